Context: an optimization exercise on an open-source flow, tuned for small area, a short achievable clock period and few clock cycles per item. The choices shown serve that exercise and are no tape-out recipe.
Where RTL was checked, it was by simulation tests only, not by an equivalence proof against the original.
The runs stand in the order in which they began. Some may have run side by side, so a run need not build on the results above it, and the first need not be the original design.
Some runs may be left out. An edit can pass the tests and still lose a function that they never use.
The RTL of runs 1, 2, 4 and 6 was laid out without a check of its function.
Power is estimated from default activity; no workload was simulated.

`design/flow/run.sh`:
```
#!/bin/bash
# synth_recipe.tcl (not shown) runs the flow's synth.tcl, then flattens the netlist and writes it again
# the make line also repeats each setting of config.mk as NAME=value (left out here)
make -C /OpenROAD-flow-scripts/flow DESIGN_CONFIG=/design/flow/config.mk WORK_HOME=/design/flow/orfs CLKGATE_MAP_FILE= SYNTH_SCRIPT=/design/flow/synth_recipe.tcl finish
```
`design/flow/config.mk`:
```
export PLATFORM = sky130hd
export DESIGN_NAME = instr_mem_pipe
export DESIGN_NICKNAME = instr_mem_pipe
export VERILOG_FILES = /design/flow/design.v
export SDC_FILE = /design/flow/constraint.sdc
export NUM_CORES = 4
export LEC_CHECK = 0
export CAP_MARGIN = 20
export CORE_MARGIN = 2
export CORE_UTILIZATION = 40
export SLEW_MARGIN = 20
```
`design/flow/constraint.sdc`:
```
create_clock -name core_clock -period 3.5 [get_ports {clk}]
set_input_delay 0.7000 -clock core_clock [delete_from_list [all_inputs] [get_ports {clk}]]
set_output_delay 0.7000 -clock core_clock [all_outputs]
set_load 0.01 [all_outputs]
```
`design/flow/design.v`:
```
module instr_mem_pipe #(
    parameter int                DATA_W = 32,
    parameter int                DEPTH  = 64,
    parameter int                ADDR_W = 32,
    parameter logic [DATA_W-1:0] FILL   = 32'h0000_0013
) (
    input  logic              clk,
    input  logic              reset_n,
    input  logic              req_valid,
    output logic              req_ready,
    input  logic [ADDR_W-1:0] req_addr,
    output logic              resp_valid,
    input  logic              resp_ready,
    output logic [DATA_W-1:0] resp_data,
    output logic              resp_fault,
    input  logic              wr_en,
    input  logic [ADDR_W-1:0] wr_addr,
    input  logic [DATA_W-1:0] wr_data,
    output logic              busy
);
    localparam int BYTES = DATA_W / 8;
    localparam int OFF   = $clog2(BYTES);
    localparam int IDX_W = $clog2(DEPTH);
    localparam logic [ADDR_W:0] LIMIT = (ADDR_W + 1)'(DEPTH * BYTES);
    typedef enum logic {
        ST_INIT = 1'b0,
        ST_RUN  = 1'b1
    } state_t;
    state_t            r_state;
    state_t            w_state_nxt;
    logic [IDX_W-1:0]  r_init_cnt;
    logic [DATA_W-1:0] r_mem [DEPTH];
    logic              r_resp_valid;
    logic [DATA_W-1:0] r_resp_data;
    logic              r_resp_fault;
    logic              w_req_ok;
    logic [IDX_W-1:0]  w_req_idx;
    logic              w_wr_ok;
    logic [IDX_W-1:0]  w_wr_idx;
    logic              w_req_ready;
    logic              w_accept;
    logic [DATA_W-1:0] w_rd_word;
    logic              w_mem_we;
    logic [IDX_W-1:0]  w_mem_idx;
    logic [DATA_W-1:0] w_mem_wdata;
    function automatic logic addr_ok(input logic [ADDR_W-1:0] a);
        addr_ok = (a[OFF-1:0] == '0) && ({1'b0, a} < LIMIT);
    endfunction
    always_comb begin
        w_req_ok  = addr_ok(req_addr);
        w_req_idx = req_addr[OFF+IDX_W-1:OFF];
        w_wr_ok   = addr_ok(wr_addr);
        w_wr_idx  = wr_addr[OFF+IDX_W-1:OFF];
    end
    always_comb begin
        w_req_ready = (r_state == ST_RUN) && (!r_resp_valid || resp_ready);
        w_accept    = req_valid && w_req_ready;
        w_rd_word   = r_mem[w_req_idx];
    end
    always_ff @(posedge clk or negedge reset_n) begin
        if (!reset_n) begin
            r_state    <= ST_INIT;
            r_init_cnt <= '0;
        end else begin
            r_state <= w_state_nxt;
            if (r_state == ST_INIT) begin
                r_init_cnt <= r_init_cnt + IDX_W'(1);
            end
        end
    end
    always_comb begin
        w_state_nxt = r_state;
        case (r_state)
            ST_INIT: begin
                if (r_init_cnt == IDX_W'(DEPTH - 1)) begin
                    w_state_nxt = ST_RUN;
                end
            end
            ST_RUN:  w_state_nxt = ST_RUN;
            default: w_state_nxt = ST_INIT;
        endcase
    end
    always_comb begin
        w_mem_we    = 1'b0;
        w_mem_idx   = w_wr_idx;
        w_mem_wdata = wr_data;
        if (r_state == ST_INIT) begin
            w_mem_we    = 1'b1;
            w_mem_idx   = r_init_cnt;
            w_mem_wdata = FILL;
        end else if (wr_en && w_wr_ok) begin
            w_mem_we = 1'b1;
        end
    end
    always_ff @(posedge clk) begin
        if (w_mem_we) begin
            r_mem[w_mem_idx] <= w_mem_wdata;
        end
    end
    always_ff @(posedge clk or negedge reset_n) begin
        if (!reset_n) begin
            r_resp_valid <= 1'b0;
            r_resp_data  <= '0;
            r_resp_fault <= 1'b0;
        end else if (w_accept) begin
            r_resp_valid <= 1'b1;
            r_resp_data  <= w_req_ok ? w_rd_word : FILL;
            r_resp_fault <= !w_req_ok;
        end else if (resp_ready) begin
            r_resp_valid <= 1'b0;
        end
    end
    always_comb begin
        req_ready  = w_req_ready;
        resp_valid = r_resp_valid;
        resp_data  = r_resp_data;
        resp_fault = r_resp_fault;
        busy       = (r_state == ST_INIT);
    end
endmodule
```
==> notes.md, run 1 <==
- Outcome: timing/DRC/antenna clean
- Post-synth EDFFs: just over 2000
- Routed Antenna Nets: 0
- # hold bufs at CTS: 1
- Cell family with most CP delay: buffers and inverters
- Vias in the first global route: a little under 40000
- Total grt overflow: 0
- CTS Buf Count: approximately 210
- CP Max Fanout: 32
- Crit Path Class: flip-flop to primary output
- Share of cells above drive strength 1: 0.325
- Worst Path Buf+Inv: 3
- FP Rows: ~160
- Top-count cell post-synth: edfxtp_1
- I/O pin total: around 140
- Synthesized flop and latch total: 2089
- Synth-to-Final Area Change: 19.5%
- Worst vdd ir: about 0.53 mV
- Slew HR: 0.268
- Worst-Skew Late Latency: 0.84 ns
- Unrepaired setup endpoints after global routing: false
- Syn Area/Cell: roughly 24 µm²
- Final hold vios: 0
- Worst Path Arrival: roughly 2.6 ns
- Fin nets: between 3000 and 4000
- Setup violators final: 0
- Cell Chain, Critical Path: buf_4, clkinv_1, clkdlybuf4s50_1
- Gpl congestion: between 0.9 and 1
- Core ar.: between 150000 and 200000 µm²
- Top cells by count, synth: edfxtp_1 (2048), mux4_2 (573), a22oi_1 (102), clkbuf_1 (76), nor2_1 (72)
- Worst Skew: approximately 0.031 ns
- Drt wl/cell: between 30 and 40 µm
- Tcrit/Tclk final: 0.948
- Clock transition at path regs: roughly 0.06 ns
- Post-synth top flop: edfxtp_1
- Pleak: approximately 25 nW
- Share of flip-flops with an asynchronous set or reset: 0.0196
- CP Launch Type: flip-flop
- Die width: between 400 and 500 µm
- Vias post-DR: ~40000
- Post-DP HPWL: 142000 µm
- CP endpoint kind: primary output
- DR DRC count: 0
- Critical Path RT: roughly 2.8 ns
- Post-synth cell types: 43
- Clk buf depth: 3
- Drt total wl: 221000 µm
- Final std cells w/o fill: about 6700
- Flip-flop and latch area: between 60000 and 70000 µm²
- Multi-input gate area: approximately 17000 µm²
- Vias/cell: between 5 and 6
- First-pass GRT wire length: 309000 µm
- Post-CTS Setup Repair Bufs: 0
- Finished Core Util: 0.482
- Chip Height: roughly 450 µm
- DRT Pass-1 Iters: 6
- Slowest-stage cell, CP: clkdlybuf4s50_1
- Port bufs: between 100 and 150
- Sequential area share after synthesis: 0.784
- Max Cap Viol: 0
- Initial drt markers: ~5300
- Cell Area, Synth: 79800 µm²
- H-Tree Depth: 4
- Synth Net Count: between 3000 and 4000
- Total GRT Usage: 0.217
- P per Cell Area: between 500 and 600 nW/µm²
- Fmax: 302 MHz
- Synth area leaders: edfxtp_1 (77%), mux4_2 (16%), dfrtp_1 (1.3%)
- Inst Count DP: 6298
- Initial core utilization: 0.403
- Syn Inst Count: 3378
- Final Total Pwr: slightly above 50 mW
- Die ar.: about 200000 µm²
- Final Cell Area: around 95000 µm²
- Top cell type by total area after synthesis: edfxtp_1
- Cts repair resizes: 0
- Area after DPL: roughly 90000 µm²
- Worst-Margin Slew: 1.10 ns
- Share of Yosys cell area claimed by the top area cell type: 0.771
- Worst Hold Class: flip-flop to flip-flop
- Initial antenna violation count: 20
- Max Slew Vio Count: 0
- Pin count of the biggest net entering global routing: 65
- # fillers: between 15000 and 20000
- Root Buffer Master: clkbuf_16
- Clk sinks: between 2000 and 2500
- Crit-path max cell delay: approximately 0.56 ns
- CTS tree: done
- Synthesis Warnings: 1
- Minimum clock period after layout: 3.32 ns
==> per-stage QoR <==
stage / hold WS [ns] / setup WS (ns) / TNS (ns)
finish: 0.501 / 0.184 / 0
global route: 0.515 / 0.0360 / 0
CTS: 0.499 / 0.118 / 0
detailed placement: 0.487 / -0.0803 / -13.51
global placement: 0.478 / -0.194 / -123.19
floorplan: 0.404 / -0.195 / -249.84
==> worst paths after layout <==
check	from	to	slack, ns	cells after the start
worst max-delay path	r_state	busy	0.18	3
worst min-delay path	r_resp_fault	r_resp_fault	0.50	1
worst max register to register	r_state	r_mem[27][18]	0.62	8
worst min register to register	r_resp_fault	r_resp_fault	0.50	1
max in group asynchronous	reset_n	r_state	2.10	3
min in group asynchronous	reset_n	r_resp_data[5]	0.58	2
==> state kept, by name (all words and copies together), names as in the netlist <==
register / count
r_init_cnt: 6
r_resp_data: 32
r_resp_fault: 1
r_resp_valid: 1
r_mem: 2048
r_state: 1
==> report_power, final <==
group,leakage [nW],internal (mW),switching [mW]
clock,3.30,12.6,9.59
sequential,14.8,27.0,0
combinational,6.71,0.556,0.673
total,24.8,40.1,10.3
==> final cells by class <==
cell class                 count  share of cell area
antenna                        3           0.0000788
clock buffer                 248              0.0564
clock inverter               140              0.0147
inverter                      10            0.000420
multi-input combinational   1094               0.177
sequential                  2089               0.656
tap                         2640              0.0347
timing repair buffer         466              0.0607
==> routing by layer <==
metal  global-route usage  vias up  wire [µm]
li1                     -    15600          -
met1                0.295    21100      86100
met2                0.353     1834     109000
met3               0.0412      307      18400
met4               0.0726        2       7640
met5                    0        -         20
==> logic make-up after synthesis <==
| group | count (synthesis) | synth area share |
|---|---|---|
| compound gates | 179 | 0.0172 |
| xor+xnor | 5 | 0.000549 |
| fa+ha+maj | 1 | 0.000157 |
| buf+inv | 195 | 0.0122 |
| flops | 2089 | 0.784 |
| mux | 632 | 0.169 |
| simple gates | 277 | 0.0170 |
==> cell usage in the layout (no fill, tap or decap), types with 57 or more instances in the layout <==
cell | synthesis | layout
a22oi_1 | 102 | 102
buf_12 | 0 | 155
buf_4 | 22 | 175
clkbuf_16 | 0 | 209
clkdlybuf4s50_1 | 0 | 130
edfxtp_1 | 2048 | 2048
mux2i_1 | 57 | 57
mux4_2 | 573 | 573
nand3_1 | 68 | 68
nor2_4 | 0 | 61
==> run 2, diff against run 1 <==
==> design/flow/design.v (replaced) <==
module instr_mem_pipe #(
    parameter int                DATA_W = 32,
    parameter int                DEPTH  = 64,
    parameter int                ADDR_W = 32,
    parameter logic [DATA_W-1:0] FILL   = 32'h0000_0013
) (
    input  logic              clk,
    input  logic              reset_n,
    input  logic              req_valid,
    output logic              req_ready,
    input  logic [ADDR_W-1:0] req_addr,
    output logic              resp_valid,
    input  logic              resp_ready,
    output logic [DATA_W-1:0] resp_data,
    output logic              resp_fault,
    input  logic              wr_en,
    input  logic [ADDR_W-1:0] wr_addr,
    input  logic [DATA_W-1:0] wr_data,
    output logic              busy
);
    localparam int BYTES = DATA_W / 8;
    localparam int OFF   = $clog2(BYTES);
    localparam int IDX_W = $clog2(DEPTH);
    localparam logic [ADDR_W:0] LIMIT = (ADDR_W + 1)'(DEPTH * BYTES);
    logic              r_busy;
    logic [DATA_W-1:0] r_mem [DEPTH];
    logic              r_resp_valid;
    logic [DATA_W-1:0] r_resp_data;
    logic              r_resp_fault;
    logic              w_req_ok;
    logic [IDX_W-1:0]  w_req_idx;
    logic              w_wr_ok;
    logic [IDX_W-1:0]  w_wr_idx;
    logic              w_req_ready;
    logic              w_accept;
    function automatic logic addr_ok(input logic [ADDR_W-1:0] a);
        addr_ok = (a[OFF-1:0] == '0) && ({1'b0, a} < LIMIT);
    endfunction
    always_comb begin
        w_req_ok  = addr_ok(req_addr);
        w_req_idx = req_addr[OFF+IDX_W-1:OFF];
        w_wr_ok   = addr_ok(wr_addr);
        w_wr_idx  = wr_addr[OFF+IDX_W-1:OFF];
    end
    always_comb begin
        w_req_ready = !r_busy && (!r_resp_valid || resp_ready);
        w_accept    = req_valid && w_req_ready;
    end
    always_ff @(posedge clk or negedge reset_n) begin
        if (!reset_n) r_busy <= 1'b1;
        else          r_busy <= 1'b0;
    end
    always_ff @(posedge clk) begin
        for (int i = 0; i < DEPTH; i++) begin
            if (r_busy) begin
                r_mem[i] <= FILL;
            end else if (wr_en && w_wr_ok && w_wr_idx == IDX_W'(i)) begin
                r_mem[i] <= wr_data;
            end
        end
    end
    always_ff @(posedge clk or negedge reset_n) begin
        if (!reset_n) begin
            r_resp_valid <= 1'b0;
        end else if (w_accept) begin
            r_resp_valid <= 1'b1;
        end else if (resp_ready) begin
            r_resp_valid <= 1'b0;
        end
    end
    always_ff @(posedge clk) begin
        if (w_req_ready) begin
            r_resp_data  <= w_req_ok ? r_mem[w_req_idx] : FILL;
            r_resp_fault <= !w_req_ok;
        end
    end
    always_comb begin
        req_ready  = w_req_ready;
        resp_valid = r_resp_valid;
        resp_data  = r_resp_data;
        resp_fault = r_resp_fault;
        busy       = r_busy;
    end
endmodule
--- a/design/flow/config.mk
+++ b/design/flow/config.mk
@@ -9,3 +9,4 @@
 export CORE_MARGIN = 2
-export CORE_UTILIZATION = 40
+export CORE_UTILIZATION = 60
+export SETUP_SLACK_MARGIN = 1.5
 export SLEW_MARGIN = 20
==> run 2 against run 1 <==
Effect of this change: the flow now stops in global routing; area after synthesis grew 7.4%; synthesized cell count grew to 3.3 times the previous value.
==> notes.md, run 2 <==
- Top-count cell post-synth: nand2_1
- Root Buffer Master: clkbuf_16
- Share of flip-flops with an asynchronous set or reset: 0.000960 (-0.0187)
- Outcome: stopped before the end
- Synthesis Warnings: 2 (+1)
- Port bufs: 136 (unchanged)
- Post-synth cell types: 70 (+63%)
- Top cell type by total area after synthesis: dfxtp_1
- H-Tree Depth: 4 (unchanged)
- Log Error: [ERROR GRT-0116] Global routing finished with congestion. Check the congestion regions in the DRC Viewer.
- Clk buf depth: 3 (unchanged)
- Sequential area share after synthesis: 0.491 (-0.293)
- Post-DP HPWL: 330000 µm (+130%)
- Pin count of the biggest net entering global routing: ~170
- Synthesized flop and latch total: 2083 (-0.29%)
- Share of Yosys cell area claimed by the top area cell type: 0.479 (-0.292)
- Total grt overflow: between 15000 and 20000
- Synth area leaders: dfxtp_1 (48%), nand2_1 (19%), a21oi_1 (11%)
- Syn Inst Count: 11300 (+230%)
- Cell Area, Synth: 85700 µm² (+7.4%)
- Top cells by count, synth: nand2_1 (4254), dfxtp_1 (2048), a21oi_1 (1895), clkbuf_1 (847), a22oi_1 (685)
- Post-synth top flop: dfxtp_1
- I/O pin total: 137 (unchanged)
- Syn Area/Cell: 7.58 µm² (-68%)
- Gpl congestion: 1.12 (+23%)
- Synth Net Count: 11400 (+230%)
- Die width: 382 µm (-15%)
- Clk sinks: 2083 (-0.29%)
- Vias in the first global route: ~130k
- Initial core utilization: 0.605 (+0.202)
- First-pass GRT wire length: roughly 1200000 µm
- Last step reached: global routing
- Post-synth EDFFs: 33 (-98%)
- FP Rows: 138 (-15%)
- CTS Buf Count: 206 (-0.96%)
- Total GRT Usage: 1.13
- Chip Height: 382 µm (-15%)
run 2: cell types whose count changed after synthesis, moves of 52 or more:
cell      previous run  this run
nand2_1             55      4254
dfxtp_1              0      2048
edfxtp_1          2048        33
a21oi_1              2      1895
clkbuf_1            76       847
a22oi_1            102       685
mux4_2             573         1
nand3_1             68       265
buf_2               59       253
and3_1               1       116
nand4_1              9       124
a22o_1               0        79
nor3_1               0        52
run 2: per-layer routing:
metal / global-route usage / overflow
met5: 0.938 / 246
met2: 1.37 / 11400
met4: 1.14 / 2748
met3: 1.00 / 1897
met1: 1.04 / 2670
run 2: worst max path at each step:
| stage | slack [ns] | end |
|---|---|---|
| 4_1_cts | 0.99 | req_ready |
| 3_5_place_dp | -0.40 | r_resp_data[22] |
| 3_3_place_gp | -0.37 | r_resp_data[22] |
| 2_1_floorplan | 0.84 | r_resp_data[20] |
run 2: logic make-up after synthesis:
logic type      share of synthesized area
simple gates                        0.244
compound gates                      0.200
flops                               0.491
buf+inv                            0.0551
mux                               0.00967
other cells                     0.0000438
run 2: metrics by stage:
stage	power, mW	cell area (µm²)	setup slack, ns	std cells
floorplan	25.3	90200	0.838	11300
global placement	26.4	96100	-0.367	13000
detailed placement	26.4	96200	-0.399	13000
CTS	49.0	129000	0.988	14300
run 2: what timing repair did:
item                                   in CTS
pin swaps                                1444
setup buffers                             696
resized for setup                        3244
cloned                                    283
endpoints found under the hold margin       1
hold buffers                                1
setup endpoints to repair                2116
run 2: power by group through the flow:
stage / Clock [mW] / Sequential, mW / Combinational [mW]
floorplan: 0 / 24.3 / 0.981
global placement: 0 / 24.3 / 2.04
detailed placement: 0 / 24.3 / 2.05
CTS: 22.5 / 23.8 / 2.75
==> run 3, diff against run 2 <==
--- a/design/flow/design.v
+++ b/design/flow/design.v
@@ -52,8 +52,14 @@
     end
+    logic [DATA_W-1:0] w_wdata;
+    logic [DEPTH-1:0]  w_we;
+    always_comb begin
+        w_wdata = (wr_data & {DATA_W{!r_busy}}) | (FILL & {DATA_W{r_busy}});
+        for (int i = 0; i < DEPTH; i++) begin
+            w_we[i] = r_busy || (wr_en && w_wr_ok && w_wr_idx == IDX_W'(i));
+        end
+    end
     always_ff @(posedge clk) begin
         for (int i = 0; i < DEPTH; i++) begin
-            if (r_busy) begin
-                r_mem[i] <= FILL;
-            end else if (wr_en && w_wr_ok && w_wr_idx == IDX_W'(i)) begin
-                r_mem[i] <= wr_data;
+            if (w_we[i]) begin
+                r_mem[i] <= w_wdata;
             end
--- a/design/flow/config.mk
+++ b/design/flow/config.mk
@@ -9,4 +9,3 @@
 export CORE_MARGIN = 2
-export CORE_UTILIZATION = 60
-export SETUP_SLACK_MARGIN = 1.5
+export CORE_UTILIZATION = 40
 export SLEW_MARGIN = 20
==> run 3 against run 2 <==
Effect of this change: the run now finishes clean; synthesized cell count is 63% lower; area after synthesis down 10%.
==> notes.md, run 3 <==
- Share of cells above drive strength 1: 0.220
- Most common cell after layout, fill and taps aside: edfxtp_1
- Setup TNS: 0 ns
- Minimum clock period after layout: around 3.1 ns
- Gpl congestion: 0.956 (-15%)
- Synthesis Warnings: 2 (unchanged)
- Total GRT Usage: 0.287
- CTS tree: done
- Vias/cell: 6.43
- Tcrit/Tclk final: 0.891
- Place WS: -0.513 ns (-0.114 ns)
- Fmax: between 300 and 400 MHz
- Cts repair resizes: 0 (-100%)
- Clk sinks: 2083 (unchanged)
- Cell Area, Synth: 77000 µm² (-10%)
- I/O pin total: 137 (unchanged)
- Root Buffer Master: clkbuf_16
- Initial core utilization: 0.404 (-0.201)
- Syn Inst Count: 4165 (-63%)
- Syn Area/Cell: 18.5 µm² (+140%)
- Most frequent cells in the layout: edfxtp_1 (2081), a22oi_1 (760), buf_4 (425)
- Post-synth top flop: edfxtp_1
- Vias post-DR: ~50000
- Pleak: approximately 33 nW
- Post-DP HPWL: 191000 µm (-42%)
- Max Cap Viol: 0
- Share of Yosys cell area claimed by the top area cell type: 0.812 (+0.333)
- First-pass GRT wire length: just under 400000 µm
- Initial antenna violation count: 11
- Vias in the first global route: 45600
- Max Slew Vio Count: 0
- Synth-to-Final Area Change: 23.0%
- Critical Path RT: just over 4 ns
- Worst Skew: between 0.05 and 0.06 ns
- H-Tree Depth: 4 (unchanged)
- Pin count of the biggest net entering global routing: between 60 and 70
- Fin nets: 4981
- Clk buf depth: 3 (unchanged)
- Synth area leaders: edfxtp_1 (81%), a22oi_1 (7.4%), nand4_1 (1.1%)
- DR DRC count: 0
- CP Launch Type: primary input
- Post-synth EDFFs: 2081 (+6200%)
- Clock transition at path regs: about 0.060 ns
- Outcome: timing/DRC/antenna clean
- Worst hold slack: slightly below 0.5 ns
- Setup ws final: 0.383 ns
- P per Cell Area: ~570 nW/µm²
- Synthesized flop and latch total: 2083 (unchanged)
- Clock group share of total power: 0.394
- Routed Antenna Nets: 0
- Initial drt markers: between 9000 and 10000
- Switching portion of total power: 0.226
- Worst Hold Class: primary input to flip-flop
- Reg with most FFs: r_mem
- Top cell type by total area after synthesis: edfxtp_1
- Worst-Skew Late Latency: around 0.9 ns
- Final std cells w/o fill: roughly 7600
- Sequential area share after synthesis: 0.813 (+0.322)
- Final Total Pwr: approximately 54 mW
- CTS Buf Count: 203 (-1.5%)
- FP Rows: 160 (+16%)
- CP Max Fanout: 10
- Comb pwr share: 0.060
- Cell internal pwr: 41.7 mW
- P_sw: about 12 mW
- Slew HR: 0.180
- Diodes inserted: 0
- Setup violators final: 0
- Die width: 443 µm (+16%)
- Die ar.: 196000 µm²
- Top-count cell post-synth: edfxtp_1
- DRT Pass-1 Iters: 6
- Max reg flops: roughly 2000
- Post-synth cell types: 67 (-4.3%)
- Worst-Margin Slew: around 1.2 ns
- Drt wl/cell: 38.1 µm
- Sequential Power Share: 0.546
- Final hold vios: 0
- Biggest regs: r_mem (2048), r_resp_data (32)
- Port bufs: 136 (unchanged)
- Total grt overflow: 0
- Unrepaired setup endpoints after global routing: false
- Core ar.: 191000 µm²
- Synth Net Count: 4266 (-63%)
- Crit Path Class: primary input to flip-flop
- Flop-to-flop setup slack: 1.08 ns
- Worst Path Arrival: 3.68 ns
- Top cells by count, synth: edfxtp_1 (2081), a22oi_1 (760), nand4_1 (139), nand2_1 (127), buf_2 (103)
- Drt total wl: roughly 290000 µm
- Chip Height: 443 µm (+16%)
- CP endpoint kind: flip-flop
- Share of flip-flops with an asynchronous set or reset: 0.000960 (unchanged)
- Worst vdd ir: 0.556 mV
- Inst Count DP: 7185 (-45%)
-- run 3: changes by cell type after synthesis, sizes merged, moves of 62 or more --
| cell | delta |
|---|---|
| nand2 | -4126 |
| clkbuf | -763 |
| edfxtp | +2048 |
| dfxtp | -2048 |
| buf | -144 |
| and3 | -62 |
| a22oi | +75 |
| a21oi | -1866 |
| nand3 | -225 |
| and2 | -65 |
| o21ai | +80 |
-- run 3: layout make-up --
cell class	count	area, µm²
timing repair buffer	744	8190
sequential	2083	62500
tap	2511	3140
multi-input combinational	1845	14400
fill	15500	95900
clock buffer	256	5280
clock inverter	108	1070
inverter	3	16.3
-- run 3: worst paths after layout --
path,endpoint,start,cells after the start
worst max register to register,r_resp_data[31],r_mem[61][31],6
worst max-delay path,r_resp_data[16],req_addr[2],10
max in group asynchronous,r_busy,reset_n,2
min in group asynchronous,r_resp_valid,reset_n,2
worst min-delay path,r_resp_valid,req_valid,2
worst min register to register,r_resp_valid,r_resp_valid,1
-- run 3: metrics by stage --
stage | utilization | cell area (µm²)
final | 0.497 | 94700
after global routing | 0.497 | 94700
after CTS | 0.497 | 94700
after detailed placement | 0.463 | 88300
after global placement | 0.463 | 88300
after floorplan | - | 77100
-- run 3: power groups by stage --
stage | Sequential [mW] | Combinational (mW) | Clock, mW
floorplan | 29.9 | 1.11 | 0
global placement | 29.9 | 3.09 | 0
detailed placement | 29.9 | 3.13 | 0
CTS | 29.4 | 3.14 | 21.3
global route | 29.5 | 3.24 | 22.2
finish | 29.4 | 3.22 | 21.2
-- run 3: kinds of logic after synthesis --
group | after synthesis | synth area share
compound gates | 1089 | 0.105
buf+inv | 237 | 0.0164
flops | 2083 | 0.813
mux | 114 | 0.0156
other cells | 1 | 0.0000487
simple gates | 641 | 0.0505
-- run 3: per-layer routing --
metal,wire [µm],track usage,up-vias,share of wire
li1,-,-,19000,-
met1,105000,0.374,24800,0.36
met2,128000,0.439,3874,0.45
met3,36100,0.0772,903,0.13
met4,18600,0.151,18,0.064
met5,115,0.00147,-,0.00040
-- run 3: worst max-delay path: stages --
cell and delay [ns]:
clkdlybuf4s50_1 0.45, buf_12 0.17, buf_12 0.14, and4b_1 0.33, nand2_1 0.37, buf_12 0.18, buf_4 0.23, o211ai_1 0.19
nor4_1 0.74, a211oi_1 0.16
-- run 3: repair_timing --
action                                 4_1_cts  5_1_grt
hold buffers                                 1        0
endpoints found under the hold margin        1        0
setup buffers                                0        0
Testbench counts for the RTL of run 3, summed over its fixed seeds: cycles 12,528, items 12,000.
==> run 4, diff against run 3 <==
--- a/design/flow/design.v
+++ b/design/flow/design.v
@@ -24,3 +24,5 @@
     localparam logic [ADDR_W:0] LIMIT = (ADDR_W + 1)'(DEPTH * BYTES);
-    logic              r_busy;
+    logic              r_busy;       
+    logic              r_run;        
+    logic              r_ready;
     logic [DATA_W-1:0] r_mem [DEPTH];
@@ -29,2 +31,5 @@
     logic              r_resp_fault;
+    logic              r_skid_valid;
+    logic [DATA_W-1:0] r_skid_data;
+    logic              r_skid_fault;
     logic              w_req_ok;
@@ -33,4 +38,8 @@
     logic [IDX_W-1:0]  w_wr_idx;
-    logic              w_req_ready;
     logic              w_accept;
+    logic              w_out_free;
+    logic [DATA_W-1:0] w_rd_word;
+    logic [DATA_W-1:0] w_new_data;
+    logic [DATA_W-1:0] w_wdata;
+    logic [DEPTH-1:0]  w_we;
     function automatic logic addr_ok(input logic [ADDR_W-1:0] a);
@@ -45,15 +54,20 @@
     always_comb begin
-        w_req_ready = !r_busy && (!r_resp_valid || resp_ready);
-        w_accept    = req_valid && w_req_ready;
+        w_accept   = req_valid && r_ready;
+        w_out_free = !r_resp_valid || resp_ready;
+        w_rd_word  = r_mem[w_req_idx];
+        w_new_data = w_req_ok ? w_rd_word : FILL;
     end
     always_ff @(posedge clk or negedge reset_n) begin
-        if (!reset_n) r_busy <= 1'b1;
-        else          r_busy <= 1'b0;
+        if (!reset_n) begin
+            r_busy <= 1'b1;
+            r_run  <= 1'b0;
+        end else begin
+            r_busy <= 1'b0;
+            r_run  <= 1'b1;
+        end
     end
-    logic [DATA_W-1:0] w_wdata;
-    logic [DEPTH-1:0]  w_we;
     always_comb begin
-        w_wdata = (wr_data & {DATA_W{!r_busy}}) | (FILL & {DATA_W{r_busy}});
+        w_wdata = (wr_data & {DATA_W{r_run}}) | (FILL & {DATA_W{!r_run}});
         for (int i = 0; i < DEPTH; i++) begin
-            w_we[i] = r_busy || (wr_en && w_wr_ok && w_wr_idx == IDX_W'(i));
+            w_we[i] = !r_run || (wr_en && w_wr_ok && w_wr_idx == IDX_W'(i));
         end
@@ -70,6 +84,13 @@
             r_resp_valid <= 1'b0;
-        end else if (w_accept) begin
-            r_resp_valid <= 1'b1;
-        end else if (resp_ready) begin
-            r_resp_valid <= 1'b0;
+            r_skid_valid <= 1'b0;
+            r_ready      <= 1'b0;
+        end else begin
+            if (w_out_free) begin
+                r_resp_valid <= r_skid_valid || w_accept;
+                r_skid_valid <= 1'b0;
+                r_ready      <= 1'b1;
+            end else begin
+                r_skid_valid <= r_skid_valid || w_accept;
+                r_ready      <= !(r_skid_valid || w_accept);
+            end
         end
@@ -77,5 +98,16 @@
     always_ff @(posedge clk) begin
-        if (w_req_ready) begin
-            r_resp_data  <= w_req_ok ? r_mem[w_req_idx] : FILL;
-            r_resp_fault <= !w_req_ok;
+        if (w_out_free) begin
+            if (r_skid_valid) begin
+                r_resp_data  <= r_skid_data;
+                r_resp_fault <= r_skid_fault;
+            end else begin
+                r_resp_data  <= w_new_data;
+                r_resp_fault <= !w_req_ok;
+            end
+        end
+    end
+    always_ff @(posedge clk) begin
+        if (!w_out_free && !r_skid_valid) begin
+            r_skid_data  <= w_new_data;
+            r_skid_fault <= !w_req_ok;
         end
@@ -83,3 +115,3 @@
     always_comb begin
-        req_ready  = w_req_ready;
+        req_ready  = r_ready;
         resp_valid = r_resp_valid;
--- a/design/flow/config.mk
+++ b/design/flow/config.mk
@@ -9,3 +9,4 @@
 export CORE_MARGIN = 2
-export CORE_UTILIZATION = 40
+export CORE_UTILIZATION = 45
+export SETUP_SLACK_MARGIN = 1.5
 export SLEW_MARGIN = 20
==> run 4 against run 3 <==
Effect of this change: still clean; hold slack got worse by 0.44 ns; sequential power increased by 5%; clock skew decreased by 0.0071 ns; die area decreased by 9.0%; synthesized cell count increased by 4.3%; via count increased by 39%; core utilization increased by 19 points; clock power increased by 6%; clock-buffer cell count increased by 3; global-route usage increased by 21 points; sequential share of layout area decreased by 13 points; cell area increased by 27%.
==> notes.md, run 4 <==
- Outcome: timing/DRC/antenna clean
- First-pass GRT wire length: 577000 µm (+50%)
- Drt total wl: 467000 µm (+62%)
- Worst Hold Class: primary input to async pin
- Share of cells above drive strength 1: 0.434 (+0.214)
- Drt wl/cell: 53.1 µm (+39%)
- Core ar.: 174000 µm² (-8.8%)
- P_sw: 15.4 mW (+27%)
- Initial core utilization: 0.453 (+0.0489)
- Slew HR: 0.259 (+0.0786)
- Final hold vios: 0 (unchanged)
- CTS Buf Count: 210 (+3.4%)
- DR DRC count: 0 (unchanged)
- Routing usage on met1: 0.560 (+0.185)
- Place WS: -0.674 ns (-0.161 ns)
- Post-DP HPWL: 265000 µm (+39%)
- Worst-Margin Slew: 1.10 ns (-0.127 ns)
- DRT Pass-1 Iters: 13 (+7)
- FP Rows: 153 (-4.4%)
- Initial antenna violation count: 50 (+39)
- Synthesis Warnings: 2 (unchanged)
- Share of Yosys cell area claimed by the top area cell type: 0.807 (-0.00525)
- Synth-to-Final Area Change: 52.2%
- Top cell type by total area after synthesis: edfxtp_1
- Max reg flops: 2048 (unchanged)
- Max Slew Vio Count: 0 (unchanged)
- CP Launch Type: primary input
- Cell internal pwr: 45.0 mW (+7.9%)
- Most common cell after layout, fill and taps aside: edfxtp_1
- Post-synth top flop: edfxtp_1
- M3 GR Usage: 0.317 (+0.240)
- Most frequent cells in the layout: edfxtp_1 (2114), buf_4 (622), buf_12 (565)
- Vias in the first global route: 58800 (+29%)
- Sequential Power Share: 0.510 (-0.036)
- Tcrit/Tclk final: 0.828 (-0.0629)
- Total grt overflow: 0 (unchanged)
- Syn Area/Cell: 18.1 µm² (-1.9%)
- Final Cell Area: 120000 µm² (+27%)
- I/O pin total: 137 (unchanged)
- Post-synth EDFFs: 2114 (+1.6%)
- Critical Path RT: 4.29 ns (+0.22 ns)
- Syn Inst Count: 4343 (+4.3%)
- M2 GR Usage: 0.644 (+0.205)
- Setup violators final: 0 (unchanged)
- Comb pwr share: 0.118 (+0.058)
- Worst r2r path cells: 8 (+2)
- Worst Skew: 0.0468 ns (-0.00712 ns)
- Pleak: 43.6 nW (+31%)
- CP Max Fanout: 6 (-4)
- Synth Net Count: 4444 (+4.2%)
- CTS tree: done
- Worst hold slack: 0.0371 ns (-0.443 ns)
- Worst vdd ir: 0.621 mV (+12%)
- Worst Path Arrival: 3.68 ns (about the same)
- Root Buffer Master: clkbuf_16
- Inst Count DP: 7663 (+6.7%)
- H-Tree Depth: 4 (unchanged)
- Top cells by count, synth: edfxtp_1 (2114), a22oi_1 (634), nand4_1 (159), and3_1 (127), clkbuf_1 (117)
- # hold bufs at CTS: 0 (-1)
- Initial drt markers: 16400 (+82%)
- Port bufs: 136 (unchanged)
- Sequential area share after synthesis: 0.808 (-0.00431)
- Unrepaired setup endpoints after global routing: true
- Final std cells w/o fill: 8804 (+17%)
- Flop-to-flop setup slack: 0.72 ns (-0.36 ns)
- Die ar.: 178000 µm² (-9.0%)
- Crit Path Class: primary input to flip-flop
- Routed Antenna Nets: 0 (unchanged)
- Setup ws final: 0.603 ns (+0.220 ns)
- Minimum clock period after layout: 2.90 ns (-0.220 ns)
- CP endpoint kind: flip-flop
- Fmax: 345 MHz (+7.6%)
- Vias post-DR: 67300 (+39%)
- Worst flop-to-flop path startpoint: r_mem[55][13]
- Max Cap Viol: 0 (unchanged)
- P per Cell Area: 504 nW/µm² (-11%)
- Share of flip-flops with an asynchronous set or reset: 0.00236 (+0.00140)
- Reg-to-Reg End: r_resp_data[13]
- Clk buf depth: 3 (unchanged)
- Clk sinks: 2119 (+1.7%)
- Cell Area, Synth: 78700 µm² (+2.2%)
- Synth area leaders: edfxtp_1 (81%), a22oi_1 (6.0%), nand4_1 (1.3%)
- Final Total Pwr: 60.4 mW (+12%)
- Top-count cell post-synth: edfxtp_1
- Switching portion of total power: 0.255 (+0.0292)
- Pin count of the biggest net entering global routing: 65 (unchanged)
- Total GRT Usage: 0.501 (+0.214)
- Area after DPL: 96600 µm² (+9.3%)
- Biggest regs: r_mem (2048), r_resp_data (32), r_skid_data (32)
- Reg with most FFs: r_mem
- Gpl congestion: 1.02 (+6.3%)
- Post-synth cell types: 73 (+9.0%)
- Clock group share of total power: 0.372 (-0.022)
- GRT busiest layer: met2
- Synthesized flop and latch total: 2119 (+1.7%)
- Die width: 422 µm (-4.6%)
- Clock transition at path regs: 0.06 ns (about the same)
- Vias/cell: 7.65 (+19%)
- Worst-Skew Late Latency: 0.93 ns (+0.04 ns)
- Chip Height: 422 µm (-4.6%)
- Fin nets: 6356 (+28%)
==> run 4: cell types whose count changed in the layout (fill, tap and decap cells not counted), sizes merged, moves of 31 or more <==
cell,before,now
buf,612,1859
nor2,41,112
nand3,40,99
clkdlybuf4s50,131,41
nand2,129,70
and3,56,129
diode,0,49
edfxtp,2081,2114
nor3,91,43
a221oi,8,39
a22oi,760,634
and2,2,33
==> run 4: worst max-delay path by stage <==
| stage | start | to | slack (ns) | depth (start not counted) |
|---|---|---|---|---|
| final | req_addr[5] | r_resp_data[20] | 0.60 | 13 |
| after global placement | req_addr[5] | r_resp_data[23] | -1.03 | 12 |
| after global routing | r_mem[21][22] | r_resp_data[22] | 0.71 | 6 |
| after floorplan | req_addr[6] | r_resp_data[21] | 0.50 | 10 |
| after detailed placement | req_addr[6] | r_resp_data[16] | -0.67 | 10 |
| after CTS | r_mem[55][13] | r_resp_data[13] | 0.76 | 8 |
==> run 4: power by group through the flow <==
stage          logic (mW)  clock network, mW  registers, mW
2_1_floorplan        1.32                  0           31.0
3_3_place_gp         4.40                  0           31.1
3_5_place_dp         4.43                  0           31.1
4_1_cts              6.20               22.0           30.6
5_1_grt              6.86               23.1           30.9
6_report             7.15               22.5           30.8
==> run 4: area by class of cell <==
cell class              count  area [µm²]
flip-flops and latches   2119       63600
fillers                 10600       54000
repair buffers           1954       28400
multi-input cells        1966       18100
clock buffers             259        5460
well taps                2325        2910
clock inverters           128        1150
diodes                     49         123
inverters                   4        27.5
==> run 4: cells by family after synthesis <==
logic type / share of synthesized area
and+or+nand+nor: 0.0594
buffers and inverters: 0.0157
muxes: 0.0159
other: 0.0000954
AOI/OAI and AO/OA: 0.101
DFF: 0.808
==> run 4: through the flow <==
| stage | utilization | setup TNS (ns) |
|---|---|---|
| after global routing | 0.689 | 0 |
| after floorplan | - | 0 |
| final | 0.689 | 0 |
| after CTS | 0.669 | 0 |
| after detailed placement | 0.556 | -37.47 |
| after global placement | 0.555 | -21.62 |
==> run 4: critical path, stage by stage <==
cell and delay [ns]:
buf_16 0.13, buf_8 0.12, buf_4 0.11, nand2_1 0.25, buf_4 0.29, nor4_1 0.77
a21oi_1 0.12, nand4_1 0.25, nor4_2 0.08, buf_4 0.16, a211oi_4 0.37, buf_6 0.17
mux2_4 0.13
==> run 4: metal layers <==
layer / routed length [µm] / up-vias
met2: 176000 / 8983
li1: - / 22300
met1: 136000 / 32800
met3: 93300 / 3215
met5: 3400 / -
met4: 57700 / 78
==> run 4: what timing repair did <==
action                                  4_1_cts  5_1_grt
gates cloned                                143        6
pin swaps                                   204      203
gates resized for setup                    1219      359
endpoints found under the setup margin     2880     2694
setup buffers                               397      159
hold endpoints to repair                      0        0
==> run 5, diff against run 4 <==
==> design/flow/design.v: back to that of run 3 <==
--- a/design/flow/config.mk
+++ b/design/flow/config.mk
@@ -10,3 +10,3 @@
 export CORE_UTILIZATION = 45
-export SETUP_SLACK_MARGIN = 1.5
+export SETUP_SLACK_MARGIN = 1.2
 export SLEW_MARGIN = 20
==> run 5 against run 4 <==
Effect of this change: hold slack better by 0.41 ns; final cell count is 15% lower; largest power group unchanged; non-clock buffer count is 1014 lower; clock-buffer cell count is 8 lower; synthesized cell count is 4.1% lower; still clean; register-to-register slack better by 0.19 ns; first-iteration DRC count is 44% lower; die area is 2.2% lower; cell area is 18% lower; combinational power is 46% lower; fmax is 12% higher; area after synthesis is 2.2% lower.
==> notes.md, run 5 <==
- First-pass GRT wire length: 406000 µm (-30%)
- Worst Skew: 0.0612 ns (+0.0144 ns)
- Initial antenna violation count: 26 (-48%)
- Initial core utilization: 0.454 (+0.000912)
- Most common cell after layout, fill and taps aside: edfxtp_1
- Switching portion of total power: 0.232 (-0.0234)
- Syn Inst Count: 4165 (-4.1%)
- Unrepaired setup endpoints after global routing: true
- Top cells by count, synth: edfxtp_1 (2081), a22oi_1 (760), nand4_1 (139), nand2_1 (127), buf_2 (103)
- Gpl congestion: 0.967 (-4.8%)
- Worst vdd ir: 0.598 mV (-3.7%)
- Critical Path RT: 4.02 ns (-0.27 ns)
- Syn Area/Cell: 18.5 µm² (+2.0%)
- Pin count of the biggest net entering global routing: 65 (unchanged)
- Outcome: timing/DRC/antenna clean
- Worst flop-to-flop path startpoint: r_busy
- CTS Buf Count: 203 (-3.3%)
- CP endpoint kind: flip-flop
- Worst-Skew Late Latency: 0.88 ns (-0.05 ns)
- Worst-Margin Slew: 1.10 ns (-0.00760 ns)
- Post-DP HPWL: 190000 µm (-28%)
- Final Cell Area: 98400 µm² (-18%)
- Core ar.: 170000 µm² (-2.4%)
- Reg with most FFs: r_mem
- Setup violators final: 0 (unchanged)
- Synthesis Warnings: 2 (unchanged)
- Share of flip-flops with an asynchronous set or reset: 0.000960 (-0.00140)
- CP Launch Type: flip-flop
- Root Buffer Master: clkbuf_16
- Pleak: 35.3 nW (-19%)
- Vias in the first global route: 47400 (-19%)
- # fillers: 12600 (+19%)
- Worst hold slack: 0.452 ns (+0.415 ns)
- Post-synth EDFFs: 2081 (-1.6%)
- Biggest regs: r_mem (2048), r_resp_data (32)
- Synth area leaders: edfxtp_1 (81%), a22oi_1 (7.4%), nand4_1 (1.1%)
- Share of Yosys cell area claimed by the top area cell type: 0.812 (+0.00525)
- Sequential area share after synthesis: 0.813 (+0.00431)
- Area after DPL: 88100 µm² (-8.8%)
- Top-count cell post-synth: edfxtp_1
- CP endpoint: r_mem[40][5]
- Vias/cell: 6.76 (-12%)
- Worst r2r path cells: 5 (-3)
- Worst Path Arrival: 3.11 ns (-0.57 ns)
- Critical Path Start: r_busy
- Total grt overflow: 0 (unchanged)
- Sequential Power Share: 0.543 (+0.033)
- DR DRC count: 0 (unchanged)
- Clock group share of total power: 0.386 (+0.014)
- Tcrit/Tclk final: 0.739 (-0.0889)
- P_sw: 12.6 mW (-19%)
- CTS tree: done
- DRT Pass-1 Iters: 8 (-5)
- Initial drt markers: 9189 (-44%)
- Synth Net Count: 4266 (-4.0%)
- Clk sinks: 2083 (-1.7%)
- Max Slew Vio Count: 0 (unchanged)
- Minimum clock period after layout: 2.59 ns (-0.311 ns)
- Cell Area, Synth: 77000 µm² (-2.2%)
- CP Max Fanout: 53 (+47)
- Slew HR: 0.263 (+0.00445)
- Drt wl/cell: 41.4 µm (-22%)
- Total GRT Usage: 0.347 (-0.154)
- Final Total Pwr: 54.1 mW (-10%)
- Clk buf depth: 3 (unchanged)
- Crit Path Class: flip-flop to flip-flop
- Die ar.: 174000 µm² (-2.2%)
- Worst Hold Class: primary input to flip-flop
- Top cell type by total area after synthesis: edfxtp_1
- P per Cell Area: 550 nW/µm² (+9.1%)
- Die width: 418 µm (-1.1%)
- Most frequent cells in the layout: edfxtp_1 (2081), a22oi_1 (740), buf_4 (476)
- Synth-to-Final Area Change: 27.9%
- Cell internal pwr: 41.6 mW (-7.6%)
- Max reg flops: 2048 (unchanged)
- Max Cap Viol: 0 (unchanged)
- I/O pin total: 137 (unchanged)
- Synthesized flop and latch total: 2083 (-1.7%)
- Chip Height: 418 µm (-1.1%)
- Share of cells above drive strength 1: 0.278 (-0.157)
- Fmax: 387 MHz (+12%)
- Post-synth cell types: 67 (-8.2%)
- Post-synth top flop: edfxtp_1
- Inst Count DP: 6913 (-9.8%)
- H-Tree Depth: 4 (unchanged)
- Drt total wl: 309000 µm (-34%)
- Final std cells w/o fill: 7470 (-15%)
- Routed Antenna Nets: 0 (unchanged)
- FP Rows: 151 (-1.3%)
- Port bufs: 136 (unchanged)
- Clock transition at path regs: 0.06 ns (about the same)
- Vias post-DR: 50500 (-25%)
- Comb pwr share: 0.071 (-0.047)
- Flop-to-flop setup slack: 0.91 ns (+0.19 ns)
- Fin nets: 5182 (-18%)
- Reg-to-Reg End: r_mem[40][5]
- Final hold vios: 0 (unchanged)
## run 5: repair_timing
| action | in CTS | in global routing |
|---|---|---|
| gates cloned | 34 | 9 |
| resized for setup | 362 | 138 |
| endpoints found under the hold margin | 1 | 0 |
| setup buffers | 96 | 41 |
| hold buffers | 1 | 0 |
| pin swaps | 59 | 57 |
| setup endpoints to repair | 2940 | 2965 |
## run 5: kinds of logic after synthesis
| family | after synthesis | synth area share |
|---|---|---|
| flops | 2083 | 0.813 |
| compound gates | 1089 | 0.105 |
| simple gates | 641 | 0.0505 |
| buf+inv | 237 | 0.0164 |
| mux | 114 | 0.0156 |
| other cells | 1 | 0.0000487 |
## run 5: cell type report
class                   instances  area [µm²]  share of cell area
well taps                    2218        2780              0.0282
inverters                       3        23.8            0.000242
diodes                          9        22.5            0.000229
repair buffers                940       11300               0.115
clock inverters               116         980             0.00995
multi-input cells            1850       15500               0.158
clock buffers                 251        5260              0.0534
flip-flops and latches       2083       62500               0.635
## run 5: through the flow
step | worst slack [ns] | utilization | TNS [ns]
after floorplan | 0.573 | - | 0
after global placement | -0.815 | 0.519 | -13.48
after detailed placement | -0.685 | 0.519 | -10.31
after CTS | 0.901 | 0.573 | 0
after global routing | 0.899 | 0.580 | 0
final | 0.914 | 0.580 | 0
## run 5: critical path: stages (launching register included)
cell and delay [ns]:
dfstp_4 0.66, buf_4 0.38, inv_12 0.27, buf_4 0.33, o21ai_4 0.13, buf_12 0.29
## run 5: power by group through the flow
stage	Sequential [mW]	Combinational, mW	Clock [mW]
2_1_floorplan	29.8	1.17	0
3_3_place_gp	29.9	3.14	0
3_5_place_dp	29.9	3.17	0
4_1_cts	29.4	3.62	20.9
5_1_grt	29.5	3.84	21.8
6_report	29.4	3.85	20.9
## run 5: how the worst min path moves through the flow
| stage | slack, ns | cells past startpoint | endpoint | startpoint |
|---|---|---|---|---|
| floorplan | 0.40 | 0 | r_resp_valid | reset_n |
| global placement | 0.58 | 1 | r_resp_valid | r_resp_valid |
| detailed placement | 0.57 | 1 | r_resp_valid | r_resp_valid |
| CTS | 0.41 | 2 | r_resp_valid | req_valid |
| global route | 0.46 | 2 | r_resp_valid | req_valid |
| finish | 0.45 | 2 | r_resp_valid | req_valid |
## run 5: layer usage
metal  GRT usage  routed length [µm]  vias to the layer above
li1            -                   -                    19400
met1       0.449              107000                    25800
met2       0.511              134000                     4261
met3       0.110               44300                      946
met4       0.214               23200                       16
met5           0                 103                        -
Testbench counts for the RTL of run 5, summed over its fixed seeds: cycles 12,528, items 12,000.
==> run 6, diff against run 5 <==
--- a/design/flow/design.v
+++ b/design/flow/design.v
@@ -23,5 +23,16 @@
     localparam int IDX_W = $clog2(DEPTH);
+    localparam int NGRP  = 4;                   
+    localparam int GRP_W = $clog2(NGRP);
+    localparam int GSIZE = DEPTH / NGRP;        
+    localparam int LOW_W = IDX_W - GRP_W;
     localparam logic [ADDR_W:0] LIMIT = (ADDR_W + 1)'(DEPTH * BYTES);
-    logic              r_busy;
+    logic              r_run;        
+    logic              r_idle;       
+    logic              r_rdy_any;    
+    logic              r_rdy_hold;   
     logic [DATA_W-1:0] r_mem [DEPTH];
+    logic              r_a_valid;
+    logic [DATA_W-1:0] r_a_word [NGRP];
+    logic [NGRP-1:0]   r_a_gsel;     
+    logic              r_a_bad;
     logic              r_resp_valid;
@@ -33,4 +44,13 @@
     logic [IDX_W-1:0]  w_wr_idx;
+    logic              w_out_free;
+    logic              w_a_free;
     logic              w_req_ready;
     logic              w_accept;
+    logic [GSIZE-1:0]  w_lo_sel;
+    logic [DATA_W-1:0] w_cand [NGRP];
+    logic [DATA_W-1:0] w_a_data;
+    logic [DATA_W-1:0] w_wdata;
+    logic [DEPTH-1:0]  w_we;
+    logic              w_a_valid_nxt;
+    logic              w_b_valid_nxt;
     function automatic logic addr_ok(input logic [ADDR_W-1:0] a);
@@ -45,15 +65,31 @@
     always_comb begin
-        w_req_ready = !r_busy && (!r_resp_valid || resp_ready);
+        w_out_free  = !r_resp_valid || resp_ready;
+        w_a_free    = !r_a_valid || w_out_free;
+        w_req_ready = r_rdy_hold || (resp_ready && r_rdy_any);
         w_accept    = req_valid && w_req_ready;
+        w_a_valid_nxt = w_accept || (r_a_valid && !w_out_free);
+        w_b_valid_nxt = w_out_free ? r_a_valid : 1'b1;
     end
     always_ff @(posedge clk or negedge reset_n) begin
-        if (!reset_n) r_busy <= 1'b1;
-        else          r_busy <= 1'b0;
+        if (!reset_n) begin
+            r_run        <= 1'b0;
+            r_idle       <= 1'b0;
+            r_rdy_any    <= 1'b0;
+            r_rdy_hold   <= 1'b0;
+            r_a_valid    <= 1'b0;
+            r_resp_valid <= 1'b0;
+        end else begin
+            r_run        <= 1'b1;
+            r_idle       <= r_run;
+            r_rdy_any    <= r_run;
+            r_rdy_hold   <= r_run && !(w_a_valid_nxt && w_b_valid_nxt);
+            r_a_valid    <= w_a_valid_nxt;
+            r_resp_valid <= w_b_valid_nxt;
+        end
     end
-    logic [DATA_W-1:0] w_wdata;
-    logic [DEPTH-1:0]  w_we;
     always_comb begin
-        w_wdata = (wr_data & {DATA_W{!r_busy}}) | (FILL & {DATA_W{r_busy}});
+        w_wdata = (wr_data & {DATA_W{r_run}}) | (FILL & {DATA_W{!r_run}});
         for (int i = 0; i < DEPTH; i++) begin
-            w_we[i] = r_busy || (wr_en && w_wr_ok && w_wr_idx == IDX_W'(i));
+            w_we[i] = !r_run ||
+                      (r_idle && wr_en && w_wr_ok && w_wr_idx == IDX_W'(i));
         end
@@ -67,9 +103,11 @@
     end
-    always_ff @(posedge clk or negedge reset_n) begin
-        if (!reset_n) begin
-            r_resp_valid <= 1'b0;
-        end else if (w_accept) begin
-            r_resp_valid <= 1'b1;
-        end else if (resp_ready) begin
-            r_resp_valid <= 1'b0;
+    always_comb begin
+        for (int j = 0; j < GSIZE; j++) begin
+            w_lo_sel[j] = (w_req_idx[LOW_W-1:0] == LOW_W'(j));
+        end
+        for (int g = 0; g < NGRP; g++) begin
+            w_cand[g] = '0;
+            for (int j = 0; j < GSIZE; j++) begin
+                w_cand[g] = w_cand[g] | (r_mem[g*GSIZE+j] & {DATA_W{w_lo_sel[j]}});
+            end
         end
@@ -77,5 +115,20 @@
     always_ff @(posedge clk) begin
-        if (w_req_ready) begin
-            r_resp_data  <= w_req_ok ? r_mem[w_req_idx] : FILL;
-            r_resp_fault <= !w_req_ok;
+        if (w_a_free) begin
+            for (int g = 0; g < NGRP; g++) begin
+                r_a_word[g] <= w_cand[g];
+                r_a_gsel[g] <= w_req_ok && (w_req_idx[IDX_W-1:LOW_W] == GRP_W'(g));
+            end
+            r_a_bad <= !w_req_ok;
+        end
+    end
+    always_comb begin
+        w_a_data = FILL & {DATA_W{r_a_bad}};
+        for (int g = 0; g < NGRP; g++) begin
+            w_a_data = w_a_data | (r_a_word[g] & {DATA_W{r_a_gsel[g]}});
+        end
+    end
+    always_ff @(posedge clk) begin
+        if (w_out_free) begin
+            r_resp_data  <= w_a_data;
+            r_resp_fault <= r_a_bad;
         end
@@ -87,3 +140,3 @@
         resp_fault = r_resp_fault;
-        busy       = r_busy;
+        busy       = !r_idle;
     end
--- a/design/flow/config.mk
+++ b/design/flow/config.mk
@@ -9,4 +9,6 @@
 export CORE_MARGIN = 2
-export CORE_UTILIZATION = 45
-export SETUP_SLACK_MARGIN = 1.2
+export CORE_UTILIZATION = 42
+export CTS_CLUSTER_DIAMETER = 100
+export CTS_CLUSTER_SIZE = 30
+export SETUP_SLACK_MARGIN = 1.1
 export SLEW_MARGIN = 20
==> run 6 against run 5 <==
Effect of this change: cell area fell by 3.7%; global-route usage fell by 9.9 points; clock skew decreased by 0.014 ns; synthesized cell count up 4.2%; final cell count down 2.3%; hold slack worse by 0.31 ns; critical path depth is 3 higher; combinational power is 19% higher; die area is 12% higher.
==> notes.md, run 6 <==
- First-pass GRT wire length: 344000 µm (-15%)
- H-Tree Depth: 3 (-1)
- Total grt overflow: 0 (unchanged)
- Synth area leaders: edfxtp_1 (83%), a22oi_1 (10%), o22ai_1 (2.0%)
- Finished Core Util: 0.498 (-0.0821)
- Fin nets: 4874 (-5.9%)
- Clk sinks: 2219 (+6.5%)
- Worst hold slack: 0.143 ns (-0.309 ns)
- Place WS: 0.0180 ns (+0.703 ns)
- Vias in the first global route: 43500 (-8.2%)
- Pleak: 30.7 nW (-13%)
- Top-count cell post-synth: edfxtp_1
- Switching portion of total power: 0.236 (+0.00445)
- WP depth: 8 (+3)
- Initial core utilization: 0.423 (-0.0306)
- Final Total Pwr: 49.5 mW (-8.5%)
- Routed Antenna Nets: 0 (unchanged)
- Reg-to-Reg End: r_mem[29][31]
- Gpl congestion: 0.933 (-3.5%)
- Unrepaired setup endpoints after global routing: true
- Routing usage on met1: 0.341 (-0.108)
- Total GRT Usage: 0.248 (-0.0985)
- CTS Buf Count: 84 (-59%)
- DR DRC count: 0 (unchanged)
- Worst Hold Class: primary input to async pin
- Crit-path max cell delay: 0.59 ns (-0.07 ns)
- Worst r2r path cells: 8 (+3)
- Cell Chain, Critical Path: nor4bb_4, and4_4, nand4b_4, buf_12, buf_12, o21ai_4, buf_12, clkbuf_16
- Slowest-stage cell, CP: dfrtp_4
- CP Max Fanout: 6 (-89%)
- Chip Height: 442 µm (+5.8%)
- Reg with most FFs: r_mem
- M2 GR Usage: 0.395 (-0.116)
- Top cell type by total area after synthesis: edfxtp_1
- Comb pwr share: 0.093 (+0.022)
- Max Cap Viol: 0 (unchanged)
- Tcrit/Tclk final: 0.725 (-0.0135)
- Die ar.: 195000 µm² (+12%)
- Flop-to-flop setup slack: 0.96 ns (+0.05 ns)
- Vias post-DR: 47100 (-6.7%)
- DRT Pass-1 Iters: 8 (unchanged)
- Post-synth top flop: edfxtp_1
- CTS tree: done
- CP endpoint kind: flip-flop
- Synthesized flop and latch total: 2219 (+6.5%)
- Clk buf depth: 3 (unchanged)
- Most frequent cells in the layout: edfxtp_1 (2214), a22oi_1 (1075), o22ai_1 (255)
- Syn Area/Cell: 18.6 µm² (+0.44%)
- Worst flop-to-flop path startpoint: r_rdy_any
- Sequential area share after synthesis: 0.827 (+0.0143)
- Synth-to-Final Area Change: 17.7%
- GRT busiest layer: met2
- Critical Path Start: r_rdy_any
- Cell Area, Synth: 80500 µm² (+4.7%)
- Die width: 442 µm (+5.8%)
- Worst vdd ir: 0.376 mV (-37%)
- Cell family with most CP delay: simple AND/OR/NAND/NOR gates
- Initial antenna violation count: 25 (-3.8%)
- Slew HR: 0.294 (+0.0311)
- M3 GR Usage: 0.0396 (-0.0708)
- Max reg flops: 2048 (unchanged)
- Crit Path Class: flip-flop to flip-flop
- Worst-Skew Late Latency: 0.79 ns (-0.09 ns)
- Setup TNS: 0 ns (unchanged)
- Worst Path Buf+Inv: 4 (unchanged)
- Outcome: timing/DRC/antenna clean
- Synth Net Count: 4441 (+4.1%)
- Vias/cell: 6.45 (-4.6%)
- Max Slew Vio Count: 0 (unchanged)
- Drt wl/cell: 35.8 µm (-14%)
- Setup violators final: 0 (unchanged)
- FP Rows: 160 (+6.0%)
- P per Cell Area: 522 nW/µm² (-5.0%)
- # hold bufs at CTS: 0 (-1)
- Cell internal pwr: 37.8 mW (-9.0%)
- Core ar.: 190000 µm² (+12%)
- Worst path most repeated cell: buf_12
- Drt total wl: 261000 µm (-16%)
- Post-DP HPWL: 153000 µm (-20%)
- Clock group share of total power: 0.246 (-0.140)
- Biggest regs: r_mem (2048), r_a_word (128), r_resp_data (32)
- Pin count of the biggest net entering global routing: 75 (+15%)
- Setup ws final: 0.962 ns (+0.0473 ns)
- Syn Inst Count: 4340 (+4.2%)
- Root Buffer Master: clkbuf_16
- CP endpoint: r_mem[29][31]
- Share of flip-flops with an asynchronous set or reset: 0.00225 (+0.00129)
- Most common cell after layout, fill and taps aside: edfxtp_1
- Final hold vios: 0 (unchanged)
- P_sw: 11.7 mW (-6.7%)
- Minimum clock period after layout: 2.54 ns (-0.0473 ns)
- Post-synth EDFFs: 2214 (+6.4%)
- Synthesis Warnings: 4 (+2)
- Share of Yosys cell area claimed by the top area cell type: 0.825 (+0.0135)
- Share of cells above drive strength 1: 0.158 (-0.120)
- Top cells by count, synth: edfxtp_1 (2214), a22oi_1 (1082), o22ai_1 (256), clkbuf_1 (162), nand4_1 (130)
- Worst Skew: 0.0475 ns (-0.0138 ns)
- Worst-Margin Slew: 1.06 ns (-0.0366 ns)
- Sequential Power Share: 0.661 (+0.118)
- Clock transition at path regs: 0.11 ns (+0.05 ns)
- Critical Path RT: 3.98 ns (-0.04 ns)
- CP Launch Type: flip-flop
- Port bufs: 136 (unchanged)
- Post-synth cell types: 39 (-42%)
- I/O pin total: 137 (unchanged)
- Worst Path Arrival: 3.02 ns (-0.09 ns)
- Initial drt markers: 7584 (-17%)
- Fmax: 394 MHz (+1.9%)
==> run 6: cell types whose count changed in the layout (fill, tap and decap cells not counted), moves of 50 or more <==
cell	change
and3_1	-54
clkbuf_16	-79
buf_6	-50
buf_4	-269
clkinv_1	-60
o22ai_1	+246
a22oi_1	+335
nand2_1	-74
mux2i_1	-69
edfxtp_1	+133
or3_1	+127
==> run 6: worst min-delay path by stage <==
| stage | startpoint | to | slack, ns | cells after the start |
|---|---|---|---|---|
| floorplan | reset_n | r_a_valid | 0.40 | 0 |
| global placement | r_rdy_hold | r_a_valid | 0.56 | 3 |
| detailed placement | r_rdy_hold | r_a_valid | 0.56 | 3 |
| CTS | reset_n | r_rdy_hold | 0.10 | 1 |
| global route | reset_n | r_rdy_hold | 0.14 | 1 |
| finish | reset_n | r_resp_valid | 0.14 | 1 |
==> run 6: kinds of logic (layout without fill, tap and decap cells) <==
group / after synthesis / after routing / share of synthesized area
flip-flops: 2219 / 2219 / 0.827
AO/OA/AOI/OAI: 1410 / 1410 / 0.125
AND/OR/NAND/NOR: 397 / 398 / 0.0300
buffers and inverters: 313 / 754 / 0.0175
other: 1 / 9 / 0.0000466
==> run 6: power groups by stage <==
stage	registers, mW	logic (mW)	clock network (mW)
after floorplan	32.8	1.83	0
after global placement	33.2	4.11	0
after detailed placement	33.3	4.17	0
after CTS	32.7	4.24	12.3
after global routing	32.9	4.75	13.1
final	32.7	4.59	12.2
==> run 6: through the flow <==
step	std cells	area (µm²)
floorplan	4340	81100
global placement	7058	89800
detailed placement	7058	89800
CTS	7188	92700
global route	7295	94800
finish	7301	94800
==> run 6: area by class of cell <==
class                           instances  area, µm²
Timing Repair Buffer                  656       9260
Sequential cell                      2219      66600
Multi-Input combinational cell       1809      13500
Inverter                                3       11.3
Antenna cell                            8       20.0
Fill cell                           15200      95600
Clock inverter                         10        144
Tap cell                             2511       3140
Clock buffer                           85       2110
==> run 6: worst reg2reg max path, delay by kind of cell (launching register included) <==
kind	cells	cell delay, ns
AO/OA/AOI/OAI	1	0.18
AND/OR/NAND/NOR	3	0.76
buffers and inverters	4	0.74
flip-flops	1	0.59
==> run 6: timing repair <==
action | in CTS | in global routing
resized for setup | 47 | 60
setup endpoints to repair | 2179 | 1945
setup buffers | 28 | 47
pin swaps | 10 | 31
cloned | 7 | 58
==> run 6: metal layers <==
layer	vias up	part of all wire	wire, µm
met5	-	0.00024	63
met4	8	0.049	12700
met3	417	0.10	26500
met2	2920	0.47	124000
met1	24600	0.38	98000
li1	19100	-	-
==> run 7, diff against run 6 <==
--- a/design/flow/design.v
+++ b/design/flow/design.v
@@ -30,4 +30,3 @@
     logic              r_idle;       
-    logic              r_rdy_any;    
-    logic              r_rdy_hold;   
+    logic              r_ready;      
     logic [DATA_W-1:0] r_mem [DEPTH];
@@ -37,2 +36,5 @@
     logic              r_a_bad;
+    logic              r_s_valid;
+    logic [DATA_W-1:0] r_s_data;
+    logic              r_s_fault;
     logic              r_resp_valid;
@@ -53,3 +55,5 @@
     logic [DEPTH-1:0]  w_we;
+    logic              w_a_move;
     logic              w_a_valid_nxt;
+    logic              w_s_valid_nxt;
     logic              w_b_valid_nxt;
@@ -66,7 +70,14 @@
         w_out_free  = !r_resp_valid || resp_ready;
-        w_a_free    = !r_a_valid || w_out_free;
-        w_req_ready = r_rdy_hold || (resp_ready && r_rdy_any);
+        w_a_move    = r_a_valid && (w_out_free || !r_s_valid);
+        w_a_free    = !r_a_valid || w_a_move;
+        w_req_ready = r_ready;
         w_accept    = req_valid && w_req_ready;
-        w_a_valid_nxt = w_accept || (r_a_valid && !w_out_free);
-        w_b_valid_nxt = w_out_free ? r_a_valid : 1'b1;
+        w_a_valid_nxt = w_accept || (r_a_valid && !w_a_move);
+        if (w_out_free) begin
+            w_b_valid_nxt = r_s_valid || r_a_valid;
+            w_s_valid_nxt = r_s_valid && r_a_valid;
+        end else begin
+            w_b_valid_nxt = 1'b1;
+            w_s_valid_nxt = r_s_valid || r_a_valid;
+        end
     end
@@ -76,5 +87,5 @@
             r_idle       <= 1'b0;
-            r_rdy_any    <= 1'b0;
-            r_rdy_hold   <= 1'b0;
+            r_ready      <= 1'b0;
             r_a_valid    <= 1'b0;
+            r_s_valid    <= 1'b0;
             r_resp_valid <= 1'b0;
@@ -83,5 +94,5 @@
             r_idle       <= r_run;
-            r_rdy_any    <= r_run;
-            r_rdy_hold   <= r_run && !(w_a_valid_nxt && w_b_valid_nxt);
+            r_ready      <= r_run && !(w_a_valid_nxt && w_s_valid_nxt && w_b_valid_nxt);
             r_a_valid    <= w_a_valid_nxt;
+            r_s_valid    <= w_s_valid_nxt;
             r_resp_valid <= w_b_valid_nxt;
@@ -131,4 +142,15 @@
         if (w_out_free) begin
-            r_resp_data  <= w_a_data;
-            r_resp_fault <= r_a_bad;
+            if (r_s_valid) begin
+                r_resp_data  <= r_s_data;
+                r_resp_fault <= r_s_fault;
+            end else begin
+                r_resp_data  <= w_a_data;
+                r_resp_fault <= r_a_bad;
+            end
+        end
+    end
+    always_ff @(posedge clk) begin
+        if (w_out_free || !r_s_valid) begin
+            r_s_data  <= w_a_data;
+            r_s_fault <= r_a_bad;
         end
==> design/flow/flow/run.sh (new file) <==
#!/bin/bash
# The standard ORFS layout, with the port buffers made from buf_4 instead of
# the default cell (a slow delay buffer on sky130hd). Every input and output
# port still gets its own buffer. ORFS's full output goes to orfs_flow.log.
set -euo pipefail
export BUFFER_PORTS_ARGS="-buffer_cell sky130_fd_sc_hd__buf_4"
bash standard.sh finish > orfs_flow.log 2>&1
==> design/flow/standard.sh (new file) <==
#!/bin/bash
# synth_recipe.tcl (not shown) runs the flow's synth.tcl, then flattens the netlist and writes it again
# the make line also repeats each setting of config.mk as NAME=value (left out here)
make -C /OpenROAD-flow-scripts/flow DESIGN_CONFIG=/design/flow/config.mk WORK_HOME=/design/flow/orfs CLKGATE_MAP_FILE= SYNTH_SCRIPT=/design/flow/synth_recipe.tcl "${@:-finish}"
--- a/design/flow/config.mk
+++ b/design/flow/config.mk
@@ -7,2 +7,3 @@
 export LEC_CHECK = 0
+export ABC_CLOCK_PERIOD_IN_PS = 2000
 export CAP_MARGIN = 20
@@ -10,5 +11,5 @@
 export CORE_UTILIZATION = 42
-export CTS_CLUSTER_DIAMETER = 100
-export CTS_CLUSTER_SIZE = 30
-export SETUP_SLACK_MARGIN = 1.1
+export CTS_CLUSTER_DIAMETER = 90
+export CTS_CLUSTER_SIZE = 24
+export SETUP_SLACK_MARGIN = 1.3
 export SLEW_MARGIN = 20
removed: design/flow/run.sh
==> run 7 against run 6 <==
Effect of this change: clock skew shrank 0.0034 ns; hold slack gained 0.027 ns; largest cell class unchanged; clock-buffer cell count grew 34; sequential power is essentially flat; sequential cell count grew 34; synthesized cell count grew 1.8%; critical path depth grew 2; largest power group unchanged.
==> notes.md, run 7 <==
- Outcome: timing/DRC/antenna clean
- CP Launch Type: flip-flop
- Gpl congestion: 0.933 (about the same)
- Synth area leaders: edfxtp_1 (82%), a22oi_1 (9.8%), o22ai_1 (2.0%)
- Cell Area, Synth: 82000 µm² (+1.8%)
- CTS Buf Count: 106 (+26%)
- Core ar.: 194000 µm² (+2.1%)
- Most frequent cells in the layout: edfxtp_1 (2247), a22oi_1 (1059), buf_4 (267)
- Synthesized flop and latch total: 2253 (+1.5%)
- Root Buffer Master: clkbuf_16
- Fin nets: 4916 (+0.86%)
- Cell Chain, Critical Path: nor4bb_4, and4_4, buf_12, buf_8, nand2_8, buf_12, buf_6, o21ai_4, buf_12, clkbuf_16
- Reg with most FFs: r_mem
- Worst Hold Class: primary input to flip-flop
- H-Tree Depth: 3 (unchanged)
- Post-synth top flop: edfxtp_1
- Share of cells above drive strength 1: 0.189 (+0.0306)
- Slew HR: 0.231 (-0.0629)
- Synth-to-Final Area Change: 18.0%
- Sequential area share after synthesis: 0.825 (-0.00201)
- Critical Path RT: 4.01 ns (+0.03 ns)
- First-pass GRT wire length: 340000 µm (-1.3%)
- Top cells by count, synth: edfxtp_1 (2247), a22oi_1 (1072), o22ai_1 (256), clkbuf_1 (158), nand4_1 (130)
- Chip Height: 446 µm (+0.87%)
- Max Slew Vio Count: 0 (unchanged)
- CP endpoint: r_mem[58][28]
- Flop-to-flop setup slack: 1.21 ns (+0.24 ns)
- Post-DP HPWL: 142000 µm (-7.4%)
- Max reg flops: 2048 (unchanged)
- Initial core utilization: 0.422 (-0.00136)
- P per Cell Area: 529 nW/µm² (+1.2%)
- Synth Net Count: 4518 (+1.7%)
- Initial antenna violation count: 10 (-60%)
- Clock group share of total power: 0.271 (+0.025)
- Clk buf depth: 3 (unchanged)
- Worst path most repeated cell: buf_12
- Vias in the first global route: 43600 (+0.33%)
- Setup TNS: 0 ns (unchanged)
- Total grt overflow: 0 (unchanged)
- Top cell type by total area after synthesis: edfxtp_1
- Max Cap Viol: 0 (unchanged)
- Vias/cell: 6.45 (about the same)
- Unrepaired setup endpoints after global routing: true
- Die width: 446 µm (+0.87%)
- CP endpoint kind: flip-flop
- Top-count cell post-synth: edfxtp_1
- Reg-to-Reg End: r_mem[58][28]
- Comb pwr share: 0.085 (-0.008)
- Worst r2r path cells: 10 (+2)
- Share of flip-flops with an asynchronous set or reset: 0.00266 (+0.000410)
- Slowest-stage cell, CP: dfrtp_1
- DR DRC count: 0 (unchanged)
- Post-synth EDFFs: 2247 (+1.5%)
- Worst Path Arrival: 2.80 ns (-0.22 ns)
- Syn Area/Cell: 18.6 µm² (about the same)
- Final Cell Area: 96700 µm² (+2.0%)
- Flip-flop and latch area: 67600 µm² (+1.5%)
- Worst-Margin Slew: 1.15 ns (+0.0944 ns)
- Finished Core Util: 0.498 (-0.000528)
- Setup violators final: 0 (unchanged)
- Worst vdd ir: 0.430 mV (+14%)
- Share of Yosys cell area claimed by the top area cell type: 0.823 (-0.00229)
- Drt total wl: 260000 µm (-0.47%)
- Routed Antenna Nets: 0 (unchanged)
- DRT Pass-1 Iters: 6 (-2)
- Final hold vios: 0 (unchanged)
- Critical Path Start: r_idle
- Worst Path Buf+Inv: 6 (+2)
- Worst Skew: 0.0440 ns (-0.00344 ns)
- Die ar.: 199000 µm² (+1.8%)
- I/O pin total: 137 (unchanged)
- Synthesis Warnings: 4 (unchanged)
- Post-synth cell types: 38 (-2.6%)
- Cell internal pwr: 39.3 mW (+3.9%)
- Most common cell after layout, fill and taps aside: edfxtp_1
- Syn Inst Count: 4417 (+1.8%)
- Vias post-DR: 47600 (+1.2%)
- P_sw: 11.8 mW (+1.1%)
- Clock transition at path regs: 0.09 ns (-0.02 ns)
- # fillers: 15500 (+2.2%)
- Total GRT Usage: 0.240 (-0.00787)
- Biggest regs: r_mem (2048), r_a_word (128)
- Initial drt markers: 7932 (+4.6%)
- Sequential Power Share: 0.644 (-0.017)
- Area after DPL: 89100 µm² (-0.78%)
- Cell family with most CP delay: buffers and inverters
- Minimum clock period after layout: 2.29 ns (-0.244 ns)
- CP Max Fanout: 16 (+10)
- Switching portion of total power: 0.232 (-0.00486)
- FP Rows: 162 (+1.3%)
- Tcrit/Tclk final: 0.656 (-0.0697)
- Fmax: 436 MHz (+11%)
- Drt wl/cell: 35.2 µm (-1.6%)
- Crit Path Class: flip-flop to flip-flop
- Multi-input gate area: 14100 µm² (+4.2%)
- Clk sinks: 2253 (+1.5%)
- Pleak: 31.6 nW (+2.8%)
- WP depth: 10 (+2)
- CTS tree: done
- Crit-path max cell delay: 0.36 ns (-0.23 ns)
- Pin count of the biggest net entering global routing: 116 (+55%)
- Port bufs: 136 (unchanged)
- Worst-Skew Late Latency: 0.80 ns (about the same)
- Worst flop-to-flop path startpoint: r_idle
[run 7: cell types whose count changed after synthesis, moves of 10 or more]
cell	delta
a22oi_1	-10
a22oi_2	+10
buf_2	+13
buf_6	-11
edfxtp_1	+33
mux2_2	+33
[run 7: final cells by class]
type	count	share of cell area
Sequential cell	2253	0.699
Multi-Input combinational cell	1849	0.146
Timing Repair Buffer	601	0.0915
Tap cell	2542	0.0329
Clock buffer	119	0.0286
Clock inverter	12	0.00167
Inverter	4	0.000155
Antenna cell	4	0.000103
[run 7: worst min-delay path by stage]
stage / startpoint / end / slack [ns] / depth (start not counted)
global placement: r_ready / r_a_valid / 0.50 / 2
global route: req_valid / r_a_valid / 0.20 / 3
detailed placement: reset_n / r_resp_valid / 0.51 / 1
CTS: req_valid / r_a_valid / 0.13 / 3
floorplan: reset_n / r_a_valid / 0.40 / 0
finish: req_valid / r_a_valid / 0.17 / 3
[run 7: cell families (layout without fill, tap and decap cells)]
group           Yosys count  in the layout  synth area share
mux                      33             33           0.00453
buf+inv                 318            736            0.0168
other cells               1              5         0.0000457
fa+ha+maj                 1              1          0.000122
flops                  2253           2253             0.825
compound gates         1411           1411             0.124
simple gates            400            403            0.0297
[run 7: worst reg2reg max path: stages, from the launching register on]
cell,delay [ns]
dfrtp_1,0.36
nor4bb_4,0.21
and4_4,0.31
buf_12,0.14
buf_8,0.11
nand2_8,0.07
buf_12,0.17
buf_6,0.13
o21ai_4,0.17
buf_12,0.17
clkbuf_16,0.20
[run 7: layer usage]
layer  wire length [µm]  up-vias  GRT usage  share of wire
met5                 13        -          0       0.000050
met4              10700        2     0.0891          0.041
met3              26700      345     0.0369           0.10
met2             122000     2858      0.377           0.47
met1             100000    25000      0.341           0.39
li1                   -    19400          -              -
[run 7: metrics by stage]
step	std cells	hold WS [ns]	power (mW)	setup slack (ns)
floorplan	4417	0.404	34.9	0.396
global placement	7033	0.505	37.0	0.0988
detailed placement	7033	0.514	37.1	0.259
CTS	7237	0.129	50.7	1.15
global route	7381	0.199	52.4	1.13
finish	7384	0.170	51.1	1.21
[run 7: what timing repair did]
| action | 4_1_cts | 5_1_grt |
|---|---|---|
| setup buffers | 51 | 47 |
| gates resized for setup | 70 | 101 |
| setup endpoints to repair | 2308 | 1574 |
| pin swaps | 14 | 20 |
| endpoints found under the hold margin | 6 | 0 |
| hold buffers | 1 | 0 |
| cloned | 21 | 96 |
[run 7: power groups by stage]
stage          clock network, mW  logic, mW  registers, mW
2_1_floorplan                  0       1.78           33.1
3_3_place_gp                   0       3.58           33.4
3_5_place_dp                   0       3.64           33.5
4_1_cts                     14.0       3.81           32.9
5_1_grt                     14.8       4.50           33.1
6_report                    13.9       4.35           32.9
Testbench counts for the RTL of run 7, summed over its fixed seeds: cycles 12,544, items 12,000.
==> run 8, diff against run 7 <==
--- a/design/flow/design.v
+++ b/design/flow/design.v
@@ -29,3 +29,3 @@
     logic              r_run;        
-    logic              r_idle;       
+    logic              r_busy;       
     logic              r_ready;      
@@ -86,3 +86,3 @@
             r_run        <= 1'b0;
-            r_idle       <= 1'b0;
+            r_busy       <= 1'b1;
             r_ready      <= 1'b0;
@@ -93,4 +93,4 @@
             r_run        <= 1'b1;
-            r_idle       <= r_run;
-            r_ready      <= r_run && !(w_a_valid_nxt && w_s_valid_nxt && w_b_valid_nxt);
+            r_busy       <= 1'b0;
+            r_ready      <= !(w_a_valid_nxt && w_s_valid_nxt && w_b_valid_nxt);
             r_a_valid    <= w_a_valid_nxt;
@@ -103,4 +103,3 @@
         for (int i = 0; i < DEPTH; i++) begin
-            w_we[i] = !r_run ||
-                      (r_idle && wr_en && w_wr_ok && w_wr_idx == IDX_W'(i));
+            w_we[i] = !r_run || (wr_en && w_wr_ok && w_wr_idx == IDX_W'(i));
         end
@@ -162,3 +161,3 @@
         resp_fault = r_resp_fault;
-        busy       = !r_idle;
+        busy       = r_busy;
     end
==> run 8 against run 7 <==
Effect of this change: sequential cell count is the same; cell area fell by 4.6%; non-clock buffer count is 190 lower; combinational power is 6.9% higher; clock skew rose by 0.0054 ns; hold slack improved by 0.016 ns; core utilization shrank 2.3 points; first-iteration DRC count fell by 13%; global-route usage down 0.18 points; largest cell class unchanged; clock power about the same; sequential power is 2% higher; the layout now fails its checks (antenna violations); clock-buffer cell count shrank 2.
==> notes.md, run 8 <==
- Switching portion of total power: 0.238 (+0.00657)
- Max Slew Vio Count: 0 (unchanged)
- Die width: 446 µm (about the same)
- Chip Height: 446 µm (about the same)
- Max reg flops: 2048 (unchanged)
- Synthesized flop and latch total: 2253 (unchanged)
- Worst-Skew Late Latency: 0.78 ns (-0.02 ns)
- Share of cells above drive strength 1: 0.151 (-0.0372)
- CP Launch Type: primary input
- Syn Area/Cell: 18.6 µm² (about the same)
- Total GRT Usage: 0.239 (-0.00177)
- Worst path most repeated cell: buf_4
- Die ar.: 199000 µm² (about the same)
- Cell Area, Synth: 81900 µm² (about the same)
- Vias in the first global route: 42900 (-1.6%)
- Share of Yosys cell area claimed by the top area cell type: 0.824 (about the same)
- I/O pin total: 137 (unchanged)
- Post-DP HPWL: 146000 µm (+2.8%)
- Reg with most FFs: r_mem
- Unrepaired setup endpoints after global routing: true
- Final hold vios: 0 (unchanged)
- Drt wl/cell: 34.2 µm (-2.9%)
- Synth area leaders: edfxtp_1 (82%), a22oi_1 (9.9%), o22ai_1 (2.0%)
- Post-synth EDFFs: 2247 (unchanged)
- First-pass GRT wire length: 335000 µm (-1.5%)
- Share of flip-flops with an asynchronous set or reset: 0.00266 (unchanged)
- Setup violators final: 0 (unchanged)
- Final Total Pwr: 51.8 mW (+1.4%)
- Clk buf depth: 3 (unchanged)
- Initial core utilization: 0.421 (about the same)
- Top cell type by total area after synthesis: edfxtp_1
- Synth-to-Final Area Change: 12.6%
- Minimum clock period after layout: 2.29 ns (-0.00229 ns)
- Top-count cell post-synth: edfxtp_1
- Flip-flop and latch area: 67600 µm² (about the same)
- P per Cell Area: 562 nW/µm² (+6.3%)
- Clock transition at path regs: 0.09 ns (about the same)
- CTS tree: done
- Port bufs: 136 (unchanged)
- FP Rows: 162 (unchanged)
- # fillers: 15900 (+2.9%)
- Comb pwr share: 0.090 (+0.005)
- Clk sinks: 2253 (unchanged)
- Finished Core Util: 0.475 (-0.0229)
- Clock group share of total power: 0.262 (-0.009)
- Worst Skew: 0.0494 ns (+0.00538 ns)
- Slew HR: 0.250 (+0.0184)
- Biggest regs: r_mem (2048), r_a_word (128)
- Fin nets: 4725 (-3.9%)
- Initial drt markers: 6878 (-13%)
- Worst vdd ir: 0.411 mV (-4.4%)
- CTS Buf Count: 105 (-0.94%)
- Total grt overflow: 0 (unchanged)
- Top cells by count, synth: edfxtp_1 (2247), a22oi_1 (1082), o22ai_1 (256), clkbuf_1 (155), buf_2 (141)
- CP Max Fanout: 19 (+3)
- Worst Path Arrival: 2.82 ns (+0.02 ns)
- Cell internal pwr: 39.5 mW (+0.51%)
- Setup TNS: 0 ns (unchanged)
- Synth Net Count: 4517 (-0.022%)
- Vias/cell: 6.32 (-2.0%)
- Critical Path RT: 4.03 ns (+0.02 ns)
- Syn Inst Count: 4416 (-0.023%)
- Worst Hold Class: primary input to flip-flop
- Pin count of the biggest net entering global routing: 73 (-37%)
- Most common cell after layout, fill and taps aside: edfxtp_1
- Vias post-DR: 45500 (-4.5%)
- Initial antenna violation count: 19 (+9)
- Sequential area share after synthesis: 0.825 (about the same)
- Crit-path max cell delay: 0.48 ns (+0.12 ns)
- Tcrit/Tclk final: 0.655 (about the same)
- Drt total wl: 246000 µm (-5.4%)
- Fmax: 436 MHz (about the same)
- Most frequent cells in the layout: edfxtp_1 (2247), a22oi_1 (1070), buf_4 (272)
- Core ar.: 194000 µm² (unchanged)
- Worst-Margin Slew: 1.13 ns (-0.0276 ns)
- Root Buffer Master: clkbuf_16
- Outcome: failed layout checks
- Gpl congestion: 0.863 (-7.5%)
- H-Tree Depth: 3 (unchanged)
- Routed Antenna Nets: 1 (+1)
- Multi-input gate area: 14000 µm² (-0.96%)
- Sequential Power Share: 0.648 (+0.004)
- P_sw: 12.3 mW (+4.3%)
- Crit Path Class: primary input to flip-flop
- Slowest-stage cell, CP: or3_1
- SO Faults: antenna violations
- DRT Pass-1 Iters: 6 (unchanged)
- DR DRC count: 0 (unchanged)
- Worst hold slack: 0.185 ns (+0.0155 ns)
- Synthesis Warnings: 4 (unchanged)
- Post-synth cell types: 37 (-2.6%)
- Pleak: 29.4 nW (-6.9%)
- Post-synth top flop: edfxtp_1
- CP endpoint kind: flip-flop
- Max Cap Viol: 0 (unchanged)
- Cell Chain, Critical Path: buf_8, nor4bb_4, buf_4, buf_4, clkbuf_16, a22oi_1, nand4_1, or3_1
## run 8: changes by cell type in the layout (fill, tap and decap cells not counted), moves of 5 or more
cell and delta:
buf_8 -9, buf_16 -22, a22oi_1 +11, diode_2 +8, and2_4 +7, buf_6 -16, a22oi_2 -11, and2_2 -7
buf_4 +5, clkbuf_16 -71, buf_12 -79
## run 8: cell type report
type                       count  area share
antenna                       12    0.000325
clock buffer                 117      0.0292
clock inverter                11     0.00106
inverter                       2    0.000108
multi-input combinational   1851       0.151
sequential                  2253       0.733
tap                         2542      0.0345
timing repair buffer         411      0.0504
## run 8: cell families (layout without fill, tap and decap cells)
logic type,after synthesis,after routing,synth area share
DFF,2253,2253,0.825
AOI/OAI and AO/OA,1411,1411,0.123
and+or+nand+nor,401,405,0.0297
buffers and inverters,316,541,0.0168
muxes,33,33,0.00454
other,2,14,0.0000917
## run 8: timing repair
action	CTS	global route
pin swaps	6	9
endpoints found under the hold margin	6	0
hold buffers	1	0
cloned	1	5
setup buffers	10	5
setup endpoints to repair	557	888
gates resized for setup	36	16
## run 8: through the flow
step	area (µm²)	std cells	worst slack [ns]
2_1_floorplan	82500	4416	0.396
3_3_place_gp	89000	7037	0.0644
3_5_place_dp	89000	7037	0.0561
4_1_cts	92100	7177	1.20
5_1_grt	92200	7189	1.12
6_report	92300	7199	1.21
## run 8: power groups by stage
stage | Sequential [mW] | Clock [mW] | Combinational (mW)
floorplan | 33.7 | 0 | 2.16
global placement | 34.1 | 0 | 4.46
detailed placement | 34.2 | 0 | 4.54
CTS | 33.6 | 13.7 | 4.62
global route | 33.8 | 14.5 | 4.85
finish | 33.6 | 13.6 | 4.65
## run 8: metal layers
| layer | share of wire | global-route usage | vias to the layer above | wire, µm |
|---|---|---|---|---|
| met4 | 0.038 | 0.0854 | 2 | 9340 |
| li1 | - | - | 19000 | - |
| met2 | 0.48 | 0.383 | 2386 | 117000 |
| met5 | 0.00069 | 0 | - | 170 |
| met3 | 0.091 | 0.0349 | 265 | 22300 |
| met1 | 0.39 | 0.333 | 23900 | 96700 |
## run 8: critical path, delay by kind of cell
| family | cells | cell delay [ns] |
|---|---|---|
| simple gates | 3 | 1.04 |
| buf+inv | 4 | 0.72 |
| compound gates | 1 | 0.32 |
## run 8: path summary, 6_finish.rpt
path,slack [ns],end,cells after the start,start
max in group asynchronous,3.02,r_busy,2,reset_n
min reg2reg,0.53,r_a_valid,2,r_ready
min in group asynchronous,0.28,r_ready,2,reset_n
min,0.19,r_a_valid,3,req_valid
max reg2reg,1.23,r_resp_data[4],6,r_a_gsel[2]
max,1.21,r_a_word[1][14],8,req_addr[2]
Testbench counts for the RTL of run 8, summed over its fixed seeds: cycles 12,536, items 12,000.
==> run 9, diff against run 8 <==
--- a/design/flow/config.mk
+++ b/design/flow/config.mk
@@ -13,3 +13,3 @@
 export CTS_CLUSTER_SIZE = 24
-export SETUP_SLACK_MARGIN = 1.3
+export SETUP_SLACK_MARGIN = 1.5
 export SLEW_MARGIN = 20
==> run 9 against run 8 <==
Effect of this change: total power rose by 2.3%; first-iteration DRC count rose by 18%; sequential share of layout area fell by 4.4 points; critical endpoint is now r_resp_data[4]; via count rose by 6.6%; the run now finishes clean; fmax rose by 2.0%; non-clock buffer count rose by 250; global-route usage rose by 1.4 points; clock-buffer cell count did not move; clock skew rose by 0.0015 ns; die area did not move.
==> notes.md, run 9 <==
- Top cell type by total area after synthesis: edfxtp_1
- Crit-path max cell delay: 0.85 ns (+0.37 ns)
- Initial drt markers: 8115 (+18%)
- Biggest regs: r_mem (2048), r_a_word (128)
- Vias/cell: 6.51 (+3.0%)
- H-Tree Depth: 3 (unchanged)
- Routed Antenna Nets: 0 (-1)
- CP endpoint kind: flip-flop
- Die width: 446 µm (unchanged)
- FP Rows: 162 (unchanged)
- Gpl congestion: 0.863 (unchanged)
- Max Cap Viol: 0 (unchanged)
- Inst Count DP: 7037 (unchanged)
- Share of cells above drive strength 1: 0.206 (+0.0547)
- Synth area leaders: edfxtp_1 (82%), a22oi_1 (9.9%), o22ai_1 (2.0%)
- Cell family with most CP delay: compound AO/OA/AOI/OAI gates
- Initial antenna violation count: 18 (-1)
- Core ar.: 194000 µm² (unchanged)
- Die ar.: 199000 µm² (unchanged)
- Outcome: timing/DRC/antenna clean
- Share of Yosys cell area claimed by the top area cell type: 0.824 (unchanged)
- I/O pin total: 137 (unchanged)
- CTS tree: done
- Minimum clock period after layout: 2.25 ns (-0.0448 ns)
- Finished Core Util: 0.505 (+0.0302)
- Critical Path RT: 4.02 ns (about the same)
- Place WS: 0.0561 ns (unchanged)
- Unrepaired setup endpoints after global routing: true
- Worst Path Buf+Inv: 2 (-2)
- Critical Path Start: r_a_gsel[1]
- P per Cell Area: 540 nW/µm² (-3.8%)
- Post-synth EDFFs: 2247 (unchanged)
- Setup TNS: 0 ns (unchanged)
- Max Slew Vio Count: 0 (unchanged)
- Fmax: 445 MHz (+2.0%)
- Max reg flops: 2048 (unchanged)
- Chip Height: 446 µm (unchanged)
- WP depth: 5 (-3)
- Worst flop-to-flop path startpoint: r_a_gsel[1]
- Reg-to-Reg End: r_resp_data[4]
- Worst Path Arrival: 2.77 ns (-0.05 ns)
- Reg with most FFs: r_mem
- Worst Skew: 0.0509 ns (+0.00149 ns)
- CTS Buf Count: 105 (unchanged)
- Worst r2r path cells: 5 (-1)
- Synth Net Count: 4517 (unchanged)
- Final std cells w/o fill: 7451 (+3.5%)
- Top-count cell post-synth: edfxtp_1
- Synthesized flop and latch total: 2253 (unchanged)
- Top cells by count, synth: edfxtp_1 (2247), a22oi_1 (1082), o22ai_1 (256), clkbuf_1 (155), buf_2 (141)
- Most common cell after layout, fill and taps aside: edfxtp_1
- Cell Chain, Critical Path: buf_6, a222oi_1, nand2_1, buf_6, mux2_2
- Worst-Skew Late Latency: 0.79 ns (about the same)
- Syn Inst Count: 4416 (unchanged)
- Total grt overflow: 0 (unchanged)
- Syn Area/Cell: 18.6 µm² (unchanged)
- Post-synth cell types: 37 (unchanged)
- Synth-to-Final Area Change: 19.8%
- Setup violators final: 0 (unchanged)
- Vias in the first global route: 44100 (+2.6%)
- Most frequent cells in the layout: edfxtp_1 (2247), a22oi_1 (1028), o22ai_1 (256)
- Setup ws final: 1.25 ns (+0.0448 ns)
- Initial core utilization: 0.421 (unchanged)
- Post-DP HPWL: 146000 µm (unchanged)
- Worst path most repeated cell: buf_6
- Vias post-DR: 48500 (+6.6%)
- CP Max Fanout: 5 (-14)
- CP endpoint: r_resp_data[4]
- Worst vdd ir: 0.401 mV (-2.3%)
- Drt wl/cell: 36.5 µm (+6.7%)
- Fin nets: 4981 (+5.4%)
- Final hold vios: 0 (unchanged)
- Final Cell Area: 98200 µm² (+6.4%)
- Worst-Margin Slew: 1.15 ns (+0.0281 ns)
- Sequential area share after synthesis: 0.825 (unchanged)
- Area after DPL: 89000 µm² (unchanged)
- Total GRT Usage: 0.252 (+0.0138)
- Pleak: 32.1 nW (+9.2%)
- Drt total wl: 272000 µm (+10%)
- DRT Pass-1 Iters: 9 (+3)
- Flop-to-flop setup slack: 1.25 ns (+0.02 ns)
- Pin count of the biggest net entering global routing: 73 (unchanged)
- CP Launch Type: flip-flop
- Tcrit/Tclk final: 0.642 (-0.0128)
- Clk buf depth: 3 (unchanged)
- Share of flip-flops with an asynchronous set or reset: 0.00266 (unchanged)
- Worst Hold Class: primary input to flip-flop
- Crit Path Class: flip-flop to flip-flop
- Worst hold slack: 0.180 ns (-0.00543 ns)
- Root Buffer Master: clkbuf_16
- Slew HR: 0.231 (-0.0187)
- Clock transition at path regs: 0.09 ns (about the same)
- Final Total Pwr: 53.0 mW (+2.3%)
- Port bufs: 136 (unchanged)
- # fillers: 15300 (-4.0%)
- Synthesis Warnings: 4 (unchanged)
- Slowest-stage cell, CP: a222oi_1
- Clk sinks: 2253 (unchanged)
- DR DRC count: 0 (unchanged)
- Post-synth top flop: edfxtp_1
- First-pass GRT wire length: 351000 µm (+5.0%)
- Cell Area, Synth: 81900 µm² (unchanged)
-- run 9: cell counts after synthesis --
Identical to the previous run, type by type.
-- run 9: area by class of cell --
cell class | instances | area [µm²] | share of cell area
clock buffers | 117 | 2690 | 0.0274
well taps | 2542 | 3180 | 0.0324
clock inverters | 11 | 97.6 | 0.000994
inverters | 2 | 10.0 | 0.000102
repair buffers | 661 | 10200 | 0.104
diodes | 8 | 20.0 | 0.000204
multi-input cells | 1857 | 14300 | 0.146
flip-flops and latches | 2253 | 67600 | 0.689
-- run 9: layer usage --
metal / track usage / vias to the layer above / wire [µm]
met5: 0 / - / 17
met3: 0.0359 / 421 / 30000
li1: - / 19600 / -
met1: 0.353 / 25200 / 101000
met4: 0.104 / 2 / 12700
met2: 0.399 / 3283 / 128000
-- run 9: repair_timing --
| item | 4_1_cts | 5_1_grt |
|---|---|---|
| pin swaps | 40 | 65 |
| resized for setup | 208 | 130 |
| cloned | 59 | 97 |
| hold buffers | 1 | 0 |
| setup buffers | 71 | 50 |
| endpoints found under the setup margin | 3174 | 2247 |
| hold endpoints to repair | 6 | 0 |
-- run 9: logic make-up (layout without fill, tap and decap cells) --
group,Yosys count,count (layout),share of synthesized area
compound gates,1411,1411,0.123
mux,33,33,0.00454
flops,2253,2253,0.825
simple gates,401,411,0.0297
other cells,2,10,0.0000917
buf+inv,316,791,0.0168
-- run 9: tightest hold or removal path: stages --
cell	delay, ns
buf_4	0.08
nand2_1	0.07
nand2_1	0.07
-- run 9: where the power goes --
group          total [mW]  internal, mW  switching (mW)
Clock                13.7          5.51            8.18
Sequential           33.7          32.5            1.13
Combinational        5.69          2.14            3.55
-- run 9: how the worst min path moves through the flow --
| stage | slack, ns | start | end | cells past startpoint |
|---|---|---|---|---|
| after global routing | 0.18 | req_valid | r_a_valid | 3 |
| after global placement | 0.51 | r_ready | r_a_valid | 2 |
| final | 0.18 | req_valid | r_a_valid | 3 |
| after CTS | 0.14 | req_valid | r_a_valid | 3 |
| after detailed placement | 0.51 | r_ready | r_a_valid | 2 |
| after floorplan | 0.40 | reset_n | r_a_valid | 0 |
==> run 10, diff against run 9 <==
--- a/design/flow/design.v
+++ b/design/flow/design.v
@@ -30,3 +30,4 @@
     logic              r_busy;       
-    logic              r_ready;      
+    logic              r_rdy_any;    
+    logic              r_rdy_hold;   
     logic [DATA_W-1:0] r_mem [DEPTH];
@@ -36,5 +37,2 @@
     logic              r_a_bad;
-    logic              r_s_valid;
-    logic [DATA_W-1:0] r_s_data;
-    logic              r_s_fault;
     logic              r_resp_valid;
@@ -55,5 +53,3 @@
     logic [DEPTH-1:0]  w_we;
-    logic              w_a_move;
     logic              w_a_valid_nxt;
-    logic              w_s_valid_nxt;
     logic              w_b_valid_nxt;
@@ -70,14 +66,7 @@
         w_out_free  = !r_resp_valid || resp_ready;
-        w_a_move    = r_a_valid && (w_out_free || !r_s_valid);
-        w_a_free    = !r_a_valid || w_a_move;
-        w_req_ready = r_ready;
+        w_a_free    = !r_a_valid || w_out_free;
+        w_req_ready = r_rdy_hold || (resp_ready && r_rdy_any);
         w_accept    = req_valid && w_req_ready;
-        w_a_valid_nxt = w_accept || (r_a_valid && !w_a_move);
-        if (w_out_free) begin
-            w_b_valid_nxt = r_s_valid || r_a_valid;
-            w_s_valid_nxt = r_s_valid && r_a_valid;
-        end else begin
-            w_b_valid_nxt = 1'b1;
-            w_s_valid_nxt = r_s_valid || r_a_valid;
-        end
+        w_a_valid_nxt = w_accept || (r_a_valid && !w_out_free);
+        w_b_valid_nxt = w_out_free ? r_a_valid : 1'b1;
     end
@@ -87,5 +76,5 @@
             r_busy       <= 1'b1;
-            r_ready      <= 1'b0;
+            r_rdy_any    <= 1'b0;
+            r_rdy_hold   <= 1'b0;
             r_a_valid    <= 1'b0;
-            r_s_valid    <= 1'b0;
             r_resp_valid <= 1'b0;
@@ -94,5 +83,5 @@
             r_busy       <= 1'b0;
-            r_ready      <= !(w_a_valid_nxt && w_s_valid_nxt && w_b_valid_nxt);
+            r_rdy_any    <= r_run;
+            r_rdy_hold   <= !(w_a_valid_nxt && w_b_valid_nxt);
             r_a_valid    <= w_a_valid_nxt;
-            r_s_valid    <= w_s_valid_nxt;
             r_resp_valid <= w_b_valid_nxt;
@@ -141,15 +130,4 @@
         if (w_out_free) begin
-            if (r_s_valid) begin
-                r_resp_data  <= r_s_data;
-                r_resp_fault <= r_s_fault;
-            end else begin
-                r_resp_data  <= w_a_data;
-                r_resp_fault <= r_a_bad;
-            end
-        end
-    end
-    always_ff @(posedge clk) begin
-        if (w_out_free || !r_s_valid) begin
-            r_s_data  <= w_a_data;
-            r_s_fault <= r_a_bad;
+            r_resp_data  <= w_a_data;
+            r_resp_fault <= r_a_bad;
         end
--- a/design/flow/config.mk
+++ b/design/flow/config.mk
@@ -13,3 +13,3 @@
 export CTS_CLUSTER_SIZE = 24
-export SETUP_SLACK_MARGIN = 1.5
+export SETUP_SLACK_MARGIN = 1.3
 export SLEW_MARGIN = 20
==> run 10 against run 9 <==
Effect of this change: highest routed layer unchanged; first-iteration DRC count up 1.7%; register-to-register slack better by 0.03 ns; clock skew fell by 0.010 ns.
==> notes.md, run 10 <==
- Max Cap Viol: 0 (unchanged)
- First-pass GRT wire length: 345000 µm (-1.8%)
- Initial core utilization: 0.423 (+0.00141)
- Inst Count DP: 6933 (-1.5%)
- Pin count of the biggest net entering global routing: 134 (+84%)
- Setup violators final: 0 (unchanged)
- Share of flip-flops with an asynchronous set or reset: 0.00270 (+0.0000396)
- Chip Height: 442 µm (-0.86%)
- Synth-to-Final Area Change: 18.7%
- Max reg flops: 2048 (unchanged)
- Cell Area, Synth: 80500 µm² (-1.7%)
- Syn Area/Cell: 18.5 µm² (about the same)
- Max Slew Vio Count: 0 (unchanged)
- Final std cells w/o fill: 7298 (-2.1%)
- Vias post-DR: 46800 (-3.5%)
- Minimum clock period after layout: 2.47 ns (+0.218 ns)
- Worst-Skew Late Latency: 0.78 ns (about the same)
- Most common cell after layout, fill and taps aside: edfxtp_1
- Fin nets: 4860 (-2.4%)
- DRT Pass-1 Iters: 8 (-1)
- P per Cell Area: 535 nW/µm² (-0.91%)
- Core ar.: 190000 µm² (-2.1%)
- # fillers: 15000 (-1.9%)
- Critical Path RT: 3.97 ns (-0.05 ns)
- I/O pin total: 137 (unchanged)
- Unrepaired setup endpoints after global routing: true
- CP Launch Type: primary input
- Die width: 442 µm (-0.86%)
- Finished Core Util: 0.502 (-0.00300)
- Slew HR: 0.192 (-0.0389)
- DR DRC count: 0 (unchanged)
- Final hold vios: 0 (unchanged)
- Die ar.: 195000 µm² (-1.7%)
- Root Buffer Master: clkbuf_16
- Post-DP HPWL: 142000 µm (-2.8%)
- Setup TNS: 0 ns (unchanged)
- Vias in the first global route: 43300 (-1.7%)
- Post-synth EDFFs: 2214 (-1.5%)
- Synthesized flop and latch total: 2220 (-1.5%)
- Biggest regs: r_mem (2048), r_a_word (128), r_resp_data (32)
- Post-synth top flop: edfxtp_1
- Share of cells above drive strength 1: 0.189 (-0.0167)
- Vias/cell: 6.41 (-1.5%)
- Clock transition at path regs: 0.09 ns (about the same)
- Top-count cell post-synth: edfxtp_1
- Worst Path Arrival: 2.94 ns (+0.17 ns)
- Worst hold slack: 0.189 ns (+0.00910 ns)
- Worst Hold Class: primary input to flip-flop
- Worst vdd ir: 0.384 mV (-4.4%)
- Tcrit/Tclk final: 0.704 (+0.0623)
- CP Max Fanout: 8 (+3)
- Worst Skew: 0.0408 ns (-0.0100 ns)
- Total GRT Usage: 0.248 (-0.00462)
- Synthesis Warnings: 4 (unchanged)
- CP endpoint kind: flip-flop
- Worst-Margin Slew: 1.21 ns (+0.0583 ns)
- Port bufs: 136 (unchanged)
- Reg with most FFs: r_mem
- Top cell type by total area after synthesis: edfxtp_1
- Routed Antenna Nets: 0 (unchanged)
- Fmax: 406 MHz (-8.8%)
- Initial antenna violation count: 24 (+6)
- Pleak: 31.1 nW (-3.1%)
- Gpl congestion: 0.849 (-1.6%)
- Drt total wl: 258000 µm (-4.9%)
- CTS Buf Count: 103 (-1.9%)
- Share of Yosys cell area claimed by the top area cell type: 0.826 (+0.00221)
- Setup ws final: 1.03 ns (-0.218 ns)
- Synth area leaders: edfxtp_1 (83%), a22oi_1 (10%), o22ai_1 (2.0%)
- Total grt overflow: 0 (unchanged)
- Place WS: 0.356 ns (+0.300 ns)
- Drt wl/cell: 35.4 µm (-3.0%)
- H-Tree Depth: 3 (unchanged)
- Synth Net Count: 4441 (-1.7%)
- Outcome: timing/DRC/antenna clean
- Post-synth cell types: 37 (unchanged)
- Top cells by count, synth: edfxtp_1 (2214), a22oi_1 (1082), o22ai_1 (256), clkbuf_1 (154), buf_2 (135)
- Syn Inst Count: 4340 (-1.7%)
- CTS tree: done
- FP Rows: 160 (-1.2%)
- Clk buf depth: 3 (unchanged)
- Most frequent cells in the layout: edfxtp_1 (2214), a22oi_1 (1044), buf_4 (268)
- Sequential area share after synthesis: 0.828 (+0.00224)
- Crit Path Class: primary input to flip-flop
- Initial drt markers: 8252 (+1.7%)
- Clk sinks: 2220 (-1.5%)
[run 10: changes by cell type in the layout (fill, tap and decap cells not counted), sizes merged, moves of 3 or more]
cell,previous run,this run
buf,581,569
edfxtp,2247,2214
bufbuf,6,1
clkbuf,190,165
mux2,33,0
inv,7,4
and4bb,7,1
[run 10: timing repair]
item / CTS / global route
resized for setup: 82 / 112
endpoints found under the setup margin: 2116 / 1634
hold endpoints to repair: 6 / 0
setup buffers: 77 / 38
cloned: 50 / 66
hold buffers: 1 / 0
pin swaps: 14 / 30
[run 10: layer usage]
layer,vias up,wire length [µm],global-route usage
li1,19100,-,-
met1,24400,98800,0.353
met2,2872,121000,0.386
met3,362,26400,0.0382
met4,8,12000,0.0961
met5,-,45,0
[run 10: area by class of cell]
class / count / area [µm²] / area share
flip-flops and latches: 2220 / 66600 / 0.697
diodes: 9 / 22.5 / 0.000236
inverters: 1 / 3.75 / 0.0000393
repair buffers: 621 / 9210 / 0.0964
well taps: 2511 / 3140 / 0.0329
clock buffers: 115 / 2710 / 0.0283
multi-input cells: 1812 / 13800 / 0.144
clock inverters: 9 / 78.8 / 0.000825
[run 10: cell families (layout without fill, tap and decap cells)]
family,after synthesis,in the layout,synth area share
buf+inv,311,746,0.0167
flops,2220,2220,0.828
other cells,2,11,0.0000933
simple gates,398,401,0.0301
compound gates,1409,1409,0.125
[run 10: where the power goes]
part | switching, mW | internal, mW | total, mW
logic | 3.21 | 1.71 | 4.93
registers | 0.975 | 31.8 | 32.8
clock network | 7.93 | 5.52 | 13.4
total | 12.1 | 39.0 | 51.2
[run 10: critical path: stages]
cell and delay [ns]:
buf_6 0.09, or4_4 0.55, nor3_4 0.30, buf_6 0.16, buf_12 0.09, nand4b_4 0.10, buf_12 0.15, buf_12 0.15
o21ai_4 0.24, buf_12 0.16, buf_12 0.10, buf_16 0.13
[run 10: final timing paths]
| check | to | depth (start not counted) | startpoint | slack, ns |
|---|---|---|---|---|
| setup / recovery | r_mem[35][15] | 12 | wr_addr[16] | 1.03 |
| hold / removal | r_a_valid | 3 | req_valid | 0.19 |
| setup reg to reg | r_resp_data[11] | 3 | r_a_gsel[0] | 1.28 |
| hold reg to reg | r_resp_valid | 1 | r_a_valid | 0.50 |
| max in group asynchronous | r_busy | 2 | reset_n | 3.01 |
| min in group asynchronous | r_rdy_hold | 2 | reset_n | 0.29 |
[run 10: metrics by stage]
step | area (µm²) | total power, mW
2_1_floorplan | 81600 | 34.8
3_3_place_gp | 87800 | 37.4
3_5_place_dp | 87800 | 37.5
4_1_cts | 93100 | 50.8
5_1_grt | 95500 | 52.4
6_report | 95600 | 51.2
Testbench counts for the RTL of run 10, summed over its fixed seeds: cycles 12,536, items 12,000.
==> run 11, diff against run 10 <==
==> design/flow/design.v: back to that of run 8 <==
==> design/flow/flow/run.sh (replaced) <==
#!/bin/bash
# The standard ORFS layout, with the port buffers made from buf_4 instead of
# the default cell (a slow delay buffer on sky130hd). Every input and output
# port still gets its own buffer. If the routed layout is left with an
# antenna violation, routing is redone with another detailed-router seed
# (up to twice). Each make run's full output goes to its own log file here.
set -euo pipefail
export BUFFER_PORTS_ARGS="-buffer_cell sky130_fd_sc_hd__buf_4"
bash standard.sh finish > orfs_flow.log 2>&1
ant=orfs/reports/${FLOW_PLATFORM:-sky130hd}/instr_mem_pipe/base/drt_antennas.log
for try in 1 2; do
  if [[ -f $ant ]] && grep -q VIOLATED "$ant"; then
    cp "$ant" "antennas_before_reroute_$try.log"
    export OR_SEED=$((try * 17))
    bash standard.sh clean_route clean_finish finish > "orfs_reroute_$try.log" 2>&1
  fi
done
--- a/design/flow/config.mk
+++ b/design/flow/config.mk
@@ -10,3 +10,3 @@
 export CORE_MARGIN = 2
-export CORE_UTILIZATION = 42
+export CORE_UTILIZATION = 47
 export CTS_CLUSTER_DIAMETER = 90
==> run 11 against run 10 <==
Effect of this change: still clean; combinational power decreased by 1%; fmax increased by 4.9%; clock power increased by 4%; die area decreased by 9.0%; clock-buffer cell count increased by 16; sequential cell count increased by 33; clock skew increased by 0.014 ns; area after synthesis increased by 1.8%; cell area decreased by 2.9%; largest cell class unchanged; highest routed layer unchanged.
==> notes.md, run 11 <==
- Outcome: timing/DRC/antenna clean
- Clk sinks: 2253 (+1.5%)
- Share of Yosys cell area claimed by the top area cell type: 0.824 (-0.00221)
- # fillers: 13600 (-9.3%)
- CP Max Fanout: 12 (+4)
- Post-synth top flop: edfxtp_1
- Total grt overflow: 0 (unchanged)
- Minimum clock period after layout: 2.35 ns (-0.115 ns)
- Switching portion of total power: 0.239 (+0.00264)
- Max Cap Viol: 0 (unchanged)
- Initial antenna violation count: 29 (+21%)
- Cell internal pwr: 39.8 mW (+1.9%)
- Flop-to-flop setup slack: 1.15 ns (-0.13 ns)
- Fin nets: 4760 (-2.1%)
- Final hold vios: 0 (unchanged)
- Pin count of the biggest net entering global routing: 81 (-40%)
- Area after DPL: 89100 µm² (+1.5%)
- Routed Antenna Nets: 0 (unchanged)
- Syn Area/Cell: 18.6 µm² (about the same)
- Critical Path RT: 4.03 ns (+0.06 ns)
- Tcrit/Tclk final: 0.672 (-0.0329)
- Final Cell Area: 92700 µm² (-2.9%)
- Post-synth EDFFs: 2247 (+1.5%)
- Worst Path Arrival: 2.88 ns (-0.06 ns)
- Share of flip-flops with an asynchronous set or reset: 0.00266 (-0.0000396)
- Vias in the first global route: 43100 (-0.56%)
- Synth-to-Final Area Change: 13.2%
- Worst Skew: 0.0544 ns (+0.0136 ns)
- Vias post-DR: 46000 (-1.6%)
- Most frequent cells in the layout: edfxtp_1 (2247), a22oi_1 (1073), buf_4 (284)
- Vias/cell: 6.55 (+2.2%)
- Gpl congestion: 0.879 (+3.5%)
- H-Tree Depth: 3 (unchanged)
- Drt total wl: 252000 µm (-2.2%)
- Core ar.: 173000 µm² (-8.9%)
- Top cells by count, synth: edfxtp_1 (2247), a22oi_1 (1082), o22ai_1 (256), clkbuf_1 (155), buf_2 (141)
- Post-DP HPWL: 153000 µm (+7.9%)
- Synth area leaders: edfxtp_1 (82%), a22oi_1 (9.9%), o22ai_1 (2.0%)
- Synth Net Count: 4517 (+1.7%)
- Die width: 422 µm (-4.6%)
- Comb pwr share: 0.093 (-0.003)
- Most common cell after layout, fill and taps aside: edfxtp_1
- Setup violators final: 0 (unchanged)
- Die ar.: 178000 µm² (-9.0%)
- Clk buf depth: 3 (unchanged)
- Syn Inst Count: 4416 (+1.8%)
- Max Slew Vio Count: 0 (unchanged)
- Crit Path Class: flip-flop to flip-flop
- Setup TNS: 0 ns (unchanged)
- Initial core utilization: 0.472 (+0.0495)
- Crit-path max cell delay: 0.81 ns (+0.26 ns)
- Clock transition at path regs: 0.10 ns (about the same)
- Total GRT Usage: 0.275 (+0.0272)
- P_sw: 12.5 mW (+3.4%)
- CP endpoint kind: flip-flop
- Worst Hold Class: primary input to flip-flop
- Biggest regs: r_mem (2048), r_a_word (128)
- Reg with most FFs: r_mem
- Synthesized flop and latch total: 2253 (+1.5%)
- P per Cell Area: 564 nW/µm² (+5.4%)
- Worst vdd ir: 0.498 mV (+30%)
- Sequential Power Share: 0.642 (about the same)
- Worst-Skew Late Latency: 0.78 ns (about the same)
- CP Launch Type: flip-flop
- CTS tree: done
- Pleak: 29.8 nW (-4.2%)
- Root Buffer Master: clkbuf_16
- Worst-Margin Slew: 1.15 ns (-0.0625 ns)
- Slowest-stage cell, CP: a22oi_1
- DRT Pass-1 Iters: 8 (unchanged)
- DR DRC count: 0 (unchanged)
- I/O pin total: 137 (unchanged)
- Slew HR: 0.234 (+0.0417)
- Post-synth cell types: 37 (unchanged)
- Cell Chain, Critical Path: buf_4, a22oi_1, nand2_1, mux2_2
- First-pass GRT wire length: 343000 µm (-0.51%)
- Synthesis Warnings: 4 (unchanged)
- Clock group share of total power: 0.265 (+0.002)
- Top cell type by total area after synthesis: edfxtp_1
- Unrepaired setup endpoints after global routing: true
- Chip Height: 422 µm (-4.6%)
- Max reg flops: 2048 (unchanged)
- Cell Area, Synth: 81900 µm² (+1.8%)
- Initial drt markers: 7750 (-6.1%)
- Share of cells above drive strength 1: 0.158 (-0.0313)
- Top-count cell post-synth: edfxtp_1
- CTS Buf Count: 105 (+1.9%)
- FP Rows: 153 (-4.4%)
- Sequential area share after synthesis: 0.825 (-0.00224)
- Drt wl/cell: 35.9 µm (+1.5%)
- Fmax: 425 MHz (+4.9%)
- Port bufs: 136 (unchanged)
run 11: cell count changes after synthesis, sizes merged, moves of 2 or more:
cell,previous run,this run
buf,156,159
mux2,0,33
nand2b,7,5
edfxtp,2214,2247
nor2,7,9
run 11: worst paths after layout:
kind / from / endpoint / cells after the start
hold reg to reg: r_s_fault / r_resp_fault / 1
hold / removal: req_valid / r_a_valid / 3
setup reg to reg: r_a_gsel[2] / r_resp_data[17] / 4
max in group asynchronous: reset_n / r_busy / 2
min in group asynchronous: reset_n / r_s_valid / 2
setup / recovery: r_a_gsel[2] / r_resp_data[17] / 4
run 11: cell families (layout without fill, tap and decap cells):
| kind of cell | Yosys count | after routing | synth area share |
|---|---|---|---|
| and+or+nand+nor | 401 | 405 | 0.0297 |
| other | 2 | 8 | 0.0000917 |
| buffers and inverters | 316 | 594 | 0.0168 |
| muxes | 33 | 33 | 0.00454 |
| DFF | 2253 | 2253 | 0.825 |
| AOI/OAI and AO/OA | 1411 | 1411 | 0.123 |
run 11: power groups by stage:
stage | registers (mW) | logic (mW) | clock network [mW]
after detailed placement | 34.2 | 4.70 | 0
after CTS | 33.5 | 4.78 | 14.0
after global placement | 34.1 | 4.64 | 0
after global routing | 33.7 | 5.07 | 14.9
after floorplan | 33.7 | 2.16 | 0
final | 33.6 | 4.88 | 13.9
run 11: critical path, delay by kind of cell, from the launching register on:
kind	cells	cell delay, ns
buffers and inverters	1	0.22
AOI/OAI and AO/OA	1	0.81
muxes	1	0.35
DFF	1	0.38
and+or+nand+nor	1	0.34
run 11: area by class of cell:
cell class | instances | area (µm²) | share of cell area
well taps | 2325 | 2910 | 0.0314
multi-input cells | 1851 | 14000 | 0.151
diodes | 6 | 15.0 | 0.000162
flip-flops and latches | 2253 | 67600 | 0.729
repair buffers | 446 | 5260 | 0.0568
inverters | 2 | 7.51 | 0.0000809
clock inverters | 15 | 186 | 0.00201
clock buffers | 131 | 2760 | 0.0297
run 11: stage by stage:
stage / utilization / hold slack, ns / power, mW / setup slack, ns / instances
after floorplan: - / 0.404 / 35.8 / 0.396 / 4416
after global placement: 0.514 / 0.511 / 38.7 / 0.237 / 6842
after detailed placement: 0.514 / 0.532 / 38.9 / 0.271 / 6842
after CTS: 0.532 / 0.128 / 52.3 / 1.22 / 7002
after global routing: 0.535 / 0.175 / 53.7 / 1.29 / 7024
final: 0.535 / 0.176 / 52.3 / 1.15 / 7029
run 11: layer usage:
layer | up-vias | GRT usage | routed length, µm
li1 | 19100 | - | -
met1 | 24100 | 0.393 | 99300
met2 | 2603 | 0.427 | 117000
met3 | 289 | 0.0527 | 26100
met4 | 12 | 0.0943 | 9840
met5 | - | 0 | 75
run 11: repair_timing:
action,4_1_cts,5_1_grt
pin swaps,7,10
setup buffers,10,11
cloned,3,10
hold endpoints to repair,6,0
endpoints found under the setup margin,1226,1794
resized for setup,22,21
hold buffers,1,0
Testbench counts for the RTL of run 11, summed over its fixed seeds: cycles 12,536, items 12,000.
==> run 12, diff against run 11 <==
--- a/design/flow/config.mk
+++ b/design/flow/config.mk
@@ -10,5 +10,6 @@
 export CORE_MARGIN = 2
-export CORE_UTILIZATION = 47
+export CORE_UTILIZATION = 42
 export CTS_CLUSTER_DIAMETER = 90
 export CTS_CLUSTER_SIZE = 24
+export GPL_TIMING_DRIVEN = 0
 export SETUP_SLACK_MARGIN = 1.3
==> run 12 against run 11 <==
Effect of this change: via count up 7.3%; worst setup slack worse by 0.15 ns; still clean; synthesized cell count unchanged; final cell count up 10%; fmax down 6.2%; routed wire length up 6.6%; clock power about the same; die area up 12%; clock skew up 0.0027 ns; sequential share of layout area down 5.3 points; register-to-register slack worse by 0.02 ns; non-clock buffer count up 526.
==> notes.md, run 12 <==
- Worst-Skew Late Latency: 0.80 ns (+0.02 ns)
- Worst vdd ir: 0.474 mV (-4.8%)
- CTS tree: done
- Unrepaired setup endpoints after global routing: true
- Drt total wl: 269000 µm (+6.6%)
- Setup ws final: 0.995 ns (-0.155 ns)
- Pin count of the biggest net entering global routing: 65 (-20%)
- Worst-Margin Slew: 0.869 ns (-0.280 ns)
- Initial drt markers: 8203 (+5.8%)
- Top Metal Used: met5
- Flop-to-flop setup slack: 1.13 ns (-0.02 ns)
- Pleak: 33.6 nW (+13%)
- Final hold vios: 0 (unchanged)
- Final Total Pwr: 53.2 mW (+1.7%)
- WP depth: 8 (+4)
- Tcrit/Tclk final: 0.716 (+0.0442)
- Die width: 446 µm (+5.7%)
- Gpl congestion: 0.873 (-0.71%)
- Synthesized flop and latch total: 2253 (unchanged)
- Max Cap Viol: 0 (unchanged)
- Clock transition at path regs: 0.08 ns (-0.02 ns)
- CP endpoint kind: flip-flop
- Vias in the first global route: 45600 (+6.0%)
- Most frequent cells in the layout: edfxtp_1 (2247), a22oi_1 (1062), o22ai_1 (256)
- Minimum clock period after layout: 2.51 ns (+0.155 ns)
- Slowest-stage cell, CP: or4_4
- Synth Net Count: 4517 (unchanged)
- Biggest regs: r_mem (2048), r_a_word (128)
- Slew HR: 0.420 (+0.187)
- Clk buf depth: 3 (unchanged)
- CP Launch Type: primary input
- FP Rows: 162 (+5.9%)
- Worst r2r path cells: 5 (+1)
- Sequential area share after synthesis: 0.825 (unchanged)
- Max Slew Vio Count: 0 (unchanged)
- Final std cells w/o fill: 7767 (+10%)
- Initial core utilization: 0.421 (-0.0509)
- Hold Crit Depth: 3 (unchanged)
- Inst Count DP: 7232 (+5.7%)
- Outcome: timing/DRC/antenna clean
- Fin nets: 5287 (+11%)
- Total GRT Usage: 0.249 (-0.0265)
- P per Cell Area: 532 nW/µm² (-5.7%)
- Synthesis Warnings: 4 (unchanged)
- Fmax: 399 MHz (-6.2%)
- Synth area leaders: edfxtp_1 (82%), a22oi_1 (9.9%), o22ai_1 (2.0%)
- Vias post-DR: 49400 (+7.3%)
- Critical Path RT: 3.96 ns (-0.07 ns)
- Reg with most FFs: r_mem
- Post-synth cell types: 37 (unchanged)
- Setup violators final: 0 (unchanged)
- Post-synth top flop: edfxtp_1
- Routed Antenna Nets: 0 (unchanged)
- Root Buffer Master: clkbuf_16
- Synth-to-Final Area Change: 22.1%
- Post-DP HPWL: 163000 µm (+6.6%)
- Share of Yosys cell area claimed by the top area cell type: 0.824 (unchanged)
- Top-count cell post-synth: edfxtp_1
- Cell Chain, Critical Path: buf_6, or4_4, nor4_1, nand2_2, buf_4, o21ai_4, buf_16, buf_16
- Port bufs: 136 (unchanged)
- Place WS: -0.686 ns (-0.957 ns)
- DRT Pass-1 Iters: 6 (-2)
- Most common cell after layout, fill and taps aside: edfxtp_1
- Drt wl/cell: 34.7 µm (-3.5%)
- Max reg flops: 2048 (unchanged)
- Die ar.: 199000 µm² (+12%)
- Metal-1 WL: 98000 µm (-1.3%)
- Crit Path Class: primary input to flip-flop
- Initial antenna violation count: 27 (-6.9%)
- Syn Inst Count: 4416 (unchanged)
- Worst Path Buf+Inv: 4 (+3)
- Worst hold slack: 0.199 ns (+0.0224 ns)
- Met2 WL: 124000 µm (+5.7%)
- Vias/cell: 6.36 (-2.9%)
- # fillers: 15000 (+10%)
- Cell Area, Synth: 81900 µm² (unchanged)
- First-pass GRT wire length: 347000 µm (+1.3%)
- Clk sinks: 2253 (unchanged)
- Share of flip-flops with an asynchronous set or reset: 0.00266 (unchanged)
- Top cells by count, synth: edfxtp_1 (2247), a22oi_1 (1082), o22ai_1 (256), clkbuf_1 (155), buf_2 (141)
- Top cell type by total area after synthesis: edfxtp_1
- Worst path most repeated cell: buf_16
- Chip Height: 446 µm (+5.7%)
- CTS Buf Count: 105 (unchanged)
- Core ar.: 194000 µm² (+12%)
- CP Max Fanout: 18 (+6)
- DR DRC count: 0 (unchanged)
- Cell family with most CP delay: simple AND/OR/NAND/NOR gates
- Syn Area/Cell: 18.6 µm² (unchanged)
- Post-synth EDFFs: 2247 (unchanged)
- Crit-path max cell delay: 0.54 ns (-0.27 ns)
- I/O pin total: 137 (unchanged)
- Wire length on met3: 30800 µm (+18%)
- H-Tree Depth: 3 (unchanged)
- Worst Skew: 0.0572 ns (+0.00272 ns)
- Share of cells above drive strength 1: 0.235 (+0.0773)
- Worst Hold Class: primary input to flip-flop
- Total grt overflow: 0 (unchanged)
- Worst Path Arrival: 2.96 ns (+0.08 ns)
-- run 12: cell counts after synthesis --
No cell type changed its count.
-- run 12: final timing paths --
path / startpoint / to
max: wr_addr[21] / r_mem[50][19]
min: req_valid / r_a_valid
max reg2reg: r_a_gsel[3] / r_resp_data[4]
min reg2reg: r_ready / r_a_valid
max in group asynchronous: reset_n / r_busy
min in group asynchronous: reset_n / r_s_valid
-- run 12: layout make-up --
| class | count | area, µm² | area share |
|---|---|---|---|
| flip-flops and latches | 2253 | 67600 | 0.676 |
| multi-input cells | 1852 | 14000 | 0.140 |
| well taps | 2542 | 3180 | 0.0318 |
| plain buffers | 314 | 1740 | 0.0174 |
| clock inverters | 11 | 133 | 0.00133 |
| inverters | 2 | 7.51 | 0.0000750 |
| clock buffers | 117 | 2720 | 0.0271 |
| repair buffers | 658 | 10600 | 0.106 |
| diodes | 18 | 45.0 | 0.000450 |
-- run 12: metal layers --
metal  vias to the layer above  track usage
met2                      3273        0.382
met5                         -            0
met4                         8        0.137
li1                      20200            -
met1                     25300        0.331
met3                       660       0.0541
-- run 12: metrics by stage --
stage / instance area [µm²] / util / setup TNS (ns)
5_1_grt: 100000 / 0.515 / 0
6_report: 100000 / 0.515 / 0
2_1_floorplan: 82500 / - / 0
4_1_cts: 96100 / 0.494 / 0
3_3_place_gp: 86700 / 0.446 / -2305.24
3_5_place_dp: 90400 / 0.465 / -416.64
-- run 12: repair_timing --
item	in CTS	in global routing
hold endpoints to repair	6	0
resized for setup	98	452
hold buffers	1	0
setup endpoints to repair	3329	2307
setup buffers	145	128
cloned	30	85
pin swaps	54	61
-- run 12: kinds of logic (layout without fill, tap and decap cells) --
group                  count (synthesis)  in the layout  share of synthesized area
flip-flops                          2253           2253                      0.825
AO/OA/AOI/OAI                       1411           1411                      0.123
AND/OR/NAND/NOR                      401            406                     0.0297
buffers and inverters                316           1102                     0.0168
multiplexers                          33             33                    0.00454
other                                  2             20                  0.0000917
-- run 12: worst register-to-register path: cells and delay by family, from the launching register on --
| kind | cells | cell delay (ns) |
|---|---|---|
| buffers and inverters | 2 | 0.44 |
| DFF | 1 | 0.58 |
| AOI/OAI and AO/OA | 1 | 0.67 |
| muxes | 1 | 0.25 |
| and+or+nand+nor | 1 | 0.19 |
-- run 12: report_power, final --
| part | switching [mW] | internal [mW] | leakage (nW) |
|---|---|---|---|
| clock | 8.16 | 5.57 | 1.40 |
| combinational | 3.66 | 2.25 | 10.4 |
| sequential | 1.05 | 32.5 | 21.7 |
==> run 13, diff against run 12 <==
==> design/flow/flow/run.sh (replaced) <==
#!/bin/bash
# The standard ORFS layout, with the port buffers made from buf_4 instead of
# the default cell (a slow delay buffer on sky130hd). Every input and output
# port still gets its own buffer. If the routed layout is left with an
# antenna violation, the layout is redone from the floorplan with the core
# utilisation raised by one point (up to twice); synthesis is kept. Each
# make run's full output goes to its own log file here.
set -euo pipefail
export BUFFER_PORTS_ARGS="-buffer_cell sky130_fd_sc_hd__buf_4"
bash standard.sh finish > orfs_flow.log 2>&1
ant=orfs/reports/${FLOW_PLATFORM:-sky130hd}/instr_mem_pipe/base/drt_antennas.log
for util in 43 44; do
  if [[ -f $ant ]] && grep -q VIOLATED "$ant"; then
    cp "$ant" "antennas_before_util_$util.log"
    bash standard.sh clean_floorplan clean_place clean_cts clean_route clean_finish \
      CORE_UTILIZATION=$util finish > "orfs_flow_util_$util.log" 2>&1
  fi
done
--- a/design/flow/config.mk
+++ b/design/flow/config.mk
@@ -13,3 +13,2 @@
 export CTS_CLUSTER_SIZE = 24
-export GPL_TIMING_DRIVEN = 0
 export SETUP_SLACK_MARGIN = 1.3
==> run 13 against run 12 <==
Effect of this change: hold slack gained 0.017 ns; via count is 7.5% lower; sequential cell count unchanged; clock power barely moved; sequential power is essentially flat; register-to-register slack better by 0.09 ns; synthesized cell count is the same; largest power group unchanged; total power is 2.9% lower; cell area fell by 7.8%; routed wire length shrank 9.9%; critical path type is now flip-flop to flip-flop.
==> notes.md, run 13 <==
- Routed Antenna Nets: 0 (unchanged)
- Slew HR: 0.248 (-0.172)
- Most common cell after layout, fill and taps aside: edfxtp_1
- Reg with most FFs: r_mem
- Worst-Margin Slew: 1.13 ns (+0.258 ns)
- Syn Inst Count: 4416 (unchanged)
- H-Tree Depth: 3 (unchanged)
- Worst-Skew Late Latency: 0.78 ns (-0.02 ns)
- HP Start: req_valid
- Cell internal pwr: 39.5 mW (-2.2%)
- Fin nets: 4737 (-10%)
- P_sw: 12.2 mW (-5.3%)
- Worst Hold Class: primary input to flip-flop
- P per Cell Area: 560 nW/µm² (+5.3%)
- Max Slew Vio Count: 0 (unchanged)
- GRT busiest layer: met2
- Die width: 440 µm (-1.2%)
- Initial antenna violation count: 21 (-22%)
- Final Cell Area: 92300 µm² (-7.8%)
- Area after DPL: 89200 µm² (-1.3%)
- Final std cells w/o fill: 7173 (-7.6%)
- Sequential area share after synthesis: 0.825 (unchanged)
- Inst Count DP: 7018 (-3.0%)
- Crit-path max cell delay: 0.85 ns (+0.31 ns)
- CP Max Fanout: 34 (+16)
- Pleak: 29.4 nW (-12%)
- I/O pin total: 137 (unchanged)
- Gpl congestion: 0.878 (+0.53%)
- Share of cells above drive strength 1: 0.153 (-0.0820)
- Total GRT Usage: 0.244 (-0.00441)
- DRT Pass-1 Iters: 5 (-1)
- Setup violators final: 0 (unchanged)
- First-pass GRT wire length: 336000 µm (-3.4%)
- Worst vdd ir: 0.373 mV (-21%)
- Final hold vios: 0 (unchanged)
- Worst flop-to-flop path startpoint: r_run
- Clock group share of total power: 0.260 (+0.002)
- Synthesis Warnings: 4 (unchanged)
- Post-synth cell types: 37 (unchanged)
- Clock transition at path regs: 0.09 ns (about the same)
- Initial drt markers: 6522 (-20%)
- Worst hold slack: 0.215 ns (+0.0166 ns)
- Top-count cell post-synth: edfxtp_1
- Slowest-stage cell, CP: and2_2
- Drt wl/cell: 33.8 µm (-2.5%)
- Clk sinks: 2253 (unchanged)
- Switching portion of total power: 0.236 (-0.00586)
- Vias/cell: 6.37 (+0.11%)
- CP Launch Type: flip-flop
- Fmax: 438 MHz (+9.7%)
- Syn Area/Cell: 18.6 µm² (unchanged)
- Reg-to-Reg End: r_mem[49][29]
- Worst Hold Path EP: r_a_valid
- Max Cap Viol: 0 (unchanged)
- Max reg flops: 2048 (unchanged)
- Hold Crit Depth: 3 (unchanged)
- Share of flip-flops with an asynchronous set or reset: 0.00266 (unchanged)
- Initial core utilization: 0.432 (+0.0102)
- Minimum clock period after layout: 2.28 ns (-0.221 ns)
- Outcome: timing/DRC/antenna clean
- Drt total wl: 242000 µm (-9.9%)
- Critical Path RT: 4.05 ns (+0.09 ns)
- Tcrit/Tclk final: 0.653 (-0.0631)
- M2 GR Usage: 0.387 (+0.00553)
- Cell Area, Synth: 81900 µm² (unchanged)
- Port bufs: 136 (unchanged)
- Worst Path Arrival: 2.84 ns (-0.12 ns)
- Top cell type by total area after synthesis: edfxtp_1
- Most frequent cells in the layout: edfxtp_1 (2247), a22oi_1 (1069), buf_4 (289)
- Setup TNS: 0 ns (unchanged)
- Core ar.: 190000 µm² (-2.4%)
- Crit Path Class: flip-flop to flip-flop
- CTS tree: done
- Vias post-DR: 45700 (-7.5%)
- Cell Chain, Critical Path: and2_2, buf_4
- Post-synth EDFFs: 2247 (unchanged)
- Synth Net Count: 4517 (unchanged)
- Root Buffer Master: clkbuf_16
- Synth area leaders: edfxtp_1 (82%), a22oi_1 (9.9%), o22ai_1 (2.0%)
- Top cells by count, synth: edfxtp_1 (2247), a22oi_1 (1082), o22ai_1 (256), clkbuf_1 (155), buf_2 (141)
- Routing usage on met1: 0.344 (+0.0138)
- Sequential Power Share: 0.650 (+0.019)
- CP endpoint kind: flip-flop
- Biggest regs: r_mem (2048), r_a_word (128)
- Post-DP HPWL: 144000 µm (-12%)
- Total grt overflow: 0 (unchanged)
- Worst Skew: 0.0305 ns (-0.0267 ns)
- Die ar.: 194000 µm² (-2.3%)
- FP Rows: 160 (-1.2%)
- Chip Height: 440 µm (-1.2%)
- Worst r2r path cells: 2 (-3)
- Share of Yosys cell area claimed by the top area cell type: 0.824 (unchanged)
- DR DRC count: 0 (unchanged)
- Clk buf depth: 3 (unchanged)
- Synth-to-Final Area Change: 12.7%
- Synthesized flop and latch total: 2253 (unchanged)
- Flop-to-flop setup slack: 1.22 ns (+0.09 ns)
- Vias in the first global route: 42900 (-5.9%)
- Pin count of the biggest net entering global routing: 78 (+20%)
- CTS Buf Count: 103 (-1.9%)
- M3 GR Usage: 0.0318 (-0.0223)
- Unrepaired setup endpoints after global routing: true
- Post-synth top flop: edfxtp_1
- Comb pwr share: 0.090 (-0.021)
[run 13: cell counts after synthesis]
Identical to the previous run, type by type.
[run 13: critical path, delay by kind of cell, from the launching register on]
kind                   cells  cell delay [ns]
buffers and inverters      1             0.45
flip-flops                 1             0.76
AND/OR/NAND/NOR            1             0.85
[run 13: layout make-up]
class,count,area [µm²]
Antenna cell,3,7.51
Clock buffer,124,2700
Clock inverter,4,42.5
Fill cell,15500,97500
Inverter,2,7.51
Multi-Input combinational cell,1854,14000
Sequential cell,2253,67600
Tap cell,2511,3140
Timing Repair Buffer,422,4750
[run 13: cells by family after synthesis]
kind of cell | share of synthesized area
flops | 0.825
compound gates | 0.123
simple gates | 0.0297
buf+inv | 0.0168
mux | 0.00454
other cells | 0.0000917
[run 13: power groups by stage]
| stage | sequential, mW | clock [mW] | combinational, mW |
|---|---|---|---|
| after global placement | 34.1 | 0 | 4.53 |
| after CTS | 33.5 | 13.6 | 4.65 |
| after floorplan | 33.7 | 0 | 2.16 |
| after detailed placement | 34.1 | 0 | 4.58 |
| after global routing | 33.7 | 14.4 | 4.90 |
| final | 33.6 | 13.4 | 4.67 |
[run 13: worst max path at each step]
stage,start,to,slack [ns],depth (start not counted)
6_report,r_run,r_mem[49][29],1.22,2
5_1_grt,r_run,r_mem[8][1],1.16,2
4_1_cts,r_run,r_mem[1][1],1.23,2
3_5_place_dp,req_addr[2],r_a_word[2][4],0.27,7
3_3_place_gp,req_addr[2],r_a_word[2][4],0.25,7
2_1_floorplan,wr_addr[21],r_mem[19][0],0.40,5
[run 13: timing repair]
action | 4_1_cts | 5_1_grt
gates cloned | 4 | 3
hold endpoints to repair | 6 | 0
pin swaps | 4 | 3
endpoints found under the setup margin | 96 | 500
gates resized for setup | 15 | 14
hold buffers | 1 | 0
setup buffers | 8 | 8
[run 13: through the flow]
step / worst slack [ns] / total power, mW / utilization
3_5_place_dp: 0.266 / 38.7 / 0.470
2_1_floorplan: 0.396 / 35.8 / -
4_1_cts: 1.23 / 51.7 / 0.485
6_report: 1.22 / 51.7 / 0.486
3_3_place_gp: 0.246 / 38.6 / 0.470
5_1_grt: 1.16 / 53.1 / 0.486
[run 13: per-layer routing]
metal / share of wire / vias to the layer above
met3: 0.089 / 300
met5: 0.000095 / -
li1: - / 19000
met4: 0.044 / 4
met2: 0.48 / 2383
met1: 0.39 / 24000
==> run 14, diff against run 13 <==
--- a/design/flow/config.mk
+++ b/design/flow/config.mk
@@ -13,3 +13,3 @@
 export CTS_CLUSTER_SIZE = 24
-export SETUP_SLACK_MARGIN = 1.3
+export SETUP_SLACK_MARGIN = 1.2
 export SLEW_MARGIN = 20
==> run 14 against run 13 <==
Effect of this change: non-clock buffer count decreased by 22; hold slack got worse by 0.069 ns; register-to-register slack got worse by 0.13 ns; still clean; worst setup slack got worse by 0.16 ns; die area increased by 2.4%.
==> notes.md, run 14 <==
- Reg with most FFs: r_mem
- Post-synth cell types: 37 (unchanged)
- Initial antenna violation count: 33 (+57%)
- Final Cell Area: 92100 µm² (-0.26%)
- Worst Hold Class: primary input to flip-flop
- Synth Net Count: 4517 (unchanged)
- Syn Area/Cell: 18.6 µm² (unchanged)
- Clk sinks: 2253 (unchanged)
- Worst Skew: 0.0559 ns (+0.0254 ns)
- CP Launch Type: primary input
- Post-synth top flop: edfxtp_1
- P per Cell Area: 565 nW/µm² (+1.0%)
- Vias in the first global route: 43000 (+0.14%)
- Clock transition at path regs: 0.10 ns (about the same)
- Vias post-DR: 46000 (+0.77%)
- Share of Yosys cell area claimed by the top area cell type: 0.824 (unchanged)
- Area after DPL: 89000 µm² (-0.18%)
- Outcome: timing/DRC/antenna clean
- DRT Pass-1 Iters: 10 (+5)
- Port bufs: 136 (unchanged)
- Drt wl/cell: 34.6 µm (+2.4%)
- Drt total wl: 248000 µm (+2.5%)
- Synthesis Warnings: 4 (unchanged)
- Worst path most repeated cell: buf_4
- Routed Antenna Nets: 0 (unchanged)
- First-pass GRT wire length: 342000 µm (+2.0%)
- Post-DP HPWL: 152000 µm (+5.9%)
- Total grt overflow: 0 (unchanged)
- Unrepaired setup endpoints after global routing: true
- Sequential area share after synthesis: 0.825 (unchanged)
- Cell family with most CP delay: simple AND/OR/NAND/NOR gates
- Initial drt markers: 7445 (+14%)
- Post-synth EDFFs: 2247 (unchanged)
- Fmax: 410 MHz (-6.4%)
- Clk buf depth: 3 (unchanged)
- Max Cap Viol: 0 (unchanged)
- Die width: 446 µm (+1.2%)
- Worst-Margin Slew: 1.10 ns (-0.0255 ns)
- CTS tree: done
- Root Buffer Master: clkbuf_16
- CTS Buf Count: 105 (+1.9%)
- Pin count of the biggest net entering global routing: 82 (+5.1%)
- Tcrit/Tclk final: 0.698 (+0.0449)
- Share of flip-flops with an asynchronous set or reset: 0.00266 (unchanged)
- Worst vdd ir: 0.417 mV (+12%)
- Max reg flops: 2048 (unchanged)
- Biggest regs: r_mem (2048), r_a_word (128)
- Vias/cell: 6.41 (+0.63%)
- FP Rows: 162 (+1.3%)
- Final hold vios: 0 (unchanged)
- Share of cells above drive strength 1: 0.149 (-0.00407)
- Syn Inst Count: 4416 (unchanged)
- H-Tree Depth: 3 (unchanged)
- Minimum clock period after layout: 2.44 ns (+0.157 ns)
- Worst Path Arrival: 2.96 ns (+0.12 ns)
- Cell Chain, Critical Path: buf_4, and4bb_4, buf_4, a22oi_1, nand4_1, or3_1
- Core ar.: 194000 µm² (+2.4%)
- Synth area leaders: edfxtp_1 (82%), a22oi_1 (9.9%), o22ai_1 (2.0%)
- CP Max Fanout: 45 (+32%)
- Top cell type by total area after synthesis: edfxtp_1
- Most common cell after layout, fill and taps aside: edfxtp_1
- Crit-path max cell delay: 0.52 ns (-0.33 ns)
- Die ar.: 199000 µm² (+2.4%)
- Setup violators final: 0 (unchanged)
- Chip Height: 446 µm (+1.2%)
- Slew HR: 0.265 (+0.0170)
- Cell Area, Synth: 81900 µm² (unchanged)
- Setup TNS: 0 ns (unchanged)
- Top cells by count, synth: edfxtp_1 (2247), a22oi_1 (1082), o22ai_1 (256), clkbuf_1 (155), buf_2 (141)
- DR DRC count: 0 (unchanged)
- Crit Path Class: primary input to flip-flop
- CP endpoint kind: flip-flop
- Synthesized flop and latch total: 2253 (unchanged)
- Most frequent cells in the layout: edfxtp_1 (2247), a22oi_1 (1071), buf_4 (278)
- Critical Path RT: 4.02 ns (-0.03 ns)
- Pleak: 29.3 nW (-0.39%)
- I/O pin total: 137 (unchanged)
- Worst-Skew Late Latency: 0.81 ns (+0.03 ns)
- Max Slew Vio Count: 0 (unchanged)
- Fin nets: 4710 (-0.57%)
- Initial core utilization: 0.421 (-0.0102)
- Slowest-stage cell, CP: and4bb_4
- Worst Path Buf+Inv: 2 (+1)
- Synth-to-Final Area Change: 12.4%
- Gpl congestion: 0.969 (+10%)
- Total GRT Usage: 0.245 (+0.000982)
- Top-count cell post-synth: edfxtp_1
[run 14: cell counts after synthesis]
Identical to the previous run, type by type.
[run 14: what timing repair did]
action,4_1_cts,5_1_grt
setup buffers,6,0
hold buffers,1,0
pin swaps,2,2
hold endpoints to repair,6,0
setup endpoints to repair,740,244
gates resized for setup,12,13
[run 14: where the power goes]
| part | internal [mW] | switching, mW | total [mW] |
|---|---|---|---|
| clock network | 5.61 | 8.12 | 13.7 |
| registers | 32.5 | 1.11 | 33.6 |
| logic | 1.44 | 3.26 | 4.70 |
[run 14: final timing paths]
kind | cells past startpoint | start | end | slack, ns
max | 6 | req_addr[5] | r_a_word[1][7] | 1.06
min | 3 | req_valid | r_a_valid | 0.15
max reg2reg | 4 | r_a_gsel[0] | r_resp_data[16] | 1.09
min reg2reg | 2 | r_ready | r_a_valid | 0.54
max in group asynchronous | 2 | reset_n | r_busy | 3.06
min in group asynchronous | 2 | reset_n | r_ready | 0.24
[run 14: metal layers]
metal / vias up / part of all wire / track usage / wire (µm)
li1: 19000 / - / - / -
met1: 24100 / 0.40 / 0.356 / 98600
met2: 2679 / 0.45 / 0.368 / 112000
met4: 6 / 0.039 / 0.0924 / 9780
met5: - / 0.00016 / 0 / 39
met3: 278 / 0.11 / 0.0451 / 27600
[run 14: cells by family (layout without fill, tap and decap cells)]
| group | after synthesis | in the layout | synth area share |
|---|---|---|---|
| AND/OR/NAND/NOR | 401 | 401 | 0.0297 |
| other | 2 | 11 | 0.0000917 |
| multiplexers | 33 | 33 | 0.00454 |
| AO/OA/AOI/OAI | 1411 | 1411 | 0.123 |
| flip-flops | 2253 | 2253 | 0.825 |
| buffers and inverters | 316 | 532 | 0.0168 |
[run 14: final cells by class]
cell class / instances / area (µm²)
diodes: 9 / 22.5
flip-flops and latches: 2253 / 67600
clock inverters: 13 / 168
multi-input cells: 1847 / 13900
inverters: 2 / 7.51
clock buffers: 117 / 2690
repair buffers: 400 / 4430
fillers: 16000 / 102000
well taps: 2542 / 3180
[run 14: metrics by stage]
step                      cells  utilization  hold WS (ns)  power, mW  setup WS, ns
after floorplan            4416            -         0.404       35.8         0.396
after global placement     7036        0.458         0.512       38.7        0.0669
after detailed placement   7037        0.458         0.515       38.8        0.0533
after CTS                  7174        0.473        0.0975       52.1          1.20
after global routing       7176        0.474         0.153       53.4          1.09
final                      7183        0.474         0.146       52.1          1.06
[run 14: tightest hold or removal path, delay by kind of cell]
kind	cells	cell delay [ns]
simple gates	2	0.14
buf+inv	1	0.08
==> run 15, diff against run 14 <==
==> design/flow/design.v: back to that of run 10 <==
--- a/design/flow/config.mk
+++ b/design/flow/config.mk
@@ -13,3 +13,3 @@
 export CTS_CLUSTER_SIZE = 24
-export SETUP_SLACK_MARGIN = 1.2
+export SETUP_SLACK_MARGIN = 1.3
 export SLEW_MARGIN = 20
==> run 15 against run 14 <==
Effect of this change: via count increased by 1.7%; total power shrank 1.7%; area after synthesis is 1.7% lower; combinational power is 4.9% higher; cell area is 3.8% higher; synthesized cell count shrank 1.7%; global-route usage rose by 0.27 points; non-clock buffer count rose by 221.
==> notes.md, run 15 <==
- Outcome: timing/DRC/antenna clean
- Core ar.: 190000 µm² (-2.1%)
- Synth area leaders: edfxtp_1 (83%), a22oi_1 (10%), o22ai_1 (2.0%)
- Clock transition at path regs: 0.09 ns (about the same)
- Inst Count DP: 6933 (-1.5%)
- Worst Path Buf+Inv: 8 (+6)
- Most frequent cells in the layout: edfxtp_1 (2214), a22oi_1 (1044), buf_4 (268)
- Total GRT Usage: 0.248 (+0.00268)
- Share of flip-flops with an asynchronous set or reset: 0.00270 (+0.0000396)
- Vias in the first global route: 43300 (+0.68%)
- Reg with most FFs: r_mem
- Total grt overflow: 0 (unchanged)
- Share of Yosys cell area claimed by the top area cell type: 0.826 (+0.00221)
- Compound-gate portion of the synthesized area: 0.125 (+0.00203)
- Clk buf depth: 3 (unchanged)
- Crit-path max cell delay: 0.55 ns (+0.03 ns)
- Final hold vios: 0 (unchanged)
- Largest family of logic cells by synthesized area: compound AO/OA/AOI/OAI gates
- Vias post-DR: 46800 (+1.7%)
- Slowest-stage cell, CP: or4_4
- Tcrit/Tclk final: 0.704 (+0.00679)
- Initial antenna violation count: 24 (-27%)
- Synthesized flop and latch total: 2220 (-1.5%)
- Post-synth EDFFs: 2214 (-1.5%)
- Max reg flops: 2048 (unchanged)
- Flip-flop and latch area: 66600 µm² (-1.5%)
- Cell family with most CP delay: buffers and inverters
- Crit Path Class: primary input to flip-flop
- Setup violators final: 0 (unchanged)
- H-Tree Depth: 3 (unchanged)
- Worst hold slack: 0.189 ns (+0.0429 ns)
- Top cells by count, synth: edfxtp_1 (2214), a22oi_1 (1082), o22ai_1 (256), clkbuf_1 (154), buf_2 (135)
- Top cell type by total area after synthesis: edfxtp_1
- P per Cell Area: 535 nW/µm² (-5.3%)
- Initial core utilization: 0.423 (+0.00141)
- Initial drt markers: 8252 (+11%)
- Worst Path Arrival: 2.94 ns (-0.02 ns)
- Routed Antenna Nets: 0 (unchanged)
- Synth Net Count: 4441 (-1.7%)
- Worst Hold Class: primary input to flip-flop
- Critical Path Start: wr_addr[16]
- Drt total wl: 258000 µm (+3.9%)
- DRT Pass-1 Iters: 8 (-2)
- Pleak: 31.1 nW (+6.1%)
- Final std cells w/o fill: 7298 (+1.6%)
- FP Rows: 160 (-1.2%)
- Clk sinks: 2220 (-1.5%)
- Gpl congestion: 0.849 (-12%)
- Worst vdd ir: 0.384 mV (-8.0%)
- Minimum clock period after layout: 2.47 ns (+0.0238 ns)
- Syn Area/Cell: 18.5 µm² (about the same)
- Synthesis Warnings: 4 (unchanged)
- Die width: 442 µm (-0.86%)
- CP Max Fanout: 8 (-82%)
- Share of cells above drive strength 1: 0.189 (+0.0400)
- Post-synth top flop: edfxtp_1
- DR DRC count: 0 (unchanged)
- Multi-input gate area: 13800 µm² (-1.2%)
- Syn Inst Count: 4340 (-1.7%)
- Slew HR: 0.192 (-0.0733)
- Finished Core Util: 0.502 (+0.0283)
- Post-synthesis mux area share: 0 (-0.00454)
- Top-count cell post-synth: edfxtp_1
- Vias/cell: 6.41 (about the same)
- First-pass GRT wire length: 345000 µm (+0.71%)
- Critical Path RT: 3.97 ns (-0.05 ns)
- CTS Buf Count: 103 (-1.9%)
- Fmax: 406 MHz (-0.96%)
- Unrepaired setup endpoints after global routing: true
- Simple-Gate Fraction of Synth Area: 0.0301 (+0.000383)
- Fraction of synthesized cell area in xor and xnor cells: 0 (unchanged)
- Die ar.: 195000 µm² (-1.7%)
- Sequential area share after synthesis: 0.828 (+0.00224)
- Fin nets: 4860 (+3.2%)
- # fillers: 15000 (-6.1%)
- CP endpoint kind: flip-flop
- Post-DP HPWL: 142000 µm (-7.0%)
- Max Cap Viol: 0 (unchanged)
- Chip Height: 442 µm (-0.86%)
- Worst path most repeated cell: buf_12
- Cell Chain, Critical Path: buf_6, or4_4, nor3_4, buf_6, buf_12, nand4b_4, buf_12, buf_12, o21ai_4, buf_12, buf_12, buf_16
- Max Slew Vio Count: 0 (unchanged)
- Drt wl/cell: 35.4 µm (+2.3%)
- Worst-Margin Slew: 1.21 ns (+0.110 ns)
- Post-synthesis adder-cell area fraction: 0 (unchanged)
- I/O pin total: 137 (unchanged)
- Root Buffer Master: clkbuf_16
- CTS tree: done
- Worst-Skew Late Latency: 0.78 ns (-0.03 ns)
- CP Launch Type: primary input
- Post-synth cell types: 37 (unchanged)
- Pin count of the biggest net entering global routing: 134 (+63%)
- Synth-to-Final Area Change: 18.7%
- Biggest regs: r_mem (2048), r_a_word (128), r_resp_data (32)
- Port bufs: 136 (unchanged)
- Setup TNS: 0 ns (unchanged)
- HP Start: req_valid
- Worst flop-to-flop path startpoint: r_a_gsel[0]
- Worst Skew: 0.0408 ns (-0.0150 ns)
- Cell Area, Synth: 80500 µm² (-1.7%)
- Most common cell after layout, fill and taps aside: edfxtp_1
run 15: kinds of logic (layout without fill, tap and decap cells):
family / after synthesis / count (layout)
buf+inv: 311 / 746
compound gates: 1409 / 1409
simple gates: 398 / 401
other cells: 2 / 11
flops: 2220 / 2220
run 15: metrics by stage:
step | power [mW] | setup slack [ns] | instance area, µm²
detailed placement | 37.5 | 0.356 | 87800
global placement | 37.4 | 0.363 | 87800
global route | 52.4 | 0.986 | 95500
finish | 51.2 | 1.03 | 95600
floorplan | 34.8 | -1.66 | 81600
CTS | 50.8 | 1.06 | 93100
run 15: final timing paths:
| path | to | slack (ns) | cells past startpoint |
|---|---|---|---|
| max | r_mem[35][15] | 1.03 | 12 |
| min | r_a_valid | 0.19 | 3 |
| max reg2reg | r_resp_data[11] | 1.28 | 3 |
| min reg2reg | r_resp_valid | 0.50 | 1 |
| max in group asynchronous | r_busy | 3.01 | 2 |
| min in group asynchronous | r_rdy_hold | 0.29 | 2 |
run 15: repair_timing:
item                                     CTS  global route
gates resized for setup                   82           112
endpoints found under the setup margin  2116          1634
gates cloned                              50            66
hold endpoints to repair                   6             0
pin swaps                                 14            30
setup buffers                             77            38
hold buffers                               1             0
run 15: layout make-up:
class,instances,share of cell area
Antenna cell,9,0.000236
Clock buffer,115,0.0283
Clock inverter,9,0.000825
Inverter,1,0.0000393
Multi-Input combinational cell,1812,0.144
Sequential cell,2220,0.697
Tap cell,2511,0.0329
Timing Repair Buffer,621,0.0964
run 15: report_power, final:
part           switching (mW)  internal [mW]
Sequential              0.975           31.8
Clock                    7.93           5.52
Combinational            3.21           1.71
Total                    12.1           39.0
run 15: layer usage:
layer,share of wire,track usage
met3,0.10,0.0382
met5,0.00017,0
met4,0.046,0.0961
met2,0.47,0.386
met1,0.38,0.353
run 15: tightest hold or removal path, stage by stage:
cell and delay [ns]:
buf_4 0.08, nand2_1 0.04, nand2_1 0.08
Testbench counts for the RTL of run 15, summed over its fixed seeds: cycles 12,536, items 12,000.
==> run 16, diff against run 15 <==
==> design/flow/design.v: back to that of run 8 <==
--- a/design/flow/flow/run.sh
+++ b/design/flow/flow/run.sh
@@ -11,3 +11,3 @@
 ant=orfs/reports/${FLOW_PLATFORM:-sky130hd}/instr_mem_pipe/base/drt_antennas.log
-for util in 43 44; do
+for util in 44 45; do
   if [[ -f $ant ]] && grep -q VIOLATED "$ant"; then
--- a/design/flow/config.mk
+++ b/design/flow/config.mk
@@ -10,6 +10,6 @@
 export CORE_MARGIN = 2
-export CORE_UTILIZATION = 42
+export CORE_UTILIZATION = 43
 export CTS_CLUSTER_DIAMETER = 90
 export CTS_CLUSTER_SIZE = 24
-export SETUP_SLACK_MARGIN = 1.3
+export SETUP_SLACK_MARGIN = 1.4
 export SLEW_MARGIN = 20
==> run 16 against run 15 <==
Effect of this change: sequential cell count is 33 higher; final cell count hardly changed; hold slack better by 0.028 ns; non-clock buffer count is 81 lower; sequential power is 2% higher; total power is 1.8% higher; critical endpoint is now r_mem[39][25]; largest cell class unchanged.
==> notes.md, run 16 <==
- Syn Inst Count: 4416 (+1.8%)
- Final std cells w/o fill: 7302 (+0.055%)
- Worst Skew: 0.0317 ns (-0.00909 ns)
- DRT Pass-1 Iters: 6 (-2)
- Worst-Skew Late Latency: 0.78 ns (about the same)
- Post-DP HPWL: 144000 µm (+1.5%)
- I/O pin total: 137 (unchanged)
- Pleak: 30.7 nW (-1.1%)
- Worst r2r path cells: 2 (-1)
- Syn Area/Cell: 18.6 µm² (about the same)
- Fmax: 446 MHz (+9.9%)
- Clk sinks: 2253 (+1.5%)
- Crit Path Class: primary input to flip-flop
- Reg-to-Reg End: r_mem[57][30]
- Synthesized flop and latch total: 2253 (+1.5%)
- Post-synth cell types: 37 (unchanged)
- CP endpoint: r_mem[39][25]
- Final Cell Area: 95000 µm² (-0.61%)
- Critical Path Start: wr_addr[16]
- Vias post-DR: 46900 (+0.25%)
- Sequential area share after synthesis: 0.825 (-0.00224)
- Worst flop-to-flop path startpoint: r_run
- Minimum clock period after layout: 2.24 ns (-0.223 ns)
- Total GRT Usage: 0.245 (-0.00251)
- Biggest regs: r_mem (2048), r_a_word (128)
- Cell family with most CP delay: buffers and inverters
- Outcome: timing/DRC/antenna clean
- CP Launch Type: primary input
- Tcrit/Tclk final: 0.641 (-0.0637)
- Chip Height: 440 µm (-0.30%)
- Setup TNS: 0 ns (unchanged)
- Top Metal Used: met5
- P per Cell Area: 548 nW/µm² (+2.4%)
- Most frequent cells in the layout: edfxtp_1 (2247), a22oi_1 (1066), buf_4 (281)
- Routed Antenna Nets: 0 (unchanged)
- Max Cap Viol: 0 (unchanged)
- Worst vdd ir: 0.376 mV (-2.0%)
- Slowest-stage cell, CP: or4_4
- Vias/cell: 6.42 (+0.19%)
- Max reg flops: 2048 (unchanged)
- Post-synth top flop: edfxtp_1
- Share of Yosys cell area claimed by the top area cell type: 0.824 (-0.00221)
- Initial core utilization: 0.432 (+0.00881)
- Top cell type by total area after synthesis: edfxtp_1
- Cell Chain, Critical Path: buf_6, or4_4, nor3_4, buf_6, nand4b_4, buf_12, buf_16, o21ai_4, buf_12, clkbuf_16
- Total grt overflow: 0 (unchanged)
- Met2 WL: 123000 µm (+1.5%)
- Final hold vios: 0 (unchanged)
- Pin count of the biggest net entering global routing: 78 (-42%)
- Die width: 440 µm (-0.30%)
- Slew HR: 0.263 (+0.0707)
- Cell Area, Synth: 81900 µm² (+1.8%)
- Critical Path RT: 3.98 ns (about the same)
- Port bufs: 136 (unchanged)
- Area after DPL: 89200 µm² (+1.6%)
- DR DRC count: 0 (unchanged)
- Synthesis Warnings: 4 (unchanged)
- Setup violators final: 0 (unchanged)
- Clock transition at path regs: 0.09 ns (about the same)
- Flop-to-flop setup slack: 1.27 ns (about the same)
- CP Max Fanout: 16 (+8)
- Inst Count DP: 7018 (+1.2%)
- Reg with most FFs: r_mem
- Crit-path max cell delay: 0.55 ns (about the same)
- Drt total wl: 256000 µm (-0.69%)
- Top-count cell post-synth: edfxtp_1
- FP Rows: 160 (unchanged)
- Clk buf depth: 3 (unchanged)
- Metal-1 WL: 97400 µm (-1.4%)
- Worst-Margin Slew: 1.11 ns (-0.106 ns)
- Setup ws final: 1.26 ns (+0.223 ns)
- Worst Hold Class: primary input to flip-flop
- Wire length on met3: 23600 µm (-10%)
- Top cells by count, synth: edfxtp_1 (2247), a22oi_1 (1082), o22ai_1 (256), clkbuf_1 (155), buf_2 (141)
- Gpl congestion: 0.878 (+3.3%)
- Core ar.: 190000 µm² (-0.32%)
- Synth-to-Final Area Change: 15.9%
- Vias in the first global route: 43000 (-0.66%)
- Most common cell after layout, fill and taps aside: edfxtp_1
- Share of flip-flops with an asynchronous set or reset: 0.00266 (-0.0000396)
- First-pass GRT wire length: 337000 µm (-2.3%)
- CTS tree: done
- Post-synth EDFFs: 2247 (+1.5%)
- Synth Net Count: 4517 (+1.7%)
- H-Tree Depth: 3 (unchanged)
- Fin nets: 4858 (-0.041%)
- Max Slew Vio Count: 0 (unchanged)
- Initial drt markers: 7183 (-13%)
- Unrepaired setup endpoints after global routing: true
- Initial antenna violation count: 21 (-13%)
- Worst Path Arrival: 2.72 ns (-0.22 ns)
- Synth area leaders: edfxtp_1 (82%), a22oi_1 (9.9%), o22ai_1 (2.0%)
- Share of cells above drive strength 1: 0.176 (-0.0133)
- Drt wl/cell: 35.1 µm (-0.75%)
- Place WS: 0.266 ns (-0.0903 ns)
- Die ar.: 194000 µm² (-0.60%)
- CP endpoint kind: flip-flop
- CTS Buf Count: 103 (unchanged)
- WP depth: 10 (-2)
- Worst Path Buf+Inv: 6 (-2)
- Root Buffer Master: clkbuf_16
## run 16: cell types whose count changed after synthesis, moves of 2 or more
cell and change:
buf_6 +2, buf_4 -2, edfxtp_1 +33, buf_1 -3, nand2b_1 -2, buf_2 +6
mux2_2 +33, nor2_1 +2
## run 16: kinds of logic after synthesis
family / count (synthesis) / share of synthesized area
DFF: 2253 / 0.825
AOI/OAI and AO/OA: 1411 / 0.123
and+or+nand+nor: 401 / 0.0297
buffers and inverters: 316 / 0.0168
muxes: 33 / 0.00454
other: 2 / 0.0000917
## run 16: what timing repair did
item | in CTS | in global routing
setup buffers | 16 | 50
endpoints found under the hold margin | 6 | 0
gates resized for setup | 28 | 79
cloned | 6 | 72
pin swaps | 7 | 26
endpoints found under the setup margin | 997 | 2025
hold buffers | 1 | 0
## run 16: worst min-delay path by stage
stage                     start     endpoint  slack, ns  cells after the start
floorplan               reset_n    r_a_valid       0.40                      0
CTS                   req_valid    r_a_valid       0.17                      3
global route        req_addr[7]  r_a_gsel[0]       0.24                      2
detailed placement      reset_n      r_ready       0.51                      1
global placement        reset_n      r_ready       0.51                      1
finish                req_valid    r_a_valid       0.22                      3
## run 16: layout make-up
| class | instances | area, µm² |
|---|---|---|
| diodes | 11 | 27.5 |
| repair buffers | 540 | 7320 |
| well taps | 2511 | 3140 |
| clock buffers | 124 | 2700 |
| fillers | 15200 | 94800 |
| multi-input cells | 1857 | 14100 |
| clock inverters | 4 | 42.5 |
| flip-flops and latches | 2253 | 67600 |
| inverters | 2 | 7.51 |
## run 16: stage by stage
stage           util  power (mW)  hold WS, ns
3_3_place_gp   0.470        38.6        0.510
4_1_cts        0.486        51.8        0.170
2_1_floorplan      -        35.8        0.404
5_1_grt        0.500        53.5        0.236
6_report       0.500        52.1        0.217
3_5_place_dp   0.470        38.7        0.511
## run 16: where the power goes
| group | leakage, nW | switching [mW] | internal, mW |
|---|---|---|---|
| sequential | 21.7 | 1.04 | 32.5 |
| combinational | 7.65 | 3.36 | 1.74 |
| clock | 1.34 | 7.97 | 5.46 |
## run 16: routing by layer
| metal | global-route usage | vias to the layer above |
|---|---|---|
| met1 | 0.344 | 24500 |
| met2 | 0.389 | 2705 |
| met3 | 0.0345 | 357 |
| met5 | 0 | - |
| met4 | 0.0991 | 4 |
| li1 | - | 19300 |
## run 16: worst reg2reg max path: cells and delay by family, from the launching register on
family | cells | cell delay (ns)
flops | 1 | 0.72
buf+inv | 1 | 0.27
simple gates | 1 | 0.76
Testbench counts for the RTL of run 16, summed over its fixed seeds: cycles 12,536, items 12,000.

==> separate check: timing with driven ports <==
No port has a modelled driver above. Below, the same layouts with a new extraction and two added sets of constraints. Step 1 sets driving cells, clkbuf_16 on the clock port and buf_2 on the other inputs (assumed; they add their load-dependent delay and slew). Step 2 adds t to the input delays and takes it off the output delays; t is the mean of the earliest and latest rising clock arrival at the registers after step 1. Input paths then give back, and output paths get back, about the clock's delay inside the block. a / b / c = ideal / step 1 / step 2; a / b = the first two.
run | t, ns | setup slack, ns | hold WS [ns] | cell pins on the clock port's net
run 1 | 0.913 | 0.184 / 0.100 / -0.106 | 0.501 / 0.500 / 0.501 | 1
run 3 | 0.951 | 0.383 / 0.341 / -0.498 | 0.480 / 0.415 / 0.616 | 1
run 4 | 0.988 | 0.603 / 0.441 / -0.547 | 0.037 / -0.023 / 0.516 | 1
run 5 | 0.941 | 0.914 / 0.842 / 0.184 | 0.452 / 0.393 / 0.625 | 1
run 6 | 0.851 | 0.962 / 0.962 / 0.185 | 0.143 / 0.079 / 0.587 | 1
run 7 | 0.865 | 1.206 / 1.206 / 0.414 | 0.170 / 0.121 / 0.540 | 1
run 8 | 0.844 | 1.208 / 1.232 / 0.406 | 0.185 / 0.130 / 0.528 | 1
run 9 | 0.852 | 1.253 / 1.253 / 0.459 | 0.180 / 0.119 / 0.551 | 1
run 10 | 0.835 | 1.034 / 1.075 / 0.241 | 0.189 / 0.136 / 0.504 | 1
run 11 | 0.843 | 1.149 / 1.149 / 0.467 | 0.176 / 0.119 / 0.551 | 1
run 12 | 0.859 | 0.995 / 1.047 / 0.188 | 0.199 / 0.137 / 0.552 | 1
run 13 | 0.851 | 1.215 / 1.215 / 0.447 | 0.215 / 0.160 / 0.547 | 1
run 14 | 0.864 | 1.058 / 1.095 / 0.253 | 0.146 / 0.090 / 0.540 | 1
run 15 | 0.835 | 1.034 / 1.075 / 0.241 | 0.189 / 0.136 / 0.504 | 1
run 16 | 0.850 | 1.257 / 1.266 / 0.461 | 0.217 / 0.159 / 0.544 | 1
With both steps, setup timing fails in run 1, run 3 and run 4, where it was met with ideal ports. The setup slack of run 4, which loses most, moves by -0.162 ns with the drivers and by -1.150 ns with both steps.
